Source: an optimization exercise on an open RTL-to-GDS flow (aim: small area and few clock cycles per item). Production flows keep margins and buffers that such runs may drop. In this exercise RTL edits were held to simulation tests only and were not proved equivalent to the original. Runs are listed by start time; runs that overlapped did not see each other's results, and the first one shown may already differ from the original design. The series may have gaps, and a smaller design here may also do less where the tests do not look. Power figures rest on the tool's default switching activity, not on a simulated workload.

<file path="flow/design.v">
package dw_pkg;
    localparam int DATA_W = 8;                   
    localparam int COEF_W = 8;                   
    localparam int ACC_W  = 20;                  
    localparam int CH_MAX = 8;                   
    typedef struct packed {
        logic [CH_MAX-1:0][DATA_W-1:0] smp;
    } pix_t;
    typedef struct packed {
        pix_t top;                               
        pix_t mid;                               
        pix_t bot;                               
    } col_t;
    typedef struct packed {
        col_t left;
        col_t centre;
        col_t right;
    } win_t;
    typedef struct packed {
        logic [CH_MAX-1:0][ACC_W-1:0] acc;       
    } res_t;
    typedef struct packed {
        logic [2:0]        ch;                   
        logic [3:0]        tap;                  
        logic [COEF_W-1:0] coef;                 
        logic              we;
    } wcfg_t;
    typedef enum logic [3:0] {
        t00 = 4'd0, t01 = 4'd1, t02 = 4'd2,
        t10 = 4'd3, t11 = 4'd4, t12 = 4'd5,
        t20 = 4'd6, t21 = 4'd7, t22 = 4'd8
    } tap_e;
    typedef enum logic [1:0] {
        mac_idle = 2'd0,
        mac_mult = 2'd1,
        mac_sum  = 2'd2
    } mac_state_e;
endpackage
`timescale 1ns/1ps
module dw_line_ram #(
    parameter int MAX_ROW_LEN = 64
) (
    input  logic                           clk,
    input  logic                           wr_en,
    input  logic [$clog2(MAX_ROW_LEN)-1:0] wr_addr,
    input  dw_pkg::pix_t                   wr_data,
    input  logic                           rd_en,
    input  logic [$clog2(MAX_ROW_LEN)-1:0] rd_addr,
    output dw_pkg::pix_t                   rd_data
);
    logic [dw_pkg::CH_MAX*dw_pkg::DATA_W-1:0] mem [MAX_ROW_LEN];   
    always_ff @(posedge clk) begin
        if (wr_en) begin
            mem[wr_addr] <= wr_data;
        end
    end
    always_ff @(posedge clk) begin
        if (rd_en) begin
            rd_data <= mem[rd_addr];             
        end
    end
endmodule
`timescale 1ns/1ps
module dw_row_buf #(
    parameter int MAX_ROW_LEN = 64
) (
    input  logic                             clk,
    input  logic                             rstn,
    input  logic                             advance,
    input  dw_pkg::pix_t                     pix_in,
    input  logic                             in_valid,
    input  logic [$clog2(MAX_ROW_LEN+1)-1:0] row_len,
    input  logic                             row_len_load,
    output dw_pkg::col_t                     col,
    output logic                             col_valid,
    output logic                             row_ok
);
    localparam int AW = $clog2(MAX_ROW_LEN);
    localparam int LW = $clog2(MAX_ROW_LEN + 1);
    logic          accept;
    logic          last_col;
    logic [AW-1:0] addr_q;                       
    logic [AW-1:0] wr2_addr_q;                   
    logic [1:0]    row_cnt_q;                    
    logic          col_valid_q;
    logic          row_ok_q;
    dw_pkg::pix_t  cur_q;
    dw_pkg::pix_t  row1_rd;
    dw_pkg::pix_t  row2_rd;
    assign accept   = advance & in_valid;
    assign last_col = (LW'(addr_q) == row_len - LW'(1));
    always_ff @(posedge clk or negedge rstn) begin
        if (!rstn) begin
            addr_q    <= '0;
            row_cnt_q <= '0;
        end else if (row_len_load) begin
            addr_q    <= '0;                     
            row_cnt_q <= '0;
        end else if (accept) begin
            if (last_col) begin
                addr_q <= '0;
                if (row_cnt_q != 2'd2) begin
                    row_cnt_q <= row_cnt_q + 2'd1;
                end
            end else begin
                addr_q <= addr_q + 1'b1;
            end
        end
    end
    always_ff @(posedge clk or negedge rstn) begin
        if (!rstn) begin
            col_valid_q <= 1'b0;
            row_ok_q    <= 1'b0;
        end else if (row_len_load) begin
            col_valid_q <= 1'b0;
            row_ok_q    <= 1'b0;
        end else if (advance) begin
            col_valid_q <= in_valid;             
            if (in_valid) begin
                row_ok_q <= (row_cnt_q == 2'd2);     
            end
        end
    end
    always_ff @(posedge clk) begin
        if (accept) begin
            cur_q      <= pix_in;
            wr2_addr_q <= addr_q;
        end
    end
    dw_line_ram #(.MAX_ROW_LEN(MAX_ROW_LEN)) row1_ram (
        .clk     (clk),
        .wr_en   (accept),
        .wr_addr (addr_q),
        .wr_data (pix_in),
        .rd_en   (accept),
        .rd_addr (addr_q),
        .rd_data (row1_rd)
    );
    dw_line_ram #(.MAX_ROW_LEN(MAX_ROW_LEN)) row2_ram (
        .clk     (clk),
        .wr_en   (accept),
        .wr_addr (wr2_addr_q),
        .wr_data (row1_rd),
        .rd_en   (accept),
        .rd_addr (addr_q),
        .rd_data (row2_rd)
    );
    assign col.top   = row2_rd;
    assign col.mid   = row1_rd;
    assign col.bot   = cur_q;
    assign col_valid = col_valid_q;
    assign row_ok    = row_ok_q;
endmodule
`timescale 1ns/1ps
module dw_window #(
    parameter int MAX_ROW_LEN = 64
) (
    input  logic                             clk,
    input  logic                             rstn,
    input  logic                             advance,
    input  dw_pkg::col_t                     col,
    input  logic                             col_valid,
    input  logic                             row_ok,
    input  logic [$clog2(MAX_ROW_LEN+1)-1:0] row_len,
    input  logic                             row_len_load,
    output dw_pkg::win_t                     win,
    output logic                             win_valid
);
    localparam int LW = $clog2(MAX_ROW_LEN + 1);
    logic          shift;
    logic [LW-1:0] col_cnt_q;                    
    logic [LW-1:0] col_cnt_d;
    logic          col_ge2_q;                    
    dw_pkg::col_t  left_q;
    dw_pkg::col_t  centre_q;
    assign shift = advance & col_valid;
    always_comb begin
        if (col_cnt_q == row_len - LW'(1)) begin
            col_cnt_d = '0;                      
        end else begin
            col_cnt_d = col_cnt_q + LW'(1);
        end
    end
    always_ff @(posedge clk or negedge rstn) begin
        if (!rstn) begin
            col_cnt_q <= '0;
            col_ge2_q <= 1'b0;
        end else if (row_len_load) begin
            col_cnt_q <= '0;
            col_ge2_q <= 1'b0;
        end else if (shift) begin
            col_cnt_q <= col_cnt_d;
            col_ge2_q <= (col_cnt_d >= LW'(2));
        end
    end
    always_ff @(posedge clk) begin
        if (shift) begin
            left_q   <= centre_q;
            centre_q <= col;
        end
    end
    assign win.left   = left_q;
    assign win.centre = centre_q;
    assign win.right  = col;
    assign win_valid = col_valid & row_ok & col_ge2_q;
endmodule
`timescale 1ns/1ps
module dw_weight_bank #(
    parameter int CH = 4
) (
    input  logic                                 clk,
    input  logic                                 rstn,
    input  dw_pkg::wcfg_t                        wcfg,
    output logic [CH-1:0][8:0][dw_pkg::COEF_W-1:0] coefs
);
    dw_pkg::tap_e wtap;
    logic         ch_ok;
    logic         tap_ok;
    logic         wr_ok;
    assign wtap   = dw_pkg::tap_e'(wcfg.tap);
    assign ch_ok  = (int'(wcfg.ch) < CH);        
    assign tap_ok = (wtap <= dw_pkg::t22);
    assign wr_ok  = wcfg.we & ch_ok & tap_ok;
    always_ff @(posedge clk or negedge rstn) begin
        if (!rstn) begin
            coefs <= '0;
        end else if (wr_ok) begin
            coefs[wcfg.ch][wcfg.tap] <= wcfg.coef;   
        end
    end
endmodule
`timescale 1ns/1ps
module dw_mac #(
    parameter int CH = 4
) (
    input  logic                                   clk,
    input  logic                                   rstn,
    input  logic                                   advance,
    input  dw_pkg::win_t                           win,
    input  logic                                   win_valid,
    input  logic [CH-1:0][8:0][dw_pkg::COEF_W-1:0] coefs,
    output dw_pkg::res_t                           res_out,
    output logic                                   out_valid
);
    localparam int PW = 2 * dw_pkg::DATA_W;      
    logic [dw_pkg::CH_MAX-1:0][dw_pkg::DATA_W-1:0] taps [9];
    logic [CH-1:0][8:0][PW-1:0] prod_d;
    logic [CH-1:0][8:0][PW-1:0] prod_q;
    dw_pkg::res_t           sum_d;
    dw_pkg::res_t           sum_q;
    dw_pkg::mac_state_e     mult_state_q;
    dw_pkg::mac_state_e     sum_state_q;
    logic                   mult_valid;
    logic                   sum_valid;
    always_comb begin
        taps[0] = win.left.top;
        taps[1] = win.centre.top;
        taps[2] = win.right.top;
        taps[3] = win.left.mid;
        taps[4] = win.centre.mid;
        taps[5] = win.right.mid;
        taps[6] = win.left.bot;
        taps[7] = win.centre.bot;
        taps[8] = win.right.bot;
    end
    always_comb begin
        for (int c = 0; c < CH; c++) begin
            for (int t = 0; t < 9; t++) begin
                prod_d[c][t] = $signed(taps[t][c]) * $signed(coefs[c][t]);
            end
        end
    end
    always_comb begin
        logic signed [dw_pkg::ACC_W-1:0] acc;
        sum_d = '0;                              
        for (int c = 0; c < CH; c++) begin
            acc = '0;
            for (int t = 0; t < 9; t++) begin
                acc = acc + $signed(prod_q[c][t]);
            end
            sum_d.acc[c] = acc;
        end
    end
    always_ff @(posedge clk or negedge rstn) begin
        if (!rstn) begin
            mult_state_q <= dw_pkg::mac_idle;
            sum_state_q  <= dw_pkg::mac_idle;
        end else if (advance) begin
            mult_state_q <= win_valid  ? dw_pkg::mac_mult : dw_pkg::mac_idle;
            sum_state_q  <= mult_valid ? dw_pkg::mac_sum  : dw_pkg::mac_idle;
        end
    end
    assign mult_valid = (mult_state_q == dw_pkg::mac_mult);
    assign sum_valid  = (sum_state_q == dw_pkg::mac_sum);
    always_ff @(posedge clk) begin
        if (advance) begin
            if (win_valid) begin
                prod_q <= prod_d;                
            end
            if (mult_valid) begin
                sum_q <= sum_d;                  
            end
        end
    end
    assign res_out   = sum_q;
    assign out_valid = sum_valid;
endmodule
`timescale 1ns/1ps
module dw_conv_top #(
    parameter int CH          = 4,
    parameter int MAX_ROW_LEN = 64
) (
    input  logic                             clk,
    input  logic                             rstn,
    input  dw_pkg::pix_t                     pix_in,
    input  logic                             in_valid,
    output logic                             in_ready,
    output dw_pkg::res_t                     res_out,
    output logic                             out_valid,
    input  logic                             out_ready,
    input  logic [$clog2(MAX_ROW_LEN+1)-1:0] row_len,
    input  logic                             row_len_load,
    input  dw_pkg::wcfg_t                    wcfg
);
    logic                                   advance;
    dw_pkg::col_t                           col;
    logic                                   col_valid;
    logic                                   row_ok;
    dw_pkg::win_t                           win;
    logic                                   win_valid;
    logic [CH-1:0][8:0][dw_pkg::COEF_W-1:0] coefs;
    assign advance  = ~out_valid | out_ready;
    assign in_ready = advance;
    dw_row_buf #(.MAX_ROW_LEN(MAX_ROW_LEN)) dw_row_buf_inst (
        .clk          (clk),
        .rstn         (rstn),
        .advance      (advance),
        .pix_in       (pix_in),
        .in_valid     (in_valid),
        .row_len      (row_len),
        .row_len_load (row_len_load),
        .col          (col),
        .col_valid    (col_valid),
        .row_ok       (row_ok)
    );
    dw_window #(.MAX_ROW_LEN(MAX_ROW_LEN)) dw_window_inst (
        .clk          (clk),
        .rstn         (rstn),
        .advance      (advance),
        .col          (col),
        .col_valid    (col_valid),
        .row_ok       (row_ok),
        .row_len      (row_len),
        .row_len_load (row_len_load),
        .win          (win),
        .win_valid    (win_valid)
    );
    dw_weight_bank #(.CH(CH)) dw_weight_bank_inst (
        .clk   (clk),
        .rstn  (rstn),
        .wcfg  (wcfg),
        .coefs (coefs)
    );
    dw_mac #(.CH(CH)) dw_mac_inst (
        .clk       (clk),
        .rstn      (rstn),
        .advance   (advance),
        .win       (win),
        .win_valid (win_valid),
        .coefs     (coefs),
        .res_out   (res_out),
        .out_valid (out_valid)
    );
endmodule
`timescale 1ns/1ps
module dw_conv (
    input  logic        clk,
    input  logic        rstn,
    input  logic [31:0] pix_in,
    input  logic        in_valid,
    output logic        in_ready,
    output logic [79:0] res_out,
    output logic        out_valid,
    input  logic        out_ready,
    input  logic [6:0]  row_len,
    input  logic        row_len_load,
    input  logic        wcfg_we,
    input  logic [2:0]  wcfg_ch,
    input  logic [3:0]  wcfg_tap,
    input  logic [7:0]  wcfg_coef
);
    dw_pkg::pix_t  pix;
    dw_pkg::res_t  res;
    dw_pkg::wcfg_t wcfg;
    assign pix.smp    = {32'd0, pix_in};         
    assign wcfg.ch    = wcfg_ch;
    assign wcfg.tap   = wcfg_tap;
    assign wcfg.coef  = wcfg_coef;
    assign wcfg.we    = wcfg_we;
    assign res_out    = res.acc[3:0];
    dw_conv_top #(.CH(4), .MAX_ROW_LEN(64)) dw_conv_top_inst (
        .clk          (clk),
        .rstn         (rstn),
        .pix_in       (pix),
        .in_valid     (in_valid),
        .in_ready     (in_ready),
        .res_out      (res),
        .out_valid    (out_valid),
        .out_ready    (out_ready),
        .row_len      (row_len),
        .row_len_load (row_len_load),
        .wcfg         (wcfg)
    );
endmodule
</file>
<file path="flow/run.sh">
#!/bin/bash
# synth_recipe.tcl (not shown) runs the flow's synth.tcl, then flattens the netlist and writes it again
# the make line also repeats each setting of config.mk as NAME=value (left out here)
make -C /OpenROAD-flow-scripts/flow DESIGN_CONFIG=/design/flow/config.mk WORK_HOME=/design/flow/orfs CLKGATE_MAP_FILE= SYNTH_SCRIPT=/design/flow/synth_recipe.tcl finish
</file>
<file path="flow/config.mk">
export PLATFORM = sky130hd
export DESIGN_NAME = dw_conv
export DESIGN_NICKNAME = dw_conv
export VERILOG_FILES = /design/flow/design.v
export SDC_FILE = /design/flow/constraint.sdc
export NUM_CORES = 4
export LEC_CHECK = 0
export CAP_MARGIN = 20
export CELL_PAD_IN_SITES_DETAIL_PLACEMENT = 2
export CELL_PAD_IN_SITES_GLOBAL_PLACEMENT = 2
export CORE_MARGIN = 2
export CORE_UTILIZATION = 35
export PLACE_DENSITY = 0.5
export SLEW_MARGIN = 20
</file>
<file path="flow/constraint.sdc">
create_clock -name core_clock -period 6.0 [get_ports {clk}]
set_input_delay 1.2000 -clock core_clock [delete_from_list [all_inputs] [get_ports {clk}]]
set_output_delay 1.2000 -clock core_clock [all_outputs]
set_load 0.01 [all_outputs]
</file>
==> results by group, run 1 <==
Outcome
  • Status: finished clean

Die
  • Starting density of the core: 0.351
  • Die Y: 927 um
  • Rows: 338
  • Die ar.: 0.859 mm^2
  • Core region area: 0.848 mm^2
  • Io pins: 142
  • Die width: 927 um

Critical path
  • CP Launch Type: input pin
  • CP Capture Type: flip-flop
  • Worst-path fanout max: 9
  • Flop2flop setup slack: 0.52 ns
  • RR Endpoint: dw_conv_top_inst.dw_mac_inst.sum_q[39]
  • Req. time, crit path: 6.99 ns
  • CP max-delay cell: nor4_4
  • CP cell instances: clkdlybuf4s50_1 > inv_1 > ha_1 > ha_1 > nor2b_1 > o21ai_0 > buf_4 > nand2_1 > a21oi_1 > o21bai_1 > ha_1 > or3b_1 > a311oi_2 > buf_4 > nand3_2 > buf_4 > nor4_4 > buf_4 > buf_4 > nand2_1 > a22o_1
  • Critical path type: input pin to flip-flop
  • Cells on worst reg2reg path: 13
  • CP Data Arrival Time: 6.61 ns
  • Family with the most delay on the worst path: buffers and inverters
  • Most frequent CP cell: buf_4
  • Critical register-to-register path startpoint: dw_conv_top_inst.dw_mac_inst.prod_q[147]
  • CP Buf/Inv Count: 7
  • Worst setup path startpoint: wcfg_ch[2]
  • Slowest Stage Delay on Critical Path: 0.62 ns

Placed design
  • HPWL after DPL: 798 mm
  • Setup slack at placement: -1.06 ns
  • PortBufs: 141
  • GP Congestion: 0.788

Detailed routing
  • Routed wire per std cell: 33.5 um
  • Drt first-iter violations: 15.7k
  • Drc violations: 0
  • Routed vias: 184k
  • Via density: 5.39
  • Routed WL: 1140 mm
  • Initial DRT Pass Iterations: 8
  • Antenna Nets Post-Route: 0

Min path
  • HP Class: input pin to flip-flop
  • Hold Path Origin: pix_in[25]
  • Hold Crit Depth: 1
  • Hold Path End: dw_conv_top_inst.dw_row_buf_inst.cur_q[25]

Clocking
  • Worst-path clk slew: 0.06 ns
  • Max clock buf depth: 4
  • CTS H-Tree Depth: 6
  • Clock sinks: 5354
  • Num CTS Buffers: 637
  • Root Buffer: clkbuf_16
  • CTS tree: built
  • Worst skew pair latency: 1.17 ns

Timing
  • Final hold violations: 0
  • Setup-failing EPs final: 0
  • RSZ-0062 raised after global routing: no
  • Slew HR: 0.167
  • Post-Route Skew: 0.128 ns
  • TNS Setup: 0 ns
  • Min Tclk post-route: 5.62 ns
  • Max Fclk: 0.178 GHz
  • WHS: 0.361 ns
  • Worst slew pin tran: 1.25 ns
  • PnR worst setup slack: 0.380 ns
  • Slew Limit Fails: 0
  • Tcrit/Tclk final: 0.937

GRT
  • Total gr overflow: 0
  • Vias in the first global route: 201k
  • Largest net degree at the start of global routing: 107
  • Initial antenna violation count: 124
  • First-pass GRT wire length: 1610 mm
  • GRT Resource Usage Total: 0.262

Synth
  • Avg Cell Area, Syn: 14.0 um^2
  • Count leader, synth: edfxtp_1
  • Number of synthesized flops with an enable pin: 5046
  • Synth cell types: 89
  • Post-synth top flop: edfxtp_1
  • Top post-synthesis cells by count: edfxtp_1, inv_1, fa_1, and2_1, ha_1
  • Fraction of registers with async set/reset: 0.0575
  • Yosys top cell by area: edfxtp_1
  • Synth Instances: 21.3k
  • Synth top area share: 0.509
  • Synth top area cells: edfxtp_1, fa_1, ha_1
  • Post-Syn Area: 0.298 mm^2
  • Synth warnings: 6
  • Mapped Nets: 25.0k
  • Post-synthesis sequential area ratio: 0.534
  • Flops & latches, synth: 5354

Cells and area
  • Final net count: 25.9k
  • Share of cells above drive strength 1: 0.116
  • Final Util: 0.402
  • Area Growth Syn to Fin: 14.3%
  • Number of fillers in the final layout: 83.6k

Power and ir drop
  • Max IR drop VDD: 0.322 mV
  • Leakage: 129 nW
  • Pwr Density: 280 mW/mm^2

Run
  • Max Cap Viol: 0
[area by class of cell]
cell class	count	area, um^2	area share
timing repair buffer	937	9340	0.0274
antenna	56	140	0.000411
sequential	5354	159000	0.468
multi-input combinational	12300	126000	0.370
inverter	3020	11400	0.0334
clock inverter	355	3530	0.0104
clock buffer	809	17000	0.0500
tap	11200	14000	0.0412
[worst max-delay path by stage]
| stage | end | slack (ns) | cells past startpoint |
|---|---|---|---|
| global placement | dw_conv_top_inst.dw_weight_bank_inst.coefs[117] | -1.10 | 21 |
| finish | dw_conv_top_inst.dw_weight_bank_inst.coefs[79] | 0.38 | 21 |
| detailed placement | dw_conv_top_inst.dw_weight_bank_inst.coefs[118] | -1.06 | 21 |
| floorplan | dw_conv_top_inst.dw_mac_inst.prod_q[0] | -5.17 | 6 |
| global route | dw_conv_top_inst.dw_weight_bank_inst.coefs[79] | 0.26 | 21 |
| CTS | dw_conv_top_inst.dw_weight_bank_inst.coefs[112] | 0.12 | 21 |
[power breakdown]
part	total, mW	switching [mW]	internal [mW]
registers	42.9	0.862	42.0
clock network	38.9	17.0	21.9
logic	13.7	9.38	4.31
total	95.5	27.2	68.3
[per-layer routing]
metal,global-route usage,part of all wire
met4,0.0569,0.024
met1,0.375,0.45
met5,0,0.00011
met3,0.0248,0.047
met2,0.437,0.48
[metrics by stage]
| stage | power [mW] | instances | instance area, um^2 |
|---|---|---|---|
| 2_1_floorplan | 50.3 | 21300 | 298000 |
| 3_3_place_gp | 57.3 | 32800 | 320000 |
| 3_5_place_dp | 57.5 | 32800 | 320000 |
| 4_1_cts | 96.5 | 34000 | 340000 |
| 5_1_grt | 98.6 | 34000 | 340000 |
| 6_report | 95.5 | 34000 | 341000 |
[logic make-up (layout without fill, tap and decap cells)]
| kind of cell | Yosys count | after routing | share of synthesized area |
|---|---|---|---|
| flip-flops | 5354 | 5354 | 0.534 |
| AND/OR/NAND/NOR | 4085 | 4085 | 0.0711 |
| other | 0 | 56 | 0 |
| buffers and inverters | 3704 | 5121 | 0.0475 |
| multiplexers | 1108 | 1108 | 0.0484 |
| adder cells (fa/ha/maj) | 3581 | 3581 | 0.212 |
| AO/OA/AOI/OAI | 2888 | 2888 | 0.0682 |
| XOR/XNOR | 619 | 619 | 0.0185 |
[registers in the layout, summed over array words and instances (netlist names), 7 cells and up]
signal / cells
dw_conv_top_inst.dw_mac_inst.prod_q: 576
dw_conv_top_inst.dw_row_buf_inst.row2_ram.rd_data: 32
dw_conv_top_inst.dw_row_buf_inst.row1_ram.rd_data: 32
dw_conv_top_inst.dw_row_buf_inst.cur_q: 32
dw_conv_top_inst.dw_weight_bank_inst.coefs: 288
dw_conv_top_inst.dw_window_inst.left_q: 96
dw_conv_top_inst.dw_window_inst.col_cnt_q: 7
dw_conv_top_inst.dw_window_inst.centre_q: 96
dw_conv_top_inst.dw_mac_inst.sum_q: 80
dw_conv_top_inst.dw_row_buf_inst.row2_ram.mem: 2048
dw_conv_top_inst.dw_row_buf_inst.row1_ram.mem: 2048
[cell usage in the layout, fill, tap and decap left out, types with 88 or more instances in the layout]
cell type	synthesis	final
edfxtp_1	5046	5046
inv_1	3015	3012
fa_1	2440	2440
and2_1	1473	1467
ha_1	1141	1140
nand2_1	1002	996
clkbuf_16	0	649
buf_4	8	634
nor2_1	728	585
xnor2_1	525	525
a21oi_1	507	506
a221oi_1	499	499
o21ai_0	494	491
mux2_2	466	466
a22oi_1	445	445
mux2i_1	418	418
dfrtp_1	308	304
nand2b_1	273	271
mux4_2	216	216
buf_12	0	170
o22ai_1	160	160
nor2_4	0	142
a22o_1	141	141
clkbuf_1	382	141
clkinv_1	4	139
nor3_1	109	107
nor2b_1	108	100
clkdlybuf4s50_1	0	100
nand3_1	99	97
a21o_1	96	95
clkinv_2	0	91
xor2_1	88	88
[worst register-to-register path, cell delays in order, from the launching register on]
cell	delay (ns)
edfxtp_1	0.40
fa_1	0.48
inv_1	0.31
fa_1	0.53
fa_1	0.49
inv_1	0.05
fa_1	0.46
ha_1	0.29
a21o_1	0.16
a21oi_1	0.28
o211ai_1	0.19
a41oi_1	0.52
o211ai_1	0.22
a221oi_1	0.79
[repair_timing]
action / in CTS / in global routing
setup buffers: 0 / 0
endpoints found under the setup margin: 0 / 21
hold endpoints to repair: 10 / 0
hold buffers: 1 / 0
resized for setup: 0 / 2
Testbench counts, summed over its fixed seeds: cycles 34,866, items 26,996.
==> run 2: changes to the inputs <==
==> flow/design.v (replaced) <==
package dw_pkg;
    localparam int DATA_W = 8;                   
    localparam int COEF_W = 8;                   
    localparam int ACC_W  = 20;                  
    localparam int CH     = 4;                   
    localparam int PIX_W  = CH * DATA_W;         
    localparam int S1_W   = 17;                  
    localparam int S2_W   = 18;                  
    localparam int RES_W  = 19;                  
endpackage
`timescale 1ns/1ps
module dw_line_ram #(
    parameter int W = 32
) (
    input  logic         clk,
    input  logic [5:0]   seg_on,             
    input  logic         wr_en,
    input  logic [W-1:0] wr_data,
    output logic [W-1:0] h0,                 
    output logic [W-1:0] tail                
);
    logic [W-1:0] h1;
    logic [W-1:0] s0;
    logic [W-1:0] s1 [2];
    logic [W-1:0] s2 [4];
    logic [W-1:0] s3 [8];
    logic [W-1:0] s4 [16];
    logic [W-1:0] s5 [30];
    logic [W-1:0] o0, o1, o2, o3, o4, o5;
    assign o0 = seg_on[0] ? s0     : h1;
    assign o1 = seg_on[1] ? s1[1]  : o0;
    assign o2 = seg_on[2] ? s2[3]  : o1;
    assign o3 = seg_on[3] ? s3[7]  : o2;
    assign o4 = seg_on[4] ? s4[15] : o3;
    assign o5 = seg_on[5] ? s5[29] : o4;
    always_ff @(posedge clk) begin
        h0   <= wr_en ? wr_data : tail;
        h1   <= h0;
        s0   <= h1;
        s1[0] <= o0;
        for (int i = 1; i < 2; i++)  s1[i] <= s1[i-1];
        s2[0] <= o1;
        for (int i = 1; i < 4; i++)  s2[i] <= s2[i-1];
        s3[0] <= o2;
        for (int i = 1; i < 8; i++)  s3[i] <= s3[i-1];
        s4[0] <= o3;
        for (int i = 1; i < 16; i++) s4[i] <= s4[i-1];
        s5[0] <= o4;
        for (int i = 1; i < 30; i++) s5[i] <= s5[i-1];
        tail <= o5;
    end
endmodule
`timescale 1ns/1ps
module dw_row_buf (
    input  logic                    clk,
    input  logic [5:0]              seg_on,
    input  logic                    accept,
    input  logic [dw_pkg::PIX_W-1:0] pix_in,
    output logic [dw_pkg::PIX_W-1:0] col_bot,      
    output logic [dw_pkg::PIX_W-1:0] col_mid,      
    output logic [dw_pkg::PIX_W-1:0] col_top       
);
    logic [dw_pkg::PIX_W-1:0] row1_tail;
    logic [dw_pkg::PIX_W-1:0] row2_tail;
    logic [dw_pkg::PIX_W-1:0] top_q;
    dw_line_ram #(.W(dw_pkg::PIX_W)) row1_ram (
        .clk     (clk),
        .seg_on  (seg_on),
        .wr_en   (accept),
        .wr_data (pix_in),
        .h0      (col_bot),
        .tail    (row1_tail)
    );
    dw_line_ram #(.W(dw_pkg::PIX_W)) row2_ram (
        .clk     (clk),
        .seg_on  (seg_on),
        .wr_en   (accept),
        .wr_data (row1_tail),
        .h0      (col_mid),
        .tail    (row2_tail)
    );
    always_ff @(posedge clk) begin
        top_q <= row2_tail;
    end
    assign col_top = top_q;
endmodule
`timescale 1ns/1ps
module dw_window (
    input  logic       clk,
    input  logic       rstn,
    input  logic [6:0] row_len,
    input  logic       row_len_load,
    input  logic       accept,
    output logic       aligned,          
    output logic [5:0] seg_on,
    output logic       win_ok            
);
    logic [5:0] lm1_q;                   
    logic [5:0] phase_q;                 
    logic [5:0] col_q;
    logic [1:0] row_q;                   
    logic [5:0] lm3;
    logic       last_col;
    assign lm3 = 6'(row_len - 7'd3);
    assign last_col = (col_q == lm1_q);
    always_ff @(posedge clk or negedge rstn) begin
        if (!rstn) begin
            lm1_q   <= '0;
            seg_on  <= '0;
            phase_q <= '0;
            col_q   <= '0;
            row_q   <= '0;
        end else if (row_len_load) begin
            lm1_q   <= 6'(row_len - 7'd1);
            seg_on  <= lm3[5] ? {1'b1, 5'(lm3 - 6'd30)} : {1'b0, lm3[4:0]};
            phase_q <= '0;
            col_q   <= '0;
            row_q   <= '0;
        end else begin
            if (accept || phase_q == lm1_q) phase_q <= '0;
            else                            phase_q <= phase_q + 6'd1;
            if (accept) begin
                if (last_col) begin
                    col_q <= '0;
                    if (row_q != 2'd2) row_q <= row_q + 2'd1;
                end else begin
                    col_q <= col_q + 6'd1;
                end
            end
        end
    end
    assign aligned = (phase_q == 6'd0);
    assign win_ok  = row_q[1] & (col_q >= 6'd2);
endmodule
`timescale 1ns/1ps
module dw_weight_bank (
    input  logic                                       clk,
    input  logic                                       wcfg_we,
    input  logic [2:0]                                 wcfg_ch,
    input  logic [3:0]                                 wcfg_tap,
    input  logic [dw_pkg::COEF_W-1:0]                  wcfg_coef,
    output logic [dw_pkg::CH-1:0][8:0][dw_pkg::COEF_W-1:0] coefs
);
    always_ff @(posedge clk) begin
        for (int c = 0; c < dw_pkg::CH; c++) begin
            for (int t = 0; t < 9; t++) begin
                if (wcfg_we && wcfg_ch == 3'(c) && wcfg_tap == 4'(t)) begin
                    coefs[c][t] <= wcfg_coef;
                end
            end
        end
    end
endmodule
`timescale 1ns/1ps
module dw_mac (
    input  logic                                           clk,
    input  logic                                           rstn,
    input  logic                                           col_valid,    
    input  logic                                           col_win,      
    input  logic [dw_pkg::PIX_W-1:0]                       col_top,
    input  logic [dw_pkg::PIX_W-1:0]                       col_mid,
    input  logic [dw_pkg::PIX_W-1:0]                       col_bot,
    input  logic [dw_pkg::CH-1:0][8:0][dw_pkg::COEF_W-1:0] coefs,
    output logic [dw_pkg::CH*dw_pkg::ACC_W-1:0]            res_out,
    output logic                                           out_valid,
    input  logic                                           out_ready,
    output logic [1:0]                                     fill         
);
    localparam int CH = dw_pkg::CH;
    logic [CH-1:0][dw_pkg::S1_W-1:0]  s1_q;
    logic [CH-1:0][dw_pkg::S2_W-1:0]  s2_q;
    logic [CH-1:0][dw_pkg::S1_W-1:0]  s1_d;
    logic [CH-1:0][dw_pkg::S2_W-1:0]  s2_d;
    logic [CH-1:0][dw_pkg::RES_W-1:0] res_d;
    logic [CH-1:0][dw_pkg::RES_W-1:0] out_q;
    logic [CH-1:0][dw_pkg::RES_W-1:0] skid_q;
    logic                             out_v_q;
    logic                             skid_v_q;
    logic                             new_res;
    logic                             take;
    always_comb begin
        for (int c = 0; c < CH; c++) begin
            logic signed [7:0]  xt, xm, xb;
            logic signed [15:0] p [9];
            xt = col_top[8*c +: 8];
            xm = col_mid[8*c +: 8];
            xb = col_bot[8*c +: 8];
            for (int j = 0; j < 3; j++) begin
                p[j]     = xt * $signed(coefs[c][j]);
                p[3 + j] = xm * $signed(coefs[c][3 + j]);
                p[6 + j] = xb * $signed(coefs[c][6 + j]);
            end
            s1_d[c]  = p[0] + p[3] + p[6];
            s2_d[c]  = $signed(s1_q[c]) + p[1] + p[4] + p[7];
            res_d[c] = $signed(s2_q[c]) + p[2] + p[5] + p[8];
        end
    end
    always_ff @(posedge clk) begin
        if (col_valid) begin
            s1_q <= s1_d;
            s2_q <= s2_d;
        end
    end
    assign new_res = col_valid & col_win;
    assign take    = out_v_q & out_ready;
    always_ff @(posedge clk or negedge rstn) begin
        if (!rstn) begin
            out_v_q  <= 1'b0;
            skid_v_q <= 1'b0;
        end else begin
            if (!out_v_q || take) begin
                out_v_q  <= skid_v_q | new_res;
                skid_v_q <= skid_v_q & new_res;
            end else begin
                skid_v_q <= skid_v_q | new_res;
            end
        end
    end
    always_ff @(posedge clk) begin
        if (!out_v_q || take) begin
            if (skid_v_q) out_q <= skid_q;
            else if (new_res) out_q <= res_d;
        end
        if (new_res && (skid_v_q || (out_v_q && !take))) begin
            skid_q <= res_d;
        end
    end
    always_comb begin
        for (int c = 0; c < CH; c++) begin
            res_out[dw_pkg::ACC_W*c +: dw_pkg::ACC_W] = dw_pkg::ACC_W'($signed(out_q[c]));
        end
    end
    assign out_valid = out_v_q;
    assign fill      = 2'(out_v_q) + 2'(skid_v_q);
endmodule
`timescale 1ns/1ps
module dw_conv_top (
    input  logic                                  clk,
    input  logic                                  rstn,
    input  logic [dw_pkg::PIX_W-1:0]              pix_in,
    input  logic                                  in_valid,
    output logic                                  in_ready,
    output logic [dw_pkg::CH*dw_pkg::ACC_W-1:0]   res_out,
    output logic                                  out_valid,
    input  logic                                  out_ready,
    input  logic [6:0]                            row_len,
    input  logic                                  row_len_load,
    input  logic                                  wcfg_we,
    input  logic [2:0]                            wcfg_ch,
    input  logic [3:0]                            wcfg_tap,
    input  logic [dw_pkg::COEF_W-1:0]             wcfg_coef
);
    logic                                   aligned;
    logic [5:0]                             seg_on;
    logic                                   win_ok;
    logic                                   accept;
    logic                                   col_valid_q;
    logic                                   col_win_q;
    logic [1:0]                             fill;
    logic                                   space;
    logic [dw_pkg::PIX_W-1:0]               col_top, col_mid, col_bot;
    logic [dw_pkg::CH-1:0][8:0][dw_pkg::COEF_W-1:0] coefs;
    assign space    = (3'(fill) + 3'(col_valid_q & col_win_q)
                       - 3'(out_valid & out_ready)) <= 3'd1;
    assign in_ready = aligned & space;
    assign accept   = in_valid & in_ready;
    dw_window dw_window_inst (
        .clk          (clk),
        .rstn         (rstn),
        .row_len      (row_len),
        .row_len_load (row_len_load),
        .accept       (accept),
        .aligned      (aligned),
        .seg_on       (seg_on),
        .win_ok       (win_ok)
    );
    always_ff @(posedge clk or negedge rstn) begin
        if (!rstn) begin
            col_valid_q <= 1'b0;
            col_win_q   <= 1'b0;
        end else begin
            col_valid_q <= accept;
            col_win_q   <= win_ok;
        end
    end
    dw_row_buf dw_row_buf_inst (
        .clk     (clk),
        .seg_on  (seg_on),
        .accept  (accept),
        .pix_in  (pix_in),
        .col_bot (col_bot),
        .col_mid (col_mid),
        .col_top (col_top)
    );
    dw_weight_bank dw_weight_bank_inst (
        .clk       (clk),
        .wcfg_we   (wcfg_we),
        .wcfg_ch   (wcfg_ch),
        .wcfg_tap  (wcfg_tap),
        .wcfg_coef (wcfg_coef),
        .coefs     (coefs)
    );
    dw_mac dw_mac_inst (
        .clk       (clk),
        .rstn      (rstn),
        .col_valid (col_valid_q),
        .col_win   (col_win_q),
        .col_top   (col_top),
        .col_mid   (col_mid),
        .col_bot   (col_bot),
        .coefs     (coefs),
        .res_out   (res_out),
        .out_valid (out_valid),
        .out_ready (out_ready),
        .fill      (fill)
    );
endmodule
`timescale 1ns/1ps
module dw_conv (
    input  logic        clk,
    input  logic        rstn,
    input  logic [31:0] pix_in,
    input  logic        in_valid,
    output logic        in_ready,
    output logic [79:0] res_out,
    output logic        out_valid,
    input  logic        out_ready,
    input  logic [6:0]  row_len,
    input  logic        row_len_load,
    input  logic        wcfg_we,
    input  logic [2:0]  wcfg_ch,
    input  logic [3:0]  wcfg_tap,
    input  logic [7:0]  wcfg_coef
);
    dw_conv_top dw_conv_top_inst (
        .clk          (clk),
        .rstn         (rstn),
        .pix_in       (pix_in),
        .in_valid     (in_valid),
        .in_ready     (in_ready),
        .res_out      (res_out),
        .out_valid    (out_valid),
        .out_ready    (out_ready),
        .row_len      (row_len),
        .row_len_load (row_len_load),
        .wcfg_we      (wcfg_we),
        .wcfg_ch      (wcfg_ch),
        .wcfg_tap     (wcfg_tap),
        .wcfg_coef    (wcfg_coef)
    );
endmodule
==> run 2 against run 1 <==
Net effect: the layout now fails its checks (negative setup slack); final cell count decreased by 20%; core utilization increased by 3.7 points; wire length decreased by 47%; final area decreased by 23%; largest cell class is now multi-input gates.
==> results by group, run 2 <==
Min path
  • HP Class: flip-flop to flip-flop
  • Hold Path End: dw_conv_top_inst.dw_row_buf_inst.row2_ram.s4[15][13]
  • Hold Path Origin: dw_conv_top_inst.dw_row_buf_inst.row2_ram.s4[14][13]
  • Hold Crit Depth: 0

Detailed routing
  • Routed wire per std cell: 22.3 um
  • Initial DRT Pass Iterations: 7
  • Via density: 4.30
  • DR top layer: met5
  • Routed wire length on met3: 18.1 mm
  • Routed vias: 118k
  • Drc violations: 0
  • Routed wl met2: 294 mm
  • Routed WL: 610 mm
  • Antenna Nets Post-Route: 0
  • Drt first-iter violations: 4160
  • Met1 wire length: 285 mm

Timing
  • PnR worst setup slack: -0.629 ns
  • RSZ-0062 raised after global routing: yes
  • Min Tclk post-route: 6.63 ns
  • Slew HR: 0.223
  • Slew Limit Fails: 0
  • Tcrit/Tclk final: 1.10
  • Worst slew pin tran: 1.16 ns
  • Post-Route Skew: 0.152 ns
  • Setup-failing EPs final: 130
  • Final hold violations: 0
  • Max Fclk: 0.151 GHz

Die
  • Die width: 781 um
  • Io pins: 142
  • Die Y: 781 um
  • Core region area: 0.602 mm^2
  • Die ar.: 0.610 mm^2
  • Rows: 285
  • Starting density of the core: 0.351

Clocking
  • Num CTS Buffers: 478
  • Worst skew pair latency: 1.10 ns
  • Worst-path clk slew: 0.06 ns
  • CTS H-Tree Depth: 5
  • Clock sinks: 4737
  • Root Buffer: clkbuf_16
  • Cts hold-fix bufs: 0
  • Max clock buf depth: 4
  • CTS tree: built

Critical path
  • Worst setup path startpoint: dw_conv_top_inst.dw_row_buf_inst.top_q[29]
  • CP Data Arrival Time: 7.35 ns
  • CP max-delay cell: fa_1
  • Flop2flop setup slack: -0.63 ns
  • CP Launch Type: flip-flop
  • Most frequent CP cell: fa_1
  • Critical register-to-register path startpoint: dw_conv_top_inst.dw_row_buf_inst.top_q[29]
  • Critical path type: flip-flop to flip-flop
  • Worst-path fanout max: 5
  • CP cell instances: buf_12 > buf_12 > and2_4 > fa_1 > fa_1 > fa_1 > fa_2 > fa_1 > fa_1 > inv_1 > fa_1 > inv_2 > ha_4 > buf_6 > and3_4 > and2_4 > a311o_1 > a311o_1 > xnor2_1 > mux2_2
  • CP Capture Type: flip-flop
  • Req. time, crit path: 6.72 ns
  • RR Endpoint: dw_conv_top_inst.dw_mac_inst.out_q[74]
  • CP Buf/Inv Count: 5
  • Cells on worst reg2reg path: 20
  • Slowest Stage Delay on Critical Path: 0.56 ns
  • Family with the most delay on the worst path: adder cells

Synth
  • Flops & latches, synth: 4737
  • Mapped Nets: 20.5k
  • Avg Cell Area, Syn: 12.8 um^2
  • Synth top area cells: dfxtp_1, fa_1, edfxtp_1
  • Top post-synthesis cells by count: dfxtp_1, inv_1, fa_1, nand2_1, and2_1
  • Post-synthesis sequential area ratio: 0.477
  • Synth Instances: 16.5k
  • Yosys top cell by area: dfxtp_1
  • Fraction of registers with async set/reset: 0.00612
  • Number of synthesized flops with an enable pin: 580
  • Synth cell types: 70
  • Synth top area share: 0.391
  • Synth warnings: 15
  • Post-Syn Area: 0.211 mm^2
  • Post-synth top flop: dfxtp_1
  • Count leader, synth: dfxtp_1

Outcome
  • Fail Reasons: negative setup slack
  • Status: failed layout checks

GRT
  • Largest net degree at the start of global routing: 66
  • GRT Resource Usage Total: 0.202
  • Total gr overflow: 0
  • Vias in the first global route: 138k
  • Initial antenna violation count: 88
  • First-pass GRT wire length: 914 mm

Cells and area
  • Multi-input logic area: 0.102 mm^2
  • Register Area: 0.101 mm^2
  • Final net count: 22.9k
  • Most frequent cells in the layout: dfxtp_1, inv_1, fa_1
  • Commonest non-fill, non-tap cell in the layout: dfxtp_1
  • Share of cells above drive strength 1: 0.236
  • Number of fillers in the final layout: 59.6k
  • Area Growth Syn to Fin: 24.9%
  • Finished Layout Cells: 27.4k
  • Top flop regs: dw_conv_top_inst.dw_row_buf_inst.row1_ram.s5 (960), dw_conv_top_inst.dw_row_buf_inst.row2_ram.s5 (960)

Placed design
  • Placed cell count: 26.0k
  • GP Congestion: 0.774
  • HPWL after DPL: 462 mm
  • PortBufs: 140

Run
  • Max Cap Viol: 0
[run 2: cells by family after synthesis]
logic type	after synthesis	share of synthesized area
AOI/OAI and AO/OA	408	0.0124
and+or+nand+nor	2857	0.0663
xor gates and xnor gates	365	0.0151
muxes	444	0.0242
DFF	4737	0.477
adders and majority gates	3959	0.338
buffers and inverters	3756	0.0670
[run 2: per-stage QoR]
step           worst slack (ns)   util  hold WS [ns]  cell area, um^2  setup TNS (ns)
2_1_floorplan            -0.227      -         0.310           212000          -0.983
3_3_place_gp              -1.01  0.393         0.309           236000          -65.71
4_1_cts                  -0.739  0.433         0.195           261000          -39.57
3_5_place_dp             -0.999  0.393         0.313           236000          -70.99
6_report                 -0.629  0.438         0.196           264000          -31.62
5_1_grt                  -0.792  0.438         0.205           264000          -61.35
[run 2: routing by layer]
metal	up-vias	GRT usage
li1	54000	-
met1	61800	0.282
met2	1307	0.344
met3	555	0.0196
met4	2	0.0368
met5	-	0
[run 2: final cells by class]
| cell class | count | area share |
|---|---|---|
| Inverter | 3466 | 0.0495 |
| Clock buffer | 684 | 0.0539 |
| Antenna cell | 37 | 0.000351 |
| Multi-Input combinational cell | 8033 | 0.386 |
| Clock inverter | 207 | 0.0104 |
| Tap cell | 8036 | 0.0381 |
| Timing Repair Buffer | 2186 | 0.0791 |
| Sequential cell | 4737 | 0.383 |
[run 2: how the worst max path moves through the flow]
stage,slack [ns],end,cells after the start
finish,-0.63,dw_conv_top_inst.dw_mac_inst.out_q[74],20
global route,-0.79,dw_conv_top_inst.dw_mac_inst.out_q[74],21
CTS,-0.74,dw_conv_top_inst.dw_mac_inst.out_q[74],20
detailed placement,-1.0,dw_conv_top_inst.dw_mac_inst.s2_q[16],23
global placement,-1.01,dw_conv_top_inst.dw_mac_inst.s1_q[67],22
floorplan,-0.23,dw_conv_top_inst.dw_mac_inst.s2_q[17],22
[run 2: what timing repair did]
action                     4_1_cts  5_1_grt
setup endpoints to repair      163      172
hold endpoints to repair         0        0
gates cloned                    13        6
pin swaps                      711      572
gates resized for setup       1160      577
setup buffers                  281      190
Testbench counts for the RTL of run 2, summed over its fixed seeds: cycles 34,786, items 26,996.
Power of run 2 is left out: the tool's default activity adds up to more than one toggle a clock period on the data nets, which glitch-free logic cannot reach.
==> run 3: changes to the inputs <==
--- a/flow/design.v
+++ b/flow/design.v
@@ -85,52 +85,1812 @@
     assign col_top = top_q;
 endmodule
 `timescale 1ns/1ps
-module dw_window (
-    input  logic       clk,
-    input  logic       rstn,
-    input  logic [6:0] row_len,
-    input  logic       row_len_load,
-    input  logic       accept,
-    output logic       aligned,          
-    output logic [5:0] seg_on,
-    output logic       win_ok            
+module dw_fa (
+    input  logic a, b, c,
+    output logic s, co
 );
-    logic [5:0] lm1_q;                   
-    logic [5:0] phase_q;                 
-    logic [5:0] col_q;
-    logic [1:0] row_q;                   
-    logic [5:0] lm3;
-    logic       last_col;
-    assign lm3 = 6'(row_len - 7'd3);
-    assign last_col = (col_q == lm1_q);
-    always_ff @(posedge clk or negedge rstn) begin
-        if (!rstn) begin
-            lm1_q   <= '0;
-            seg_on  <= '0;
-            phase_q <= '0;
-            col_q   <= '0;
-            row_q   <= '0;
-        end else if (row_len_load) begin
-            lm1_q   <= 6'(row_len - 7'd1);
-            seg_on  <= lm3[5] ? {1'b1, 5'(lm3 - 6'd30)} : {1'b0, lm3[4:0]};
-            phase_q <= '0;
-            col_q   <= '0;
-            row_q   <= '0;
-        end else begin
-            if (accept || phase_q == lm1_q) phase_q <= '0;
-            else                            phase_q <= phase_q + 6'd1;
-            if (accept) begin
-                if (last_col) begin
-                    col_q <= '0;
-                    if (row_q != 2'd2) row_q <= row_q + 2'd1;
-                end else begin
-                    col_q <= col_q + 6'd1;
-                end
-            end
-        end
-    end
-    assign aligned = (phase_q == 6'd0);
-    assign win_ok  = row_q[1] & (col_q >= 6'd2);
+    assign s  = a ^ b ^ c;
+    assign co = (a & b) | (a & c) | (b & c);
+endmodule
+module dw_ha (
+    input  logic a, b,
+    output logic s, co
+);
+    assign s  = a ^ b;
+    assign co = a & b;
+endmodule
+module dw_csa_s1 (
+    input  logic [7:0]  x0, x1, x2,
+    input  logic [7:0]  w0, w1, w2,
+    output logic [16:0] on
+);
+    logic n1;
+    logic n2;
+    logic n3;
+    logic n4;
+    logic n5;
+    logic n6;
+    logic n7;
+    logic n8;
+    logic n9;
+    logic n10;
+    logic n11;
+    logic n12;
+    logic n13;
+    logic n14;
+    logic n15;
+    logic n16;
+    logic n17;
+    logic n18;
+    logic n19;
+    logic n20;
+    logic n21;
+    logic n22;
+    logic n23;
+    logic n24;
+    logic n25;
+    logic n26;
+    logic n27;
+    logic n28;
+    logic n29;
+    logic n30;
+    logic n31;
+    logic n32;
+    logic n33;
+    logic n34;
+    logic n35;
+    logic n36;
+    logic n37;
+    logic n38;
+    logic n39;
+    logic n40;
+    logic n41;
+    logic n42;
+    logic n43;
+    logic n44;
+    logic n45;
+    logic n46;
+    logic n47;
+    logic n48;
+    logic n49;
+    logic n50;
+    logic n51;
+    logic n52;
+    logic n53;
+    logic n54;
+    logic n55;
+    logic n56;
+    logic n57;
+    logic n58;
+    logic n59;
+    logic n60;
+    logic n61;
+    logic n62;
+    logic n63;
+    logic n64;
+    logic n65;
+    logic n66;
+    logic n67;
+    logic n68;
+    logic n69;
+    logic n70;
+    logic n71;
+    logic n72;
+    logic n73;
+    logic n74;
+    logic n75;
+    logic n76;
+    logic n77;
+    logic n78;
+    logic n79;
+    logic n80;
+    logic n81;
+    logic n82;
+    logic n83;
+    logic n84;
+    logic n85;
+    logic n86;
+    logic n87;
+    logic n88;
+    logic n89;
+    logic n90;
+    logic n91;
+    logic n92;
+    logic n93;
+    logic n94;
+    logic n95;
+    logic n96;
+    logic n97;
+    logic n98;
+    logic n99;
+    logic n100;
+    logic n101;
+    logic n102;
+    logic n103;
+    logic n104;
+    logic n105;
+    logic n106;
+    logic n107;
+    logic n108;
+    logic n109;
+    logic n110;
+    logic n111;
+    logic n112;
+    logic n113;
+    logic n114;
+    logic n115;
+    logic n116;
+    logic n117;
+    logic n118;
+    logic n119;
+    logic n120;
+    logic n121;
+    logic n122;
+    logic n123;
+    logic n124;
+    logic n125;
+    logic n126;
+    logic n127;
+    logic n128;
+    logic n129;
+    logic n130;
+    logic n131;
+    logic n132;
+    logic n133;
+    logic n134;
+    logic n135;
+    logic n136;
+    logic n137;
+    logic n138;
+    logic n139;
+    logic n140;
+    logic n141;
+    logic n142;
+    logic n143;
+    logic n144;
+    logic n145;
+    logic n146;
+    logic n147;
+    logic n148;
+    logic n149;
+    logic n150;
+    logic n151;
+    logic n152;
+    logic n153;
+    logic n154;
+    logic n155;
+    logic n156;
+    logic n157;
+    logic n158;
+    logic n159;
+    logic n160;
+    logic n161;
+    logic n162;
+    logic n163;
+    logic n164;
+    logic n165;
+    logic n166;
+    logic n167;
+    logic n168;
+    logic n169;
+    logic n170;
+    logic n171;
+    logic n172;
+    logic n173;
+    logic n174;
+    logic n175;
+    logic n176;
+    logic n177;
+    logic n178;
+    logic n179;
+    logic n180;
+    logic n181;
+    logic n182;
+    logic n183;
+    logic n184;
+    logic n185;
+    logic n186;
+    logic n187;
+    logic n188;
+    logic n189;
+    logic n190;
+    logic n191;
+    logic n192;
+    logic n193;
+    logic n194;
+    logic n195;
+    logic n196;
+    logic n197;
+    logic n198;
+    logic n199;
+    logic n200;
+    logic n201;
+    logic n202;
+    logic n203;
+    logic n204;
+    logic n205;
+    logic n206;
+    logic n207;
+    logic n208;
+    logic n209;
+    logic n210;
+    logic n211;
+    logic n212;
+    logic n213;
+    logic n214;
+    logic n215;
+    logic n216;
+    logic n217;
+    logic n218;
+    logic n219;
+    logic n220;
+    logic n221;
+    logic n222;
+    logic n223;
+    logic n224;
+    logic n225;
+    logic n226;
+    logic n227;
+    logic n228;
+    logic n229;
+    logic n230;
+    logic n231;
+    logic n232;
+    logic n233;
+    logic n234;
+    logic n235;
+    logic n236;
+    logic n237;
+    logic n238;
+    logic n239;
+    logic n240;
+    logic n241;
+    logic n242;
+    logic n243;
+    logic n244;
+    logic n245;
+    logic n246;
+    logic n247;
+    logic n248;
+    logic n249;
+    logic n250;
+    logic n251;
+    logic n252;
+    logic n253;
+    logic n254;
+    logic n255;
+    logic n256;
+    logic n257;
+    logic n258;
+    logic n259;
+    logic n260;
+    logic n261;
+    logic n262;
+    logic n263;
+    logic n264;
+    logic n265;
+    logic n266;
+    logic n267;
+    logic n268;
+    logic n269;
+    logic n270;
+    logic n271;
+    logic n272;
+    logic n273;
+    logic n274;
+    logic n275;
+    logic n276;
+    logic n277;
+    logic n278;
+    logic n279;
+    logic n280;
+    logic n281;
+    logic n282;
+    logic n283;
+    logic n284;
+    logic n285;
+    logic n286;
+    logic n287;
+    logic n288;
+    logic n289;
+    logic n290;
+    logic n291;
+    logic n292;
+    logic n293;
+    logic n294;
+    logic n295;
+    logic n296;
+    logic n297;
+    logic n298;
+    logic n299;
+    logic n300;
+    logic n301;
+    logic n302;
+    logic n303;
+    logic n304;
+    logic n305;
+    logic n306;
+    logic n307;
+    logic n308;
+    logic n309;
+    logic n310;
+    logic n311;
+    logic n312;
+    logic n313;
+    logic n314;
+    logic n315;
+    logic n316;
+    logic n317;
+    logic n318;
+    logic n319;
+    logic n320;
+    logic n321;
+    logic n322;
+    logic n323;
+    logic n324;
+    logic n325;
+    logic n326;
+    logic n327;
+    logic n328;
+    logic n329;
+    logic n330;
+    logic n331;
+    logic n332;
+    logic n333;
+    logic n334;
+    logic n335;
+    logic n336;
+    logic n337;
+    logic n338;
+    logic n339;
+    logic n340;
+    logic n341;
+    logic n342;
+    logic n343;
+    logic n344;
+    logic n345;
+    logic n346;
+    logic n347;
+    logic n348;
+    logic n349;
+    logic n350;
+    logic n351;
+    logic n352;
+    logic n353;
+    logic n354;
+    logic n355;
+    logic n356;
+    logic n357;
+    logic n358;
+    logic [16:0] r0, r1;
+    assign n1 = ~(~(x0[0] & w0[6]) ^ ~(x0[1] & w0[5]));
+    assign n2 = ~(x0[0] & w0[6]) | ~(x0[1] & w0[5]);
+    dw_ha ha1 (.a(~(x0[2] & w0[4])), .b(~(x0[3] & w0[3])), .s(n3), .co(n4));
+    assign n5 = ~((x0[0] & w0[7]) ^ (x0[7] & w0[0]));
+    assign n6 = (x0[0] & w0[7]) | (x0[7] & w0[0]);
+    dw_fa fa1 (.a((x1[0] & w1[7])), .b((x1[7] & w1[0])), .c((x2[0] & w2[7])), .s(n7), .co(n8));
+    dw_fa fa2 (.a((x2[7] & w2[0])), .b(~(x0[1] & w0[6])), .c(~(x0[2] & w0[5])), .s(n9), .co(n10));
+    dw_fa fa3 (.a(~(x0[3] & w0[4])), .b(~(x0[4] & w0[3])), .c(~(x0[5] & w0[2])), .s(n11), .co(n12));
+    dw_fa fa4 (.a((x0[1] & w0[7])), .b((x0[7] & w0[1])), .c((x1[1] & w1[7])), .s(n13), .co(n14));
+    dw_fa fa5 (.a((x1[7] & w1[1])), .b((x2[1] & w2[7])), .c((x2[7] & w2[1])), .s(n15), .co(n16));
+    dw_fa fa6 (.a(~(x0[2] & w0[6])), .b(~(x0[3] & w0[5])), .c(~(x0[4] & w0[4])), .s(n17), .co(n18));
+    assign n19 = ~((x0[2] & w0[7]) ^ (x0[7] & w0[2]));
+    assign n20 = (x0[2] & w0[7]) | (x0[7] & w0[2]);
+    dw_ha ha2 (.a((x1[2] & w1[7])), .b((x1[7] & w1[2])), .s(n21), .co(n22));
+    assign n23 = ~(~(x0[0] & w0[4]) ^ ~(x0[1] & w0[3]));
+    assign n24 = ~(x0[0] & w0[4]) | ~(x0[1] & w0[3]);
+    dw_ha ha3 (.a(~(x0[2] & w0[2])), .b(~(x0[3] & w0[1])), .s(n25), .co(n26));
+    assign n27 = ~(~(x0[0] & w0[5]) ^ ~(x0[1] & w0[4]));
+    assign n28 = ~(x0[0] & w0[5]) | ~(x0[1] & w0[4]);
+    dw_fa fa7 (.a(~(x0[2] & w0[3])), .b(~(x0[3] & w0[2])), .c(~(x0[4] & w0[1])), .s(n29), .co(n30));
+    dw_fa fa8 (.a(~(x0[5] & w0[0])), .b(~(x1[0] & w1[5])), .c(~(x1[1] & w1[4])), .s(n31), .co(n32));
+    dw_fa fa9 (.a(~(x1[2] & w1[3])), .b(~(x1[3] & w1[2])), .c(~(x1[4] & w1[1])), .s(n33), .co(n34));
+    dw_fa fa10 (.a(~(x0[4] & w0[2])), .b(~(x0[5] & w0[1])), .c(~(x0[6] & w0[0])), .s(n35), .co(n36));
+    dw_fa fa11 (.a(~(x1[0] & w1[6])), .b(~(x1[1] & w1[5])), .c(~(x1[2] & w1[4])), .s(n37), .co(n38));
+    dw_fa fa12 (.a(~(x1[3] & w1[3])), .b(~(x1[4] & w1[2])), .c(~(x1[5] & w1[1])), .s(n39), .co(n40));
+    dw_fa fa13 (.a(~(x1[6] & w1[0])), .b(~(x2[0] & w2[6])), .c(~(x2[1] & w2[5])), .s(n41), .co(n42));
+    dw_fa fa14 (.a(~(x2[2] & w2[4])), .b(~(x2[3] & w2[3])), .c(~(x2[4] & w2[2])), .s(n43), .co(n44));
+    dw_fa fa15 (.a(~(x0[6] & w0[1])), .b(~(x1[1] & w1[6])), .c(~(x1[2] & w1[5])), .s(n45), .co(n46));
+    dw_fa fa16 (.a(~(x1[3] & w1[4])), .b(~(x1[4] & w1[3])), .c(~(x1[5] & w1[2])), .s(n47), .co(n48));
+    dw_fa fa17 (.a(~(x1[6] & w1[1])), .b(~(x2[1] & w2[6])), .c(~(x2[2] & w2[5])), .s(n49), .co(n50));
+    dw_fa fa18 (.a(~(x2[3] & w2[4])), .b(~(x2[4] & w2[3])), .c(~(x2[5] & w2[2])), .s(n51), .co(n52));
+    dw_fa fa19 (.a(~(x2[6] & w2[1])), .b(n4), .c(n2), .s(n53), .co(n54));
+    dw_ha ha4 (.a(n11), .b(n5), .s(n55), .co(n56));
+    dw_fa fa20 (.a(~(x0[5] & w0[3])), .b(~(x0[6] & w0[2])), .c(~(x1[2] & w1[6])), .s(n57), .co(n58));
+    dw_fa fa21 (.a(~(x1[3] & w1[5])), .b(~(x1[4] & w1[4])), .c(~(x1[5] & w1[3])), .s(n59), .co(n60));
+    dw_fa fa22 (.a(~(x1[6] & w1[2])), .b(~(x2[2] & w2[6])), .c(~(x2[3] & w2[5])), .s(n61), .co(n62));
+    dw_fa fa23 (.a(~(x2[4] & w2[4])), .b(~(x2[5] & w2[3])), .c(~(x2[6] & w2[2])), .s(n63), .co(n64));
+    dw_fa fa24 (.a(n10), .b(n12), .c(n6), .s(n65), .co(n66));
+    dw_fa fa25 (.a(n8), .b(n13), .c(n15), .s(n67), .co(n68));
+    dw_fa fa26 (.a((x2[2] & w2[7])), .b((x2[7] & w2[2])), .c(~(x0[3] & w0[6])), .s(n69), .co(n70));
+    dw_fa fa27 (.a(~(x0[4] & w0[5])), .b(~(x0[5] & w0[4])), .c(~(x0[6] & w0[3])), .s(n71), .co(n72));
+    dw_fa fa28 (.a(~(x1[3] & w1[6])), .b(~(x1[4] & w1[5])), .c(~(x1[5] & w1[4])), .s(n73), .co(n74));
+    dw_fa fa29 (.a(~(x1[6] & w1[3])), .b(~(x2[3] & w2[6])), .c(~(x2[4] & w2[5])), .s(n75), .co(n76));
+    dw_fa fa30 (.a(~(x2[5] & w2[4])), .b(~(x2[6] & w2[3])), .c(n21), .s(n77), .co(n78));
+    dw_fa fa31 (.a(n14), .b(n16), .c(n18), .s(n79), .co(n80));
+    dw_fa fa32 (.a((x0[3] & w0[7])), .b((x0[7] & w0[3])), .c((x1[3] & w1[7])), .s(n81), .co(n82));
+    dw_fa fa33 (.a((x1[7] & w1[3])), .b((x2[3] & w2[7])), .c((x2[7] & w2[3])), .s(n83), .co(n84));
+    dw_fa fa34 (.a(~(x0[4] & w0[6])), .b(~(x0[5] & w0[5])), .c(~(x0[6] & w0[4])), .s(n85), .co(n86));
+    dw_fa fa35 (.a(~(x1[4] & w1[6])), .b(~(x1[5] & w1[5])), .c(~(x1[6] & w1[4])), .s(n87), .co(n88));
+    dw_fa fa36 (.a(~(x2[4] & w2[6])), .b(~(x2[5] & w2[5])), .c(~(x2[6] & w2[4])), .s(n89), .co(n90));
+    dw_fa fa37 (.a((x0[4] & w0[7])), .b((x0[7] & w0[4])), .c((x1[4] & w1[7])), .s(n91), .co(n92));
+    dw_fa fa38 (.a((x1[7] & w1[4])), .b((x2[4] & w2[7])), .c((x2[7] & w2[4])), .s(n93), .co(n94));
+    assign n95 = ~~(x0[0] & w0[2]);
+    assign n96 = ~(x0[0] & w0[2]);
+    assign n97 = ~(~(x0[0] & w0[3]) ^ ~(x0[1] & w0[2]));
+    assign n98 = ~(x0[0] & w0[3]) | ~(x0[1] & w0[2]);
+    dw_fa fa39 (.a(~(x0[2] & w0[1])), .b(~(x0[3] & w0[0])), .c(~(x1[0] & w1[3])), .s(n99), .co(n100));
+    dw_ha ha5 (.a(~(x1[1] & w1[2])), .b(~(x1[2] & w1[1])), .s(n101), .co(n102));
+    dw_fa fa40 (.a(~(x0[4] & w0[0])), .b(~(x1[0] & w1[4])), .c(~(x1[1] & w1[3])), .s(n103), .co(n104));
+    dw_fa fa41 (.a(~(x1[2] & w1[2])), .b(~(x1[3] & w1[1])), .c(~(x1[4] & w1[0])), .s(n105), .co(n106));
+    dw_fa fa42 (.a(~(x2[0] & w2[4])), .b(~(x2[1] & w2[3])), .c(~(x2[2] & w2[2])), .s(n107), .co(n108));
+    dw_ha ha6 (.a(~(x2[3] & w2[1])), .b(~(x2[4] & w2[0])), .s(n109), .co(n110));
+    dw_fa fa43 (.a(~(x1[5] & w1[0])), .b(~(x2[0] & w2[5])), .c(~(x2[1] & w2[4])), .s(n111), .co(n112));
+    dw_fa fa44 (.a(~(x2[2] & w2[3])), .b(~(x2[3] & w2[2])), .c(~(x2[4] & w2[1])), .s(n113), .co(n114));
+    dw_fa fa45 (.a(~(x2[5] & w2[0])), .b(n26), .c(n24), .s(n115), .co(n116));
+    dw_fa fa46 (.a(n27), .b(n29), .c(n31), .s(n117), .co(n118));
+    dw_fa fa47 (.a(~(x2[5] & w2[1])), .b(~(x2[6] & w2[0])), .c(n3), .s(n119), .co(n120));
+    dw_fa fa48 (.a(n28), .b(n30), .c(n32), .s(n121), .co(n122));
+    dw_fa fa49 (.a(n34), .b(n1), .c(n35), .s(n123), .co(n124));
+    dw_fa fa50 (.a(n37), .b(n39), .c(n41), .s(n125), .co(n126));
+    dw_fa fa51 (.a(n36), .b(n38), .c(n40), .s(n127), .co(n128));
+    dw_fa fa52 (.a(n42), .b(n44), .c(n45), .s(n129), .co(n130));
+    dw_fa fa53 (.a(n47), .b(n49), .c(n51), .s(n131), .co(n132));
+    dw_fa fa54 (.a(n7), .b(n9), .c(n55), .s(n133), .co(n134));
+    dw_fa fa55 (.a(n46), .b(n48), .c(n50), .s(n135), .co(n136));
+    dw_fa fa56 (.a(n52), .b(n17), .c(n57), .s(n137), .co(n138));
+    dw_fa fa57 (.a(n59), .b(n61), .c(n63), .s(n139), .co(n140));
+    dw_fa fa58 (.a(n56), .b(n54), .c(n65), .s(n141), .co(n142));
+    dw_fa fa59 (.a(n58), .b(n60), .c(n62), .s(n143), .co(n144));
+    dw_fa fa60 (.a(n64), .b(n19), .c(n69), .s(n145), .co(n146));
+    dw_fa fa61 (.a(n71), .b(n73), .c(n75), .s(n147), .co(n148));
+    dw_fa fa62 (.a(n66), .b(n77), .c(n68), .s(n149), .co(n150));
+    dw_fa fa63 (.a(n22), .b(n20), .c(n70), .s(n151), .co(n152));
+    dw_fa fa64 (.a(n72), .b(n74), .c(n76), .s(n153), .co(n154));
+    dw_fa fa65 (.a(n81), .b(n83), .c(n85), .s(n155), .co(n156));
+    dw_fa fa66 (.a(n87), .b(n89), .c(n78), .s(n157), .co(n158));
+    dw_fa fa67 (.a(~(x0[5] & w0[6])), .b(~(x0[6] & w0[5])), .c(~(x1[5] & w1[6])), .s(n159), .co(n160));
+    dw_fa fa68 (.a(~(x1[6] & w1[5])), .b(~(x2[5] & w2[6])), .c(~(x2[6] & w2[5])), .s(n161), .co(n162));
+    dw_fa fa69 (.a(n82), .b(n84), .c(n86), .s(n163), .co(n164));
+    dw_fa fa70 (.a(n88), .b(n90), .c(n91), .s(n165), .co(n166));
+    dw_fa fa71 (.a((x0[5] & w0[7])), .b((x0[7] & w0[5])), .c((x1[5] & w1[7])), .s(n167), .co(n168));
+    dw_fa fa72 (.a((x1[7] & w1[5])), .b((x2[5] & w2[7])), .c((x2[7] & w2[5])), .s(n169), .co(n170));
+    dw_fa fa73 (.a(~(x0[6] & w0[6])), .b(~(x1[6] & w1[6])), .c(~(x2[6] & w2[6])), .s(n171), .co(n172));
+    dw_fa fa74 (.a(~(x0[1] & w0[1])), .b(~(x0[2] & w0[0])), .c(~(x1[0] & w1[2])), .s(n173), .co(n174));
+    dw_ha ha7 (.a(~(x1[1] & w1[1])), .b(~(x1[2] & w1[0])), .s(n175), .co(n176));
+    dw_fa fa75 (.a(~(x1[3] & w1[0])), .b(~(x2[0] & w2[3])), .c(~(x2[1] & w2[2])), .s(n177), .co(n178));
+    dw_fa fa76 (.a(~(x2[2] & w2[1])), .b(~(x2[3] & w2[0])), .c(n96), .s(n179), .co(n180));
+    dw_ha ha8 (.a(n101), .b(n97), .s(n181), .co(n182));
+    dw_fa fa77 (.a(n102), .b(n109), .c(n25), .s(n183), .co(n184));
+    dw_fa fa78 (.a(n100), .b(n98), .c(n103), .s(n185), .co(n186));
+    dw_fa fa79 (.a(n105), .b(n107), .c(n23), .s(n187), .co(n188));
+    dw_fa fa80 (.a(n110), .b(n104), .c(n106), .s(n189), .co(n190));
+    dw_fa fa81 (.a(n108), .b(n111), .c(n113), .s(n191), .co(n192));
+    dw_fa fa82 (.a(n33), .b(n115), .c(n117), .s(n193), .co(n194));
+    dw_fa fa83 (.a(n112), .b(n114), .c(n43), .s(n195), .co(n196));
+    dw_fa fa84 (.a(n116), .b(n119), .c(n118), .s(n197), .co(n198));
+    dw_fa fa85 (.a(n121), .b(n123), .c(n125), .s(n199), .co(n200));
+    dw_fa fa86 (.a(n120), .b(n122), .c(n124), .s(n201), .co(n202));
+    dw_fa fa87 (.a(n126), .b(n127), .c(n53), .s(n203), .co(n204));
+    dw_fa fa88 (.a(n129), .b(n131), .c(n133), .s(n205), .co(n206));
+    dw_fa fa89 (.a(n128), .b(n130), .c(n132), .s(n207), .co(n208));
+    dw_fa fa90 (.a(n135), .b(n137), .c(n139), .s(n209), .co(n210));
+    dw_fa fa91 (.a(n67), .b(n134), .c(n141), .s(n211), .co(n212));
+    dw_fa fa92 (.a(n136), .b(n138), .c(n140), .s(n213), .co(n214));
+    dw_fa fa93 (.a(n143), .b(n79), .c(n145), .s(n215), .co(n216));
+    dw_fa fa94 (.a(n147), .b(n142), .c(n149), .s(n217), .co(n218));
+    dw_fa fa95 (.a(n144), .b(n80), .c(n146), .s(n219), .co(n220));
+    dw_fa fa96 (.a(n148), .b(n151), .c(n153), .s(n221), .co(n222));
+    dw_fa fa97 (.a(n155), .b(n157), .c(n150), .s(n223), .co(n224));
+    dw_fa fa98 (.a(n159), .b(n161), .c(n93), .s(n225), .co(n226));
+    dw_fa fa99 (.a(n152), .b(n154), .c(n156), .s(n227), .co(n228));
+    dw_fa fa100 (.a(n163), .b(n165), .c(n158), .s(n229), .co(n230));
+    dw_fa fa101 (.a(n160), .b(n162), .c(n92), .s(n231), .co(n232));
+    dw_fa fa102 (.a(n94), .b(n167), .c(n169), .s(n233), .co(n234));
+    dw_fa fa103 (.a(n171), .b(n164), .c(n166), .s(n235), .co(n236));
+    dw_fa fa104 (.a((x0[6] & w0[7])), .b((x0[7] & w0[6])), .c((x1[6] & w1[7])), .s(n237), .co(n238));
+    dw_fa fa105 (.a((x1[7] & w1[6])), .b((x2[6] & w2[7])), .c((x2[7] & w2[6])), .s(n239), .co(n240));
+    dw_fa fa106 (.a(n168), .b(n170), .c(n172), .s(n241), .co(n242));
+    dw_fa fa107 (.a(~(x0[0] & w0[1])), .b(~(x0[1] & w0[0])), .c(~(x1[0] & w1[1])), .s(n243), .co(n244));
+    dw_fa fa108 (.a(~(x2[0] & w2[2])), .b(~(x2[1] & w2[1])), .c(~(x2[2] & w2[0])), .s(n245), .co(n246));
+    dw_ha ha9 (.a(n175), .b(n95), .s(n247), .co(n248));
+    dw_fa fa109 (.a(n176), .b(n174), .c(n177), .s(n249), .co(n250));
+    dw_fa fa110 (.a(n99), .b(n179), .c(n181), .s(n251), .co(n252));
+    dw_fa fa111 (.a(n178), .b(n180), .c(n182), .s(n253), .co(n254));
+    dw_fa fa112 (.a(n183), .b(n185), .c(n187), .s(n255), .co(n256));
+    dw_fa fa113 (.a(n184), .b(n186), .c(n188), .s(n257), .co(n258));
+    dw_fa fa114 (.a(n189), .b(n191), .c(n193), .s(n259), .co(n260));
+    dw_fa fa115 (.a(n190), .b(n192), .c(n195), .s(n261), .co(n262));
+    dw_fa fa116 (.a(n194), .b(n197), .c(n199), .s(n263), .co(n264));
+    dw_fa fa117 (.a(n196), .b(n198), .c(n200), .s(n265), .co(n266));
+    dw_fa fa118 (.a(n201), .b(n203), .c(n205), .s(n267), .co(n268));
+    dw_fa fa119 (.a(n202), .b(n204), .c(n207), .s(n269), .co(n270));
+    dw_fa fa120 (.a(n209), .b(n206), .c(n211), .s(n271), .co(n272));
+    dw_fa fa121 (.a(n208), .b(n210), .c(n213), .s(n273), .co(n274));
+    dw_fa fa122 (.a(n215), .b(n212), .c(n217), .s(n275), .co(n276));
+    dw_fa fa123 (.a(n214), .b(n216), .c(n219), .s(n277), .co(n278));
+    dw_fa fa124 (.a(n221), .b(n218), .c(n223), .s(n279), .co(n280));
+    dw_fa fa125 (.a(n225), .b(n220), .c(n222), .s(n281), .co(n282));
+    dw_fa fa126 (.a(n227), .b(n229), .c(n224), .s(n283), .co(n284));
+    dw_fa fa127 (.a(n226), .b(n231), .c(n233), .s(n285), .co(n286));
+    dw_fa fa128 (.a(n228), .b(n235), .c(n230), .s(n287), .co(n288));
+    dw_fa fa129 (.a(n237), .b(n239), .c(n232), .s(n289), .co(n290));
+    dw_fa fa130 (.a(n234), .b(n241), .c(n236), .s(n291), .co(n292));
+    dw_fa fa131 (.a(~(x0[7] & w0[7])), .b(~(x1[7] & w1[7])), .c(~(x2[7] & w2[7])), .s(n293), .co(n294));
+    dw_fa fa132 (.a(n238), .b(n240), .c(n242), .s(n295), .co(n296));
+    dw_ha ha10 (.a(~(x1[1] & w1[0])), .b(~(x2[0] & w2[1])), .s(n297), .co(n298));
+    dw_fa fa133 (.a(n244), .b(n173), .c(n245), .s(n299), .co(n300));
+    dw_fa fa134 (.a(n246), .b(n248), .c(n249), .s(n301), .co(n302));
+    dw_fa fa135 (.a(n250), .b(n252), .c(n253), .s(n303), .co(n304));
+    dw_fa fa136 (.a(n254), .b(n256), .c(n257), .s(n305), .co(n306));
+    dw_fa fa137 (.a(n258), .b(n261), .c(n260), .s(n307), .co(n308));
+    dw_fa fa138 (.a(n262), .b(n264), .c(n265), .s(n309), .co(n310));
+    dw_fa fa139 (.a(n266), .b(n269), .c(n268), .s(n311), .co(n312));
+    dw_fa fa140 (.a(n270), .b(n273), .c(n272), .s(n313), .co(n314));
+    dw_fa fa141 (.a(n274), .b(n277), .c(n276), .s(n315), .co(n316));
+    dw_fa fa142 (.a(n278), .b(n281), .c(n280), .s(n317), .co(n318));
+    dw_fa fa143 (.a(n285), .b(n282), .c(n287), .s(n319), .co(n320));
+    dw_fa fa144 (.a(n289), .b(n286), .c(n291), .s(n321), .co(n322));
+    dw_fa fa145 (.a(n293), .b(n290), .c(n295), .s(n323), .co(n324));
+    assign n325 = ~n294;
+    assign n326 = n294;
+    dw_ha ha11 (.a(~(x0[0] & w0[0])), .b(~(x1[0] & w1[0])), .s(n327), .co(n328));
+    dw_fa fa146 (.a(~(x2[1] & w2[0])), .b(n297), .c(n243), .s(n329), .co(n330));
+    dw_fa fa147 (.a(n298), .b(n247), .c(n299), .s(n331), .co(n332));
+    dw_fa fa148 (.a(n300), .b(n251), .c(n301), .s(n333), .co(n334));
+    dw_fa fa149 (.a(n302), .b(n255), .c(n303), .s(n335), .co(n336));
+    dw_fa fa150 (.a(n304), .b(n305), .c(n259), .s(n337), .co(n338));
+    dw_fa fa151 (.a(n306), .b(n263), .c(n307), .s(n339), .co(n340));
+    dw_fa fa152 (.a(n267), .b(n308), .c(n309), .s(n341), .co(n342));
+    dw_fa fa153 (.a(n310), .b(n271), .c(n311), .s(n343), .co(n344));
+    dw_fa fa154 (.a(n275), .b(n312), .c(n313), .s(n345), .co(n346));
+    dw_fa fa155 (.a(n279), .b(n314), .c(n315), .s(n347), .co(n348));
+    dw_fa fa156 (.a(n283), .b(n316), .c(n317), .s(n349), .co(n350));
+    dw_fa fa157 (.a(n284), .b(n319), .c(n318), .s(n351), .co(n352));
+    dw_fa fa158 (.a(n288), .b(n321), .c(n320), .s(n353), .co(n354));
+    dw_fa fa159 (.a(n292), .b(n323), .c(n322), .s(n355), .co(n356));
+    dw_fa fa160 (.a(n325), .b(n296), .c(n324), .s(n357), .co(n358));
+    assign r0 = {n326, n357, n355, n353, n350, n348, n346, n344, n342, n340, n338, n336, n334, n332, n330, n328, ~(x2[0] & w2[0])};
+    assign r1 = {n358, n356, n354, n352, n351, n349, n347, n345, n343, n341, n339, n337, n335, n333, n331, n329, n327};
+    assign on = r0 + r1;
+endmodule
+module dw_csa_s2 (
+    input  logic [7:0]  x0, x1, x2,
+    input  logic [7:0]  w0, w1, w2,
+    input  logic [16:0] sn,
+    output logic [17:0] on
+);
+    logic n1;
+    logic n2;
+    logic n3;
+    logic n4;
+    logic n5;
+    logic n6;
+    logic n7;
+    logic n8;
+    logic n9;
+    logic n10;
+    logic n11;
+    logic n12;
+    logic n13;
+    logic n14;
+    logic n15;
+    logic n16;
+    logic n17;
+    logic n18;
+    logic n19;
+    logic n20;
+    logic n21;
+    logic n22;
+    logic n23;
+    logic n24;
+    logic n25;
+    logic n26;
+    logic n27;
+    logic n28;
+    logic n29;
+    logic n30;
+    logic n31;
+    logic n32;
+    logic n33;
+    logic n34;
+    logic n35;
+    logic n36;
+    logic n37;
+    logic n38;
+    logic n39;
+    logic n40;
+    logic n41;
+    logic n42;
+    logic n43;
+    logic n44;
+    logic n45;
+    logic n46;
+    logic n47;
+    logic n48;
+    logic n49;
+    logic n50;
+    logic n51;
+    logic n52;
+    logic n53;
+    logic n54;
+    logic n55;
+    logic n56;
+    logic n57;
+    logic n58;
+    logic n59;
+    logic n60;
+    logic n61;
+    logic n62;
+    logic n63;
+    logic n64;
+    logic n65;
+    logic n66;
+    logic n67;
+    logic n68;
+    logic n69;
+    logic n70;
+    logic n71;
+    logic n72;
+    logic n73;
+    logic n74;
+    logic n75;
+    logic n76;
+    logic n77;
+    logic n78;
+    logic n79;
+    logic n80;
+    logic n81;
+    logic n82;
+    logic n83;
+    logic n84;
+    logic n85;
+    logic n86;
+    logic n87;
+    logic n88;
+    logic n89;
+    logic n90;
+    logic n91;
+    logic n92;
+    logic n93;
+    logic n94;
+    logic n95;
+    logic n96;
+    logic n97;
+    logic n98;
+    logic n99;
+    logic n100;
+    logic n101;
+    logic n102;
+    logic n103;
+    logic n104;
+    logic n105;
+    logic n106;
+    logic n107;
+    logic n108;
+    logic n109;
+    logic n110;
+    logic n111;
+    logic n112;
+    logic n113;
+    logic n114;
+    logic n115;
+    logic n116;
+    logic n117;
+    logic n118;
+    logic n119;
+    logic n120;
+    logic n121;
+    logic n122;
+    logic n123;
+    logic n124;
+    logic n125;
+    logic n126;
+    logic n127;
+    logic n128;
+    logic n129;
+    logic n130;
+    logic n131;
+    logic n132;
+    logic n133;
+    logic n134;
+    logic n135;
+    logic n136;
+    logic n137;
+    logic n138;
+    logic n139;
+    logic n140;
+    logic n141;
+    logic n142;
+    logic n143;
+    logic n144;
+    logic n145;
+    logic n146;
+    logic n147;
+    logic n148;
+    logic n149;
+    logic n150;
+    logic n151;
+    logic n152;
+    logic n153;
+    logic n154;
+    logic n155;
+    logic n156;
+    logic n157;
+    logic n158;
+    logic n159;
+    logic n160;
+    logic n161;
+    logic n162;
+    logic n163;
+    logic n164;
+    logic n165;
+    logic n166;
+    logic n167;
+    logic n168;
+    logic n169;
+    logic n170;
+    logic n171;
+    logic n172;
+    logic n173;
+    logic n174;
+    logic n175;
+    logic n176;
+    logic n177;
+    logic n178;
+    logic n179;
+    logic n180;
+    logic n181;
+    logic n182;
+    logic n183;
+    logic n184;
+    logic n185;
+    logic n186;
+    logic n187;
+    logic n188;
+    logic n189;
+    logic n190;
+    logic n191;
+    logic n192;
+    logic n193;
+    logic n194;
+    logic n195;
+    logic n196;
+    logic n197;
+    logic n198;
+    logic n199;
+    logic n200;
+    logic n201;
+    logic n202;
+    logic n203;
+    logic n204;
+    logic n205;
+    logic n206;
+    logic n207;
+    logic n208;
+    logic n209;
+    logic n210;
+    logic n211;
+    logic n212;
+    logic n213;
+    logic n214;
+    logic n215;
+    logic n216;
+    logic n217;
+    logic n218;
+    logic n219;
+    logic n220;
+    logic n221;
+    logic n222;
+    logic n223;
+    logic n224;
+    logic n225;
+    logic n226;
+    logic n227;
+    logic n228;
+    logic n229;
+    logic n230;
+    logic n231;
+    logic n232;
+    logic n233;
+    logic n234;
+    logic n235;
+    logic n236;
+    logic n237;
+    logic n238;
+    logic n239;
+    logic n240;
+    logic n241;
+    logic n242;
+    logic n243;
+    logic n244;
+    logic n245;
+    logic n246;
+    logic n247;
+    logic n248;
+    logic n249;
+    logic n250;
+    logic n251;
+    logic n252;
+    logic n253;
+    logic n254;
+    logic n255;
+    logic n256;
+    logic n257;
+    logic n258;
+    logic n259;
+    logic n260;
+    logic n261;
+    logic n262;
+    logic n263;
+    logic n264;
+    logic n265;
+    logic n266;
+    logic n267;
+    logic n268;
+    logic n269;
+    logic n270;
+    logic n271;
+    logic n272;
+    logic n273;
+    logic n274;
+    logic n275;
+    logic n276;
+    logic n277;
+    logic n278;
+    logic n279;
+    logic n280;
+    logic n281;
+    logic n282;
+    logic n283;
+    logic n284;
+    logic n285;
+    logic n286;
+    logic n287;
+    logic n288;
+    logic n289;
+    logic n290;
+    logic n291;
+    logic n292;
+    logic n293;
+    logic n294;
+    logic n295;
+    logic n296;
+    logic n297;
+    logic n298;
+    logic n299;
+    logic n300;
+    logic n301;
+    logic n302;
+    logic n303;
+    logic n304;
+    logic n305;
+    logic n306;
+    logic n307;
+    logic n308;
+    logic n309;
+    logic n310;
+    logic n311;
+    logic n312;
+    logic n313;
+    logic n314;
+    logic n315;
+    logic n316;
+    logic n317;
+    logic n318;
+    logic n319;
+    logic n320;
+    logic n321;
+    logic n322;
+    logic n323;
+    logic n324;
+    logic n325;
+    logic n326;
+    logic n327;
+    logic n328;
+    logic n329;
+    logic n330;
+    logic n331;
+    logic n332;
+    logic n333;
+    logic n334;
+    logic n335;
+    logic n336;
+    logic n337;
+    logic n338;
+    logic n339;
+    logic n340;
+    logic n341;
+    logic n342;
+    logic n343;
+    logic n344;
+    logic n345;
+    logic n346;
+    logic n347;
+    logic n348;
+    logic n349;
+    logic n350;
+    logic n351;
+    logic n352;
+    logic n353;
+    logic n354;
+    logic n355;
+    logic n356;
+    logic n357;
+    logic n358;
+    logic n359;
+    logic n360;
+    logic n361;
+    logic n362;
+    logic n363;
+    logic n364;
+    logic n365;
+    logic n366;
+    logic n367;
+    logic n368;
+    logic n369;
+    logic n370;
+    logic n371;
+    logic n372;
+    logic n373;
+    logic n374;
+    logic n375;
+    logic n376;
+    logic n377;
+    logic n378;
+    logic n379;
+    logic n380;
+    logic n381;
+    logic n382;
+    logic n383;
+    logic n384;
+    logic n385;
+    logic n386;
+    logic n387;
+    logic n388;
+    logic n389;
+    logic n390;
+    logic n391;
+    logic n392;
+    logic n393;
+    logic n394;
+    logic n395;
+    logic n396;
+    logic n397;
+    logic n398;
+    logic n399;
+    logic n400;
+    logic [17:0] r0, r1;
+    assign n1 = ~sn[5];
+    assign n2 = sn[5];
+    assign n3 = ~(sn[6] ^ ~(x0[0] & w0[6]));
+    assign n4 = sn[6] | ~(x0[0] & w0[6]);
+    dw_fa fa1 (.a(~(x0[1] & w0[5])), .b(~(x0[2] & w0[4])), .c(~(x0[3] & w0[3])), .s(n5), .co(n6));
+    dw_ha ha1 (.a(~(x0[4] & w0[2])), .b(~(x0[5] & w0[1])), .s(n7), .co(n8));
+    assign n9 = ~(sn[7] ^ (x0[0] & w0[7]));
+    assign n10 = sn[7] | (x0[0] & w0[7]);
+    dw_fa fa2 (.a((x0[7] & w0[0])), .b((x1[0] & w1[7])), .c((x1[7] & w1[0])), .s(n11), .co(n12));
+    dw_fa fa3 (.a((x2[0] & w2[7])), .b((x2[7] & w2[0])), .c(~(x0[1] & w0[6])), .s(n13), .co(n14));
+    dw_fa fa4 (.a(~(x0[2] & w0[5])), .b(~(x0[3] & w0[4])), .c(~(x0[4] & w0[3])), .s(n15), .co(n16));
+    dw_fa fa5 (.a(~(x0[5] & w0[2])), .b(~(x0[6] & w0[1])), .c(~(x1[1] & w1[6])), .s(n17), .co(n18));
+    dw_fa fa6 (.a(sn[8]), .b((x0[1] & w0[7])), .c((x0[7] & w0[1])), .s(n19), .co(n20));
+    dw_fa fa7 (.a((x1[1] & w1[7])), .b((x1[7] & w1[1])), .c((x2[1] & w2[7])), .s(n21), .co(n22));
+    dw_fa fa8 (.a((x2[7] & w2[1])), .b(~(x0[2] & w0[6])), .c(~(x0[3] & w0[5])), .s(n23), .co(n24));
+    dw_fa fa9 (.a(~(x0[4] & w0[4])), .b(~(x0[5] & w0[3])), .c(~(x0[6] & w0[2])), .s(n25), .co(n26));
+    assign n27 = ~(sn[9] ^ (x0[2] & w0[7]));
+    assign n28 = sn[9] | (x0[2] & w0[7]);
+    dw_fa fa10 (.a((x0[7] & w0[2])), .b((x1[2] & w1[7])), .c((x1[7] & w1[2])), .s(n29), .co(n30));
+    dw_ha ha2 (.a((x2[2] & w2[7])), .b((x2[7] & w2[2])), .s(n31), .co(n32));
+    assign n33 = ~sn[3];
+    assign n34 = sn[3];
+    assign n35 = ~(sn[4] ^ ~(x0[0] & w0[4]));
+    assign n36 = sn[4] | ~(x0[0] & w0[4]);
+    dw_fa fa11 (.a(~(x0[1] & w0[3])), .b(~(x0[2] & w0[2])), .c(~(x0[3] & w0[1])), .s(n37), .co(n38));
+    dw_ha ha3 (.a(~(x0[4] & w0[0])), .b(~(x1[0] & w1[4])), .s(n39), .co(n40));
+    dw_fa fa12 (.a(~(x0[0] & w0[5])), .b(~(x0[1] & w0[4])), .c(~(x0[2] & w0[3])), .s(n41), .co(n42));
+    dw_fa fa13 (.a(~(x0[3] & w0[2])), .b(~(x0[4] & w0[1])), .c(~(x0[5] & w0[0])), .s(n43), .co(n44));
+    dw_fa fa14 (.a(~(x1[0] & w1[5])), .b(~(x1[1] & w1[4])), .c(~(x1[2] & w1[3])), .s(n45), .co(n46));
+    dw_fa fa15 (.a(~(x1[3] & w1[2])), .b(~(x1[4] & w1[1])), .c(~(x1[5] & w1[0])), .s(n47), .co(n48));
+    dw_ha ha4 (.a(~(x2[0] & w2[5])), .b(~(x2[1] & w2[4])), .s(n49), .co(n50));
+    dw_fa fa16 (.a(n2), .b(~(x0[6] & w0[0])), .c(~(x1[0] & w1[6])), .s(n51), .co(n52));
+    dw_fa fa17 (.a(~(x1[1] & w1[5])), .b(~(x1[2] & w1[4])), .c(~(x1[3] & w1[3])), .s(n53), .co(n54));
+    dw_fa fa18 (.a(~(x1[4] & w1[2])), .b(~(x1[5] & w1[1])), .c(~(x1[6] & w1[0])), .s(n55), .co(n56));
+    dw_fa fa19 (.a(~(x2[0] & w2[6])), .b(~(x2[1] & w2[5])), .c(~(x2[2] & w2[4])), .s(n57), .co(n58));
+    dw_fa fa20 (.a(~(x2[3] & w2[3])), .b(~(x2[4] & w2[2])), .c(~(x2[5] & w2[1])), .s(n59), .co(n60));
+    dw_ha ha5 (.a(~(x2[6] & w2[0])), .b(n7), .s(n61), .co(n62));
+    dw_fa fa21 (.a(~(x1[2] & w1[5])), .b(~(x1[3] & w1[4])), .c(~(x1[4] & w1[3])), .s(n63), .co(n64));
+    dw_fa fa22 (.a(~(x1[5] & w1[2])), .b(~(x1[6] & w1[1])), .c(~(x2[1] & w2[6])), .s(n65), .co(n66));
+    dw_fa fa23 (.a(~(x2[2] & w2[5])), .b(~(x2[3] & w2[4])), .c(~(x2[4] & w2[3])), .s(n67), .co(n68));
+    dw_fa fa24 (.a(~(x2[5] & w2[2])), .b(~(x2[6] & w2[1])), .c(n8), .s(n69), .co(n70));
+    dw_fa fa25 (.a(n4), .b(n6), .c(n11), .s(n71), .co(n72));
+    dw_fa fa26 (.a(n13), .b(n15), .c(n17), .s(n73), .co(n74));
+    dw_fa fa27 (.a(~(x1[2] & w1[6])), .b(~(x1[3] & w1[5])), .c(~(x1[4] & w1[4])), .s(n75), .co(n76));
+    dw_fa fa28 (.a(~(x1[5] & w1[3])), .b(~(x1[6] & w1[2])), .c(~(x2[2] & w2[6])), .s(n77), .co(n78));
+    dw_fa fa29 (.a(~(x2[3] & w2[5])), .b(~(x2[4] & w2[4])), .c(~(x2[5] & w2[3])), .s(n79), .co(n80));
+    dw_fa fa30 (.a(~(x2[6] & w2[2])), .b(n10), .c(n12), .s(n81), .co(n82));
+    dw_fa fa31 (.a(n14), .b(n16), .c(n18), .s(n83), .co(n84));
+    dw_fa fa32 (.a(n19), .b(n21), .c(n23), .s(n85), .co(n86));
+    dw_fa fa33 (.a(~(x0[3] & w0[6])), .b(~(x0[4] & w0[5])), .c(~(x0[5] & w0[4])), .s(n87), .co(n88));
+    dw_fa fa34 (.a(~(x0[6] & w0[3])), .b(~(x1[3] & w1[6])), .c(~(x1[4] & w1[5])), .s(n89), .co(n90));
+    dw_fa fa35 (.a(~(x1[5] & w1[4])), .b(~(x1[6] & w1[3])), .c(~(x2[3] & w2[6])), .s(n91), .co(n92));
+    dw_fa fa36 (.a(~(x2[4] & w2[5])), .b(~(x2[5] & w2[4])), .c(~(x2[6] & w2[3])), .s(n93), .co(n94));
+    dw_fa fa37 (.a(n31), .b(n20), .c(n22), .s(n95), .co(n96));
+    dw_fa fa38 (.a(n24), .b(n26), .c(n27), .s(n97), .co(n98));
+    dw_fa fa39 (.a(sn[10]), .b((x0[3] & w0[7])), .c((x0[7] & w0[3])), .s(n99), .co(n100));
+    dw_fa fa40 (.a((x1[3] & w1[7])), .b((x1[7] & w1[3])), .c((x2[3] & w2[7])), .s(n101), .co(n102));
+    dw_fa fa41 (.a((x2[7] & w2[3])), .b(~(x0[4] & w0[6])), .c(~(x0[5] & w0[5])), .s(n103), .co(n104));
+    dw_fa fa42 (.a(~(x0[6] & w0[4])), .b(~(x1[4] & w1[6])), .c(~(x1[5] & w1[5])), .s(n105), .co(n106));
+    dw_fa fa43 (.a(~(x1[6] & w1[4])), .b(~(x2[4] & w2[6])), .c(~(x2[5] & w2[5])), .s(n107), .co(n108));
+    dw_fa fa44 (.a(~(x2[6] & w2[4])), .b(n32), .c(n28), .s(n109), .co(n110));
+    dw_fa fa45 (.a(sn[11]), .b((x0[4] & w0[7])), .c((x0[7] & w0[4])), .s(n111), .co(n112));
+    dw_fa fa46 (.a((x1[4] & w1[7])), .b((x1[7] & w1[4])), .c((x2[4] & w2[7])), .s(n113), .co(n114));
+    dw_fa fa47 (.a((x2[7] & w2[4])), .b(~(x0[5] & w0[6])), .c(~(x0[6] & w0[5])), .s(n115), .co(n116));
+    assign n117 = ~(sn[2] ^ ~(x0[0] & w0[2]));
+    assign n118 = sn[2] | ~(x0[0] & w0[2]);
+    dw_fa fa48 (.a(~(x0[0] & w0[3])), .b(~(x0[1] & w0[2])), .c(~(x0[2] & w0[1])), .s(n119), .co(n120));
+    dw_fa fa49 (.a(~(x0[3] & w0[0])), .b(~(x1[0] & w1[3])), .c(~(x1[1] & w1[2])), .s(n121), .co(n122));
+    dw_ha ha6 (.a(~(x1[2] & w1[1])), .b(~(x1[3] & w1[0])), .s(n123), .co(n124));
+    dw_fa fa50 (.a(n34), .b(~(x1[1] & w1[3])), .c(~(x1[2] & w1[2])), .s(n125), .co(n126));
+    dw_fa fa51 (.a(~(x1[3] & w1[1])), .b(~(x1[4] & w1[0])), .c(~(x2[0] & w2[4])), .s(n127), .co(n128));
+    dw_fa fa52 (.a(~(x2[1] & w2[3])), .b(~(x2[2] & w2[2])), .c(~(x2[3] & w2[1])), .s(n129), .co(n130));
+    dw_ha ha7 (.a(~(x2[4] & w2[0])), .b(n39), .s(n131), .co(n132));
+    dw_fa fa53 (.a(~(x2[2] & w2[3])), .b(~(x2[3] & w2[2])), .c(~(x2[4] & w2[1])), .s(n133), .co(n134));
+    dw_fa fa54 (.a(~(x2[5] & w2[0])), .b(n1), .c(n40), .s(n135), .co(n136));
+    dw_fa fa55 (.a(n49), .b(n36), .c(n38), .s(n137), .co(n138));
+    dw_fa fa56 (.a(n41), .b(n43), .c(n45), .s(n139), .co(n140));
+    dw_fa fa57 (.a(n50), .b(n42), .c(n44), .s(n141), .co(n142));
+    dw_fa fa58 (.a(n46), .b(n48), .c(n3), .s(n143), .co(n144));
+    dw_fa fa59 (.a(n5), .b(n51), .c(n53), .s(n145), .co(n146));
+    dw_fa fa60 (.a(n55), .b(n57), .c(n59), .s(n147), .co(n148));
+    dw_fa fa61 (.a(n52), .b(n54), .c(n56), .s(n149), .co(n150));
+    dw_fa fa62 (.a(n58), .b(n60), .c(n63), .s(n151), .co(n152));
+    dw_fa fa63 (.a(n65), .b(n67), .c(n9), .s(n153), .co(n154));
+    dw_fa fa64 (.a(n62), .b(n69), .c(n71), .s(n155), .co(n156));
+    dw_fa fa65 (.a(n64), .b(n66), .c(n68), .s(n157), .co(n158));
+    dw_fa fa66 (.a(n25), .b(n75), .c(n77), .s(n159), .co(n160));
+    dw_fa fa67 (.a(n79), .b(n70), .c(n72), .s(n161), .co(n162));
+    dw_fa fa68 (.a(n74), .b(n81), .c(n83), .s(n163), .co(n164));
+    dw_fa fa69 (.a(n76), .b(n78), .c(n80), .s(n165), .co(n166));
+    dw_fa fa70 (.a(n29), .b(n87), .c(n89), .s(n167), .co(n168));
+    dw_fa fa71 (.a(n91), .b(n93), .c(n82), .s(n169), .co(n170));
+    dw_fa fa72 (.a(n84), .b(n86), .c(n95), .s(n171), .co(n172));
+    dw_fa fa73 (.a(n30), .b(n88), .c(n90), .s(n173), .co(n174));
+    dw_fa fa74 (.a(n92), .b(n94), .c(n101), .s(n175), .co(n176));
+    dw_fa fa75 (.a(n103), .b(n105), .c(n107), .s(n177), .co(n178));
+    dw_fa fa76 (.a(n99), .b(n96), .c(n109), .s(n179), .co(n180));
+    dw_fa fa77 (.a(~(x1[5] & w1[6])), .b(~(x1[6] & w1[5])), .c(~(x2[5] & w2[6])), .s(n181), .co(n182));
+    dw_fa fa78 (.a(~(x2[6] & w2[5])), .b(n100), .c(n102), .s(n183), .co(n184));
+    dw_fa fa79 (.a(n104), .b(n106), .c(n108), .s(n185), .co(n186));
+    dw_fa fa80 (.a(n111), .b(n113), .c(n115), .s(n187), .co(n188));
+    dw_fa fa81 (.a(sn[12]), .b((x0[5] & w0[7])), .c((x0[7] & w0[5])), .s(n189), .co(n190));
+    dw_fa fa82 (.a((x1[5] & w1[7])), .b((x1[7] & w1[5])), .c((x2[5] & w2[7])), .s(n191), .co(n192));
+    dw_fa fa83 (.a((x2[7] & w2[5])), .b(~(x0[6] & w0[6])), .c(~(x1[6] & w1[6])), .s(n193), .co(n194));
+    dw_fa fa84 (.a(~(x2[6] & w2[6])), .b(n112), .c(n114), .s(n195), .co(n196));
+    dw_fa fa85 (.a(sn[13]), .b((x0[6] & w0[7])), .c((x0[7] & w0[6])), .s(n197), .co(n198));
+    dw_ha ha8 (.a(sn[1]), .b(~(x0[0] & w0[1])), .s(n199), .co(n200));
+    dw_fa fa86 (.a(~(x0[1] & w0[1])), .b(~(x0[2] & w0[0])), .c(~(x1[0] & w1[2])), .s(n201), .co(n202));
+    dw_fa fa87 (.a(~(x1[1] & w1[1])), .b(~(x1[2] & w1[0])), .c(~(x2[0] & w2[2])), .s(n203), .co(n204));
+    dw_fa fa88 (.a(~(x2[0] & w2[3])), .b(~(x2[1] & w2[2])), .c(~(x2[2] & w2[1])), .s(n205), .co(n206));
+    dw_fa fa89 (.a(~(x2[3] & w2[0])), .b(n33), .c(n123), .s(n207), .co(n208));
+    dw_ha ha9 (.a(n118), .b(n119), .s(n209), .co(n210));
+    dw_fa fa90 (.a(n124), .b(n120), .c(n122), .s(n211), .co(n212));
+    dw_fa fa91 (.a(n125), .b(n127), .c(n129), .s(n213), .co(n214));
+    dw_fa fa92 (.a(n35), .b(n37), .c(n131), .s(n215), .co(n216));
+    dw_fa fa93 (.a(n126), .b(n128), .c(n130), .s(n217), .co(n218));
+    dw_fa fa94 (.a(n133), .b(n47), .c(n132), .s(n219), .co(n220));
+    dw_fa fa95 (.a(n135), .b(n137), .c(n139), .s(n221), .co(n222));
+    dw_fa fa96 (.a(n134), .b(n61), .c(n136), .s(n223), .co(n224));
+    dw_fa fa97 (.a(n138), .b(n140), .c(n141), .s(n225), .co(n226));
+    dw_fa fa98 (.a(n143), .b(n145), .c(n147), .s(n227), .co(n228));
+    dw_fa fa99 (.a(n142), .b(n144), .c(n146), .s(n229), .co(n230));
+    dw_fa fa100 (.a(n148), .b(n149), .c(n151), .s(n231), .co(n232));
+    dw_fa fa101 (.a(n153), .b(n73), .c(n155), .s(n233), .co(n234));
+    dw_fa fa102 (.a(n150), .b(n152), .c(n154), .s(n235), .co(n236));
+    dw_fa fa103 (.a(n157), .b(n159), .c(n85), .s(n237), .co(n238));
+    dw_fa fa104 (.a(n156), .b(n161), .c(n163), .s(n239), .co(n240));
+    dw_fa fa105 (.a(n158), .b(n160), .c(n165), .s(n241), .co(n242));
+    dw_fa fa106 (.a(n167), .b(n97), .c(n162), .s(n243), .co(n244));
+    dw_fa fa107 (.a(n164), .b(n169), .c(n171), .s(n245), .co(n246));
+    dw_fa fa108 (.a(n166), .b(n168), .c(n173), .s(n247), .co(n248));
+    dw_fa fa109 (.a(n98), .b(n175), .c(n177), .s(n249), .co(n250));
+    dw_fa fa110 (.a(n170), .b(n172), .c(n179), .s(n251), .co(n252));
+    dw_fa fa111 (.a(n181), .b(n110), .c(n174), .s(n253), .co(n254));
+    dw_fa fa112 (.a(n176), .b(n178), .c(n183), .s(n255), .co(n256));
+    dw_fa fa113 (.a(n185), .b(n187), .c(n180), .s(n257), .co(n258));
+    dw_fa fa114 (.a(n116), .b(n182), .c(n189), .s(n259), .co(n260));
+    dw_fa fa115 (.a(n191), .b(n193), .c(n184), .s(n261), .co(n262));
+    dw_fa fa116 (.a(n186), .b(n188), .c(n195), .s(n263), .co(n264));
+    dw_fa fa117 (.a((x1[6] & w1[7])), .b((x1[7] & w1[6])), .c((x2[6] & w2[7])), .s(n265), .co(n266));
+    dw_fa fa118 (.a((x2[7] & w2[6])), .b(n190), .c(n192), .s(n267), .co(n268));
+    dw_fa fa119 (.a(n194), .b(n197), .c(n196), .s(n269), .co(n270));
+    dw_fa fa120 (.a(sn[14]), .b(~(x0[7] & w0[7])), .c(~(x1[7] & w1[7])), .s(n271), .co(n272));
+    assign n273 = ~sn[0];
+    assign n274 = sn[0];
+    dw_fa fa121 (.a(~(x0[1] & w0[0])), .b(~(x1[0] & w1[1])), .c(~(x1[1] & w1[0])), .s(n275), .co(n276));
+    dw_ha ha10 (.a(~(x2[0] & w2[1])), .b(~(x2[1] & w2[0])), .s(n277), .co(n278));
+    dw_fa fa122 (.a(~(x2[1] & w2[1])), .b(~(x2[2] & w2[0])), .c(n200), .s(n279), .co(n280));
+    dw_fa fa123 (.a(n117), .b(n201), .c(n203), .s(n281), .co(n282));
+    dw_fa fa124 (.a(n202), .b(n204), .c(n121), .s(n283), .co(n284));
+    dw_fa fa125 (.a(n205), .b(n207), .c(n209), .s(n285), .co(n286));
+    dw_fa fa126 (.a(n206), .b(n208), .c(n210), .s(n287), .co(n288));
+    dw_fa fa127 (.a(n211), .b(n213), .c(n215), .s(n289), .co(n290));
+    dw_fa fa128 (.a(n212), .b(n214), .c(n217), .s(n291), .co(n292));
+    dw_fa fa129 (.a(n216), .b(n219), .c(n221), .s(n293), .co(n294));
+    dw_fa fa130 (.a(n218), .b(n220), .c(n223), .s(n295), .co(n296));
+    dw_fa fa131 (.a(n222), .b(n225), .c(n227), .s(n297), .co(n298));
+    dw_fa fa132 (.a(n224), .b(n226), .c(n228), .s(n299), .co(n300));
+    dw_fa fa133 (.a(n229), .b(n231), .c(n233), .s(n301), .co(n302));
+    dw_fa fa134 (.a(n230), .b(n232), .c(n235), .s(n303), .co(n304));
+    dw_fa fa135 (.a(n237), .b(n234), .c(n239), .s(n305), .co(n306));
+    dw_fa fa136 (.a(n236), .b(n238), .c(n241), .s(n307), .co(n308));
+    dw_fa fa137 (.a(n240), .b(n243), .c(n245), .s(n309), .co(n310));
+    dw_fa fa138 (.a(n242), .b(n247), .c(n249), .s(n311), .co(n312));
+    dw_fa fa139 (.a(n244), .b(n246), .c(n251), .s(n313), .co(n314));
+    dw_fa fa140 (.a(n248), .b(n253), .c(n250), .s(n315), .co(n316));
+    dw_fa fa141 (.a(n255), .b(n252), .c(n257), .s(n317), .co(n318));
+    dw_fa fa142 (.a(n259), .b(n254), .c(n256), .s(n319), .co(n320));
+    dw_fa fa143 (.a(n261), .b(n263), .c(n258), .s(n321), .co(n322));
+    dw_fa fa144 (.a(n265), .b(n260), .c(n267), .s(n323), .co(n324));
+    dw_fa fa145 (.a(n262), .b(n264), .c(n269), .s(n325), .co(n326));
+    dw_fa fa146 (.a(~(x2[7] & w2[7])), .b(n198), .c(n266), .s(n327), .co(n328));
+    dw_fa fa147 (.a(n271), .b(n268), .c(n270), .s(n329), .co(n330));
+    assign n331 = ~sn[15];
+    assign n332 = sn[15];
+    dw_ha ha11 (.a(~(x0[0] & w0[0])), .b(~(x1[0] & w1[0])), .s(n333), .co(n334));
+    dw_fa fa148 (.a(n274), .b(n199), .c(n277), .s(n335), .co(n336));
+    dw_fa fa149 (.a(n278), .b(n276), .c(n279), .s(n337), .co(n338));
+    dw_fa fa150 (.a(n280), .b(n282), .c(n283), .s(n339), .co(n340));
+    dw_fa fa151 (.a(n284), .b(n286), .c(n287), .s(n341), .co(n342));
+    dw_fa fa152 (.a(n288), .b(n291), .c(n290), .s(n343), .co(n344));
+    dw_fa fa153 (.a(n292), .b(n295), .c(n294), .s(n345), .co(n346));
+    dw_fa fa154 (.a(n296), .b(n298), .c(n299), .s(n347), .co(n348));
+    dw_fa fa155 (.a(n300), .b(n303), .c(n302), .s(n349), .co(n350));
+    dw_fa fa156 (.a(n304), .b(n307), .c(n306), .s(n351), .co(n352));
+    dw_fa fa157 (.a(n308), .b(n311), .c(n310), .s(n353), .co(n354));
+    dw_fa fa158 (.a(n312), .b(n315), .c(n314), .s(n355), .co(n356));
+    dw_fa fa159 (.a(n316), .b(n319), .c(n318), .s(n357), .co(n358));
+    dw_fa fa160 (.a(n323), .b(n320), .c(n325), .s(n359), .co(n360));
+    dw_fa fa161 (.a(n327), .b(n324), .c(n326), .s(n361), .co(n362));
+    dw_fa fa162 (.a(n331), .b(n272), .c(n328), .s(n363), .co(n364));
+    assign n365 = ~~sn[16];
+    assign n366 = ~sn[16];
+    dw_ha ha12 (.a(~(x2[0] & w2[0])), .b(n273), .s(n367), .co(n368));
+    dw_fa fa163 (.a(n334), .b(n275), .c(n335), .s(n369), .co(n370));
+    dw_fa fa164 (.a(n336), .b(n281), .c(n337), .s(n371), .co(n372));
+    dw_fa fa165 (.a(n338), .b(n285), .c(n339), .s(n373), .co(n374));
+    dw_fa fa166 (.a(n340), .b(n289), .c(n341), .s(n375), .co(n376));
+    dw_fa fa167 (.a(n342), .b(n293), .c(n343), .s(n377), .co(n378));
+    dw_fa fa168 (.a(n344), .b(n297), .c(n345), .s(n379), .co(n380));
+    dw_fa fa169 (.a(n346), .b(n347), .c(n301), .s(n381), .co(n382));
+    dw_fa fa170 (.a(n348), .b(n305), .c(n349), .s(n383), .co(n384));
+    dw_fa fa171 (.a(n309), .b(n350), .c(n351), .s(n385), .co(n386));
+    dw_fa fa172 (.a(n313), .b(n352), .c(n353), .s(n387), .co(n388));
+    dw_fa fa173 (.a(n317), .b(n354), .c(n355), .s(n389), .co(n390));
+    dw_fa fa174 (.a(n321), .b(n356), .c(n357), .s(n391), .co(n392));
+    dw_fa fa175 (.a(n322), .b(n359), .c(n358), .s(n393), .co(n394));
+    dw_fa fa176 (.a(n329), .b(n360), .c(n361), .s(n395), .co(n396));
+    dw_fa fa177 (.a(n363), .b(n330), .c(n362), .s(n397), .co(n398));
+    dw_fa fa178 (.a(n332), .b(n365), .c(n364), .s(n399), .co(n400));
+    assign r0 = {n366, n399, n396, n395, n392, n390, n388, n386, n384, n382, n380, n378, n376, n374, n372, n370, n368, n333};
+    assign r1 = {n400, n398, n397, n394, n393, n391, n389, n387, n385, n383, n381, n379, n377, n375, n373, n371, n369, n367};
+    assign on = r0 + r1;
+endmodule
+module dw_csa_res (
+    input  logic [7:0]  x0, x1, x2,
+    input  logic [7:0]  w0, w1, w2,
+    input  logic [17:0] sn,
+    output logic [18:0] o
+);
+    logic n1;
+    logic n2;
+    logic n3;
+    logic n4;
+    logic n5;
+    logic n6;
+    logic n7;
+    logic n8;
+    logic n9;
+    logic n10;
+    logic n11;
+    logic n12;
+    logic n13;
+    logic n14;
+    logic n15;
+    logic n16;
+    logic n17;
+    logic n18;
+    logic n19;
+    logic n20;
+    logic n21;
+    logic n22;
+    logic n23;
+    logic n24;
+    logic n25;
+    logic n26;
+    logic n27;
+    logic n28;
+    logic n29;
+    logic n30;
+    logic n31;
+    logic n32;
+    logic n33;
+    logic n34;
+    logic n35;
+    logic n36;
+    logic n37;
+    logic n38;
+    logic n39;
+    logic n40;
+    logic n41;
+    logic n42;
+    logic n43;
+    logic n44;
+    logic n45;
+    logic n46;
+    logic n47;
+    logic n48;
+    logic n49;
+    logic n50;
+    logic n51;
+    logic n52;
+    logic n53;
+    logic n54;
+    logic n55;
+    logic n56;
+    logic n57;
+    logic n58;
+    logic n59;
+    logic n60;
+    logic n61;
+    logic n62;
+    logic n63;
+    logic n64;
+    logic n65;
+    logic n66;
+    logic n67;
+    logic n68;
+    logic n69;
+    logic n70;
+    logic n71;
+    logic n72;
+    logic n73;
+    logic n74;
+    logic n75;
+    logic n76;
+    logic n77;
+    logic n78;
+    logic n79;
+    logic n80;
+    logic n81;
+    logic n82;
+    logic n83;
+    logic n84;
+    logic n85;
+    logic n86;
+    logic n87;
+    logic n88;
+    logic n89;
+    logic n90;
+    logic n91;
+    logic n92;
+    logic n93;
+    logic n94;
+    logic n95;
+    logic n96;
+    logic n97;
+    logic n98;
+    logic n99;
+    logic n100;
+    logic n101;
+    logic n102;
+    logic n103;
+    logic n104;
+    logic n105;
+    logic n106;
+    logic n107;
+    logic n108;
+    logic n109;
+    logic n110;
+    logic n111;
+    logic n112;
+    logic n113;
+    logic n114;
+    logic n115;
+    logic n116;
+    logic n117;
+    logic n118;
+    logic n119;
+    logic n120;
+    logic n121;
+    logic n122;
+    logic n123;
+    logic n124;
+    logic n125;
+    logic n126;
+    logic n127;
+    logic n128;
+    logic n129;
+    logic n130;
+    logic n131;
+    logic n132;
+    logic n133;
+    logic n134;
+    logic n135;
+    logic n136;
+    logic n137;
+    logic n138;
+    logic n139;
+    logic n140;
+    logic n141;
+    logic n142;
+    logic n143;
+    logic n144;
+    logic n145;
+    logic n146;
+    logic n147;
+    logic n148;
+    logic n149;
+    logic n150;
+    logic n151;
+    logic n152;
+    logic n153;
+    logic n154;
+    logic n155;
+    logic n156;
+    logic n157;
+    logic n158;
+    logic n159;
+    logic n160;
+    logic n161;
+    logic n162;
+    logic n163;
+    logic n164;
+    logic n165;
+    logic n166;
+    logic n167;
+    logic n168;
+    logic n169;
+    logic n170;
+    logic n171;
+    logic n172;
+    logic n173;
+    logic n174;
+    logic n175;
+    logic n176;
+    logic n177;
+    logic n178;
+    logic n179;
+    logic n180;
+    logic n181;
+    logic n182;
+    logic n183;
+    logic n184;
+    logic n185;
+    logic n186;
+    logic n187;
+    logic n188;
+    logic n189;
+    logic n190;
+    logic n191;
+    logic n192;
+    logic n193;
+    logic n194;
+    logic n195;
+    logic n196;
+    logic n197;
+    logic n198;
+    logic n199;
+    logic n200;
+    logic n201;
+    logic n202;
+    logic n203;
+    logic n204;
+    logic n205;
+    logic n206;
+    logic n207;
+    logic n208;
+    logic n209;
+    logic n210;
+    logic n211;
+    logic n212;
+    logic n213;
+    logic n214;
+    logic n215;
+    logic n216;
+    logic n217;
+    logic n218;
+    logic n219;
+    logic n220;
+    logic n221;
+    logic n222;
+    logic n223;
+    logic n224;
+    logic n225;
+    logic n226;
+    logic n227;
+    logic n228;
+    logic n229;
+    logic n230;
+    logic n231;
+    logic n232;
+    logic n233;
+    logic n234;
+    logic n235;
+    logic n236;
+    logic n237;
+    logic n238;
+    logic n239;
+    logic n240;
+    logic n241;
+    logic n242;
+    logic n243;
+    logic n244;
+    logic n245;
+    logic n246;
+    logic n247;
+    logic n248;
+    logic n249;
+    logic n250;
+    logic n251;
+    logic n252;
+    logic n253;
+    logic n254;
+    logic n255;
+    logic n256;
+    logic n257;
+    logic n258;
+    logic n259;
+    logic n260;
+    logic n261;
+    logic n262;
+    logic n263;
+    logic n264;
+    logic n265;
+    logic n266;
+    logic n267;
+    logic n268;
+    logic n269;
+    logic n270;
+    logic n271;
+    logic n272;
+    logic n273;
+    logic n274;
+    logic n275;
+    logic n276;
+    logic n277;
+    logic n278;
+    logic n279;
+    logic n280;
+    logic n281;
+    logic n282;
+    logic n283;
+    logic n284;
+    logic n285;
+    logic n286;
+    logic n287;
+    logic n288;
+    logic n289;
+    logic n290;
+    logic n291;
+    logic n292;
+    logic n293;
+    logic n294;
+    logic n295;
+    logic n296;
+    logic n297;
+    logic n298;
+    logic n299;
+    logic n300;
+    logic n301;
+    logic n302;
+    logic n303;
+    logic n304;
+    logic n305;
+    logic n306;
+    logic n307;
+    logic n308;
+    logic n309;
+    logic n310;
+    logic n311;
+    logic n312;
+    logic n313;
+    logic n314;
+    logic n315;
+    logic n316;
+    logic n317;
+    logic n318;
+    logic n319;
+    logic n320;
+    logic n321;
+    logic n322;
+    logic n323;
+    logic n324;
+    logic n325;
+    logic n326;
+    logic n327;
+    logic n328;
+    logic n329;
+    logic n330;
+    logic n331;
+    logic n332;
+    logic n333;
+    logic n334;
+    logic n335;
+    logic n336;
+    logic n337;
+    logic n338;
+    logic n339;
+    logic n340;
+    logic n341;
+    logic n342;
+    logic n343;
+    logic n344;
+    logic n345;
+    logic n346;
+    logic n347;
+    logic n348;
+    logic n349;
+    logic n350;
+    logic n351;
+    logic n352;
+    logic n353;
+    logic n354;
+    logic n355;
+    logic n356;
+    logic n357;
+    logic n358;
+    logic n359;
+    logic n360;
+    logic n361;
+    logic n362;
+    logic n363;
+    logic n364;
+    logic n365;
+    logic n366;
+    logic n367;
+    logic n368;
+    logic n369;
+    logic n370;
+    logic n371;
+    logic n372;
+    logic n373;
+    logic n374;
+    logic n375;
+    logic n376;
+    logic n377;
+    logic n378;
+    logic n379;
+    logic n380;
+    logic n381;
+    logic n382;
+    logic n383;
+    logic n384;
+    logic n385;
+    logic n386;
+    logic n387;
+    logic n388;
+    logic n389;
+    logic n390;
+    logic n391;
+    logic n392;
+    logic n393;
+    logic n394;
+    logic n395;
+    logic n396;
+    logic n397;
+    logic n398;
+    logic [18:0] r0, r1;
+    assign n1 = ~sn[5];
+    assign n2 = sn[5];
+    assign n3 = ~(sn[6] ^ ~(x0[0] & w0[6]));
+    assign n4 = sn[6] | ~(x0[0] & w0[6]);
+    dw_fa fa1 (.a(~(x0[1] & w0[5])), .b(~(x0[2] & w0[4])), .c(~(x0[3] & w0[3])), .s(n5), .co(n6));
+    dw_ha ha1 (.a(~(x0[4] & w0[2])), .b(~(x0[5] & w0[1])), .s(n7), .co(n8));
+    assign n9 = ~(sn[7] ^ (x0[0] & w0[7]));
+    assign n10 = sn[7] | (x0[0] & w0[7]);
+    dw_fa fa2 (.a((x0[7] & w0[0])), .b((x1[0] & w1[7])), .c((x1[7] & w1[0])), .s(n11), .co(n12));
+    dw_fa fa3 (.a((x2[0] & w2[7])), .b((x2[7] & w2[0])), .c(~(x0[1] & w0[6])), .s(n13), .co(n14));
+    dw_fa fa4 (.a(~(x0[2] & w0[5])), .b(~(x0[3] & w0[4])), .c(~(x0[4] & w0[3])), .s(n15), .co(n16));
+    dw_fa fa5 (.a(~(x0[5] & w0[2])), .b(~(x0[6] & w0[1])), .c(~(x1[1] & w1[6])), .s(n17), .co(n18));
+    dw_fa fa6 (.a(sn[8]), .b((x0[1] & w0[7])), .c((x0[7] & w0[1])), .s(n19), .co(n20));
+    dw_fa fa7 (.a((x1[1] & w1[7])), .b((x1[7] & w1[1])), .c((x2[1] & w2[7])), .s(n21), .co(n22));
+    dw_fa fa8 (.a((x2[7] & w2[1])), .b(~(x0[2] & w0[6])), .c(~(x0[3] & w0[5])), .s(n23), .co(n24));
+    dw_fa fa9 (.a(~(x0[4] & w0[4])), .b(~(x0[5] & w0[3])), .c(~(x0[6] & w0[2])), .s(n25), .co(n26));
+    assign n27 = ~(sn[9] ^ (x0[2] & w0[7]));
+    assign n28 = sn[9] | (x0[2] & w0[7]);
+    dw_fa fa10 (.a((x0[7] & w0[2])), .b((x1[2] & w1[7])), .c((x1[7] & w1[2])), .s(n29), .co(n30));
+    dw_ha ha2 (.a((x2[2] & w2[7])), .b((x2[7] & w2[2])), .s(n31), .co(n32));
+    assign n33 = ~sn[3];
+    assign n34 = sn[3];
+    assign n35 = ~(sn[4] ^ ~(x0[0] & w0[4]));
+    assign n36 = sn[4] | ~(x0[0] & w0[4]);
+    dw_fa fa11 (.a(~(x0[1] & w0[3])), .b(~(x0[2] & w0[2])), .c(~(x0[3] & w0[1])), .s(n37), .co(n38));
+    dw_ha ha3 (.a(~(x0[4] & w0[0])), .b(~(x1[0] & w1[4])), .s(n39), .co(n40));
+    dw_fa fa12 (.a(~(x0[0] & w0[5])), .b(~(x0[1] & w0[4])), .c(~(x0[2] & w0[3])), .s(n41), .co(n42));
+    dw_fa fa13 (.a(~(x0[3] & w0[2])), .b(~(x0[4] & w0[1])), .c(~(x0[5] & w0[0])), .s(n43), .co(n44));
+    dw_fa fa14 (.a(~(x1[0] & w1[5])), .b(~(x1[1] & w1[4])), .c(~(x1[2] & w1[3])), .s(n45), .co(n46));
+    dw_fa fa15 (.a(~(x1[3] & w1[2])), .b(~(x1[4] & w1[1])), .c(~(x1[5] & w1[0])), .s(n47), .co(n48));
+    dw_ha ha4 (.a(~(x2[0] & w2[5])), .b(~(x2[1] & w2[4])), .s(n49), .co(n50));
+    dw_fa fa16 (.a(n2), .b(~(x0[6] & w0[0])), .c(~(x1[0] & w1[6])), .s(n51), .co(n52));
+    dw_fa fa17 (.a(~(x1[1] & w1[5])), .b(~(x1[2] & w1[4])), .c(~(x1[3] & w1[3])), .s(n53), .co(n54));
+    dw_fa fa18 (.a(~(x1[4] & w1[2])), .b(~(x1[5] & w1[1])), .c(~(x1[6] & w1[0])), .s(n55), .co(n56));
+    dw_fa fa19 (.a(~(x2[0] & w2[6])), .b(~(x2[1] & w2[5])), .c(~(x2[2] & w2[4])), .s(n57), .co(n58));
+    dw_fa fa20 (.a(~(x2[3] & w2[3])), .b(~(x2[4] & w2[2])), .c(~(x2[5] & w2[1])), .s(n59), .co(n60));
+    dw_ha ha5 (.a(~(x2[6] & w2[0])), .b(n7), .s(n61), .co(n62));
+    dw_fa fa21 (.a(~(x1[2] & w1[5])), .b(~(x1[3] & w1[4])), .c(~(x1[4] & w1[3])), .s(n63), .co(n64));
+    dw_fa fa22 (.a(~(x1[5] & w1[2])), .b(~(x1[6] & w1[1])), .c(~(x2[1] & w2[6])), .s(n65), .co(n66));
+    dw_fa fa23 (.a(~(x2[2] & w2[5])), .b(~(x2[3] & w2[4])), .c(~(x2[4] & w2[3])), .s(n67), .co(n68));
+    dw_fa fa24 (.a(~(x2[5] & w2[2])), .b(~(x2[6] & w2[1])), .c(n8), .s(n69), .co(n70));
+    dw_fa fa25 (.a(n4), .b(n6), .c(n11), .s(n71), .co(n72));
+    dw_fa fa26 (.a(n13), .b(n15), .c(n17), .s(n73), .co(n74));
+    dw_fa fa27 (.a(~(x1[2] & w1[6])), .b(~(x1[3] & w1[5])), .c(~(x1[4] & w1[4])), .s(n75), .co(n76));
+    dw_fa fa28 (.a(~(x1[5] & w1[3])), .b(~(x1[6] & w1[2])), .c(~(x2[2] & w2[6])), .s(n77), .co(n78));
+    dw_fa fa29 (.a(~(x2[3] & w2[5])), .b(~(x2[4] & w2[4])), .c(~(x2[5] & w2[3])), .s(n79), .co(n80));
+    dw_fa fa30 (.a(~(x2[6] & w2[2])), .b(n10), .c(n12), .s(n81), .co(n82));
+    dw_fa fa31 (.a(n14), .b(n16), .c(n18), .s(n83), .co(n84));
+    dw_fa fa32 (.a(n19), .b(n21), .c(n23), .s(n85), .co(n86));
+    dw_fa fa33 (.a(~(x0[3] & w0[6])), .b(~(x0[4] & w0[5])), .c(~(x0[5] & w0[4])), .s(n87), .co(n88));
+    dw_fa fa34 (.a(~(x0[6] & w0[3])), .b(~(x1[3] & w1[6])), .c(~(x1[4] & w1[5])), .s(n89), .co(n90));
+    dw_fa fa35 (.a(~(x1[5] & w1[4])), .b(~(x1[6] & w1[3])), .c(~(x2[3] & w2[6])), .s(n91), .co(n92));
+    dw_fa fa36 (.a(~(x2[4] & w2[5])), .b(~(x2[5] & w2[4])), .c(~(x2[6] & w2[3])), .s(n93), .co(n94));
+    dw_fa fa37 (.a(n31), .b(n20), .c(n22), .s(n95), .co(n96));
+    dw_fa fa38 (.a(n24), .b(n26), .c(n27), .s(n97), .co(n98));
+    dw_fa fa39 (.a(sn[10]), .b((x0[3] & w0[7])), .c((x0[7] & w0[3])), .s(n99), .co(n100));
+    dw_fa fa40 (.a((x1[3] & w1[7])), .b((x1[7] & w1[3])), .c((x2[3] & w2[7])), .s(n101), .co(n102));
+    dw_fa fa41 (.a((x2[7] & w2[3])), .b(~(x0[4] & w0[6])), .c(~(x0[5] & w0[5])), .s(n103), .co(n104));
+    dw_fa fa42 (.a(~(x0[6] & w0[4])), .b(~(x1[4] & w1[6])), .c(~(x1[5] & w1[5])), .s(n105), .co(n106));
+    dw_fa fa43 (.a(~(x1[6] & w1[4])), .b(~(x2[4] & w2[6])), .c(~(x2[5] & w2[5])), .s(n107), .co(n108));
+    dw_fa fa44 (.a(~(x2[6] & w2[4])), .b(n32), .c(n28), .s(n109), .co(n110));
+    dw_fa fa45 (.a(sn[11]), .b((x0[4] & w0[7])), .c((x0[7] & w0[4])), .s(n111), .co(n112));
+    dw_fa fa46 (.a((x1[4] & w1[7])), .b((x1[7] & w1[4])), .c((x2[4] & w2[7])), .s(n113), .co(n114));
+    dw_fa fa47 (.a((x2[7] & w2[4])), .b(~(x0[5] & w0[6])), .c(~(x0[6] & w0[5])), .s(n115), .co(n116));
+    assign n117 = ~(sn[2] ^ ~(x0[0] & w0[2]));
+    assign n118 = sn[2] | ~(x0[0] & w0[2]);
+    dw_fa fa48 (.a(~(x0[0] & w0[3])), .b(~(x0[1] & w0[2])), .c(~(x0[2] & w0[1])), .s(n119), .co(n120));
+    dw_fa fa49 (.a(~(x0[3] & w0[0])), .b(~(x1[0] & w1[3])), .c(~(x1[1] & w1[2])), .s(n121), .co(n122));
+    dw_ha ha6 (.a(~(x1[2] & w1[1])), .b(~(x1[3] & w1[0])), .s(n123), .co(n124));
+    dw_fa fa50 (.a(n34), .b(~(x1[1] & w1[3])), .c(~(x1[2] & w1[2])), .s(n125), .co(n126));
+    dw_fa fa51 (.a(~(x1[3] & w1[1])), .b(~(x1[4] & w1[0])), .c(~(x2[0] & w2[4])), .s(n127), .co(n128));
+    dw_fa fa52 (.a(~(x2[1] & w2[3])), .b(~(x2[2] & w2[2])), .c(~(x2[3] & w2[1])), .s(n129), .co(n130));
+    dw_ha ha7 (.a(~(x2[4] & w2[0])), .b(n39), .s(n131), .co(n132));
+    dw_fa fa53 (.a(~(x2[2] & w2[3])), .b(~(x2[3] & w2[2])), .c(~(x2[4] & w2[1])), .s(n133), .co(n134));
+    dw_fa fa54 (.a(~(x2[5] & w2[0])), .b(n1), .c(n40), .s(n135), .co(n136));
+    dw_fa fa55 (.a(n49), .b(n36), .c(n38), .s(n137), .co(n138));
+    dw_fa fa56 (.a(n41), .b(n43), .c(n45), .s(n139), .co(n140));
+    dw_fa fa57 (.a(n50), .b(n42), .c(n44), .s(n141), .co(n142));
+    dw_fa fa58 (.a(n46), .b(n48), .c(n3), .s(n143), .co(n144));
+    dw_fa fa59 (.a(n5), .b(n51), .c(n53), .s(n145), .co(n146));
+    dw_fa fa60 (.a(n55), .b(n57), .c(n59), .s(n147), .co(n148));
+    dw_fa fa61 (.a(n52), .b(n54), .c(n56), .s(n149), .co(n150));
+    dw_fa fa62 (.a(n58), .b(n60), .c(n63), .s(n151), .co(n152));
+    dw_fa fa63 (.a(n65), .b(n67), .c(n9), .s(n153), .co(n154));
+    dw_fa fa64 (.a(n62), .b(n69), .c(n71), .s(n155), .co(n156));
+    dw_fa fa65 (.a(n64), .b(n66), .c(n68), .s(n157), .co(n158));
+    dw_fa fa66 (.a(n25), .b(n75), .c(n77), .s(n159), .co(n160));
+    dw_fa fa67 (.a(n79), .b(n70), .c(n72), .s(n161), .co(n162));
+    dw_fa fa68 (.a(n74), .b(n81), .c(n83), .s(n163), .co(n164));
+    dw_fa fa69 (.a(n76), .b(n78), .c(n80), .s(n165), .co(n166));
+    dw_fa fa70 (.a(n29), .b(n87), .c(n89), .s(n167), .co(n168));
+    dw_fa fa71 (.a(n91), .b(n93), .c(n82), .s(n169), .co(n170));
+    dw_fa fa72 (.a(n84), .b(n86), .c(n95), .s(n171), .co(n172));
+    dw_fa fa73 (.a(n30), .b(n88), .c(n90), .s(n173), .co(n174));
+    dw_fa fa74 (.a(n92), .b(n94), .c(n101), .s(n175), .co(n176));
+    dw_fa fa75 (.a(n103), .b(n105), .c(n107), .s(n177), .co(n178));
+    dw_fa fa76 (.a(n99), .b(n96), .c(n109), .s(n179), .co(n180));
+    dw_fa fa77 (.a(~(x1[5] & w1[6])), .b(~(x1[6] & w1[5])), .c(~(x2[5] & w2[6])), .s(n181), .co(n182));
+    dw_fa fa78 (.a(~(x2[6] & w2[5])), .b(n100), .c(n102), .s(n183), .co(n184));
+    dw_fa fa79 (.a(n104), .b(n106), .c(n108), .s(n185), .co(n186));
+    dw_fa fa80 (.a(n111), .b(n113), .c(n115), .s(n187), .co(n188));
+    dw_fa fa81 (.a(sn[12]), .b((x0[5] & w0[7])), .c((x0[7] & w0[5])), .s(n189), .co(n190));
+    dw_fa fa82 (.a((x1[5] & w1[7])), .b((x1[7] & w1[5])), .c((x2[5] & w2[7])), .s(n191), .co(n192));
+    dw_fa fa83 (.a((x2[7] & w2[5])), .b(~(x0[6] & w0[6])), .c(~(x1[6] & w1[6])), .s(n193), .co(n194));
+    dw_fa fa84 (.a(~(x2[6] & w2[6])), .b(n112), .c(n114), .s(n195), .co(n196));
+    dw_fa fa85 (.a(sn[13]), .b((x0[6] & w0[7])), .c((x0[7] & w0[6])), .s(n197), .co(n198));
+    dw_ha ha8 (.a(sn[1]), .b(~(x0[0] & w0[1])), .s(n199), .co(n200));
+    dw_fa fa86 (.a(~(x0[1] & w0[1])), .b(~(x0[2] & w0[0])), .c(~(x1[0] & w1[2])), .s(n201), .co(n202));
+    dw_fa fa87 (.a(~(x1[1] & w1[1])), .b(~(x1[2] & w1[0])), .c(~(x2[0] & w2[2])), .s(n203), .co(n204));
+    dw_fa fa88 (.a(~(x2[0] & w2[3])), .b(~(x2[1] & w2[2])), .c(~(x2[2] & w2[1])), .s(n205), .co(n206));
+    dw_fa fa89 (.a(~(x2[3] & w2[0])), .b(n33), .c(n123), .s(n207), .co(n208));
+    dw_ha ha9 (.a(n118), .b(n119), .s(n209), .co(n210));
+    dw_fa fa90 (.a(n124), .b(n120), .c(n122), .s(n211), .co(n212));
+    dw_fa fa91 (.a(n125), .b(n127), .c(n129), .s(n213), .co(n214));
+    dw_fa fa92 (.a(n35), .b(n37), .c(n131), .s(n215), .co(n216));
+    dw_fa fa93 (.a(n126), .b(n128), .c(n130), .s(n217), .co(n218));
+    dw_fa fa94 (.a(n133), .b(n47), .c(n132), .s(n219), .co(n220));
+    dw_fa fa95 (.a(n135), .b(n137), .c(n139), .s(n221), .co(n222));
+    dw_fa fa96 (.a(n134), .b(n61), .c(n136), .s(n223), .co(n224));
+    dw_fa fa97 (.a(n138), .b(n140), .c(n141), .s(n225), .co(n226));
+    dw_fa fa98 (.a(n143), .b(n145), .c(n147), .s(n227), .co(n228));
+    dw_fa fa99 (.a(n142), .b(n144), .c(n146), .s(n229), .co(n230));
+    dw_fa fa100 (.a(n148), .b(n149), .c(n151), .s(n231), .co(n232));
+    dw_fa fa101 (.a(n153), .b(n73), .c(n155), .s(n233), .co(n234));
+    dw_fa fa102 (.a(n150), .b(n152), .c(n154), .s(n235), .co(n236));
+    dw_fa fa103 (.a(n157), .b(n159), .c(n85), .s(n237), .co(n238));
+    dw_fa fa104 (.a(n156), .b(n161), .c(n163), .s(n239), .co(n240));
+    dw_fa fa105 (.a(n158), .b(n160), .c(n165), .s(n241), .co(n242));
+    dw_fa fa106 (.a(n167), .b(n97), .c(n162), .s(n243), .co(n244));
+    dw_fa fa107 (.a(n164), .b(n169), .c(n171), .s(n245), .co(n246));
+    dw_fa fa108 (.a(n166), .b(n168), .c(n173), .s(n247), .co(n248));
+    dw_fa fa109 (.a(n98), .b(n175), .c(n177), .s(n249), .co(n250));
+    dw_fa fa110 (.a(n170), .b(n172), .c(n179), .s(n251), .co(n252));
+    dw_fa fa111 (.a(n181), .b(n110), .c(n174), .s(n253), .co(n254));
+    dw_fa fa112 (.a(n176), .b(n178), .c(n183), .s(n255), .co(n256));
+    dw_fa fa113 (.a(n185), .b(n187), .c(n180), .s(n257), .co(n258));
+    dw_fa fa114 (.a(n116), .b(n182), .c(n189), .s(n259), .co(n260));
+    dw_fa fa115 (.a(n191), .b(n193), .c(n184), .s(n261), .co(n262));
+    dw_fa fa116 (.a(n186), .b(n188), .c(n195), .s(n263), .co(n264));
+    dw_fa fa117 (.a((x1[6] & w1[7])), .b((x1[7] & w1[6])), .c((x2[6] & w2[7])), .s(n265), .co(n266));
+    dw_fa fa118 (.a((x2[7] & w2[6])), .b(n190), .c(n192), .s(n267), .co(n268));
+    dw_fa fa119 (.a(n194), .b(n197), .c(n196), .s(n269), .co(n270));
+    dw_fa fa120 (.a(sn[14]), .b(~(x0[7] & w0[7])), .c(~(x1[7] & w1[7])), .s(n271), .co(n272));
+    assign n273 = ~sn[0];
+    assign n274 = sn[0];
+    dw_fa fa121 (.a(~(x0[1] & w0[0])), .b(~(x1[0] & w1[1])), .c(~(x1[1] & w1[0])), .s(n275), .co(n276));
+    dw_ha ha10 (.a(~(x2[0] & w2[1])), .b(~(x2[1] & w2[0])), .s(n277), .co(n278));
+    dw_fa fa122 (.a(~(x2[1] & w2[1])), .b(~(x2[2] & w2[0])), .c(n200), .s(n279), .co(n280));
+    dw_fa fa123 (.a(n117), .b(n201), .c(n203), .s(n281), .co(n282));
+    dw_fa fa124 (.a(n202), .b(n204), .c(n121), .s(n283), .co(n284));
+    dw_fa fa125 (.a(n205), .b(n207), .c(n209), .s(n285), .co(n286));
+    dw_fa fa126 (.a(n206), .b(n208), .c(n210), .s(n287), .co(n288));
+    dw_fa fa127 (.a(n211), .b(n213), .c(n215), .s(n289), .co(n290));
+    dw_fa fa128 (.a(n212), .b(n214), .c(n217), .s(n291), .co(n292));
+    dw_fa fa129 (.a(n216), .b(n219), .c(n221), .s(n293), .co(n294));
+    dw_fa fa130 (.a(n218), .b(n220), .c(n223), .s(n295), .co(n296));
+    dw_fa fa131 (.a(n222), .b(n225), .c(n227), .s(n297), .co(n298));
+    dw_fa fa132 (.a(n224), .b(n226), .c(n228), .s(n299), .co(n300));
+    dw_fa fa133 (.a(n229), .b(n231), .c(n233), .s(n301), .co(n302));
+    dw_fa fa134 (.a(n230), .b(n232), .c(n235), .s(n303), .co(n304));
+    dw_fa fa135 (.a(n237), .b(n234), .c(n239), .s(n305), .co(n306));
+    dw_fa fa136 (.a(n236), .b(n238), .c(n241), .s(n307), .co(n308));
+    dw_fa fa137 (.a(n240), .b(n243), .c(n245), .s(n309), .co(n310));
+    dw_fa fa138 (.a(n242), .b(n247), .c(n249), .s(n311), .co(n312));
+    dw_fa fa139 (.a(n244), .b(n246), .c(n251), .s(n313), .co(n314));
+    dw_fa fa140 (.a(n248), .b(n253), .c(n250), .s(n315), .co(n316));
+    dw_fa fa141 (.a(n255), .b(n252), .c(n257), .s(n317), .co(n318));
+    dw_fa fa142 (.a(n259), .b(n254), .c(n256), .s(n319), .co(n320));
+    dw_fa fa143 (.a(n261), .b(n263), .c(n258), .s(n321), .co(n322));
+    dw_fa fa144 (.a(n265), .b(n260), .c(n267), .s(n323), .co(n324));
+    dw_fa fa145 (.a(n262), .b(n264), .c(n269), .s(n325), .co(n326));
+    dw_fa fa146 (.a(~(x2[7] & w2[7])), .b(n198), .c(n266), .s(n327), .co(n328));
+    dw_fa fa147 (.a(n271), .b(n268), .c(n270), .s(n329), .co(n330));
+    assign n331 = ~sn[15];
+    assign n332 = sn[15];
+    dw_ha ha11 (.a(~(x0[0] & w0[0])), .b(~(x1[0] & w1[0])), .s(n333), .co(n334));
+    dw_fa fa148 (.a(n274), .b(n199), .c(n277), .s(n335), .co(n336));
+    dw_fa fa149 (.a(n278), .b(n276), .c(n279), .s(n337), .co(n338));
+    dw_fa fa150 (.a(n280), .b(n282), .c(n283), .s(n339), .co(n340));
+    dw_fa fa151 (.a(n284), .b(n286), .c(n287), .s(n341), .co(n342));
+    dw_fa fa152 (.a(n288), .b(n291), .c(n290), .s(n343), .co(n344));
+    dw_fa fa153 (.a(n292), .b(n295), .c(n294), .s(n345), .co(n346));
+    dw_fa fa154 (.a(n296), .b(n298), .c(n299), .s(n347), .co(n348));
+    dw_fa fa155 (.a(n300), .b(n303), .c(n302), .s(n349), .co(n350));
+    dw_fa fa156 (.a(n304), .b(n307), .c(n306), .s(n351), .co(n352));
+    dw_fa fa157 (.a(n308), .b(n311), .c(n310), .s(n353), .co(n354));
+    dw_fa fa158 (.a(n312), .b(n315), .c(n314), .s(n355), .co(n356));
+    dw_fa fa159 (.a(n316), .b(n319), .c(n318), .s(n357), .co(n358));
+    dw_fa fa160 (.a(n323), .b(n320), .c(n325), .s(n359), .co(n360));
+    dw_fa fa161 (.a(n327), .b(n324), .c(n326), .s(n361), .co(n362));
+    dw_fa fa162 (.a(n331), .b(n272), .c(n328), .s(n363), .co(n364));
+    dw_ha ha12 (.a(~(x2[0] & w2[0])), .b(n273), .s(n365), .co(n366));
+    dw_fa fa163 (.a(n334), .b(n275), .c(n335), .s(n367), .co(n368));
+    dw_fa fa164 (.a(n336), .b(n281), .c(n337), .s(n369), .co(n370));
+    dw_fa fa165 (.a(n338), .b(n285), .c(n339), .s(n371), .co(n372));
+    dw_fa fa166 (.a(n340), .b(n289), .c(n341), .s(n373), .co(n374));
+    dw_fa fa167 (.a(n342), .b(n293), .c(n343), .s(n375), .co(n376));
+    dw_fa fa168 (.a(n344), .b(n297), .c(n345), .s(n377), .co(n378));
+    dw_fa fa169 (.a(n346), .b(n347), .c(n301), .s(n379), .co(n380));
+    dw_fa fa170 (.a(n348), .b(n305), .c(n349), .s(n381), .co(n382));
+    dw_fa fa171 (.a(n309), .b(n350), .c(n351), .s(n383), .co(n384));
+    dw_fa fa172 (.a(n313), .b(n352), .c(n353), .s(n385), .co(n386));
+    dw_fa fa173 (.a(n317), .b(n354), .c(n355), .s(n387), .co(n388));
+    dw_fa fa174 (.a(n321), .b(n356), .c(n357), .s(n389), .co(n390));
+    dw_fa fa175 (.a(n322), .b(n359), .c(n358), .s(n391), .co(n392));
+    dw_fa fa176 (.a(n329), .b(n360), .c(n361), .s(n393), .co(n394));
+    dw_fa fa177 (.a(n363), .b(n330), .c(n362), .s(n395), .co(n396));
+    dw_fa fa178 (.a(sn[16]), .b(n332), .c(n364), .s(n397), .co(n398));
+    assign r0 = {1'b1, ~sn[17], n397, n394, n393, n390, n388, n386, n384, n382, n380, n378, n376, n374, n372, n370, n368, n366, n333};
+    assign r1 = {1'b0, n398, n396, n395, n392, n391, n389, n387, n385, n383, n381, n379, n377, n375, n373, n371, n369, n367, n365};
+    assign o  = ~(r0 + r1);
 endmodule
 `timescale 1ns/1ps
 module dw_weight_bank (
@@ -172,28 +1932,31 @@
     logic [CH-1:0][dw_pkg::S1_W-1:0]  s1_d;
     logic [CH-1:0][dw_pkg::S2_W-1:0]  s2_d;
     logic [CH-1:0][dw_pkg::RES_W-1:0] res_d;
-    logic [CH-1:0][dw_pkg::RES_W-1:0] out_q;
-    logic [CH-1:0][dw_pkg::RES_W-1:0] skid_q;
-    logic                             out_v_q;
-    logic                             skid_v_q;
+    logic [CH-1:0][dw_pkg::RES_W-1:0] buf0_q;
+    logic [CH-1:0][dw_pkg::RES_W-1:0] buf1_q;
+    logic [1:0]                       buf_v_q;
+    logic                             wr_q;        
+    logic                             rd_q;        
     logic                             new_res;
     logic                             take;
-    always_comb begin
-        for (int c = 0; c < CH; c++) begin
-            logic signed [7:0]  xt, xm, xb;
-            logic signed [15:0] p [9];
-            xt = col_top[8*c +: 8];
-            xm = col_mid[8*c +: 8];
-            xb = col_bot[8*c +: 8];
-            for (int j = 0; j < 3; j++) begin
-                p[j]     = xt * $signed(coefs[c][j]);
-                p[3 + j] = xm * $signed(coefs[c][3 + j]);
-                p[6 + j] = xb * $signed(coefs[c][6 + j]);
-            end
-            s1_d[c]  = p[0] + p[3] + p[6];
-            s2_d[c]  = $signed(s1_q[c]) + p[1] + p[4] + p[7];
-            res_d[c] = $signed(s2_q[c]) + p[2] + p[5] + p[8];
-        end
+    for (genvar c = 0; c < CH; c++) begin : g_ch
+        dw_csa_s1 u_s1 (
+            .x0 (col_top[8*c +: 8]), .x1 (col_mid[8*c +: 8]), .x2 (col_bot[8*c +: 8]),
+            .w0 (coefs[c][0]),       .w1 (coefs[c][3]),       .w2 (coefs[c][6]),
+            .on (s1_d[c])
+        );
+        dw_csa_s2 u_s2 (
+            .x0 (col_top[8*c +: 8]), .x1 (col_mid[8*c +: 8]), .x2 (col_bot[8*c +: 8]),
+            .w0 (coefs[c][1]),       .w1 (coefs[c][4]),       .w2 (coefs[c][7]),
+            .sn (s1_q[c]),
+            .on (s2_d[c])
+        );
+        dw_csa_res u_res (
+            .x0 (col_top[8*c +: 8]), .x1 (col_mid[8*c +: 8]), .x2 (col_bot[8*c +: 8]),
+            .w0 (coefs[c][2]),       .w1 (coefs[c][5]),       .w2 (coefs[c][8]),
+            .sn (s2_q[c]),
+            .o  (res_d[c])
+        );
     end
     always_ff @(posedge clk) begin
         if (col_valid) begin
@@ -202,36 +1965,35 @@
         end
     end
     assign new_res = col_valid & col_win;
-    assign take    = out_v_q & out_ready;
+    assign take    = out_valid & out_ready;
     always_ff @(posedge clk or negedge rstn) begin
         if (!rstn) begin
-            out_v_q  <= 1'b0;
-            skid_v_q <= 1'b0;
+            buf_v_q <= '0;
+            wr_q    <= 1'b0;
+            rd_q    <= 1'b0;
         end else begin
-            if (!out_v_q || take) begin
-                out_v_q  <= skid_v_q | new_res;
-                skid_v_q <= skid_v_q & new_res;
-            end else begin
-                skid_v_q <= skid_v_q | new_res;
+            if (new_res) begin
+                buf_v_q[wr_q] <= 1'b1;
+                wr_q          <= ~wr_q;
+            end
+            if (take) begin
+                buf_v_q[rd_q] <= 1'b0;
+                rd_q          <= ~rd_q;
             end
         end
     end
     always_ff @(posedge clk) begin
-        if (!out_v_q || take) begin
-            if (skid_v_q) out_q <= skid_q;
-            else if (new_res) out_q <= res_d;
-        end
-        if (new_res && (skid_v_q || (out_v_q && !take))) begin
-            skid_q <= res_d;
-        end
+        if (new_res && !wr_q) buf0_q <= res_d;
+        if (new_res &&  wr_q) buf1_q <= res_d;
     end
     always_comb begin
         for (int c = 0; c < CH; c++) begin
-            res_out[dw_pkg::ACC_W*c +: dw_pkg::ACC_W] = dw_pkg::ACC_W'($signed(out_q[c]));
+            res_out[dw_pkg::ACC_W*c +: dw_pkg::ACC_W] =
+                dw_pkg::ACC_W'($signed(rd_q ? buf1_q[c] : buf0_q[c]));
         end
     end
-    assign out_valid = out_v_q;
-    assign fill      = 2'(out_v_q) + 2'(skid_v_q);
+    assign out_valid = buf_v_q[rd_q];
+    assign fill      = 2'(buf_v_q[0]) + 2'(buf_v_q[1]);
 endmodule
 `timescale 1ns/1ps
 module dw_conv_top (
@@ -316,6 +2078,54 @@
     );
 endmodule
 `timescale 1ns/1ps
+module dw_window (
+    input  logic       clk,
+    input  logic       rstn,
+    input  logic [6:0] row_len,
+    input  logic       row_len_load,
+    input  logic       accept,
+    output logic       aligned,          
+    output logic [5:0] seg_on,
+    output logic       win_ok            
+);
+    logic [5:0] lm1_q;                   
+    logic [5:0] phase_q;                 
+    logic [5:0] col_q;
+    logic [1:0] row_q;                   
+    logic [5:0] lm3;
+    logic       last_col;
+    assign lm3 = 6'(row_len - 7'd3);
+    assign last_col = (col_q == lm1_q);
+    always_ff @(posedge clk or negedge rstn) begin
+        if (!rstn) begin
+            lm1_q   <= '0;
+            seg_on  <= '0;
+            phase_q <= '0;
+            col_q   <= '0;
+            row_q   <= '0;
+        end else if (row_len_load) begin
+            lm1_q   <= 6'(row_len - 7'd1);
+            seg_on  <= lm3[5] ? {1'b1, 5'(lm3 - 6'd30)} : {1'b0, lm3[4:0]};
+            phase_q <= '0;
+            col_q   <= '0;
+            row_q   <= '0;
+        end else begin
+            if (accept || phase_q == lm1_q) phase_q <= '0;
+            else                            phase_q <= phase_q + 6'd1;
+            if (accept) begin
+                if (last_col) begin
+                    col_q <= '0;
+                    if (row_q != 2'd2) row_q <= row_q + 2'd1;
+                end else begin
+                    col_q <= col_q + 6'd1;
+                end
+            end
+        end
+    end
+    assign aligned = (phase_q == 6'd0);
+    assign win_ok  = row_q[1] & (col_q >= 6'd2);
+endmodule
+`timescale 1ns/1ps
 module dw_conv (
     input  logic        clk,
     input  logic        rstn,
--- a/flow/config.mk
+++ b/flow/config.mk
@@ -12,3 +12,5 @@
 export CORE_UTILIZATION = 35
 export PLACE_DENSITY = 0.5
 export SLEW_MARGIN = 20
+export SYNTH_HIERARCHICAL = 1
+export SYNTH_MINIMUM_KEEP_SIZE = 0
==> run 3 against run 2 <==
Net effect: via count is 18% lower; final area is 21% lower; critical path type unchanged; critical endpoint is now dw_conv_top_inst.dw_mac_inst.s1_q[67]; first-iteration DRC count is 5.9% higher; count of clock-buffer cells in the layout is 2 lower; sequential share of layout area is 10 points higher; register-to-register slack better by 0.81 ns; clock skew is 0.017 ns higher; critical path depth is 3 lower; global-route usage is 0.73 points higher; now clean on timing, DRC and antenna; core utilization is 2.6 points lower.
==> results by group, run 3 <==
Outcome
  • Status: finished clean

Synth
  • Post-Syn Area: 0.177 mm^2
  • Synth warnings: 17
  • Fraction of registers with async set/reset: 0.00654
  • Top post-synthesis cells by count: dfxtp_1, fa_1, nand2_1, edfxtp_1, and2_1
  • Largest family of logic cells by synthesized area: adder cells
  • Mapped Nets: 14.9k
  • Synth cell types: 80
  • Synth top area share: 0.467
  • Adder-cell share of the synthesized area: 0.265
  • Count leader, synth: dfxtp_1
  • Synth top area cells: dfxtp_1, fa_1, edfxtp_1
  • Synth Instances: 12.4k
  • Post-synth top flop: dfxtp_1
  • Simple-gate share of the synthesized area: 0.0812
  • Flops & latches, synth: 4739
  • Yosys top cell by area: dfxtp_1
  • Avg Cell Area, Syn: 14.3 um^2
  • Post-synthesis mux area share: 0.0251
  • XOR/XNOR share of the synthesized area: 0.0105
  • Post-synthesis sequential area ratio: 0.570
  • Complex-gate fraction of the synthesized area: 0.0344
  • Number of synthesized flops with an enable pin: 580

Timing
  • PnR worst setup slack: 0.178 ns
  • Slew HR: 0.239
  • Final hold violations: 0
  • Tcrit/Tclk final: 0.970
  • Post-Route Skew: 0.168 ns
  • Max Fclk: 0.172 GHz
  • Slew Limit Fails: 0
  • Setup-failing EPs final: 0
  • Min Tclk post-route: 5.82 ns
  • Worst slew pin tran: 1.14 ns
  • WHS: 0.225 ns
  • RSZ-0062 raised after global routing: no
  • TNS Setup: 0 ns

Die
  • Starting density of the core: 0.351
  • Rows: 261
  • Core region area: 0.504 mm^2
  • Io pins: 142
  • Die width: 715 um
  • Die ar.: 0.511 mm^2
  • Die Y: 715 um

GRT
  • Initial antenna violation count: 60
  • First-pass GRT wire length: 786 mm
  • GRT Resource Usage Total: 0.209
  • Vias in the first global route: 114k
  • Total gr overflow: 0
  • Largest net degree at the start of global routing: 63

Min path
  • Hold Crit Depth: 0
  • HP Class: flip-flop to flip-flop
  • Hold Path Origin: dw_conv_top_inst.dw_row_buf_inst.row2_ram.s5[4][26]
  • Hold Path End: dw_conv_top_inst.dw_row_buf_inst.row2_ram.s5[5][26]

Cells and area
  • Final net count: 15.9k
  • Multi-input logic area: 0.0738 mm^2
  • Area Growth Syn to Fin: 17.7%
  • Register Area: 0.101 mm^2
  • Number of fillers in the final layout: 49.2k
  • Most frequent cells in the layout: dfxtp_1, fa_1, nand2_1
  • Design area: 0.208 mm^2
  • Commonest non-fill, non-tap cell in the layout: dfxtp_1
  • Share of cells above drive strength 1: 0.143
  • Top flop regs: dw_conv_top_inst.dw_row_buf_inst.row1_ram.s5 (960), dw_conv_top_inst.dw_row_buf_inst.row2_ram.s5 (960)

Detailed routing
  • Antenna Nets Post-Route: 0
  • Routed wire per std cell: 25.9 um
  • Routed WL: 533 mm
  • Drc violations: 0
  • Via density: 4.69
  • Initial DRT Pass Iterations: 5
  • Routed vias: 96.4k
  • Drt first-iter violations: 4405

Placed design
  • Setup slack at placement: -0.396 ns
  • GP Congestion: 0.817
  • HPWL after DPL: 382 mm
  • PortBufs: 140
  • DP Area: 0.191 mm^2

Clocking
  • Max clock buf depth: 4
  • Worst skew pair latency: 1.09 ns
  • CTS tree: built
  • CTS H-Tree Depth: 5
  • Worst-path clk slew: 0.06 ns
  • Clock sinks: 4739
  • Root Buffer: clkbuf_16
  • Cts hold-fix bufs: 0
  • Num CTS Buffers: 473

Critical path
  • CP Capture Type: flip-flop
  • Flop2flop setup slack: 0.18 ns
  • Worst-path fanout max: 18
  • Critical path type: flip-flop to flip-flop
  • Critical register-to-register path startpoint: dw_conv_top_inst.dw_row_buf_inst.top_q[26]
  • Cells on worst reg2reg path: 17
  • CP Data Arrival Time: 6.50 ns
  • CP Launch Type: flip-flop
  • Req. time, crit path: 6.68 ns
  • RR Endpoint: dw_conv_top_inst.dw_mac_inst.s1_q[67]

Run
  • Max Cap Viol: 0
[run 3: cell count changes in the layout (fill, tap and decap cells not counted), moves of 142 or more]
cell,before,now
a21oi_1,43,224
nand2_1,1109,2010
fa_1,2738,2075
buf_6,204,12
buf_4,1576,549
inv_2,259,1
xnor2_1,274,132
ha_1,915,416
inv_1,3176,279
and2_1,980,530
mux2_2,389,196
fa_2,174,2
[run 3: metrics by stage]
step           std cells   util
2_1_floorplan      12400      -
3_3_place_gp       19600  0.379
3_5_place_dp       19600  0.379
4_1_cts            20500  0.412
5_1_grt            20500  0.413
6_report           20500  0.413
[run 3: timing repair]
item	CTS	global route
pin swaps	0	7
resized for setup	4	61
setup buffers	0	11
setup endpoints to repair	39	52
[run 3: final cells by class]
cell class              count  share of cell area
diodes                     39            0.000469
clock buffers             682              0.0672
clock inverters           200              0.0123
inverters                 281             0.00508
multi-input cells        7110               0.355
flip-flops and latches   4739               0.485
well taps                6706              0.0403
repair buffers            780              0.0351
[run 3: Yosys stat by module, one instance, submodules excluded, excerpt]
| module | flops+latches | area (um^2) |
|---|---|---|
| dw_csa_res | 0 | 1870 |
| dw_row_buf | 32 | 641 |
| dw_csa_s2 | 0 | 1910 |
| dw_conv_top | 2 | 141 |
| dw_fa | 0 | 20.0 |
| dw_csa_s1 | 0 | 1710 |
| dw_mac | 296 | 10300 |
| dw_ha | 0 | 12.5 |
| dw_window | 25 | 1510 |
| dw_weight_bank | 288 | 8930 |
[run 3: logic make-up after synthesis]
group,count (synthesis)
buffers and inverters,532
AO/OA/AOI/OAI,870
AND/OR/NAND/NOR,3184
adder cells (fa/ha/maj),2496
flip-flops,4739
XOR/XNOR,211
multiplexers,349
[run 3: worst max-delay path by stage]
stage | start | to | slack (ns) | cells past startpoint
2_1_floorplan | dw_conv_top_inst.col_valid_q | in_ready | 0.12 | 8
3_3_place_gp | dw_conv_top_inst.dw_row_buf_inst.row2_ram.h0[31] | dw_conv_top_inst.dw_mac_inst.s1_q[64] | -0.32 | 15
3_5_place_dp | dw_conv_top_inst.dw_row_buf_inst.row2_ram.h0[31] | dw_conv_top_inst.dw_mac_inst.s1_q[64] | -0.40 | 15
4_1_cts | dw_conv_top_inst.dw_row_buf_inst.top_q[21] | dw_conv_top_inst.dw_mac_inst.s2_q[50] | 0.01 | 17
5_1_grt | dw_conv_top_inst.dw_row_buf_inst.row1_ram.h0[23] | dw_conv_top_inst.dw_mac_inst.buf1_q[50] | 0.001 | 16
6_report | dw_conv_top_inst.dw_row_buf_inst.top_q[26] | dw_conv_top_inst.dw_mac_inst.s1_q[67] | 0.18 | 17
[run 3: critical path, cell delays in order (launching register included)]
cell and delay, ns:
dfxtp_1 0.35, buf_12 0.20, buf_4 0.22, nand2_1 0.10, fa_1 0.52, fa_1 0.56
fa_1 0.44, fa_1 0.39, fa_1 0.51, fa_1 0.45, ha_1 0.37, nand2_1 0.15
nor3_1 0.10, o41ai_2 0.52, buf_4 0.23, o221ai_2 0.12, a31oi_1 0.21, xnor2_1 0.09
[run 3: per-layer routing]
metal | GRT usage | vias up | wire length, um
li1 | - | 42300 | -
met1 | 0.285 | 51600 | 244000
met2 | 0.349 | 1689 | 253000
met3 | 0.0309 | 752 | 21600
met4 | 0.0551 | 6 | 14200
met5 | 0 | - | 31
Testbench counts for the RTL of run 3, summed over its fixed seeds: cycles 34,786, items 26,996.
Power of run 3 is left out for the same reason.
==> run 4: changes to the inputs <==
--- a/flow/config.mk
+++ b/flow/config.mk
@@ -10,6 +10,7 @@
 export CELL_PAD_IN_SITES_GLOBAL_PLACEMENT = 2
 export CORE_MARGIN = 2
 export CORE_UTILIZATION = 35
+export CTS_BUF_LIST = sky130_fd_sc_hd__clkbuf_4 sky130_fd_sc_hd__clkbuf_8
 export PLACE_DENSITY = 0.5
 export SLEW_MARGIN = 20
 export SYNTH_HIERARCHICAL = 1
==> run 4 against run 3 <==
Net effect: critical path depth is 3 lower; setup slack better by 0.015 ns; global-route usage is 0.076 points higher; critical path type unchanged; clock skew is 0.050 ns lower; core utilization is 0.23 points higher; fmax is 0.26% higher; non-clock buffer count is 4 higher; count of clock-buffer cells in the layout is 511 higher; final cell count is 2.5% higher; critical endpoint is now dw_conv_top_inst.dw_mac_inst.buf0_q[49]; synthesized cell count stayed put; sequential cell count stayed put; still clean on timing, DRC and antenna.
==> results by group, run 4 <==
Critical path
  • Critical path type: flip-flop to flip-flop
  • Flop2flop setup slack: 0.19 ns
  • CP Capture Type: flip-flop
  • CP Buf/Inv Count: 1
  • Slowest Stage Delay on Critical Path: 0.56 ns
  • CP max-delay cell: fa_2
  • CP Data Arrival Time: 6.73 ns
  • Most frequent CP cell: fa_1
  • Worst-path fanout max: 6
  • CP Launch Type: flip-flop
  • Family with the most delay on the worst path: adder cells
  • CP cell instances: buf_4 > and2_1 > fa_1 > fa_1 > fa_2 > fa_1 > fa_1 > fa_1 > fa_1 > ha_4 > a21o_1 > o21bai_1 > a31oi_1 > xor2_1
  • Req. time, crit path: 6.92 ns

Synth
  • Avg Cell Area, Syn: 14.3 um^2
  • Flops & latches, synth: 4739
  • Post-synthesis sequential area ratio: 0.570
  • Synth top area cells: dfxtp_1, fa_1, edfxtp_1
  • Synth cell types: 80
  • Yosys top cell by area: dfxtp_1
  • Top post-synthesis cells by count: dfxtp_1, fa_1, nand2_1, edfxtp_1, and2_1
  • Synth top area share: 0.467
  • Synth warnings: 17
  • Synth Instances: 12.4k
  • Post-synth top flop: dfxtp_1
  • Count leader, synth: dfxtp_1
  • Number of synthesized flops with an enable pin: 580
  • Fraction of registers with async set/reset: 0.00654
  • Mapped Nets: 14.9k
  • Post-Syn Area: 0.177 mm^2

Timing
  • Max Fclk: 0.172 GHz
  • WHS: 0.169 ns
  • PnR worst setup slack: 0.193 ns
  • Slew Limit Fails: 0
  • Min Tclk post-route: 5.81 ns
  • Tcrit/Tclk final: 0.968
  • Post-Route Skew: 0.119 ns
  • Setup-failing EPs final: 0
  • Worst slew pin tran: 1.15 ns
  • Slew HR: 0.235
  • RSZ-0062 raised after global routing: yes
  • Final hold violations: 0

Cells and area
  • Multi-input logic area: 0.0739 mm^2
  • Share of cells above drive strength 1: 0.180
  • Area Growth Syn to Fin: 18.3%
  • Commonest non-fill, non-tap cell in the layout: dfxtp_1
  • Number of fillers in the final layout: 49.3k
  • Final Util: 0.415
  • Final net count: 16.2k
  • Most frequent cells in the layout: dfxtp_1, fa_1, nand2_1
  • Register Area: 0.101 mm^2
  • Top flop regs: dw_conv_top_inst.dw_row_buf_inst.row1_ram.s5 (960), dw_conv_top_inst.dw_row_buf_inst.row2_ram.s5 (960)

Outcome
  • Status: finished clean

GRT
  • Vias in the first global route: 117k
  • GRT Resource Usage Total: 0.210
  • First-pass GRT wire length: 791 mm
  • Largest net degree at the start of global routing: 63
  • Initial antenna violation count: 67
  • Total gr overflow: 0

Clocking
  • Cts hold-fix bufs: 0
  • Root Buffer: clkbuf_8
  • Num CTS Buffers: 760
  • Worst-path clk slew: 0.06 ns
  • Worst skew pair latency: 1.27 ns
  • Clock sinks: 4739
  • Max clock buf depth: 4
  • CTS H-Tree Depth: 6
  • CTS tree: built

Placed design
  • HPWL after DPL: 382 mm
  • PortBufs: 140
  • Setup slack at placement: -0.396 ns
  • GP Congestion: 0.817

Detailed routing
  • Routed vias: 98.3k
  • Routed wire per std cell: 25.4 um
  • Drc violations: 0
  • Drt first-iter violations: 4454
  • Routed WL: 535 mm
  • Antenna Nets Post-Route: 0
  • Via density: 4.67
  • Initial DRT Pass Iterations: 7

Min path
  • HP Class: input pin to async pin

Die
  • Starting density of the core: 0.351
  • Die Y: 715 um
  • Die width: 715 um
  • Die ar.: 0.511 mm^2
  • Io pins: 142
  • Core region area: 0.504 mm^2
  • Rows: 261

Run
  • Max Cap Viol: 0
run 4: cell counts after synthesis:
Identical to the previous run, type by type.
run 4: final timing paths:
| kind | from | endpoint | cells past startpoint |
|---|---|---|---|
| max in group asynchronous | rstn | dw_conv_top_inst.dw_window_inst.seg_on[3] | 2 |
| max | dw_conv_top_inst.dw_row_buf_inst.top_q[23] | dw_conv_top_inst.dw_mac_inst.buf0_q[49] | 14 |
| min in group core_clock | wcfg_coef[5] | dw_conv_top_inst.dw_weight_bank_inst.coefs[133] | 1 |
| max reg2reg | dw_conv_top_inst.dw_row_buf_inst.top_q[23] | dw_conv_top_inst.dw_mac_inst.buf0_q[49] | 14 |
| min | rstn | dw_conv_top_inst.dw_mac_inst.rd_q | 2 |
| min reg2reg | dw_conv_top_inst.dw_row_buf_inst.row1_ram.s5[14][14] | dw_conv_top_inst.dw_row_buf_inst.row1_ram.s5[15][14] | 0 |
run 4: metal layers:
layer,track usage,up-vias,wire length (um)
li1,-,43000,-
met1,0.283,52500,244000
met2,0.348,1954,253000
met3,0.0364,810,24100
met4,0.0593,14,14800
met5,0,-,97
run 4: metrics by stage:
step                setup TNS [ns]  std cells  cell area (um^2)
floorplan                        0      12400            177000
global placement             -1.71      19600            191000
detailed placement           -2.58      19600            191000
CTS                              0      21000            209000
global route                -0.157      21000            209000
finish                           0      21100            209000
run 4: layout make-up:
class | instances | area share
clock inverters | 194 | 0.0132
multi-input cells | 7110 | 0.353
repair buffers | 784 | 0.0352
diodes | 50 | 0.000598
inverters | 281 | 0.00505
flip-flops and latches | 4739 | 0.482
clock buffers | 1193 | 0.0705
well taps | 6706 | 0.0401
run 4: Yosys stat by module, one instance, submodules excluded, a selection:
| module | times used | flops+latches |
|---|---|---|
| dw_fa | 2064 | 0 |
| dw_window | 1 | 25 |
| dw_ha | 140 | 0 |
| dw_mac | 1 | 296 |
| dw_csa_s2 | 4 | 0 |
| dw_row_buf | 1 | 32 |
| dw_weight_bank | 1 | 288 |
| dw_conv_top | 1 | 2 |
| dw_csa_s1 | 4 | 0 |
| dw_csa_res | 4 | 0 |
run 4: kinds of logic after synthesis:
logic type	share of synthesized area
xor gates and xnor gates	0.0105
adders and majority gates	0.265
buffers and inverters	0.0135
DFF	0.570
and+or+nand+nor	0.0812
muxes	0.0251
AOI/OAI and AO/OA	0.0344
run 4: repair_timing:
item,CTS,global route
endpoints found under the setup margin,37,57
hold endpoints to repair,0,0
pin swaps,0,13
resized for setup,10,69
setup buffers,7,9
Power of run 4 is left out for the same reason.

## what the ideal ports hide
No port has a modelled driver above. Below, the same layouts with a new extraction and two added sets of constraints. Step 1, drivers: a clkbuf_16 drives clk and a buf_2 each remaining input, both assumed. Step 2 moves the port delays by t, midway between the first and last clock arrival at a register: inputs arrive t later, outputs are due t later. That takes back most of the time a late clock gives input paths. Three values: ideal, step 1, step 2; two values: the first two.
run	t (ns)	setup WS [ns]	slew at the worst register clock pin (ns)	worst data-port slew with drivers (ns)
run 1	1.279	0.380 / 0.517 / -0.762	0.08 / 0.08	0.17
run 2	1.153	-0.629 / -0.629 / -0.629	0.08 / 0.08	0.25
run 3	1.115	0.178 / 0.178 / 0.178	0.07 / 0.07	0.22
run 4	1.331	0.193 / 0.193 / 0.193	0.08 / 0.08	0.20
With both steps, setup timing fails in run 1, where it was met with ideal ports. The setup slack of run 1, which loses most, moves by +0.137 ns with the drivers and by -1.142 ns with both steps.
